Context: an optimization exercise on an open-source flow, tuned for small area, a short achievable clock period and few clock cycles. The choices shown serve that exercise and are no tape-out recipe.
RTL that was checked went through simulation tests only; none was proved equivalent to the original.
Runs are listed by start time; runs that overlapped did not see each other's results, and the first one shown may already differ from the original design.
Not every run is shown, and edits may drop behaviour that the tests do not exercise.
No functional check of the RTL was part of runs 2, 4 to 6, 12, 15, 18 to 20 and 22.
Power and IR drop assume default switching activity.

==> design/flow/run.sh <==
#!/bin/bash
# synth_recipe.tcl (not shown) runs the flow's synth.tcl, then flattens the netlist and writes it again
# the make line also repeats each setting of config.mk as NAME=value (left out here)
make -C /OpenROAD-flow-scripts/flow DESIGN_CONFIG=/design/flow/config.mk WORK_HOME=/design/flow/orfs CLKGATE_MAP_FILE= SYNTH_SCRIPT=/design/flow/synth_recipe.tcl finish
==> design/flow/config.mk <==
export PLATFORM = sky130hd
export DESIGN_NAME = bmp_row_to_rgb565_blend_top
export DESIGN_NICKNAME = bmp_row_to_rgb565_blend_top
export VERILOG_FILES = /design/flow/design.v
export SDC_FILE = /design/flow/constraint.sdc
export NUM_CORES = 4
export LEC_CHECK = 0
export CAP_MARGIN = 20
export CORE_MARGIN = 2
export CORE_UTILIZATION = 40
export SLEW_MARGIN = 20
==> design/flow/constraint.sdc <==
create_clock -name core_clock -period 8.0 [get_ports {aclk}]
set_input_delay 1.6000 -clock core_clock [delete_from_list [all_inputs] [get_ports {aclk}]]
set_output_delay 1.6000 -clock core_clock [all_outputs]
set_load 0.01 [all_outputs]
==> design/flow/design.v <==
package bmpb_pkg;
    localparam logic [1:0] FMT_RGB565 = 2'd0;
    localparam logic [1:0] FMT_BGR24  = 2'd1;
    localparam logic [1:0] FMT_BGRA32 = 2'd2;
    localparam int unsigned CFG_INDEX_W = 2;
    localparam logic [CFG_INDEX_W-1:0] CFG_PIXEL_FORMAT  = 2'd0;
    localparam logic [CFG_INDEX_W-1:0] CFG_IMAGE_WIDTH   = 2'd1;
    localparam logic [CFG_INDEX_W-1:0] CFG_DISPLAY_WIDTH = 2'd2;
    localparam logic [CFG_INDEX_W-1:0] CFG_BACKGROUND    = 2'd3;
    localparam int unsigned CFG_DATA_W  = 16;
    localparam int unsigned WIDTH_W     = 12;
    localparam int unsigned ROW_BYTES_W = 14;
    localparam logic [1:0]         RESET_FORMAT        = FMT_BGR24;
    localparam logic [WIDTH_W-1:0] RESET_IMAGE_WIDTH   = 12'd320;
    localparam logic [WIDTH_W-1:0] RESET_DISPLAY_WIDTH = 12'd320;
    localparam logic [15:0]        RESET_BACKGROUND    = 16'h0000;
    localparam int unsigned QUEUE_DEPTH = 4;
    localparam int unsigned QUEUE_PTR_W = 2;
    localparam int unsigned QUEUE_CNT_W = 3;
    localparam logic [7:0] ALPHA_OPAQUE = 8'hFF;
    localparam logic [7:0] ALPHA_CLEAR  = 8'h00;
    typedef struct packed {
        logic [1:0]         pixel_format;
        logic [WIDTH_W-1:0] image_width;
        logic [WIDTH_W-1:0] display_width;
        logic [15:0]        background;
    } cfg_t;
    typedef enum logic [1:0] {
        KIND_PASS565,
        KIND_PACK,
        KIND_BGFILL,
        KIND_BLEND
    } pix_kind_t;
    typedef struct packed {
        pix_kind_t   kind;
        logic        row_last;
        logic [31:0] word;
    } entry_t;
    function automatic logic [15:0] pack565(input logic [7:0] r, input logic [7:0] g,
                                            input logic [7:0] b);
        pack565 = {r[7:3], g[7:2], b[7:3]};
    endfunction
    function automatic logic signed [17:0] blend_mult(input logic [7:0] px,
                                                      input logic [7:0] bgc,
                                                      input logic [7:0] alpha);
        logic signed [8:0] diff;
        diff = $signed({1'b0, px}) - $signed({1'b0, bgc});
        blend_mult = diff * $signed({1'b0, alpha});
    endfunction
    function automatic logic [7:0] blend_finish(input logic signed [17:0] prod,
                                                input logic [7:0] bgc);
        logic        neg;
        logic [17:0] mag_wide;
        logic [15:0] mag;
        logic [16:0] sum;
        logic [7:0]  quo;
        neg      = prod[17];
        mag_wide = neg ? 18'(-prod) : 18'(prod);
        mag      = mag_wide[15:0];
        sum      = {1'b0, mag} + {9'b0, mag[15:8]} + 17'd1;
        quo      = sum[15:8];
        blend_finish = neg ? 8'(bgc - quo) : 8'(bgc + quo);
    endfunction
endpackage
module bmpb_front (
    input  logic                 aclk,
    input  logic                 aresetn,
    input  bmpb_pkg::cfg_t       cfg,
    input  logic                 s_valid,
    output logic                 s_ready,
    input  logic [7:0]           s_data_byte,
    input  logic                 queue_full,
    output logic                 push,
    output bmpb_pkg::entry_t     push_entry
);
    logic [1:0]                        byte_in_pixel_reg, byte_in_pixel_next;
    logic [bmpb_pkg::ROW_BYTES_W-1:0]  pixel_column_reg, pixel_column_next;
    logic [bmpb_pkg::ROW_BYTES_W-1:0]  row_byte_count_reg, row_byte_count_next;
    logic [23:0]                       held_bytes_reg, held_bytes_next;
    logic [2:0]                        nbytes;
    logic [bmpb_pkg::ROW_BYTES_W-1:0]  pix_bytes;
    logic [bmpb_pkg::ROW_BYTES_W-1:0]  padded;
    logic [bmpb_pkg::ROW_BYTES_W-1:0]  count_inc;
    logic [bmpb_pkg::WIDTH_W-1:0]      iw, dw, start, keep;
    logic [bmpb_pkg::ROW_BYTES_W-1:0]  offset, start_ext, keep_ext;
    logic [31:0]                       top_byte, word;
    logic                              accept, in_pixel, complete, visible;
    bmpb_pkg::pix_kind_t               kind;
    assign s_ready = !queue_full;
    assign accept  = s_valid && s_ready;
    assign iw      = cfg.image_width;
    assign dw      = cfg.display_width;
    always_comb begin
        case (cfg.pixel_format)
            bmpb_pkg::FMT_RGB565: begin
                nbytes    = 3'd2;
                pix_bytes = {1'b0, iw, 1'b0};
                top_byte  = {16'b0, s_data_byte, 8'b0};
            end
            bmpb_pkg::FMT_BGR24: begin
                nbytes    = 3'd3;
                pix_bytes = {1'b0, iw, 1'b0} + {2'b00, iw};
                top_byte  = {8'b0, s_data_byte, 16'b0};
            end
            default: begin
                nbytes    = 3'd4;
                pix_bytes = {iw, 2'b00};
                top_byte  = {s_data_byte, 24'b0};
            end
        endcase
    end
    assign padded    = (pix_bytes + 14'd3) & ~14'd3;
    assign start     = (iw > dw) ? ((iw - dw) >> 1) : '0;
    assign keep      = (iw > dw) ? dw : iw;
    assign start_ext = {2'b00, start};
    assign keep_ext  = {2'b00, keep};
    assign offset    = pixel_column_reg - start_ext;
    assign visible   = (pixel_column_reg >= start_ext) && (offset < keep_ext);
    assign in_pixel  = row_byte_count_reg < pix_bytes;
    assign complete  = in_pixel && ({1'b0, byte_in_pixel_reg} >= (nbytes - 3'd1));
    assign word      = {8'b0, held_bytes_reg} | top_byte;
    assign count_inc = row_byte_count_reg + 14'd1;
    always_comb begin
        if (nbytes == 3'd2) begin
            kind = bmpb_pkg::KIND_PASS565;
        end else if (nbytes == 3'd3 || word[31:24] == bmpb_pkg::ALPHA_OPAQUE) begin
            kind = bmpb_pkg::KIND_PACK;
        end else if (word[31:24] == bmpb_pkg::ALPHA_CLEAR) begin
            kind = bmpb_pkg::KIND_BGFILL;
        end else begin
            kind = bmpb_pkg::KIND_BLEND;
        end
    end
    assign push                = accept && complete && visible;
    assign push_entry.kind     = kind;
    assign push_entry.row_last = (offset == keep_ext - 14'd1);
    assign push_entry.word     = word;
    always_comb begin
        byte_in_pixel_next  = byte_in_pixel_reg;
        pixel_column_next   = pixel_column_reg;
        row_byte_count_next = row_byte_count_reg;
        held_bytes_next     = held_bytes_reg;
        if (accept) begin
            if (in_pixel) begin
                if (complete) begin
                    pixel_column_next  = pixel_column_reg + 14'd1;
                    byte_in_pixel_next = '0;
                    held_bytes_next    = '0;
                end else begin
                    held_bytes_next    = held_bytes_reg
                                       | ({16'b0, s_data_byte} << {byte_in_pixel_reg, 3'b000});
                    byte_in_pixel_next = byte_in_pixel_reg + 2'd1;
                end
            end
            row_byte_count_next = count_inc;
            if (count_inc >= padded) begin
                byte_in_pixel_next  = '0;
                pixel_column_next   = '0;
                row_byte_count_next = '0;
                held_bytes_next     = '0;
            end
        end
    end
    always_ff @(posedge aclk) begin
        if (!aresetn) begin
            byte_in_pixel_reg  <= '0;
            pixel_column_reg   <= '0;
            row_byte_count_reg <= '0;
            held_bytes_reg     <= '0;
        end else begin
            byte_in_pixel_reg  <= byte_in_pixel_next;
            pixel_column_reg   <= pixel_column_next;
            row_byte_count_reg <= row_byte_count_next;
            held_bytes_reg     <= held_bytes_next;
        end
    end
endmodule
module bmpb_queue (
    input  logic                aclk,
    input  logic                aresetn,
    input  logic                push,
    input  bmpb_pkg::entry_t    push_entry,
    input  logic                pop,
    output logic                full,
    output logic                head_valid,
    output bmpb_pkg::entry_t    head_entry
);
    logic [34:0]                       slot_reg [bmpb_pkg::QUEUE_DEPTH];
    logic [bmpb_pkg::QUEUE_PTR_W-1:0]  wr_ptr_reg, wr_ptr_next;
    logic [bmpb_pkg::QUEUE_PTR_W-1:0]  rd_ptr_reg, rd_ptr_next;
    logic [bmpb_pkg::QUEUE_CNT_W-1:0]  count_reg, count_next;
    assign full       = (count_reg == 3'd4);
    assign head_valid = (count_reg != '0);
    assign head_entry = slot_reg[rd_ptr_reg];
    always_comb begin
        wr_ptr_next = push ? wr_ptr_reg + 2'd1 : wr_ptr_reg;
        rd_ptr_next = pop ? rd_ptr_reg + 2'd1 : rd_ptr_reg;
        count_next  = count_reg;
        if (push && !pop) begin
            count_next = count_reg + 3'd1;
        end else if (pop && !push) begin
            count_next = count_reg - 3'd1;
        end
    end
    always_ff @(posedge aclk) begin
        if (!aresetn) begin
            wr_ptr_reg <= '0;
            rd_ptr_reg <= '0;
            count_reg  <= '0;
        end else begin
            wr_ptr_reg <= wr_ptr_next;
            rd_ptr_reg <= rd_ptr_next;
            count_reg  <= count_next;
        end
    end
    always_ff @(posedge aclk) begin
        if (push) begin
            slot_reg[wr_ptr_reg] <= push_entry;
        end
    end
endmodule
module bmpb_back (
    input  logic                aclk,
    input  logic                aresetn,
    input  logic [15:0]         background,
    input  logic                head_valid,
    input  bmpb_pkg::entry_t    head_entry,
    output logic                pop,
    output logic                m_valid,
    input  logic                m_ready,
    output logic [15:0]         m_pixel_rgb565,
    output logic                m_row_last
);
    logic                    s1_valid_reg;
    logic                    s1_blend_reg;
    logic                    s1_last_reg;
    logic [15:0]             s1_pix_reg;
    logic signed [17:0]      s1_prod_reg [3];
    logic [7:0]              s1_bgc_reg [3];
    logic                    out_valid_reg;
    logic [15:0]             out_pix_reg;
    logic                    out_last_reg;
    logic                    out_en, s1_en;
    logic [7:0]              bgc [3];
    logic [7:0]              pxc [3];
    logic [15:0]             direct_pix;
    logic [15:0]             blend_pix;
    assign out_en = !out_valid_reg || m_ready;
    assign s1_en  = !s1_valid_reg || out_en;
    assign pop    = head_valid && s1_en;
    assign bgc[0] = {background[15:11], 3'b000};
    assign bgc[1] = {background[10:5], 2'b00};
    assign bgc[2] = {background[4:0], 3'b000};
    assign pxc[0] = head_entry.word[23:16];
    assign pxc[1] = head_entry.word[15:8];
    assign pxc[2] = head_entry.word[7:0];
    always_comb begin
        case (head_entry.kind)
            bmpb_pkg::KIND_PASS565: direct_pix = head_entry.word[15:0];
            bmpb_pkg::KIND_PACK:    direct_pix = bmpb_pkg::pack565(pxc[0], pxc[1], pxc[2]);
            bmpb_pkg::KIND_BGFILL:  direct_pix = background;
            default:                direct_pix = '0;
        endcase
    end
    always_ff @(posedge aclk) begin
        if (!aresetn) begin
            s1_valid_reg <= 1'b0;
        end else if (s1_en) begin
            s1_valid_reg <= head_valid;
        end
    end
    always_ff @(posedge aclk) begin
        if (s1_en) begin
            s1_blend_reg <= (head_entry.kind == bmpb_pkg::KIND_BLEND);
            s1_last_reg  <= head_entry.row_last;
            s1_pix_reg   <= direct_pix;
            for (int c = 0; c < 3; c++) begin
                s1_prod_reg[c] <= bmpb_pkg::blend_mult(pxc[c], bgc[c], head_entry.word[31:24]);
                s1_bgc_reg[c]  <= bgc[c];
            end
        end
    end
    assign blend_pix = bmpb_pkg::pack565(bmpb_pkg::blend_finish(s1_prod_reg[0], s1_bgc_reg[0]),
                                         bmpb_pkg::blend_finish(s1_prod_reg[1], s1_bgc_reg[1]),
                                         bmpb_pkg::blend_finish(s1_prod_reg[2], s1_bgc_reg[2]));
    always_ff @(posedge aclk) begin
        if (!aresetn) begin
            out_valid_reg <= 1'b0;
        end else if (out_en) begin
            out_valid_reg <= s1_valid_reg;
        end
    end
    always_ff @(posedge aclk) begin
        if (out_en) begin
            out_pix_reg  <= s1_blend_reg ? blend_pix : s1_pix_reg;
            out_last_reg <= s1_last_reg;
        end
    end
    assign m_valid        = out_valid_reg;
    assign m_pixel_rgb565 = out_pix_reg;
    assign m_row_last     = out_last_reg;
endmodule
module bmp_row_to_rgb565_blend_top (
    input  logic                               aclk,
    input  logic                               aresetn,
    input  logic                               cfg_valid,
    output logic                               cfg_ready,
    input  logic [bmpb_pkg::CFG_INDEX_W-1:0]   cfg_index,
    input  logic [bmpb_pkg::CFG_DATA_W-1:0]    cfg_data,
    input  logic                               s_valid,
    output logic                               s_ready,
    input  logic [7:0]                         s_data_byte,
    output logic                               m_valid,
    input  logic                               m_ready,
    output logic [15:0]                        m_pixel_rgb565,
    output logic                               m_row_last
);
    bmpb_pkg::cfg_t     cfg_reg, cfg_next;
    logic               push, pop, queue_full, head_valid;
    bmpb_pkg::entry_t   push_entry, head_entry;
    assign cfg_ready = 1'b1;
    always_comb begin
        cfg_next = cfg_reg;
        if (cfg_valid && cfg_ready) begin
            case (cfg_index)
                bmpb_pkg::CFG_PIXEL_FORMAT:  cfg_next.pixel_format  = cfg_data[1:0];
                bmpb_pkg::CFG_IMAGE_WIDTH:   cfg_next.image_width   = cfg_data[11:0];
                bmpb_pkg::CFG_DISPLAY_WIDTH: cfg_next.display_width = cfg_data[11:0];
                bmpb_pkg::CFG_BACKGROUND:    cfg_next.background    = cfg_data[15:0];
                default:                     cfg_next = cfg_reg;
            endcase
        end
    end
    always_ff @(posedge aclk) begin
        if (!aresetn) begin
            cfg_reg.pixel_format  <= bmpb_pkg::RESET_FORMAT;
            cfg_reg.image_width   <= bmpb_pkg::RESET_IMAGE_WIDTH;
            cfg_reg.display_width <= bmpb_pkg::RESET_DISPLAY_WIDTH;
            cfg_reg.background    <= bmpb_pkg::RESET_BACKGROUND;
        end else begin
            cfg_reg <= cfg_next;
        end
    end
    bmpb_front u_front (
        .aclk        (aclk),
        .aresetn     (aresetn),
        .cfg         (cfg_reg),
        .s_valid     (s_valid),
        .s_ready     (s_ready),
        .s_data_byte (s_data_byte),
        .queue_full  (queue_full),
        .push        (push),
        .push_entry  (push_entry)
    );
    bmpb_queue u_queue (
        .aclk       (aclk),
        .aresetn    (aresetn),
        .push       (push),
        .push_entry (push_entry),
        .pop        (pop),
        .full       (queue_full),
        .head_valid (head_valid),
        .head_entry (head_entry)
    );
    bmpb_back u_back (
        .aclk           (aclk),
        .aresetn        (aresetn),
        .background     (cfg_reg.background),
        .head_valid     (head_valid),
        .head_entry     (head_entry),
        .pop            (pop),
        .m_valid        (m_valid),
        .m_ready        (m_ready),
        .m_pixel_rgb565 (m_pixel_rgb565),
        .m_row_last     (m_row_last)
    );
endmodule
==> impl_metrics.json, run 1 <==
{
  "grt_antenna_before_repair": 2,
  "register_area_mm2": 0.00941,
  "gr-usage-all-layers_pct": 19.2,
  "floorplan.io_pins": 51,
  "placement.io_buffers": 49,
  "end_kind": "register",
  "cts_resized": 0,
  "totalWireLength_um": 69900,
  "cts_inserted_buffers": 42,
  "floorplan.die_area_mm2": 0.0734,
  "grt_start_max_net_pins": 84,
  "nNetsFinal": 3442,
  "rsz0062_at_grt": "no",
  "number_of_synthesis_warnings": 8,
  "series_of_cell_instances_along_the_critical_path": "mux4_2, inv_1, ha_1, inv_1, fa_1, a21o_1, a21oi_1, o21bai_1, a21oi_1, nand2_1, fa_1, inv_1, fa_1, fa_1, fa_1, ha_1, a21boi_0, o21ai_0, a21boi_0, o21ai_0, a21boi_0, or4_1, nand3_1",
  "drt.antenna.violating_nets": 0,
  "layout-drive-gt1-share_pct": 5.77,
  "vias": 20900,
  "multiInputGateArea_mm2": 0.0173,
  "post_synth_edffs": 242,
  "htreeDepth": 2,
  "timing.final.setup_violations": 0,
  "layoutNonFillerInstCount": 3939,
  "cp.arrival_ps": 7770,
  "dr.pass1.iters": 5,
  "synth_cells": 2929,
  "drt_drc_violations_left": 0,
  "gp_congestion": 0.875,
  "slowest_stage": "sky130_fd_sc_hd__dfxtp_2",
  "min_path_type": "register to register",
  "path_max_fanout": 14,
  "synth_async_sr_flop_share_pct": 0,
  "max_slew.worst_pin.slew_ps": 1090,
  "synth-seq-area-share_pct": 33.0,
  "final.setup.tns_ps": 0,
  "clock.fmax_mhz": 136,
  "detailed_place_hpwl_um": 53500,
  "tritoncts": "built",
  "floorplan.die.width_um": 271,
  "largest_register_ff_count": 140,
  "root_buffer": "sky130_fd_sc_hd__clkbuf_16",
  "min_period_ps": 7330,
  "synth_area_per_cell_um2": 9.73,
  "postCtsSetupRepairBufs": 0,
  "synthToLayoutAreaGrowth_pct": 10.3,
  "fill_cells": 6626,
  "die_h_um": 271,
  "final_util_pct": 44.7,
  "overflow": 0,
  "dp.cells": 3859,
  "clockBufferDepth": 3,
  "drt_iter0_drc": 1282,
  "core_mm2": 0.0703,
  "slew_headroom_pct": 27.0,
  "run_status": "no timing/DRC/antenna violations",
  "finalHoldWorstSlack_ps": 418,
  "synth_fp_nets": 3407,
  "timing.critical_path.slowest_cell_delay_ps": 640,
  "postSynthRegisterBits": 349,
  "startpoint_type": "register",
  "tritoncts_num_sinks": 349,
  "period_share_pct": 91.7,
  "row_count": 97,
  "report.final.hold_viol_count": 0,
  "initial_core_util_pct": 40.5,
  "via_per_inst": 5.30,
  "critical_path_required_ps": 8440,
  "worst_clock_skew_ps": 32.8,
  "path_clk_slew_ps": 60,
  "worstSkewPairLatency_ps": 590,
  "post_drt_wl_per_cell_um": 17.7,
  "hold_buffer_count_at_cts": 0,
  "critical_path_class": "register to register",
  "post_synth_num_cell_types": 80,
  "area_of_the_mapped_netlist_mm2": 0.0285,
  "grt_pass1_vias": 21200,
  "synth_flop_cell": "sky130_fd_sc_hd__edfxtp_1",
  "global_route_wire_length_before_repair_um": 113000,
  "critical_path.most_common_cell": "sky130_fd_sc_hd__fa_1",
  "drv_slew": 0,
  "timing.max_cap.violations": 0
}
## final timing paths
check,to,slack [ps],from,cells past startpoint
setup / recovery,u_back.s1_prod_reg[1][14],670,register,23
hold / removal,u_back.out_last_reg,420,u_back.s1_last_reg,0
setup reg to reg,u_back.s1_prod_reg[1][14],670,register,23
hold reg to reg,u_back.out_last_reg,420,u_back.s1_last_reg,0
## per-layer routing
layer  part of all wire, %  GRT usage [%]  vias to the layer above
met3                   4.5           2.99                      101
met2                    49           33.4                      431
met4                   2.2           4.87                        2
li1                      -              -                    10100
met1                    44           24.7                    10300
met5                 0.017              0                        -
## through the flow
stage	setup WS (ps)	instance area [um2]
floorplan	682	28500
global placement	856	30000
detailed placement	688	30000
CTS	628	31400
global route	20.6	31400
finish	666	31400
## critical path, delay by kind of cell (launching register included)
family          cells  cell delay [ps]
compound gates      9             1990
fa+ha+maj           7             2980
buf+inv             3              200
flops               1              640
mux                 1              590
simple gates        3              780
## cell families after synthesis
group           count (synthesis)  synth area share, %
fa+ha+maj                     447                 24.6
simple gates                  847                 14.0
xor+xnor                      192                 5.98
buf+inv                       488                 6.48
mux                            90                 4.38
other cells                     1               0.0132
flops                         349                 33.0
compound gates                515                 11.5
## final cells by class
type / count / share of cell area, %
Tap cell: 940 / 3.74
Inverter: 403 / 4.81
Clock buffer: 53 / 3.64
Multi-Input combinational cell: 2092 / 54.9
Antenna cell: 1 / 0.00796
Clock inverter: 25 / 0.645
Sequential cell: 349 / 30.0
Timing Repair Buffer: 76 / 2.27
## synthesized netlist by cell type, drive strengths merged, types with 15 or more instances
master,count,area (um2)
xnor2,136,1200
clkbuf,72,270
and3,25,156
o31ai,19,166
ha,257,3220
o21ai,106,531
a21o,57,428
inv,403,1510
fa,190,3800
nor2,250,938
or3,18,113
and2,49,307
mux2i,46,460
dfxtp,107,2140
nand2b,33,206
xor2,55,482
a21oi,178,891
nor3,38,190
edfxtp,242,7270
nand3,47,235
nor2b,15,93.8
o21a,27,203
o211ai,18,135
mux2,18,203
mux4,26,586
nand2,281,1050
a211oi,24,180
or4,19,158
## layout by cell type (no fill, tap or decap), types with 55 or more instances in the layout
| cell type | count |
|---|---|
| sky130_fd_sc_hd__a21o_1 | 57 |
| sky130_fd_sc_hd__edfxtp_1 | 242 |
| sky130_fd_sc_hd__ha_1 | 257 |
| sky130_fd_sc_hd__xnor2_1 | 135 |
| sky130_fd_sc_hd__nand2_1 | 280 |
| sky130_fd_sc_hd__dfxtp_1 | 105 |
| sky130_fd_sc_hd__xor2_1 | 55 |
| sky130_fd_sc_hd__nor2_1 | 250 |
| sky130_fd_sc_hd__a21oi_1 | 178 |
| sky130_fd_sc_hd__o21ai_0 | 94 |
| sky130_fd_sc_hd__inv_1 | 402 |
| sky130_fd_sc_hd__fa_1 | 190 |
Testbench counts, summed over its fixed seeds: cycles 144,725.
Power of run 1 is left out: the tool's default activity adds up to more than one toggle a clock period on the data nets, which glitch-free logic cannot reach.
==> run 2, diff against run 1 <==
==> design/flow/design.v (replaced) <==
package bmpb_pkg;
    localparam logic [1:0] FMT_RGB565 = 2'd0;
    localparam logic [1:0] FMT_BGR24  = 2'd1;
    localparam logic [1:0] CFG_PIXEL_FORMAT  = 2'd0;
    localparam logic [1:0] CFG_IMAGE_WIDTH   = 2'd1;
    localparam logic [1:0] CFG_DISPLAY_WIDTH = 2'd2;
    localparam logic [1:0] CFG_BACKGROUND    = 2'd3;
    localparam logic [1:0]  RESET_FORMAT        = FMT_BGR24;
    localparam logic [11:0] RESET_IMAGE_WIDTH   = 12'd320;
    localparam logic [11:0] RESET_DISPLAY_WIDTH = 12'd320;
    localparam logic [15:0] RESET_BACKGROUND    = 16'h0000;
    localparam logic [1:0] PH_SKIP = 2'd0;
    localparam logic [1:0] PH_KEEP = 2'd1;
    localparam logic [1:0] PH_REST = 2'd2;
    localparam logic [1:0] PH_PAD  = 2'd3;
    localparam int unsigned QUEUE_DEPTH = 4;
    localparam int unsigned QUEUE_PTR_W = 2;
endpackage
module bmp_row_to_rgb565_blend_top (
    input  logic         aclk,
    input  logic         aresetn,
    input  logic         cfg_valid,
    output logic         cfg_ready,
    input  logic [1:0]   cfg_index,
    input  logic [15:0]  cfg_data,
    input  logic         s_valid,
    output logic         s_ready,
    input  logic [7:0]   s_data_byte,
    output logic         m_valid,
    input  logic         m_ready,
    output logic [15:0]  m_pixel_rgb565,
    output logic         m_row_last
);
    localparam int unsigned D  = bmpb_pkg::QUEUE_DEPTH;
    localparam int unsigned PW = bmpb_pkg::QUEUE_PTR_W;
    logic [1:0]  fmt;
    logic [11:0] iw, dw;
    logic [15:0] bg;
    assign cfg_ready = 1'b1;
    always_ff @(posedge aclk) begin
        if (!aresetn) begin
            fmt <= bmpb_pkg::RESET_FORMAT;
            iw  <= bmpb_pkg::RESET_IMAGE_WIDTH;
            dw  <= bmpb_pkg::RESET_DISPLAY_WIDTH;
            bg  <= bmpb_pkg::RESET_BACKGROUND;
        end else if (cfg_valid) begin
            case (cfg_index)
                bmpb_pkg::CFG_PIXEL_FORMAT:  fmt <= cfg_data[1:0];
                bmpb_pkg::CFG_IMAGE_WIDTH:   iw  <= cfg_data[11:0];
                bmpb_pkg::CFG_DISPLAY_WIDTH: dw  <= cfg_data[11:0];
                default:                     bg  <= cfg_data;
            endcase
        end
    end
    logic f565, f24;
    logic [1:0] lastb;               
    assign f565  = (fmt == bmpb_pkg::FMT_RGB565);
    assign f24   = (fmt == bmpb_pkg::FMT_BGR24);
    assign lastb = f565 ? 2'd1 : (f24 ? 2'd2 : 2'd3);
    logic        gt;
    logic [11:0] ediff, st, kp, rs;
    logic [1:0]  pd;
    logic        st_nz, kp_nz, pd_nz;
    assign gt    = (iw > dw);
    assign ediff = iw - dw;
    assign st    = gt ? {1'b0, ediff[11:1]} : 12'd0;
    assign kp    = gt ? dw : iw;
    assign rs    = st + {11'd0, gt & ediff[0]};
    assign pd    = f565 ? {iw[0], 1'b0} : (f24 ? iw[1:0] : 2'd0);
    assign st_nz = gt && (ediff[11:1] != 11'd0);
    assign kp_nz = (kp != 12'd0);
    assign pd_nz = (pd != 2'd0);
    logic        fresh;              
    logic [1:0]  ph;
    logic [11:0] cnt;
    logic [1:0]  bip;                
    logic        cnt_one, at_last, cvis, accept, emit, emit565, emitbl;
    logic        full;
    assign cnt_one = (cnt == 12'd1);
    assign at_last = (bip == lastb);
    assign cvis    = !fresh && (ph == bmpb_pkg::PH_KEEP) && at_last;
    assign s_ready = !cvis || !full;
    assign accept  = s_valid && s_ready;
    assign emit    = accept && cvis;
    assign emit565 = emit && f565;
    assign emitbl  = emit && !f565;
    always_ff @(posedge aclk) begin
        if (!aresetn) begin
            fresh <= 1'b1;
            ph    <= bmpb_pkg::PH_SKIP;
            cnt   <= 12'd0;
            bip   <= 2'd0;
        end else if (accept) begin
            if (fresh) begin
                if (iw != 12'd0) begin
                    fresh <= 1'b0;
                    bip   <= 2'd1;
                    if (st_nz) begin
                        ph  <= bmpb_pkg::PH_SKIP;
                        cnt <= st;
                    end else if (kp_nz) begin
                        ph  <= bmpb_pkg::PH_KEEP;
                        cnt <= kp;
                    end else begin
                        ph  <= bmpb_pkg::PH_REST;
                        cnt <= rs;
                    end
                end
            end else if (ph == bmpb_pkg::PH_PAD) begin
                if (cnt_one) fresh <= 1'b1;
                cnt <= cnt - 12'd1;
            end else if (!at_last) begin
                bip <= bip + 2'd1;
            end else begin
                bip <= 2'd0;
                cnt <= cnt - 12'd1;
                if (cnt_one) begin
                    case (ph)
                        bmpb_pkg::PH_SKIP: begin
                            if (kp_nz) begin
                                ph  <= bmpb_pkg::PH_KEEP;
                                cnt <= kp;
                            end else begin
                                ph  <= bmpb_pkg::PH_REST;
                                cnt <= rs;
                            end
                        end
                        bmpb_pkg::PH_KEEP: begin
                            if (gt) begin
                                ph  <= bmpb_pkg::PH_REST;
                                cnt <= rs;
                            end else if (pd_nz) begin
                                ph  <= bmpb_pkg::PH_PAD;
                                cnt <= {10'd0, pd};
                            end else begin
                                fresh <= 1'b1;
                            end
                        end
                        default: begin
                            if (pd_nz) begin
                                ph  <= bmpb_pkg::PH_PAD;
                                cnt <= {10'd0, pd};
                            end else begin
                                fresh <= 1'b1;
                            end
                        end
                    endcase
                end
            end
        end
    end
    logic [7:0] hb, hg, hr, ha;
    logic       hl;
    always_ff @(posedge aclk) begin
        if (accept && bip == 2'd0) hb <= s_data_byte;
        if (accept && bip == 2'd1) hg <= s_data_byte;
        if (accept && bip == 2'd2) hr <= s_data_byte;
        if (emit) begin
            ha <= f24 ? 8'hFF : s_data_byte;
            hl <= cnt_one;
        end
    end
    logic [1:0] seq;                 
    logic       v0b, v0g, v0r;
    logic [7:0] c0, k0, d0;
    logic       s0;
    assign v0b = emitbl;
    assign v0g = (seq == 2'd1);
    assign v0r = (seq == 2'd2);
    always_ff @(posedge aclk) begin
        if (!aresetn) seq <= 2'd0;
        else          seq <= v0b ? 2'd1 : (v0g ? 2'd2 : 2'd0);
    end
    always_comb begin
        if (v0g) begin
            c0 = hg;
            k0 = {bg[10:5], 2'b00};
        end else if (v0r) begin
            c0 = hr;
            k0 = {bg[15:11], 3'b000};
        end else begin
            c0 = hb;
            k0 = {bg[4:0], 3'b000};
        end
        s0 = (c0 < k0);
        d0 = s0 ? (k0 - c0) : (c0 - k0);
    end
    logic       t1b, t1g, t1r, s1;
    logic [7:0] d1;
    logic       t2b, t2g, t2r, s2;
    logic [15:0] p2;
    always_ff @(posedge aclk) begin
        if (!aresetn) begin
            {t1b, t1g, t1r} <= 3'b000;
            {t2b, t2g, t2r} <= 3'b000;
        end else begin
            {t1b, t1g, t1r} <= {v0b, v0g, v0r};
            {t2b, t2g, t2r} <= {t1b, t1g, t1r};
        end
    end
    always_ff @(posedge aclk) begin
        s1 <= s0;
        d1 <= d0;
        s2 <= s1;
        p2 <= d1 * ha;
    end
    logic [7:0] k2, res;
    logic       c2;
    logic [8:0] lowsum;
    always_comb begin
        if (t2g)      k2 = {bg[10:5], 2'b00};
        else if (t2r) k2 = {bg[15:11], 3'b000};
        else          k2 = {bg[4:0], 3'b000};
        lowsum = {1'b0, p2[7:0]} + {1'b0, p2[15:8]} + 9'd1;
        c2     = lowsum[8];
        res    = k2 + (p2[15:8] ^ {8{s2}}) + {7'd0, c2 ^ s2};
    end
    logic [15:0]   qpix [D];
    logic          qlst [D];
    logic [PW-1:0] wp, rp;
    logic [PW:0]   used, ready_cnt;
    logic          wen_b, wen_g, wen_r, commit, pop;
    logic [15:0]   wd;
    logic          wl;
    assign wen_b  = emit565 || t2b;
    assign wen_g  = emit565 || t2g;
    assign wen_r  = emit565 || t2r;
    assign commit = emit565 || t2r;
    assign wd     = f565 ? {s_data_byte, hb} : {res[7:3], res[7:2], res[7:3]};
    assign wl     = f565 ? cnt_one : hl;
    always_ff @(posedge aclk) begin
        for (int i = 0; i < D; i++) begin
            if (wp == PW'(i)) begin
                if (wen_b) begin
                    qpix[i][4:0] <= wd[4:0];
                    qlst[i]      <= wl;
                end
                if (wen_g) qpix[i][10:5]  <= wd[10:5];
                if (wen_r) qpix[i][15:11] <= wd[15:11];
            end
        end
    end
    assign full = (used == (PW+1)'(D));
    assign pop  = m_valid && m_ready;
    always_ff @(posedge aclk) begin
        if (!aresetn) begin
            wp        <= '0;
            rp        <= '0;
            used      <= '0;
            ready_cnt <= '0;
            m_valid   <= 1'b0;
        end else begin
            if (commit) wp <= wp + 1'b1;
            if (pop)    rp <= rp + 1'b1;
            used      <= used + (PW+1)'(emit) - (PW+1)'(pop);
            ready_cnt <= ready_cnt + (PW+1)'(commit) - (PW+1)'(pop);
            m_valid   <= (ready_cnt + (PW+1)'(commit) - (PW+1)'(pop)) != '0;
        end
    end
    assign m_pixel_rgb565 = qpix[rp];
    assign m_row_last     = qlst[rp];
endmodule
==> run 2 against run 1 <==
Effect of this change:
- critical path depth is 7 lower
- cell count decreased by 52%
- count of clock-buffer cells in the layout is 20 lower
- via count fell by 51%
- largest cell class unchanged
==> impl_metrics.json, run 2 <==
{
  "run_status": "no timing/DRC/antenna violations",
  "post_synth_num_cell_types": 90,
  "critical_path_class": "register to register",
  "path_max_fanout": 31,
  "worst_r2r_path_depth": 16,
  "critical_path_required_ps": 8410,
  "clockBufferDepth": 3,
  "core_mm2": 0.0325,
  "synth_fp_nets": 1566,
  "min_path_type": "register to register",
  "overflow": 0,
  "via_per_inst": 5.44,
  "row_count": 66,
  "timing.max_cap.violations": 0,
  "worst_clock_skew_ps": 16.6,
  "die_h_um": 186,
  "htreeDepth": 1,
  "grt_start_max_net_pins": 52,
  "synth.largest_area_cell": "sky130_fd_sc_hd__edfxtp_1",
  "global_route_wire_length_before_repair_um": 55300,
  "postSynthRegisterBits": 204,
  "worstSkewPairLatency_ps": 530,
  "floorplan.die.width_um": 186,
  "vias": 10200,
  "dr.pass1.iters": 5,
  "placement.io_buffers": 49,
  "drt_drc_violations_left": 0,
  "root_buffer": "sky130_fd_sc_hd__clkbuf_16",
  "startpoint_type": "register",
  "grt_antenna_before_repair": 0,
  "detailed_place_hpwl_um": 25700,
  "slew_headroom_pct": 27.7,
  "post_synth_edffs": 101,
  "clock.fmax_mhz": 197,
  "drt_iter0_drc": 748,
  "largest_register_ff_count": 64,
  "tritoncts": "built",
  "layout_commonest_cell": "sky130_fd_sc_hd__nand2_1",
  "area_of_the_mapped_netlist_mm2": 0.0132,
  "layout-drive-gt1-share_pct": 6.32,
  "nNetsFinal": 1584,
  "postCtsSetupRepairBufs": 0,
  "gr-usage-all-layers_pct": 20.5,
  "final.setup.tns_ps": 0,
  "min_period_ps": 5080,
  "synth_top_area_share_pct": 23.0,
  "p_leak_uw": 0.00586,
  "post_drt_wl_per_cell_um": 18.2,
  "synthMostInstantiatedCell": "sky130_fd_sc_hd__nand2_1",
  "floorplan.io_pins": 51,
  "tritoncts_num_sinks": 204,
  "hold_buffer_count_at_cts": 0,
  "cts_inserted_buffers": 24,
  "floorplan.die_area_mm2": 0.0345,
  "dp.cells": 1839,
  "vdd_ir_drop_max_mv": 0.149,
  "synthToLayoutAreaGrowth_pct": 12.5,
  "synth_area_per_cell_um2": 9.40,
  "cts_resized": 0,
  "highest_count_cells_in_the_layout_ignoring_fill_and_taps": "sky130_fd_sc_hd__nand2_1 (160), sky130_fd_sc_hd__inv_1 (129), sky130_fd_sc_hd__dfxtp_1 (103), sky130_fd_sc_hd__edfxtp_1 (101), sky130_fd_sc_hd__ha_1 (89)",
  "report.final.hold_viol_count": 0,
  "number_of_synthesis_warnings": 3,
  "timing.hold.worst_path_depth": 0,
  "antenna_cells_inserted": 0,
  "synth_flop_cell": "sky130_fd_sc_hd__dfxtp_1",
  "ys_top_cells_by_area": "sky130_fd_sc_hd__edfxtp_1 (23%), sky130_fd_sc_hd__dfxtp_1 (16%), sky130_fd_sc_hd__ha_1 (8.5%), sky130_fd_sc_hd__fa_1 (6.1%), sky130_fd_sc_hd__nand2_1 (4.5%)",
  "rsz0062_at_grt": "no",
  "power_per_cell_area_mw_per_mm2": 254,
  "drv_slew": 0,
  "initial_core_util_pct": 40.6,
  "synth_cells": 1405,
  "gp_congestion": 0.883,
  "period_share_pct": 63.5,
  "layoutNonFillerInstCount": 1883,
  "synth_top_cells_by_count": "sky130_fd_sc_hd__nand2_1 (160), sky130_fd_sc_hd__inv_1 (129), sky130_fd_sc_hd__dfxtp_1 (103), sky130_fd_sc_hd__edfxtp_1 (101), sky130_fd_sc_hd__ha_1 (90)",
  "max_slew.worst_pin.slew_ps": 1080,
  "totalWireLength_um": 34200,
  "synth-seq-area-share_pct": 38.6,
  "cp.arrival_ps": 5490,
  "regToRegSetupSlack_ps": 2920,
  "synth_async_sr_flop_share_pct": 0,
  "grt_pass1_vias": 10200,
  "timing.final.setup_violations": 0,
  "fill_cells": 3177,
  "drt.antenna.violating_nets": 0,
  "end_kind": "register",
  "path_clk_slew_ps": 60
}
[run 2: cell types whose count changed after synthesis, sizes merged, moves of 21 or more]
cell	change
o21ai	-31
xor2	-39
nor2	-168
o21a	-21
edfxtp	-141
clkbuf	-25
nand2	-121
xnor2	-100
ha	-167
mux4	-26
inv	-273
a21oi	-101
fa	-150
a21o	-40
[run 2: kinds of logic (layout without fill, tap and decap cells)]
family / after synthesis / after routing / share of synthesized area, %
xor+xnor: 52 / 52 / 3.45
flops: 204 / 204 / 38.6
other cells: 1 / 1 / 0.0284
simple gates: 476 / 476 / 18.3
buf+inv: 194 / 230 / 5.75
compound gates: 296 / 296 / 15.3
fa+ha+maj: 130 / 130 / 14.6
mux: 52 / 52 / 4.03
[run 2: metrics by stage]
step | setup slack, ps | util, % | power [uW] | hold slack, ps | cell area (um2)
floorplan | 3390 | - | 2290 | 310 | 13200
global placement | 3230 | 43.1 | 2650 | 312 | 14000
detailed placement | 3030 | 43.1 | 2670 | 318 | 14000
CTS | 3000 | 45.7 | 3800 | 332 | 14900
global route | 2570 | 45.7 | 4020 | 346 | 14900
finish | 2920 | 45.7 | 3770 | 331 | 14900
[run 2: layout make-up]
cell class / instances / area (um2) / area share (%)
clock buffers: 33 / 728 / 4.90
well taps: 442 / 553 / 3.72
multi-input cells: 1007 / 7360 / 49.5
flip-flops and latches: 204 / 5090 / 34.3
clock inverters: 11 / 100 / 0.674
repair buffers: 54 / 528 / 3.55
inverters: 132 / 495 / 3.33
[run 2: routing by layer]
layer  wire (um)  GRT usage, %
met5           0             0
met4         819          5.13
met3        1750          2.47
met2       16100          34.7
met1       15600          27.8
[run 2: final timing paths]
check | startpoint | endpoint
max reg2reg | iw[0] | cnt[9]
min reg2reg | s1 | s2
max | iw[0] | cnt[9]
min | s1 | s2
[run 2: worst max-delay path, cell delays in order, from the launching register on]
cell	delay, ps
sky130_fd_sc_hd__dfxtp_1	410
sky130_fd_sc_hd__inv_1	110
sky130_fd_sc_hd__ha_1	230
sky130_fd_sc_hd__fa_1	460
sky130_fd_sc_hd__nand2b_1	220
sky130_fd_sc_hd__a211oi_1	470
sky130_fd_sc_hd__nor3_1	140
sky130_fd_sc_hd__or2_2	580
sky130_fd_sc_hd__nor2_1	300
sky130_fd_sc_hd__ha_1	270
sky130_fd_sc_hd__and3_1	190
sky130_fd_sc_hd__or4b_1	560
sky130_fd_sc_hd__nor4_2	320
sky130_fd_sc_hd__nand3_1	180
sky130_fd_sc_hd__a21oi_1	170
sky130_fd_sc_hd__o211ai_1	110
sky130_fd_sc_hd__o221a_1	220
[run 2: power by group]
part / internal [uW] / switching (uW)
registers: 1250 / 85.9
clock network: 673 / 448
logic: 546 / 763
total: 2470 / 1300
==> run 3, diff against run 2 <==
--- a/design/flow/design.v
+++ b/design/flow/design.v
@@ -15,3 +15,3 @@
     localparam logic [1:0] PH_PAD  = 2'd3;
-    localparam int unsigned QUEUE_DEPTH = 4;
+    localparam int unsigned QUEUE_DEPTH = 3;
     localparam int unsigned QUEUE_PTR_W = 2;
@@ -252,4 +252,4 @@
         end else begin
-            if (commit) wp <= wp + 1'b1;
-            if (pop)    rp <= rp + 1'b1;
+            if (commit) wp <= (wp == PW'(D-1)) ? '0 : wp + 1'b1;
+            if (pop)    rp <= (rp == PW'(D-1)) ? '0 : rp + 1'b1;
             used      <= used + (PW+1)'(emit) - (PW+1)'(pop);
==> run 3 against run 2 <==
Effect of this change:
- flip-flop and latch count is 17 lower
- core utilization is 1.1 points lower
- sequential power is 8% lower
- largest cell class unchanged
- largest power group is now combinational logic
==> impl_metrics.json, run 3 <==
{
  "synth_flop_cell": "sky130_fd_sc_hd__dfxtp_1",
  "vias": 10100,
  "largest_register_ff_count": 48,
  "totalWireLength_um": 33000,
  "worst_r2r_path_depth": 16,
  "overflow": 0,
  "cp.arrival_ps": 4830,
  "synth_fp_nets": 1563,
  "critical_path_class": "register to register",
  "ys_top_cells_by_area": "sky130_fd_sc_hd__edfxtp_1 (20%), sky130_fd_sc_hd__dfxtp_1 (16%), sky130_fd_sc_hd__ha_1 (8.5%), sky130_fd_sc_hd__fa_1 (6.4%), sky130_fd_sc_hd__nand2_1 (5.1%)",
  "slowest_stage": "sky130_fd_sc_hd__fa_1",
  "clockBufferDepth": 2,
  "post_drt_wl_per_cell_um": 18.0,
  "antenna_cells_inserted": 0,
  "synth_top_cells_by_count": "sky130_fd_sc_hd__nand2_1 (171), sky130_fd_sc_hd__a21oi_1 (113), sky130_fd_sc_hd__inv_1 (110), sky130_fd_sc_hd__dfxtp_1 (103), sky130_fd_sc_hd__ha_1 (86)",
  "grt_pass1_vias": 9776,
  "series_of_cell_instances_along_the_critical_path": "and2_1, fa_1, inv_1, fa_1, inv_1, fa_1, inv_1, fa_1, inv_1, ha_1, a21boi_0, o21ai_0, a21oi_1, a41oi_1, nor2b_1, xnor2_1",
  "rsz0062_at_grt": "no",
  "worst_clock_skew_ps": 12.2,
  "min_path_type": "register to register",
  "hold_buffer_count_at_cts": 0,
  "post_synth_num_cell_types": 79,
  "synth.largest_area_cell": "sky130_fd_sc_hd__edfxtp_1",
  "p_total_uw": 3470,
  "tritoncts": "built",
  "row_count": 65,
  "synth_async_sr_flop_share_pct": 0,
  "synthToLayoutAreaGrowth_pct": 10.7,
  "report.final.hold_viol_count": 0,
  "synth-seq-area-share_pct": 36.4,
  "synth_area_per_cell_um2": 8.97,
  "number_of_synthesis_warnings": 3,
  "global_route_wire_length_before_repair_um": 53900,
  "synth_top_area_share_pct": 20.0,
  "placement.io_buffers": 49,
  "floorplan.die_area_mm2": 0.0330,
  "tritoncts_num_sinks": 187,
  "gr-usage-all-layers_pct": 20.7,
  "multiInputGateArea_mm2": 0.00733,
  "max_slew.worst_pin.slew_ps": 1070,
  "slew_headroom_pct": 28.5,
  "register_area_mm2": 0.00458,
  "root_buffer": "sky130_fd_sc_hd__clkbuf_16",
  "nNetsFinal": 1572,
  "run_status": "no timing/DRC/antenna violations",
  "cts_resized": 0,
  "timing.critical_path.slowest_cell_delay_ps": 540,
  "final.setup.tns_ps": 0,
  "regToRegSetupSlack_ps": 3510,
  "drv_slew": 0,
  "critical_path_required_ps": 8340,
  "timing.final.setup_violations": 0,
  "critical_path.top_delay_family": "adder cells",
  "drt.antenna.violating_nets": 0,
  "floorplan.io_pins": 51,
  "postCtsSetupRepairBufs": 0,
  "period_share_pct": 56.2,
  "layout_commonest_cell": "sky130_fd_sc_hd__nand2_1",
  "htreeDepth": 4,
  "grt_antenna_before_repair": 1,
  "grt_start_max_net_pins": 46,
  "clock.fmax_mhz": 223,
  "floorplan.die.width_um": 182,
  "synth_cells": 1406,
  "end_kind": "register",
  "highest_count_cells_in_the_layout_ignoring_fill_and_taps": "sky130_fd_sc_hd__nand2_1 (171), sky130_fd_sc_hd__a21oi_1 (113), sky130_fd_sc_hd__inv_1 (110), sky130_fd_sc_hd__dfxtp_1 (103), sky130_fd_sc_hd__ha_1 (85)",
  "drt_iter0_drc": 915,
  "layout-drive-gt1-share_pct": 5.04,
  "worstHoldStart": "s1",
  "worstSkewPairLatency_ps": 440,
  "vdd_ir_drop_max_mv": 0.145,
  "post_synth_edffs": 84,
  "min_to": "s2",
  "die_h_um": 182,
  "power_per_cell_area_mw_per_mm2": 248,
  "critical_path.n_buffers_inverters": 4,
  "fill_cells": 3013,
  "timing.max_cap.violations": 0,
  "postSynthRegisterBits": 187,
  "drt_drc_violations_left": 0,
  "timing.hold.worst_path_depth": 0,
  "cts_inserted_buffers": 17,
  "regToRegEndpoint": "p2[13]",
  "path_clk_slew_ps": 80,
  "core_mm2": 0.0313,
  "detailed_place_hpwl_um": 24900,
  "p_leak_uw": 0.00542,
  "min_period_ps": 4490,
  "regToRegStartpoint": "ha[4]",
  "initial_core_util_pct": 40.3,
  "startpoint_type": "register",
  "via_per_inst": 5.54,
  "area_of_the_mapped_netlist_mm2": 0.0126,
  "gp_congestion": 0.937,
  "synthMostInstantiatedCell": "sky130_fd_sc_hd__nand2_1",
  "dr.pass1.iters": 5,
  "path_max_fanout": 8
}
==> run 3: worst max-delay path by stage <==
stage,startpoint,endpoint,slack [ps],cells after the start
global placement,ha[4],p2[13],3590,16
finish,ha[4],p2[13],3510,16
floorplan,ha[4],p2[13],3900,16
detailed placement,ha[4],p2[13],3510,16
CTS,ha[4],p2[13],3510,16
global route,iw[0],cnt[8],3080,16
==> run 3: cell type report <==
class	instances	share of cell area, %
Timing Repair Buffer	55	3.84
Inverter	111	2.99
Clock inverter	15	1.15
Sequential cell	187	32.8
Clock buffer	17	3.05
Tap cell	402	3.60
Multi-Input combinational cell	1043	52.5
==> run 3: logic make-up after synthesis <==
family                     Yosys count  synth area share, %
DFF                                187                 36.4
adders and majority gates          126                 14.9
muxes                               40                 3.30
AOI/OAI and AO/OA                  344                 17.5
buffers and inverters              176                 5.54
xor gates and xnor gates            54                 3.75
other                                1               0.0297
and+or+nand+nor                    478                 18.6
==> run 3: metal layers <==
metal | global-route usage [%] | up-vias | share of wire [%]
li1 | - | 4958 | -
met2 | 32.4 | 291 | 46
met5 | 0 | - | 0
met1 | 29.4 | 4850 | 48
met3 | 3.47 | 38 | 4.8
met4 | 5.89 | 0 | 1.9
==> run 3: stage by stage <==
step	worst slack, ps	hold WS [ps]	std cells	util (%)	area, um2
after floorplan	3900	310	1406	-	12600
after global placement	3590	346	1798	42.7	13400
after detailed placement	3510	318	1798	42.7	13400
final	3510	346	1830	44.6	14000
after CTS	3510	346	1830	44.5	13900
after global routing	3080	354	1830	44.6	14000
==> run 3: power by group <==
| group | internal (uW) | total, uW | switching (uW) |
|---|---|---|---|
| combinational | 572 | 1400 | 825 |
| clock | 420 | 841 | 421 |
| sequential | 1140 | 1230 | 87.2 |
| total | 2130 | 3470 | 1330 |
Testbench counts for the RTL of run 3, summed over its fixed seeds: cycles 145,041.
==> run 4, diff against run 3 <==
==> design/flow/design.v (replaced) <==
package bmpb_pkg;
    localparam logic [1:0] FMT_RGB565 = 2'd0;
    localparam logic [1:0] FMT_BGR24  = 2'd1;
    localparam logic [1:0] CFG_PIXEL_FORMAT  = 2'd0;
    localparam logic [1:0] CFG_IMAGE_WIDTH   = 2'd1;
    localparam logic [1:0] CFG_DISPLAY_WIDTH = 2'd2;
    localparam logic [1:0] CFG_BACKGROUND    = 2'd3;
    localparam logic [1:0]  RESET_FORMAT        = FMT_BGR24;
    localparam logic [11:0] RESET_IMAGE_WIDTH   = 12'd320;
    localparam logic [11:0] RESET_DISPLAY_WIDTH = 12'd320;
    localparam logic [15:0] RESET_BACKGROUND    = 16'h0000;
    localparam logic [1:0] PH_SKIP = 2'd0;
    localparam logic [1:0] PH_KEEP = 2'd1;
    localparam logic [1:0] PH_REST = 2'd2;
    localparam logic [1:0] PH_PAD  = 2'd3;
    localparam int unsigned QUEUE_DEPTH = 3;
    localparam int unsigned QUEUE_PTR_W = 2;
endpackage
module bmp_row_to_rgb565_blend_top (
    input  logic         aclk,
    input  logic         aresetn,
    input  logic         cfg_valid,
    output logic         cfg_ready,
    input  logic [1:0]   cfg_index,
    input  logic [15:0]  cfg_data,
    input  logic         s_valid,
    output logic         s_ready,
    input  logic [7:0]   s_data_byte,
    output logic         m_valid,
    input  logic         m_ready,
    output logic [15:0]  m_pixel_rgb565,
    output logic         m_row_last
);
    localparam int unsigned D = bmpb_pkg::QUEUE_DEPTH;
    logic [1:0]  fmt;
    logic [11:0] iw, dw;
    logic [15:0] bg;
    assign cfg_ready = 1'b1;
    always_ff @(posedge aclk) begin
        if (!aresetn) begin
            fmt <= bmpb_pkg::RESET_FORMAT;
            iw  <= bmpb_pkg::RESET_IMAGE_WIDTH;
            dw  <= bmpb_pkg::RESET_DISPLAY_WIDTH;
            bg  <= bmpb_pkg::RESET_BACKGROUND;
        end else if (cfg_valid) begin
            case (cfg_index)
                bmpb_pkg::CFG_PIXEL_FORMAT:  fmt <= cfg_data[1:0];
                bmpb_pkg::CFG_IMAGE_WIDTH:   iw  <= cfg_data[11:0];
                bmpb_pkg::CFG_DISPLAY_WIDTH: dw  <= cfg_data[11:0];
                default:                     bg  <= cfg_data;
            endcase
        end
    end
    logic f565, f24;
    logic [1:0] lastb;               
    assign f565  = (fmt == bmpb_pkg::FMT_RGB565);
    assign f24   = (fmt == bmpb_pkg::FMT_BGR24);
    assign lastb = f565 ? 2'd1 : (f24 ? 2'd2 : 2'd3);
    logic [11:0] ediff, st, kp;
    logic [1:0]  pd;
    logic        pd_nz;
    logic        gt_r, st_nz_r, kp_nz_r, odd_r, iw_nz_r;
    assign ediff = iw - dw;
    assign st    = {1'b0, ediff[11:1]};
    assign kp    = gt_r ? dw : iw;
    assign pd    = f565 ? {iw[0], 1'b0} : (f24 ? iw[1:0] : 2'd0);
    assign pd_nz = (pd != 2'd0);
    always_ff @(posedge aclk) begin
        gt_r    <= (iw > dw);
        st_nz_r <= (iw > dw) && (ediff[11:1] != 11'd0);
        kp_nz_r <= (iw > dw) ? (dw != 12'd0) : (iw != 12'd0);
        odd_r   <= (iw > dw) && ediff[0];
        iw_nz_r <= (iw != 12'd0);
    end
    logic        fresh;              
    logic [1:0]  ph;
    logic [11:0] cnt, cnt_dec;
    logic [1:0]  bip;                
    logic        cnt_end, at_last, pad_end, cvis, accept, emit, emit565, emitbl;
    logic        s_ready_r;
    always_comb begin
        for (int i = 0; i < 12; i++) begin
            logic zb;
            zb = 1'b1;
            for (int j = 0; j < i; j++) zb = zb & !cnt[j];
            cnt_dec[i] = cnt[i] ^ zb;
        end
    end
    assign cnt_end = (cnt[11:1] == 11'd0)
                   && (cnt[0] ^ (ph == bmpb_pkg::PH_REST && odd_r));
    assign at_last = (bip == lastb);
    assign pad_end = (bip == pd - 2'd1);
    assign cvis    = !fresh && (ph == bmpb_pkg::PH_KEEP) && at_last;
    assign s_ready = s_ready_r;
    assign accept  = s_valid && s_ready_r;
    assign emit    = accept && cvis;
    assign emit565 = emit && f565;
    assign emitbl  = emit && !f565;
    logic        fresh_n;
    logic [1:0]  ph_n;
    logic [11:0] cnt_n;
    logic [1:0]  bip_n;
    always_comb begin
        fresh_n = fresh;
        ph_n    = ph;
        cnt_n   = cnt;
        bip_n   = bip;
        if (accept) begin
            if (fresh) begin
                if (iw_nz_r) begin
                    fresh_n = 1'b0;
                    bip_n   = 2'd1;
                    if (st_nz_r) begin
                        ph_n  = bmpb_pkg::PH_SKIP;
                        cnt_n = st;
                    end else if (kp_nz_r) begin
                        ph_n  = bmpb_pkg::PH_KEEP;
                        cnt_n = kp;
                    end else begin
                        ph_n  = bmpb_pkg::PH_REST;
                        cnt_n = st;
                    end
                end
            end else if (ph == bmpb_pkg::PH_PAD) begin
                if (pad_end) begin
                    fresh_n = 1'b1;
                    bip_n   = 2'd0;
                end else begin
                    bip_n   = bip + 2'd1;
                end
            end else if (!at_last) begin
                bip_n = bip + 2'd1;
            end else begin
                bip_n = 2'd0;
                cnt_n = cnt_dec;
                if (cnt_end) begin
                    case (ph)
                        bmpb_pkg::PH_SKIP: begin
                            if (kp_nz_r) begin
                                ph_n  = bmpb_pkg::PH_KEEP;
                                cnt_n = kp;
                            end else begin
                                ph_n  = bmpb_pkg::PH_REST;
                                cnt_n = st;
                            end
                        end
                        bmpb_pkg::PH_KEEP: begin
                            if (gt_r) begin
                                ph_n  = bmpb_pkg::PH_REST;
                                cnt_n = st;
                            end else if (pd_nz) begin
                                ph_n  = bmpb_pkg::PH_PAD;
                            end else begin
                                fresh_n = 1'b1;
                            end
                        end
                        default: begin
                            if (pd_nz) ph_n    = bmpb_pkg::PH_PAD;
                            else       fresh_n = 1'b1;
                        end
                    endcase
                end
            end
        end
    end
    always_ff @(posedge aclk) begin
        if (!aresetn) begin
            fresh <= 1'b1;
            ph    <= bmpb_pkg::PH_SKIP;
            cnt   <= 12'd0;
            bip   <= 2'd0;
        end else begin
            fresh <= fresh_n;
            ph    <= ph_n;
            cnt   <= cnt_n;
            bip   <= bip_n;
        end
    end
    logic [7:0] hb, hg, hr, ha, a_in;
    logic [9:0] ha3;
    logic       hl;
    assign a_in = f24 ? 8'hFF : s_data_byte;
    always_ff @(posedge aclk) begin
        if (accept && bip == 2'd0) hb <= s_data_byte;
        if (accept && bip == 2'd1) hg <= s_data_byte;
        if (accept && bip == 2'd2) hr <= s_data_byte;
        if (emit) begin
            ha  <= a_in;
            ha3 <= {2'b00, a_in} + {1'b0, a_in, 1'b0};
            hl  <= cnt_end;
        end
    end
    logic [1:0] seq;                 
    logic       v0b, v0g, v0r;
    logic [7:0] c0, k0, d0;
    logic [8:0] df0;
    logic       s0;
    assign v0b = emitbl;
    assign v0g = (seq == 2'd1);
    assign v0r = (seq == 2'd2);
    always_ff @(posedge aclk) begin
        if (!aresetn) seq <= 2'd0;
        else          seq <= v0b ? 2'd1 : (v0g ? 2'd2 : 2'd0);
    end
    always_comb begin
        if (v0g) begin
            c0 = hg;
            k0 = {bg[10:5], 2'b00};
        end else if (v0r) begin
            c0 = hr;
            k0 = {bg[15:11], 3'b000};
        end else begin
            c0 = hb;
            k0 = {bg[4:0], 3'b000};
        end
        df0 = {1'b0, c0} - {1'b0, k0};
        s0  = df0[8];
        d0  = s0 ? (8'd0 - df0[7:0]) : df0[7:0];
    end
    logic       t1b, t1g, t1r, s1;
    logic [7:0] d1;
    logic       t2b, t2g, t2r, s2;
    logic [15:0] p2;
    always_ff @(posedge aclk) begin
        if (!aresetn) begin
            {t1b, t1g, t1r} <= 3'b000;
            {t2b, t2g, t2r} <= 3'b000;
        end else begin
            {t1b, t1g, t1r} <= {v0b, v0g, v0r};
            {t2b, t2g, t2r} <= {t1b, t1g, t1r};
        end
    end
    logic [9:0]  pp [4];
    logic [15:0] p1;
    always_comb begin
        for (int j = 0; j < 4; j++) begin
            case (d1[2*j +: 2])
                2'd0:    pp[j] = 10'd0;
                2'd1:    pp[j] = {2'b00, ha};
                2'd2:    pp[j] = {1'b0, ha, 1'b0};
                default: pp[j] = ha3;
            endcase
        end
        p1 = {6'd0, pp[0]} + {4'd0, pp[1], 2'd0} + {2'd0, pp[2], 4'd0} + {pp[3], 6'd0};
    end
    always_ff @(posedge aclk) begin
        s1 <= s0;
        d1 <= d0;
        s2 <= s1;
        p2 <= p1;
    end
    logic [7:0] k2, res, x2;
    logic       c2;
    logic [8:0] lowsum;
    always_comb begin
        if (t2g)      k2 = {bg[10:5], 2'b00};
        else if (t2r) k2 = {bg[15:11], 3'b000};
        else          k2 = {bg[4:0], 3'b000};
        lowsum = {1'b0, p2[7:0]} + {1'b0, p2[15:8]} + 9'd1;
        c2     = lowsum[8];
        x2     = p2[15:8] ^ {8{s2}};
        res    = k2 + x2 + {7'd0, c2 ^ s2};
    end
    logic [5:0] r_prev;
    logic [4:0] r_prev2;
    logic       hl2;
    always_ff @(posedge aclk) begin
        r_prev  <= res[7:2];
        r_prev2 <= r_prev[5:1];
        if (t2b) hl2 <= hl;
    end
    logic [15:0] qpix [D];
    logic        qlst [D];
    logic [D-1:0] vld, used;
    logic        commit, pop;
    logic [15:0] wd;
    logic        wl;
    assign commit = emit565 || t2r;
    assign wd     = f565 ? {s_data_byte, hb} : {res[7:3], r_prev, r_prev2};
    assign wl     = f565 ? cnt_end : hl2;
    assign pop    = vld[0] && m_ready;
    always_ff @(posedge aclk) begin
        for (int i = 0; i < D; i++) begin
            logic wsel;
            if (pop) wsel = vld[i] && (i == D-1 || !vld[(i+1) % D]);
            else     wsel = (i == 0 || vld[(i+D-1) % D]) && !vld[i];
            if (commit && wsel) begin
                qpix[i] <= wd;
                qlst[i] <= wl;
            end else if (pop && i < D-1) begin
                qpix[i] <= qpix[(i+1) % D];
                qlst[i] <= qlst[(i+1) % D];
            end
        end
    end
    logic [D-1:0] vld_n, used_n;
    always_comb begin
        vld_n = vld;
        if (commit && !pop)      vld_n = {vld[D-2:0], 1'b1};
        else if (!commit && pop) vld_n = {1'b0, vld[D-1:1]};
        used_n = used;
        if (emit && !pop)        used_n = {used[D-2:0], 1'b1};
        else if (!emit && pop)   used_n = {1'b0, used[D-1:1]};
    end
    logic cvis_n;
    assign cvis_n = !fresh_n && (ph_n == bmpb_pkg::PH_KEEP) && (bip_n == lastb);
    always_ff @(posedge aclk) begin
        if (!aresetn) begin
            vld       <= '0;
            used      <= '0;
            s_ready_r <= 1'b0;
        end else begin
            vld       <= vld_n;
            used      <= used_n;
            s_ready_r <= !cfg_valid && (!cvis_n || !used_n[D-1]);
        end
    end
    assign m_valid        = vld[0];
    assign m_pixel_rgb565 = qpix[0];
    assign m_row_last     = qlst[0];
endmodule
==> run 4 against run 3 <==
Effect of this change:
- clock skew up 4.3 ps
- combinational power decreased by 41%
- clock power is 27% higher
- cell count fell by 3.7%
- global-route usage decreased by 1.9 points
- synthesized area is 0.30% lower
- via count down 4.2%
- critical endpoint is now qpix[0][5]
==> impl_metrics.json, run 4 <==
{
  "synth_area_per_cell_um2": 9.44,
  "row_count": 64,
  "drt_drc_violations_left": 0,
  "end_kind": "register",
  "slew_headroom_pct": 27.8,
  "timing.critical_path.slowest_cell_delay_ps": 730,
  "layout-drive-gt1-share_pct": 7.91,
  "layoutNonFillerInstCount": 1762,
  "startpoint_type": "input port",
  "overflow": 0,
  "highest_count_cells_in_the_layout_ignoring_fill_and_taps": "sky130_fd_sc_hd__nand2_1 (169), sky130_fd_sc_hd__dfxtp_1 (115), sky130_fd_sc_hd__edfxtp_1 (94), sky130_fd_sc_hd__nor2_1 (86), sky130_fd_sc_hd__inv_1 (84)",
  "cts_inserted_buffers": 24,
  "fill_cells": 2927,
  "clock.fmax_mhz": 220,
  "vdd_ir_drop_max_mv": 0.134,
  "final.setup.tns_ps": 0,
  "timing.critical_path.from": "s_valid",
  "postSynthRegisterBits": 209,
  "critical_path.most_common_cell": "sky130_fd_sc_hd__nand2_1",
  "timing.final.setup_violations": 0,
  "die_h_um": 181,
  "timing.max_cap.violations": 0,
  "slowest_stage": "sky130_fd_sc_hd__a21o_1",
  "via_per_inst": 5.51,
  "regToRegSetupSlack_ps": 3760,
  "antenna_cells_inserted": 0,
  "final_cell_area_mm2": 0.0141,
  "worst_clock_skew_ps": 16.5,
  "floorplan.die.width_um": 181,
  "clockBufferDepth": 3,
  "cp.arrival_ps": 4660,
  "post_synth_num_cell_types": 80,
  "htreeDepth": 1,
  "synth_top_area_share_pct": 22.5,
  "critical_path_class": "input port to register",
  "root_buffer": "sky130_fd_sc_hd__clkbuf_16",
  "core_mm2": 0.0307,
  "placement.io_buffers": 49,
  "synth_fp_nets": 1458,
  "nNetsFinal": 1476,
  "drv_slew": 0,
  "min_path_type": "register to register",
  "min_period_ps": 4540,
  "area_of_the_mapped_netlist_mm2": 0.0126,
  "worstSkewPairLatency_ps": 530,
  "dpl_cell_area_mm2": 0.0133,
  "gr-usage-all-layers_pct": 18.7,
  "synth.largest_area_cell": "sky130_fd_sc_hd__edfxtp_1",
  "synth_cells": 1331,
  "detailed_place_hpwl_um": 22800,
  "p_total_uw": 3190,
  "tritoncts": "built",
  "dr.pass1.iters": 5,
  "tritoncts_num_sinks": 209,
  "post_synth_edffs": 94,
  "grt_antenna_before_repair": 0,
  "dp.cells": 1719,
  "synth_top_cells_by_count": "sky130_fd_sc_hd__nand2_1 (169), sky130_fd_sc_hd__dfxtp_1 (115), sky130_fd_sc_hd__edfxtp_1 (94), sky130_fd_sc_hd__nor2_1 (86), sky130_fd_sc_hd__inv_1 (84)",
  "layout_commonest_cell": "sky130_fd_sc_hd__nand2_1",
  "drt.antenna.violating_nets": 0,
  "synth-seq-area-share_pct": 40.8,
  "post_drt_wl_per_cell_um": 17.5,
  "regToRegStartpoint": "d1[4]",
  "number_of_synthesis_warnings": 4,
  "path_max_fanout": 28,
  "report.final.hold_viol_count": 0,
  "synth_flop_cell": "sky130_fd_sc_hd__dfxtp_1",
  "cts_resized": 0,
  "drt_iter0_drc": 851,
  "global_route_wire_length_before_repair_um": 49800,
  "totalWireLength_um": 30800,
  "floorplan.die_area_mm2": 0.0329,
  "critical_path_required_ps": 8110,
  "rsz0062_at_grt": "no",
  "floorplan.io_pins": 51,
  "series_of_cell_instances_along_the_critical_path": "clkdlybuf4s50_1, and2_1, nand2_1, nor3_4, buf_4, a21oi_2, a21o_1, nand2_1",
  "p_leak_uw": 0.00550,
  "initial_core_util_pct": 40.9,
  "largest_register_ff_count": 48,
  "ys_top_cells_by_area": "sky130_fd_sc_hd__edfxtp_1 (22%), sky130_fd_sc_hd__dfxtp_1 (18%), sky130_fd_sc_hd__ha_1 (8.0%), sky130_fd_sc_hd__nand2_1 (5.0%), sky130_fd_sc_hd__mux2_2 (3.4%)",
  "run_status": "no timing/DRC/antenna violations",
  "grt_pass1_vias": 9222,
  "synth_async_sr_flop_share_pct": 0,
  "synthToLayoutAreaGrowth_pct": 12.1,
  "hold_buffer_count_at_cts": 0,
  "postCtsSetupRepairBufs": 0,
  "power_per_cell_area_mw_per_mm2": 226,
  "gp_congestion": 0.905,
  "period_share_pct": 56.8,
  "max_slew.worst_pin.slew_ps": 1080,
  "worstHoldStart": "s1",
  "path_clk_slew_ps": 60,
  "grt_start_max_net_pins": 76,
  "vias": 9707,
  "synthMostInstantiatedCell": "sky130_fd_sc_hd__nand2_1"
}
-- run 4: cell count changes after synthesis, sizes merged, moves of 12 or more --
cell | previous run | this run
and2 | 67 | 16
a21boi | 5 | 41
a21oi | 114 | 79
inv | 110 | 84
mux2 | 12 | 38
fa | 40 | 16
nor2b | 9 | 33
a22o | 1 | 19
mux2i | 28 | 41
nand3 | 33 | 20
xnor2 | 36 | 23
a21o | 25 | 13
dfxtp | 103 | 115
-- run 4: path summary, 6_finish.rpt --
| check | end | depth (start not counted) |
|---|---|---|
| max | qpix[0][5] | 8 |
| min | s2 | 0 |
| max reg2reg | p2[13] | 13 |
| min reg2reg | s2 | 0 |
-- run 4: metal layers --
| layer | GRT usage, % | up-vias | share of wire [%] |
|---|---|---|---|
| li1 | - | 4788 | - |
| met1 | 28.5 | 4621 | 50 |
| met2 | 28.1 | 254 | 43 |
| met3 | 2.28 | 44 | 4.8 |
| met4 | 4.52 | 0 | 2.0 |
| met5 | 0 | - | 0 |
-- run 4: report_power, final --
part,switching (uW),internal [uW]
logic,495,335
registers,76.8,1210
clock network,433,634
-- run 4: logic make-up after synthesis --
family | Yosys count | share of synthesized area, %
AO/OA/AOI/OAI | 332 | 17.9
XOR/XNOR | 46 | 3.21
adder cells (fa/ha/maj) | 96 | 10.5
buffers and inverters | 150 | 4.87
flip-flops | 209 | 40.8
multiplexers | 79 | 6.67
other | 1 | 0.0298
AND/OR/NAND/NOR | 418 | 16.0
-- run 4: critical path, delay by kind of cell --
kind,cells,cell delay [ps]
AND/OR/NAND/NOR,4,1120
AO/OA/AOI/OAI,2,1190
buffers and inverters,2,730
-- run 4: final cells by class --
class,count,area [um2],area share (%)
Sequential cell,209,5120,36.4
Clock buffer,36,697,4.95
Tap cell,396,495,3.52
Multi-Input combinational cell,972,6830,48.5
Clock inverter,7,73.8,0.524
Inverter,85,319,2.26
Timing Repair Buffer,57,546,3.87
-- run 4: through the flow --
stage | hold WS (ps) | utilization (%) | setup slack [ps]
floorplan | 310 | - | 4030
global placement | 316 | 43.3 | 3020
detailed placement | 325 | 43.3 | 2850
CTS | 339 | 45.8 | 3410
global route | 352 | 45.8 | 3180
finish | 337 | 45.8 | 3460
==> run 5, diff against run 4 <==
--- a/design/flow/config.mk
+++ b/design/flow/config.mk
@@ -7,2 +7,3 @@
 export LEC_CHECK = 0
+export ABC_CLOCK_PERIOD_IN_PS = 2500
 export CAP_MARGIN = 20
@@ -10,2 +11,3 @@
 export CORE_UTILIZATION = 40
+export SETUP_SLACK_MARGIN = 5
 export SLEW_MARGIN = 20
==> run 5 against run 4 <==
Effect of this change:
- non-clock buffer count increased by 62
- critical path depth is 6 higher
- wire length rose by 7.5%
- die area unchanged
- sequential share of layout area shrank 2.8 points
- synthesized area stayed put
- via count rose by 3.2%
- flip-flop and latch count unchanged
- maximum frequency is 24% higher
- clock skew rose by 9.8 ps
==> impl_metrics.json, run 5 <==
{
  "gr-usage-all-layers_pct": 19.9,
  "synth_top_cells_by_count": "sky130_fd_sc_hd__nand2_1 (169), sky130_fd_sc_hd__dfxtp_1 (115), sky130_fd_sc_hd__edfxtp_1 (94), sky130_fd_sc_hd__nor2_1 (86), sky130_fd_sc_hd__inv_1 (84)",
  "final.setup.tns_ps": 0,
  "die_h_um": 181,
  "critical_path.n_buffers_inverters": 2,
  "path_clk_slew_ps": 60,
  "vdd_ir_drop_max_mv": 0.154,
  "root_buffer": "sky130_fd_sc_hd__clkbuf_16",
  "vias": 10000,
  "layoutNonFillerInstCount": 1830,
  "number_of_synthesis_warnings": 4,
  "min_period_ps": 3680,
  "top_layer_used": "met4",
  "dp.cells": 1718,
  "timing.critical_path.slowest_cell_delay_ps": 550,
  "antenna_cells_inserted": 0,
  "slowest_stage": "sky130_fd_sc_hd__fa_1",
  "m1WireLength_um": 15800,
  "synth_cells": 1331,
  "post_drt_wl_per_cell_um": 18.1,
  "worst_clock_skew_ps": 26.3,
  "drt_iter0_drc": 703,
  "p_leak_uw": 0.00613,
  "area_of_the_mapped_netlist_mm2": 0.0126,
  "post_synth_edffs": 94,
  "synth-seq-area-share_pct": 40.8,
  "highest_count_cells_in_the_layout_ignoring_fill_and_taps": "sky130_fd_sc_hd__nand2_1 (163), sky130_fd_sc_hd__dfxtp_1 (100), sky130_fd_sc_hd__edfxtp_1 (94), sky130_fd_sc_hd__inv_1 (80), sky130_fd_sc_hd__nor2_1 (80)",
  "row_count": 64,
  "timing.final.setup_violations": 0,
  "power_per_cell_area_mw_per_mm2": 226,
  "end_kind": "register",
  "report.final.hold_viol_count": 0,
  "synth.largest_area_cell": "sky130_fd_sc_hd__edfxtp_1",
  "met2RoutedLength_um": 15200,
  "post_synth_num_cell_types": 80,
  "hold_buffer_count_at_cts": 0,
  "cp.arrival_ps": 4130,
  "synth_flop_cell": "sky130_fd_sc_hd__dfxtp_1",
  "global_route_wire_length_before_repair_um": 53100,
  "period_share_pct": 46.0,
  "gp_congestion": 0.868,
  "slew_headroom_pct": 35.0,
  "critical_path.top_delay_family": "adder cells",
  "cts_inserted_buffers": 25,
  "floorplan.io_pins": 51,
  "drt_drc_violations_left": 0,
  "final_cell_area_mm2": 0.0154,
  "dpl_cell_area_mm2": 0.0136,
  "grt_start_max_net_pins": 76,
  "synthToLayoutAreaGrowth_pct": 22.4,
  "grt_pass1_vias": 9894,
  "synth_area_per_cell_um2": 9.44,
  "rsz0062_at_grt": "yes",
  "detailed_place_hpwl_um": 22900,
  "htreeDepth": 1,
  "dr.pass1.iters": 5,
  "initial_core_util_pct": 40.9,
  "layout-drive-gt1-share_pct": 20.6,
  "via_per_inst": 5.48,
  "synth_top_area_share_pct": 22.5,
  "clock.fmax_mhz": 272,
  "startpoint_type": "register",
  "run_status": "no timing/DRC/antenna violations",
  "floorplan.die.width_um": 181,
  "drt.antenna.violating_nets": 0,
  "floorplan.die_area_mm2": 0.0329,
  "largest_register_ff_count": 48,
  "min_path_type": "register to register",
  "worstSkewPairLatency_ps": 540,
  "placement.io_buffers": 49,
  "post_route_worst_setup_slack_ps": 4320,
  "postSynthRegisterBits": 209,
  "synthMostInstantiatedCell": "sky130_fd_sc_hd__nand2_1",
  "max_slew.worst_pin.slew_ps": 967,
  "ys_top_cells_by_area": "sky130_fd_sc_hd__edfxtp_1 (22%), sky130_fd_sc_hd__dfxtp_1 (18%), sky130_fd_sc_hd__ha_1 (8.0%), sky130_fd_sc_hd__nand2_1 (5.0%), sky130_fd_sc_hd__mux2_2 (3.4%)",
  "critical_path_required_ps": 8450,
  "series_of_cell_instances_along_the_critical_path": "mux2_4, a22o_1, fa_1, inv_2, fa_1, inv_2, ha_4, nand2_4, o21ai_4, o41a_1, o21a_1, o21ai_2, nor2b_4, xnor2_2",
  "synth_fp_nets": 1458,
  "path_max_fanout": 4,
  "critical_path_class": "register to register",
  "clockBufferDepth": 3,
  "timing.max_cap.violations": 0,
  "tritoncts_num_sinks": 209,
  "totalWireLength_um": 33200,
  "synth_async_sr_flop_share_pct": 0,
  "core_mm2": 0.0307,
  "overflow": 0,
  "nNetsFinal": 1542,
  "grt_antenna_before_repair": 0,
  "preCtsSetupSlack_ps": 3450,
  "tritoncts": "built",
  "drv_slew": 0,
  "finalHoldWorstSlack_ps": 326,
  "wl_met3_um": 1560,
  "layout_commonest_cell": "sky130_fd_sc_hd__nand2_1"
}
==> run 5: cell counts after synthesis <==
No cell type changed its count.
==> run 5: per-layer routing <==
metal	up-vias	GRT usage, %
li1	4927	-
met1	4809	27.5
met2	238	32.9
met3	46	2.88
met4	0	4.72
met5	-	0
==> run 5: layout make-up <==
class,count,area (um2)
clock inverters,12,151
inverters,85,319
well taps,396,495
clock buffers,34,669
flip-flops and latches,209,5160
repair buffers,119,1080
multi-input cells,975,7510
fillers,2834,15400
==> run 5: path summary, 6_finish.rpt <==
| check | start | endpoint | slack, ps | cells past startpoint |
|---|---|---|---|---|
| worst max-delay path | ha3[3] | p2[13] | 4320 | 14 |
| worst min-delay path | s1 | s2 | 330 | 0 |
| worst max register to register | ha3[3] | p2[13] | 4320 | 14 |
| worst min register to register | s1 | s2 | 330 | 0 |
==> run 5: logic make-up after synthesis <==
family	count (synthesis)	share of synthesized area, %
flops	209	40.8
compound gates	332	17.9
xor+xnor	46	3.21
other cells	1	0.0298
buf+inv	150	4.87
simple gates	418	16.0
mux	79	6.67
fa+ha+maj	96	10.5
==> run 5: repair_timing <==
item                       CTS  global route
setup endpoints to repair  133           100
setup buffers               46            15
cloned                       4             1
resized for setup           88            70
pin swaps                   15            29
==> run 5: through the flow <==
stage          power, uW  util [%]
3_5_place_dp        2180      44.1
2_1_floorplan       1920         -
5_1_grt             3660      50.0
3_3_place_gp        2170      44.1
6_report            3480      50.0
4_1_cts             3410      48.8
==> run 5: where the power goes <==
group / leakage, uW / internal [uW] / switching [uW]
Sequential: 0.00180 / 1210 / 80.5
Combinational: 0.00393 / 435 / 594
Clock: 0.000398 / 687 / 464
==> run 6, diff against run 5 <==
--- a/design/flow/config.mk
+++ b/design/flow/config.mk
@@ -7,3 +7,2 @@
 export LEC_CHECK = 0
-export ABC_CLOCK_PERIOD_IN_PS = 2500
 export CAP_MARGIN = 20
==> run 6 against run 5 <==
Effect of this change:
- still clean on timing, DRC and antenna
- register-to-register slack about the same
- synthesized cell count unchanged
- via count unchanged
- die area stayed put
- non-clock buffer count unchanged
- sequential share of layout area stayed put
- clock power about the same
- clock skew stayed put
- hold slack stayed put
- combinational power about the same
- first-iteration DRC count is the same
- count of clock-buffer cells in the layout unchanged
==> impl_metrics.json, run 6 <==
{
  "ys_top_cells_by_area": "sky130_fd_sc_hd__edfxtp_1 (22%), sky130_fd_sc_hd__dfxtp_1 (18%), sky130_fd_sc_hd__ha_1 (8.0%), sky130_fd_sc_hd__nand2_1 (5.0%), sky130_fd_sc_hd__mux2_2 (3.4%)",
  "worstHoldStart": "s1",
  "rsz0062_at_grt": "yes",
  "synth_top_area_share_pct": 22.5,
  "post_synth_edffs": 94,
  "gp_congestion": 0.868,
  "number_of_synthesis_warnings": 4,
  "critical_path_class": "register to register",
  "htreeDepth": 1,
  "floorplan.die.width_um": 181,
  "row_count": 64,
  "via_per_inst": 5.48,
  "vias": 10000,
  "final.setup.tns_ps": 0,
  "grt_pass1_vias": 9894,
  "wl_met3_um": 1560,
  "timing.critical_path.slowest_cell_delay_ps": 550,
  "power.switching_fraction_pct": 32.8,
  "grt_antenna_before_repair": 0,
  "path_max_fanout": 4,
  "report.final.hold_viol_count": 0,
  "synthToLayoutAreaGrowth_pct": 22.4,
  "root_buffer": "sky130_fd_sc_hd__clkbuf_16",
  "post_drt_wl_per_cell_um": 18.1,
  "critical_path.top_delay_family": "adder cells",
  "power_per_cell_area_mw_per_mm2": 226,
  "synth-seq-area-share_pct": 40.8,
  "slew_headroom_pct": 35.0,
  "cts_inserted_buffers": 25,
  "synth_fp_nets": 1458,
  "highest_count_cells_in_the_layout_ignoring_fill_and_taps": "sky130_fd_sc_hd__nand2_1 (163), sky130_fd_sc_hd__dfxtp_1 (100), sky130_fd_sc_hd__edfxtp_1 (94), sky130_fd_sc_hd__inv_1 (80), sky130_fd_sc_hd__nor2_1 (80)",
  "vdd_ir_drop_max_mv": 0.154,
  "drt.antenna.violating_nets": 0,
  "power.clock.fraction_pct": 33.1,
  "regToRegStartpoint": "ha3[3]",
  "slowest_stage": "sky130_fd_sc_hd__fa_1",
  "nNetsFinal": 1542,
  "tritoncts": "built",
  "max_slew.worst_pin.slew_ps": 967,
  "antenna_cells_inserted": 0,
  "global_route_wire_length_before_repair_um": 53100,
  "cp.arrival_ps": 4130,
  "placement.io_buffers": 49,
  "hold_buffer_count_at_cts": 0,
  "internal_power_uw": 2340,
  "series_of_cell_instances_along_the_critical_path": "mux2_4, a22o_1, fa_1, inv_2, fa_1, inv_2, ha_4, nand2_4, o21ai_4, o41a_1, o21a_1, o21ai_2, nor2b_4, xnor2_2",
  "final_util_pct": 50.0,
  "gr-usage-all-layers_pct": 19.9,
  "layout-drive-gt1-share_pct": 20.6,
  "critical_path_required_ps": 8450,
  "core_mm2": 0.0307,
  "critical_path.n_buffers_inverters": 2,
  "min_to": "s2",
  "period_share_pct": 46.0,
  "min_period_ps": 3680,
  "p_leak_uw": 0.00613,
  "met2RoutedLength_um": 15200,
  "post_synth_num_cell_types": 80,
  "area_of_the_mapped_netlist_mm2": 0.0126,
  "tritoncts_num_sinks": 209,
  "worst_r2r_path_depth": 14,
  "synth_area_per_cell_um2": 9.44,
  "layout_commonest_cell": "sky130_fd_sc_hd__nand2_1",
  "overflow": 0,
  "run_status": "no timing/DRC/antenna violations",
  "synthMostInstantiatedCell": "sky130_fd_sc_hd__nand2_1",
  "synth_top_cells_by_count": "sky130_fd_sc_hd__nand2_1 (169), sky130_fd_sc_hd__dfxtp_1 (115), sky130_fd_sc_hd__edfxtp_1 (94), sky130_fd_sc_hd__nor2_1 (86), sky130_fd_sc_hd__inv_1 (84)",
  "end_kind": "register",
  "drv_slew": 0,
  "grt_start_max_net_pins": 76,
  "p_switching_uw": 1140,
  "synth.largest_area_cell": "sky130_fd_sc_hd__edfxtp_1",
  "timing.hold.worst_path_depth": 0,
  "drt_iter0_drc": 703,
  "die_h_um": 181,
  "clock.fmax_mhz": 272,
  "p_total_uw": 3480,
  "top_layer_used": "met4",
  "dp.cells": 1718,
  "floorplan.io_pins": 51,
  "postSynthRegisterBits": 209,
  "synth_flop_cell": "sky130_fd_sc_hd__dfxtp_1",
  "p_comb_share_pct": 29.6,
  "detailed_place_hpwl_um": 22900,
  "timing.final.setup_violations": 0,
  "synth_cells": 1331,
  "layoutNonFillerInstCount": 1830,
  "dr.pass1.iters": 5,
  "synth_async_sr_flop_share_pct": 0,
  "regToRegSetupSlack_ps": 4320,
  "worstSkewPairLatency_ps": 540,
  "regToRegEndpoint": "p2[13]",
  "seq_power_share_pct": 37.2,
  "floorplan.die_area_mm2": 0.0329,
  "path_clk_slew_ps": 60,
  "timing.max_cap.violations": 0,
  "largest_register_ff_count": 48,
  "m1WireLength_um": 15800,
  "min_path_type": "register to register",
  "startpoint_type": "register",
  "worst_clock_skew_ps": 26.3,
  "initial_core_util_pct": 40.9,
  "clockBufferDepth": 3,
  "totalWireLength_um": 33200,
  "drt_drc_violations_left": 0
}
==> run 6: cell counts in the layout (fill, tap and decap cells not counted) <==
Identical to the previous run, type by type.
==> run 6: power by group through the flow <==
stage / registers (uW) / logic [uW] / clock network, uW
after floorplan: 1270 / 654 / 0
after global placement: 1320 / 855 / 0
after detailed placement: 1320 / 865 / 0
after CTS: 1290 / 944 / 1170
after global routing: 1300 / 1140 / 1220
final: 1290 / 1030 / 1150
==> run 6: kinds of logic (layout without fill, tap and decap cells) <==
logic type	Yosys count	in the layout	synth area share, %
AND/OR/NAND/NOR	418	419	16.0
AO/OA/AOI/OAI	332	334	17.9
flip-flops	209	209	40.8
buffers and inverters	150	250	4.87
adder cells (fa/ha/maj)	96	96	10.5
multiplexers	79	79	6.67
XOR/XNOR	46	46	3.21
other	1	1	0.0298
==> run 6: metrics by stage <==
stage / worst slack (ps) / area [um2] / hold WS, ps
floorplan: 4390 / 12900 / 310
global placement: 3600 / 13600 / 317
detailed placement: 3450 / 13600 / 314
CTS: 4400 / 15000 / 329
global route: 4230 / 15400 / 335
finish: 4320 / 15400 / 326
==> run 6: repair_timing <==
action | CTS | global route
gates resized for setup | 88 | 70
setup endpoints to repair | 133 | 100
setup buffers | 46 | 15
pin swaps | 15 | 29
cloned | 4 | 1
==> run 6: worst reg2reg max path, cell delays in order, from the launching register on <==
cell and delay [ps]:
sky130_fd_sc_hd__edfxtp_1 450, sky130_fd_sc_hd__mux2_4 280, sky130_fd_sc_hd__a22o_1 200, sky130_fd_sc_hd__fa_1 550, sky130_fd_sc_hd__inv_2 40, sky130_fd_sc_hd__fa_1 520
sky130_fd_sc_hd__inv_2 50, sky130_fd_sc_hd__ha_4 240, sky130_fd_sc_hd__nand2_4 70, sky130_fd_sc_hd__o21ai_4 60, sky130_fd_sc_hd__o41a_1 400, sky130_fd_sc_hd__o21a_1 210
sky130_fd_sc_hd__o21ai_2 190, sky130_fd_sc_hd__nor2b_4 200, sky130_fd_sc_hd__xnor2_2 130
==> run 6: worst max-delay path by stage <==
stage / slack, ps / depth (start not counted) / start / end
2_1_floorplan: 4390 / 8 / s_valid / qlst[0]
3_3_place_gp: 3600 / 9 / s_valid / qpix[0][11]
3_5_place_dp: 3450 / 9 / s_valid / qpix[0][11]
4_1_cts: 4400 / 14 / ha[7] / p2[13]
5_1_grt: 4230 / 14 / ha3[3] / p2[13]
6_report: 4320 / 14 / ha3[3] / p2[13]
==> run 6: cell type report <==
type,count,area [um2]
Clock buffer,34,669
Timing Repair Buffer,119,1080
Multi-Input combinational cell,975,7510
Clock inverter,12,151
Tap cell,396,495
Fill cell,2834,15400
Sequential cell,209,5160
Inverter,85,319
==> run 6: layer usage <==
metal	vias to the layer above	GRT usage, %
met3	46	2.88
met1	4809	27.5
met2	238	32.9
met4	0	4.72
met5	-	0
li1	4927	-
==> run 7, diff against run 6 <==
--- a/design/flow/design.v
+++ b/design/flow/design.v
@@ -78,11 +78,7 @@
     logic [1:0]  bip;                
-    logic        cnt_end, at_last, pad_end, cvis, accept, emit, emit565, emitbl;
+    logic        cnt_end, at_last, pad_end, cvis, accept, emit, emitdir, emitbl;
     logic        s_ready_r;
-    always_comb begin
-        for (int i = 0; i < 12; i++) begin
-            logic zb;
-            zb = 1'b1;
-            for (int j = 0; j < i; j++) zb = zb & !cnt[j];
-            cnt_dec[i] = cnt[i] ^ zb;
-        end
+    assign cnt_dec[0] = !cnt[0];
+    for (genvar i = 1; i < 12; i++) begin : g_dec
+        assign cnt_dec[i] = cnt[i] ^ !(|cnt[i-1:0]);
     end
@@ -96,4 +92,4 @@
     assign emit    = accept && cvis;
-    assign emit565 = emit && f565;
-    assign emitbl  = emit && !f565;
+    assign emitdir = emit && !fmt[1];
+    assign emitbl  = emit && fmt[1];
     logic        fresh_n;
@@ -178,6 +174,5 @@
     end
-    logic [7:0] hb, hg, hr, ha, a_in;
+    logic [7:0] hb, hg, hr, ha;
     logic [9:0] ha3;
     logic       hl;
-    assign a_in = f24 ? 8'hFF : s_data_byte;
     always_ff @(posedge aclk) begin
@@ -187,4 +182,4 @@
         if (emit) begin
-            ha  <= a_in;
-            ha3 <= {2'b00, a_in} + {1'b0, a_in, 1'b0};
+            ha  <= s_data_byte;
+            ha3 <= {2'b00, s_data_byte} + {1'b0, s_data_byte, 1'b0};
             hl  <= cnt_end;
@@ -222,3 +217,5 @@
     logic       t2b, t2g, t2r, s2;
-    logic [15:0] p2;
+    logic [11:0] x2, y2;
+    logic       t3b, t3g, t3r, s3, c3;
+    logic [7:0] ph3;
     always_ff @(posedge aclk) begin
@@ -227,2 +224,3 @@
             {t2b, t2g, t2r} <= 3'b000;
+            {t3b, t3g, t3r} <= 3'b000;
         end else begin
@@ -230,2 +228,3 @@
             {t2b, t2g, t2r} <= {t1b, t1g, t1r};
+            {t3b, t3g, t3r} <= {t2b, t2g, t2r};
         end
@@ -233,3 +232,3 @@
     logic [9:0]  pp [4];
-    logic [15:0] p1;
+    logic [11:0] x1, y1;
     always_comb begin
@@ -243,29 +242,26 @@
         end
-        p1 = {6'd0, pp[0]} + {4'd0, pp[1], 2'd0} + {2'd0, pp[2], 4'd0} + {pp[3], 6'd0};
+        x1 = {2'd0, pp[0]} + {pp[1], 2'd0};
+        y1 = {2'd0, pp[2]} + {pp[3], 2'd0};
     end
+    logic [15:0] p2;
+    logic [8:0]  lowsum;
+    assign p2     = {4'd0, x2} + {y2, 4'd0};
+    assign lowsum = {1'b0, p2[7:0]} + {1'b0, p2[15:8]} + 9'd1;
     always_ff @(posedge aclk) begin
-        s1 <= s0;
-        d1 <= d0;
-        s2 <= s1;
-        p2 <= p1;
-    end
-    logic [7:0] k2, res, x2;
-    logic       c2;
-    logic [8:0] lowsum;
-    always_comb begin
-        if (t2g)      k2 = {bg[10:5], 2'b00};
-        else if (t2r) k2 = {bg[15:11], 3'b000};
-        else          k2 = {bg[4:0], 3'b000};
-        lowsum = {1'b0, p2[7:0]} + {1'b0, p2[15:8]} + 9'd1;
-        c2     = lowsum[8];
-        x2     = p2[15:8] ^ {8{s2}};
-        res    = k2 + x2 + {7'd0, c2 ^ s2};
-    end
-    logic [5:0] r_prev;
-    logic [4:0] r_prev2;
-    logic       hl2;
-    always_ff @(posedge aclk) begin
-        r_prev  <= res[7:2];
-        r_prev2 <= r_prev[5:1];
-        if (t2b) hl2 <= hl;
+        s1  <= s0;
+        d1  <= d0;
+        s2  <= s1;
+        x2  <= x1;
+        y2  <= y1;
+        s3  <= s2;
+        ph3 <= p2[15:8];
+        c3  <= lowsum[8];
+    end
+    logic [7:0] k3, res, xr;
+    always_comb begin
+        if (t3g)      k3 = {bg[10:5], 2'b00};
+        else if (t3r) k3 = {bg[15:11], 3'b000};
+        else          k3 = {bg[4:0], 3'b000};
+        xr  = ph3 ^ {8{s3}};
+        res = k3 + xr + {7'd0, c3 ^ s3};
     end
@@ -277,5 +273,15 @@
     logic        wl;
-    assign commit = emit565 || t2r;
-    assign wd     = f565 ? {s_data_byte, hb} : {res[7:3], r_prev, r_prev2};
-    assign wl     = f565 ? cnt_end : hl2;
+    logic cdir, wr_b, wr_g, wr_r;
+    always_ff @(posedge aclk) begin
+        if (!aresetn) cdir <= 1'b0;
+        else          cdir <= emitdir;
+    end
+    assign wr_b   = cdir || t3b;
+    assign wr_g   = cdir || t3g;
+    assign wr_r   = cdir || t3r;
+    assign commit = cdir || t3r;
+    assign wd[4:0]   = fmt[1] ? res[7:3] : (f565 ? hb[4:0] : hb[7:3]);
+    assign wd[10:5]  = fmt[1] ? res[7:2] : (f565 ? {hg[2:0], hb[7:5]} : hg[7:2]);
+    assign wd[15:11] = fmt[1] ? res[7:3] : (f565 ? hg[7:3] : hr[7:3]);
+    assign wl     = hl;
     assign pop    = vld[0] && m_ready;
@@ -286,6 +292,3 @@
             else     wsel = (i == 0 || vld[(i+D-1) % D]) && !vld[i];
-            if (commit && wsel) begin
-                qpix[i] <= wd;
-                qlst[i] <= wl;
-            end else if (pop && i < D-1) begin
+            if (pop && i < D-1) begin
                 qpix[i] <= qpix[(i+1) % D];
@@ -293,2 +296,8 @@
             end
+            if (wr_b && wsel) begin
+                qpix[i][4:0] <= wd[4:0];
+                qlst[i]      <= wl;
+            end
+            if (wr_g && wsel) qpix[i][10:5]  <= wd[10:5];
+            if (wr_r && wsel) qpix[i][15:11] <= wd[15:11];
         end
@@ -304,4 +313,14 @@
     end
-    logic cvis_n;
-    assign cvis_n = !fresh_n && (ph_n == bmpb_pkg::PH_KEEP) && (bip_n == lastb);
+    logic cvis_acc, cvis_n, full_n;
+    always_comb begin
+        if (fresh) cvis_acc = iw_nz_r && !st_nz_r && kp_nz_r && f565;
+        else       cvis_acc = (ph == bmpb_pkg::PH_KEEP) && !at_last
+                           && (bip + 2'd1 == lastb);
+        cvis_n = accept ? cvis_acc : cvis;
+        case ({emit, pop})
+            2'b10:   full_n = used[D-2];
+            2'b01:   full_n = 1'b0;
+            default: full_n = used[D-1];
+        endcase
+    end
     always_ff @(posedge aclk) begin
@@ -314,3 +333,3 @@
             used      <= used_n;
-            s_ready_r <= !cfg_valid && (!cvis_n || !used_n[D-1]);
+            s_ready_r <= !cfg_valid && !(cvis_n && full_n);
         end
--- a/design/flow/config.mk
+++ b/design/flow/config.mk
@@ -9,3 +9,3 @@
 export CORE_MARGIN = 2
-export CORE_UTILIZATION = 40
+export CORE_UTILIZATION = 60
 export SETUP_SLACK_MARGIN = 5
==> run 7 against run 6 <==
Effect of this change:
- maximum frequency increased by 24%
- largest power group unchanged
- sequential power increased by 3%
- global-route usage increased by 7.7 points
- critical endpoint is now qpix[2][5]
- still clean
==> impl_metrics.json, run 7 <==
{
  "p_leak_uw": 0.00547,
  "slowest_stage": "sky130_fd_sc_hd__clkdlybuf4s50_1",
  "highest_count_cells_in_the_layout_ignoring_fill_and_taps": "sky130_fd_sc_hd__nand2_1 (153), sky130_fd_sc_hd__dfxtp_1 (116), sky130_fd_sc_hd__a21oi_1 (100), sky130_fd_sc_hd__edfxtp_1 (93), sky130_fd_sc_hd__nor2_1 (76)",
  "layout-drive-gt1-share_pct": 14.0,
  "worst_clock_skew_ps": 21.4,
  "worstHoldStart": "s2",
  "critical_path_required_ps": 8160,
  "synth_area_per_cell_um2": 9.60,
  "final_util_pct": 70.0,
  "path_clk_slew_ps": 60,
  "die_h_um": 148,
  "grt_antenna_before_repair": 0,
  "critical_path.most_common_cell": "sky130_fd_sc_hd__nand2_1",
  "cp.arrival_ps": 3140,
  "run_status": "no timing/DRC/antenna violations",
  "timing.final.setup_violations": 0,
  "vdd_ir_drop_max_mv": 0.140,
  "core_mm2": 0.0203,
  "critical_path.n_buffers_inverters": 1,
  "synth_flop_cell": "sky130_fd_sc_hd__dfxtp_1",
  "detailed_place_hpwl_um": 22400,
  "grt_start_max_net_pins": 41,
  "timing.critical_path.slowest_cell_delay_ps": 490,
  "path_max_fanout": 9,
  "synth_top_area_share_pct": 22.5,
  "critical_path_class": "input port to register",
  "synth_cells": 1295,
  "min_period_ps": 2980,
  "synth_top_cells_by_count": "sky130_fd_sc_hd__nand2_1 (156), sky130_fd_sc_hd__dfxtp_1 (126), sky130_fd_sc_hd__a21oi_1 (106), sky130_fd_sc_hd__edfxtp_1 (93), sky130_fd_sc_hd__nor2_1 (84)",
  "period_share_pct": 37.2,
  "slew_headroom_pct": 30.2,
  "min_path_type": "register to register",
  "timing.critical_path.from": "m_ready",
  "floorplan.io_pins": 51,
  "nNetsFinal": 1443,
  "htreeDepth": 1,
  "drt_iter0_drc": 705,
  "power_per_cell_area_mw_per_mm2": 228,
  "hold_buffer_count_at_cts": 0,
  "regToRegStartpoint": "iw[0]",
  "synth_fp_nets": 1406,
  "synth.largest_area_cell": "sky130_fd_sc_hd__edfxtp_1",
  "report.final.hold_viol_count": 0,
  "drt_drc_violations_left": 0,
  "regToRegSetupSlack_ps": 5090,
  "global_route_wire_length_before_repair_um": 48400,
  "floorplan.die.width_um": 148,
  "floorplan.die_area_mm2": 0.0219,
  "vias": 9709,
  "series_of_cell_instances_along_the_critical_path": "clkdlybuf4s50_1, nand2_1, nand2_1, nor2_1, a31oi_2, nor2_2",
  "worstSkewPairLatency_ps": 520,
  "timing.max_cap.violations": 0,
  "end_kind": "register",
  "dr.pass1.iters": 6,
  "placement.io_buffers": 49,
  "postSynthRegisterBits": 219,
  "cts_inserted_buffers": 24,
  "number_of_synthesis_warnings": 4,
  "grt_pass1_vias": 9122,
  "overflow": 0,
  "totalWireLength_um": 30200,
  "clock.fmax_mhz": 336,
  "area_of_the_mapped_netlist_mm2": 0.0124,
  "gr-usage-all-layers_pct": 27.6,
  "row_count": 52,
  "rsz0062_at_grt": "yes",
  "final.setup.tns_ps": 0,
  "via_per_inst": 5.99,
  "post_synth_num_cell_types": 72,
  "critical_path.top_delay_family": "simple AND/OR/NAND/NOR gates",
  "largest_register_ff_count": 48,
  "tritoncts": "built",
  "synth-seq-area-share_pct": 42.7,
  "synth_async_sr_flop_share_pct": 0,
  "gp_congestion": 0.912,
  "ys_top_cells_by_area": "sky130_fd_sc_hd__edfxtp_1 (22%), sky130_fd_sc_hd__dfxtp_1 (20%), sky130_fd_sc_hd__ha_1 (7.4%), sky130_fd_sc_hd__mux2_2 (5.6%), sky130_fd_sc_hd__nand2_1 (4.7%)",
  "layout_commonest_cell": "sky130_fd_sc_hd__nand2_1",
  "tritoncts_num_sinks": 219,
  "drv_slew": 0,
  "post_drt_wl_per_cell_um": 18.7,
  "root_buffer": "sky130_fd_sc_hd__clkbuf_16",
  "synthToLayoutAreaGrowth_pct": 14.2,
  "initial_core_util_pct": 61.2,
  "synthMostInstantiatedCell": "sky130_fd_sc_hd__nand2_1",
  "clockBufferDepth": 3,
  "post_synth_edffs": 93,
  "drt.antenna.violating_nets": 0,
  "startpoint_type": "input port",
  "max_slew.worst_pin.slew_ps": 1040,
  "antenna_cells_inserted": 0
}
==> run 7: final timing paths <==
check | to | depth (start not counted)
max | qpix[2][5] | 6
min | s3 | 0
max reg2reg | kp_nz_r | 11
min reg2reg | s3 | 0
==> run 7: cell families (layout without fill, tap and decap cells) <==
group	count (synthesis)	count (layout)	synth area share [%]
DFF	219	219	42.7
other	1	1	0.0302
AOI/OAI and AO/OA	333	333	17.5
adders and majority gates	80	80	8.41
xor gates and xnor gates	66	66	4.71
muxes	97	97	8.43
and+or+nand+nor	390	390	14.8
buffers and inverters	109	164	3.41
==> run 7: stage by stage <==
step                      cell area, um2  setup WS, ps  hold slack (ps)  power (uW)  cells
final                              14200          5020              336        3240   1620
after global routing               14200          4910              347        3400   1620
after CTS                          14100          4970              341        3220   1614
after detailed placement           13200          4110              313        2100   1565
after global placement             13200          4180              316        2090   1565
after floorplan                    12500          4730              310        1910   1295
==> run 7: cell type report <==
cell class,instances,area (um2)
inverters,55,210
multi-input cells,967,6900
clock inverters,15,133
well taps,270,338
clock buffers,29,676
repair buffers,65,602
flip-flops and latches,219,5340
fillers,1612,6100
==> run 7: what timing repair did <==
action,4_1_cts,5_1_grt
gates resized for setup,33,39
setup buffers,5,6
setup endpoints to repair,64,83
pin swaps,1,9
==> run 7: metal layers <==
metal | vias up | track usage [%] | share of wire [%]
met5 | - | 0 | 0
li1 | 4756 | - | -
met4 | 0 | 6.71 | 2.2
met1 | 4581 | 40.4 | 46
met3 | 63 | 3.77 | 6.4
met2 | 309 | 43.7 | 45
==> run 7: where the power goes <==
part | switching (uW) | leakage [uW] | internal [uW]
clock | 443 | 0.000397 | 667
combinational | 444 | 0.00319 | 355
sequential | 80.1 | 0.00188 | 1250
total | 968 | 0.00547 | 2270
Testbench counts for the RTL of run 7, summed over its fixed seeds: cycles 145,623.
==> run 8, diff against run 7 <==
--- a/design/flow/config.mk
+++ b/design/flow/config.mk
@@ -9,3 +9,3 @@
 export CORE_MARGIN = 2
-export CORE_UTILIZATION = 60
+export CORE_UTILIZATION = 40
 export SETUP_SLACK_MARGIN = 5
==> run 8 against run 7 <==
Effect of this change:
- global-route usage shrank 8.9 points
- sequential share of layout area shrank 0.18 points
- wire length grew 1.8%
- maximum frequency grew 3.2%
- first-iteration DRC count grew 16%
- highest routed layer unchanged
- non-clock buffer count shrank 4
- count of clock-buffer cells in the layout grew 4
- cell count grew 7.5%
- clock power is essentially flat
- sequential power is essentially flat
==> impl_metrics.json, run 8 <==
{
  "gp_congestion": 0.902,
  "cts_inserted_buffers": 25,
  "tritoncts_num_sinks": 219,
  "synth_cells": 1295,
  "die_h_um": 180,
  "number_of_synthesis_warnings": 4,
  "rsz0062_at_grt": "yes",
  "gr-usage-all-layers_pct": 18.7,
  "floorplan.io_pins": 51,
  "area_of_the_mapped_netlist_mm2": 0.0124,
  "synth_fp_nets": 1406,
  "initial_core_util_pct": 40.6,
  "slowest_stage": "sky130_fd_sc_hd__dfxtp_1",
  "critical_path.n_buffers_inverters": 1,
  "dpl_cell_area_mm2": 0.0133,
  "startpoint_type": "register",
  "dr.pass1.iters": 7,
  "hold_buffer_count_at_cts": 0,
  "synth_top_cells_by_count": "sky130_fd_sc_hd__nand2_1 (156), sky130_fd_sc_hd__dfxtp_1 (126), sky130_fd_sc_hd__a21oi_1 (106), sky130_fd_sc_hd__edfxtp_1 (93), sky130_fd_sc_hd__nor2_1 (84)",
  "fill_cells": 2933,
  "clockBufferDepth": 3,
  "synthToLayoutAreaGrowth_pct": 14.9,
  "floorplan.die.width_um": 180,
  "synth-seq-area-share_pct": 42.7,
  "drt_drc_violations_left": 0,
  "overflow": 0,
  "drt.antenna.violating_nets": 0,
  "layout-drive-gt1-share_pct": 13.2,
  "final_cell_area_mm2": 0.0143,
  "tritoncts": "built",
  "drv_slew": 0,
  "grt_start_max_net_pins": 52,
  "critical_path_class": "register to register",
  "min_path_type": "register to register",
  "vias": 9559,
  "largest_register_ff_count": 48,
  "synth_area_per_cell_um2": 9.60,
  "report.final.hold_viol_count": 0,
  "cp.arrival_ps": 3300,
  "post_synth_edffs": 93,
  "timing.critical_path.slowest_cell_delay_ps": 410,
  "drt_iter0_drc": 817,
  "highest_count_cells_in_the_layout_ignoring_fill_and_taps": "sky130_fd_sc_hd__nand2_1 (151), sky130_fd_sc_hd__dfxtp_1 (114), sky130_fd_sc_hd__a21oi_1 (100), sky130_fd_sc_hd__edfxtp_1 (93), sky130_fd_sc_hd__nor2_1 (80)",
  "min_period_ps": 2880,
  "path_max_fanout": 4,
  "end_kind": "register",
  "layout_commonest_cell": "sky130_fd_sc_hd__nand2_1",
  "via_per_inst": 5.49,
  "layoutNonFillerInstCount": 1741,
  "synthMostInstantiatedCell": "sky130_fd_sc_hd__nand2_1",
  "final.setup.tns_ps": 0,
  "grt_antenna_before_repair": 0,
  "placement.io_buffers": 49,
  "power_per_cell_area_mw_per_mm2": 225,
  "antenna_cells_inserted": 0,
  "postSynthRegisterBits": 219,
  "synth.largest_area_cell": "sky130_fd_sc_hd__edfxtp_1",
  "max_slew.worst_pin.slew_ps": 1080,
  "detailed_place_hpwl_um": 23000,
  "floorplan.die_area_mm2": 0.0325,
  "slew_headroom_pct": 27.7,
  "root_buffer": "sky130_fd_sc_hd__clkbuf_16",
  "post_drt_wl_per_cell_um": 17.7,
  "p_leak_uw": 0.00551,
  "series_of_cell_instances_along_the_critical_path": "ha_1, inv_1, fa_1, a21o_1, a221oi_4, o21ai_2, o31ai_2, nor2b_1, o31ai_4, mux2_2",
  "grt_pass1_vias": 9048,
  "dp.cells": 1691,
  "post_synth_num_cell_types": 72,
  "row_count": 64,
  "vdd_ir_drop_max_mv": 0.167,
  "core_mm2": 0.0306,
  "critical_path.top_delay_family": "compound AO/OA/AOI/OAI gates",
  "synth_flop_cell": "sky130_fd_sc_hd__dfxtp_1",
  "path_clk_slew_ps": 60,
  "timing.max_cap.violations": 0,
  "nNetsFinal": 1440,
  "global_route_wire_length_before_repair_um": 49600,
  "critical_path_required_ps": 8410,
  "timing.final.setup_violations": 0,
  "period_share_pct": 36.0,
  "ys_top_cells_by_area": "sky130_fd_sc_hd__edfxtp_1 (22%), sky130_fd_sc_hd__dfxtp_1 (20%), sky130_fd_sc_hd__ha_1 (7.4%), sky130_fd_sc_hd__mux2_2 (5.6%), sky130_fd_sc_hd__nand2_1 (4.7%)",
  "htreeDepth": 1,
  "run_status": "no timing/DRC/antenna violations",
  "worst_clock_skew_ps": 11.5,
  "synth_async_sr_flop_share_pct": 0,
  "synth_top_area_share_pct": 22.5,
  "totalWireLength_um": 30800,
  "worstSkewPairLatency_ps": 530,
  "clock.fmax_mhz": 347
}
run 8: changes by cell type in the layout (fill, tap and decap cells not counted), moves of 4 or more:
cell | previous run | this run
sky130_fd_sc_hd__nor2_2 | 8 | 4
sky130_fd_sc_hd__clkdlybuf4s50_1 | 39 | 22
sky130_fd_sc_hd__buf_4 | 14 | 9
sky130_fd_sc_hd__dlygate4sd2_1 | 5 | 16
sky130_fd_sc_hd__nor2_1 | 76 | 80
sky130_fd_sc_hd__dlymetal6s2s_1 | 2 | 7
run 8: per-stage QoR:
step / total power, uW / setup slack, ps / utilization (%) / hold WS (ps)
after floorplan: 1910 / 4730 / - / 310
after global placement: 2100 / 3920 / 43.5 / 310
after detailed placement: 2110 / 3870 / 43.5 / 314
after CTS: 3230 / 5000 / 46.3 / 328
after global routing: 3400 / 4960 / 46.7 / 334
final: 3220 / 5120 / 46.7 / 328
run 8: worst paths after layout:
path              cells after the start   from  endpoint  slack, ps
setup / recovery                     10  dw[0]   kp_nz_r       5120
hold / removal                        0     s2        s3        330
setup reg to reg                     10  dw[0]   kp_nz_r       5120
hold reg to reg                       0     s2        s3        330
run 8: cell type report:
type | count | area [um2] | share of cell area, %
Clock buffer | 33 | 708 | 4.96
Clock inverter | 10 | 95.1 | 0.666
Inverter | 55 | 206 | 1.45
Multi-Input combinational cell | 967 | 6860 | 48.0
Sequential cell | 219 | 5340 | 37.4
Tap cell | 396 | 495 | 3.47
Timing Repair Buffer | 61 | 578 | 4.05
run 8: report_power, final:
group / internal (uW) / switching (uW)
clock: 656 / 454
sequential: 1250 / 69.5
combinational: 348 / 445
total: 2250 / 969
run 8: metal layers:
layer / global-route usage, % / part of all wire [%] / vias up
met5: 0 / 0 / -
met3: 2.41 / 5.5 / 51
met1: 28.3 / 49 / 4495
met2: 28.2 / 43 / 257
li1: - / - / 4756
met4: 4.68 / 2.4 / 0
run 8: kinds of logic after synthesis:
group / synth area share, %
other: 0.0302
buffers and inverters: 3.41
xor gates and xnor gates: 4.71
DFF: 42.7
adders and majority gates: 8.41
muxes: 8.43
and+or+nand+nor: 14.8
AOI/OAI and AO/OA: 17.5
run 8: worst reg2reg max path, delay by kind of cell, from the launching register on:
kind            cells  cell delay (ps)
buf+inv             1               50
compound gates      5             1230
fa+ha+maj           2              590
flops               1              410
simple gates        1              120
mux                 1              370
run 8: timing repair:
action                                  4_1_cts  5_1_grt
endpoints found under the hold margin         0        0
resized for setup                            39       40
gates cloned                                  0        0
endpoints found under the setup margin      106       92
pin swaps                                     2        6
setup buffers                                 3        4
==> run 9, diff against run 8 <==
--- a/design/flow/design.v
+++ b/design/flow/design.v
@@ -15,3 +15,3 @@
     localparam logic [1:0] PH_PAD  = 2'd3;
-    localparam int unsigned QUEUE_DEPTH = 3;
+    localparam int unsigned QUEUE_DEPTH = 2;
     localparam int unsigned QUEUE_PTR_W = 2;
==> run 9 against run 8 <==
Effect of this change:
- still clean
- maximum frequency shrank 1.0%
- die area decreased by 5.8%
- wire length shrank 3.2%
- sequential share of layout area decreased by 1.3 points
- global-route usage up 0.95 points
- synthesized area shrank 6.0%
- flip-flop and latch count decreased by 19
- combinational power down 3.2%
- non-clock buffer count fell by 3
- cell count is 4.0% lower
- sequential power decreased by 8%
- total power fell by 11%
- largest power group unchanged
==> impl_metrics.json, run 9 <==
{
  "drt_iter0_drc": 645,
  "end_kind": "register",
  "initial_core_util_pct": 40.6,
  "synth_area_per_cell_um2": 9.32,
  "timing.final.setup_violations": 0,
  "clock.fmax_mhz": 343,
  "slew_headroom_pct": 34.3,
  "final.setup.tns_ps": 0,
  "drv_slew": 0,
  "via_per_inst": 5.47,
  "min_period_ps": 2910,
  "grt_start_max_net_pins": 40,
  "worst_clock_skew_ps": 16.8,
  "synth_fp_nets": 1366,
  "htreeDepth": 4,
  "nNetsFinal": 1385,
  "tritoncts": "built",
  "synth_async_sr_flop_share_pct": 0,
  "period_share_pct": 36.4,
  "antenna_cells_inserted": 0,
  "overflow": 0,
  "regToRegSetupSlack_ps": 5110,
  "cts_inserted_buffers": 17,
  "post_synth_num_cell_types": 80,
  "worstSkewPairLatency_ps": 440,
  "regToRegStartpoint": "t3r",
  "number_of_synthesis_warnings": 4,
  "grt_antenna_before_repair": 0,
  "synth_cells": 1255,
  "path_max_fanout": 9,
  "power_per_cell_area_mw_per_mm2": 217,
  "floorplan.io_pins": 51,
  "clockBufferDepth": 2,
  "floorplan.die.width_um": 175,
  "p_total_uw": 2870,
  "root_buffer": "sky130_fd_sc_hd__clkbuf_16",
  "synth_top_area_share_pct": 21.2,
  "row_count": 62,
  "run_status": "no timing/DRC/antenna violations",
  "cp.arrival_ps": 3100,
  "highest_count_cells_in_the_layout_ignoring_fill_and_taps": "sky130_fd_sc_hd__nand2_1 (145), sky130_fd_sc_hd__dfxtp_1 (117), sky130_fd_sc_hd__a21oi_1 (112), sky130_fd_sc_hd__nor2_1 (82), sky130_fd_sc_hd__edfxtp_1 (76)",
  "postSynthRegisterBits": 200,
  "synth_flop_cell": "sky130_fd_sc_hd__dfxtp_1",
  "report.final.hold_viol_count": 0,
  "vias": 9141,
  "gp_congestion": 0.900,
  "area_of_the_mapped_netlist_mm2": 0.0117,
  "vdd_ir_drop_max_mv": 0.153,
  "detailed_place_hpwl_um": 22300,
  "max_slew.worst_pin.slew_ps": 985,
  "min_to": "s2",
  "post_drt_wl_per_cell_um": 17.8,
  "worstHoldStart": "s1",
  "timing.hold.worst_path_depth": 0,
  "hold_buffer_count_at_cts": 0,
  "floorplan.die_area_mm2": 0.0306,
  "startpoint_type": "input port",
  "layout_commonest_cell": "sky130_fd_sc_hd__nand2_1",
  "rsz0062_at_grt": "no",
  "global_route_wire_length_before_repair_um": 47500,
  "die_h_um": 175,
  "drt_drc_violations_left": 0,
  "largest_register_ff_count": 32,
  "critical_path_class": "input port to register",
  "layout-drive-gt1-share_pct": 11.0,
  "p_leak_uw": 0.00511,
  "regToRegEndpoint": "qpix[0][2]",
  "grt_pass1_vias": 8647,
  "path_clk_slew_ps": 80,
  "gr-usage-all-layers_pct": 19.7,
  "synthToLayoutAreaGrowth_pct": 13.1,
  "placement.io_buffers": 49,
  "drt.antenna.violating_nets": 0,
  "post_synth_edffs": 76,
  "critical_path_required_ps": 8190,
  "synth.largest_area_cell": "sky130_fd_sc_hd__dfxtp_1",
  "worst_r2r_path_depth": 8,
  "dr.pass1.iters": 5,
  "totalWireLength_um": 29800,
  "tritoncts_num_sinks": 200,
  "ys_top_cells_by_area": "sky130_fd_sc_hd__dfxtp_1 (21%), sky130_fd_sc_hd__edfxtp_1 (20%), sky130_fd_sc_hd__ha_1 (7.9%), sky130_fd_sc_hd__a21oi_1 (4.9%), sky130_fd_sc_hd__nand2_1 (4.7%)",
  "timing.max_cap.violations": 0,
  "synth_top_cells_by_count": "sky130_fd_sc_hd__nand2_1 (146), sky130_fd_sc_hd__dfxtp_1 (124), sky130_fd_sc_hd__a21oi_1 (115), sky130_fd_sc_hd__nor2_1 (84), sky130_fd_sc_hd__edfxtp_1 (76)",
  "core_mm2": 0.0288,
  "min_path_type": "register to register",
  "synth-seq-area-share_pct": 40.8,
  "synthMostInstantiatedCell": "sky130_fd_sc_hd__nand2_1"
}
-- run 9: cells by family after synthesis --
kind of cell / count (synthesis) / synth area share, %
AND/OR/NAND/NOR: 384 / 15.7
AO/OA/AOI/OAI: 326 / 18.3
flip-flops: 200 / 40.8
buffers and inverters: 118 / 3.94
adder cells (fa/ha/maj): 80 / 8.95
multiplexers: 80 / 7.34
XOR/XNOR: 66 / 4.94
other: 1 / 0.0321
-- run 9: per-stage QoR --
stage / instances / area, um2 / hold WS (ps) / utilization, % / setup slack (ps)
after floorplan: 1255 / 11700 / 310 / - / 5000
after global placement: 1634 / 12500 / 318 / 43.4 / 4210
after detailed placement: 1634 / 12500 / 318 / 43.4 / 4160
after CTS: 1670 / 13200 / 336 / 45.7 / 5010
after global routing: 1671 / 13200 / 337 / 45.9 / 5000
final: 1671 / 13200 / 336 / 45.9 / 5090
-- run 9: power breakdown --
part | internal (uW) | leakage (uW) | switching, uW | total, uW
logic | 341 | 0.00310 | 427 | 768
clock network | 446 | 0.000298 | 430 | 876
registers | 1140 | 0.00171 | 81.8 | 1220
-- run 9: routing by layer --
layer	share of wire, %	global-route usage [%]
met5	0	0
met4	1.5	5.07
met3	4.2	3.22
met2	48	32.9
met1	46	26.5
-- run 9: cell type report --
| cell class | instances | area (um2) |
|---|---|---|
| sequential | 200 | 4780 |
| inverter | 59 | 225 |
| clock inverter | 13 | 144 |
| fill | 2778 | 15600 |
| clock buffer | 19 | 464 |
| tap | 384 | 480 |
| timing repair buffer | 58 | 554 |
| multi-input combinational | 938 | 6570 |
-- run 9: worst max path at each step --
stage / to / start / slack, ps
finish: qpix[0][11] / m_ready / 5090
global route: x2[9] / d1[2] / 5000
CTS: qpix[0][0] / m_ready / 5010
detailed placement: ha3[7] / s_data_byte[1] / 4160
global placement: ha3[7] / s_data_byte[1] / 4210
floorplan: ha3[8] / s_data_byte[1] / 5000
-- run 9: timing repair --
item	in CTS	in global routing
resized for setup	27	28
hold endpoints to repair	0	0
endpoints found under the setup margin	29	55
pin swaps	2	0
gates cloned	1	0
setup buffers	3	1
-- run 9: critical path: stages --
cell	delay, ps
sky130_fd_sc_hd__clkdlybuf4s50_1	530
sky130_fd_sc_hd__inv_1	70
sky130_fd_sc_hd__o21ai_1	250
sky130_fd_sc_hd__nand2_1	290
sky130_fd_sc_hd__mux2_2	360
Testbench counts for the RTL of run 9, summed over its fixed seeds: cycles 149,051.
==> run 10, diff against run 9 <==
--- a/design/flow/config.mk
+++ b/design/flow/config.mk
@@ -10,2 +10,3 @@
 export CORE_UTILIZATION = 40
+export CTS_BUF_LIST = sky130_fd_sc_hd__clkbuf_8
 export SETUP_SLACK_MARGIN = 5
==> run 10 against run 9 <==
Effect of this change:
- non-clock buffer count did not move
- total power down 6.9%
- sequential share of layout area increased by 0.46 points
- first-iteration DRC count is 5.4% higher
- sequential power about the same
- synthesized area is the same
- combinational power about the same
- synthesized cell count unchanged
- flip-flop and latch count unchanged
- via count fell by 0.32%
- critical endpoint is now qpix[0][0]
==> impl_metrics.json, run 10 <==
{
  "grt_pass1_vias": 8649,
  "fill_cells": 2785,
  "min_period_ps": 2940,
  "synthToLayoutAreaGrowth_pct": 11.7,
  "drt_iter0_drc": 680,
  "p_leak_uw": 0.00514,
  "drt_drc_violations_left": 0,
  "series_of_cell_instances_along_the_critical_path": "clkdlybuf4s50_1, inv_1, o21ai_0, o21ai_1, mux2_2",
  "critical_path.top_delay_family": "compound AO/OA/AOI/OAI gates",
  "largest_register_ff_count": 32,
  "core_mm2": 0.0288,
  "overflow": 0,
  "grt_antenna_before_repair": 0,
  "number_of_synthesis_warnings": 4,
  "dp.cells": 1634,
  "synthMostInstantiatedCell": "sky130_fd_sc_hd__nand2_1",
  "synth-seq-area-share_pct": 40.8,
  "power_per_cell_area_mw_per_mm2": 204,
  "htreeDepth": 4,
  "timing.max_cap.violations": 0,
  "layout_commonest_cell": "sky130_fd_sc_hd__nand2_1",
  "final.setup.tns_ps": 0,
  "vdd_ir_drop_max_mv": 0.115,
  "run_status": "no timing/DRC/antenna violations",
  "timing.final.setup_violations": 0,
  "synth_top_area_share_pct": 21.2,
  "floorplan.die.width_um": 175,
  "synth_area_per_cell_um2": 9.32,
  "placement.io_buffers": 49,
  "global_route_wire_length_before_repair_um": 47600,
  "highest_count_cells_in_the_layout_ignoring_fill_and_taps": "sky130_fd_sc_hd__nand2_1 (145), sky130_fd_sc_hd__dfxtp_1 (115), sky130_fd_sc_hd__a21oi_1 (112), sky130_fd_sc_hd__nor2_1 (82), sky130_fd_sc_hd__edfxtp_1 (76)",
  "synth_async_sr_flop_share_pct": 0,
  "end_kind": "register",
  "startpoint_type": "input port",
  "min_path_type": "register to register",
  "synth_top_cells_by_count": "sky130_fd_sc_hd__nand2_1 (146), sky130_fd_sc_hd__dfxtp_1 (124), sky130_fd_sc_hd__a21oi_1 (115), sky130_fd_sc_hd__nor2_1 (84), sky130_fd_sc_hd__edfxtp_1 (76)",
  "detailed_place_hpwl_um": 22300,
  "slowest_stage": "sky130_fd_sc_hd__clkdlybuf4s50_1",
  "cts_inserted_buffers": 17,
  "rsz0062_at_grt": "yes",
  "via_per_inst": 5.45,
  "path_clk_slew_ps": 110,
  "clock.fmax_mhz": 341,
  "dr.pass1.iters": 4,
  "tritoncts_num_sinks": 200,
  "row_count": 62,
  "totalWireLength_um": 29700,
  "layout-drive-gt1-share_pct": 11.1,
  "floorplan.io_pins": 51,
  "vias": 9112,
  "floorplan.die_area_mm2": 0.0306,
  "max_slew.worst_pin.slew_ps": 958,
  "post_drt_wl_per_cell_um": 17.8,
  "layoutNonFillerInstCount": 1671,
  "post_synth_edffs": 76,
  "drv_slew": 0,
  "worstSkewPairLatency_ps": 490,
  "gr-usage-all-layers_pct": 19.7,
  "antenna_cells_inserted": 0,
  "critical_path.n_buffers_inverters": 2,
  "cp.arrival_ps": 3180,
  "synth_cells": 1255,
  "die_h_um": 175,
  "synth_fp_nets": 1366,
  "drt.antenna.violating_nets": 0,
  "root_buffer": "sky130_fd_sc_hd__clkbuf_8",
  "slew_headroom_pct": 36.1,
  "tritoncts": "built",
  "regToRegSetupSlack_ps": 5130,
  "post_synth_num_cell_types": 80,
  "grt_start_max_net_pins": 40,
  "period_share_pct": 36.7,
  "area_of_the_mapped_netlist_mm2": 0.0117,
  "clockBufferDepth": 2,
  "critical_path_required_ps": 8250,
  "gp_congestion": 0.900,
  "worst_clock_skew_ps": 27.4,
  "initial_core_util_pct": 40.6,
  "synth_flop_cell": "sky130_fd_sc_hd__dfxtp_1",
  "synth.largest_area_cell": "sky130_fd_sc_hd__dfxtp_1",
  "ys_top_cells_by_area": "sky130_fd_sc_hd__dfxtp_1 (21%), sky130_fd_sc_hd__edfxtp_1 (20%), sky130_fd_sc_hd__ha_1 (7.9%), sky130_fd_sc_hd__a21oi_1 (4.9%), sky130_fd_sc_hd__nand2_1 (4.7%)",
  "nNetsFinal": 1385,
  "report.final.hold_viol_count": 0,
  "path_max_fanout": 9,
  "timing.critical_path.slowest_cell_delay_ps": 520,
  "postSynthRegisterBits": 200,
  "critical_path_class": "input port to register"
}
run 10: cell count changes in the layout (fill, tap and decap cells not counted), sizes merged:
cell,before,now
buf,11,9
dlygate4sd2,3,4
clkdlybuf4s50,40,27
bufinv,0,1
clkbuf,19,20
dlymetal6s2s,2,14
run 10: worst paths after layout:
path,start,endpoint,cells past startpoint
setup / recovery,m_ready,qpix[0][0],5
hold / removal,s1,s2,0
setup reg to reg,t3r,qpix[0][2],8
hold reg to reg,s1,s2,0
run 10: cell type report:
cell class                      count  area, um2  area share, %
Tap cell                          384        480           3.68
Multi-Input combinational cell    938       6570           50.3
Inverter                           59        225           1.72
Clock buffer                       18        248           1.90
Timing Repair Buffer               58        583           4.46
Sequential cell                   200       4780           36.6
Clock inverter                     14        174           1.33
run 10: worst register-to-register path, cell delays in order (launching register included):
cell and delay, ps:
sky130_fd_sc_hd__dfxtp_1 620, sky130_fd_sc_hd__mux2i_1 140, sky130_fd_sc_hd__o21ai_1 380, sky130_fd_sc_hd__ha_1 330, sky130_fd_sc_hd__o21a_2 140, sky130_fd_sc_hd__o21a_4 220
sky130_fd_sc_hd__or3_1 350, sky130_fd_sc_hd__a31oi_1 300, sky130_fd_sc_hd__o21ai_0 140
run 10: logic make-up (layout without fill, tap and decap cells):
kind of cell | Yosys count | after routing | synth area share (%)
xor+xnor | 66 | 66 | 4.94
compound gates | 326 | 326 | 18.3
flops | 200 | 200 | 40.8
mux | 80 | 80 | 7.34
buf+inv | 118 | 149 | 3.94
fa+ha+maj | 80 | 80 | 8.95
other cells | 1 | 1 | 0.0321
simple gates | 384 | 385 | 15.7
run 10: per-stage QoR:
stage	worst slack [ps]	instance area [um2]	power (uW)	utilization, %	hold WS, ps
after floorplan	5000	11700	1800	-	310
after CTS	5000	13000	2680	45.0	343
final	5060	13100	2670	45.4	342
after global routing	4940	13100	2830	45.4	345
after global placement	4210	12500	1990	43.4	318
after detailed placement	4160	12500	2000	43.4	318
run 10: repair_timing:
item	4_1_cts	5_1_grt
setup endpoints to repair	23	57
hold buffers	0	0
pin swaps	2	0
cloned	1	0
gates resized for setup	22	42
endpoints found under the hold margin	0	0
setup buffers	3	1
run 10: where the power goes:
group,switching [uW],internal [uW]
combinational,428,341
sequential,81.6,1140
clock,403,274
run 10: layer usage:
metal / vias up / share of wire, % / wire (um) / global-route usage, %
li1: 4555 / - / - / -
met1: 4331 / 47 / 13900 / 26.3
met5: - / 0 / 0 / 0
met4: 0 / 1.6 / 484 / 5.59
met3: 34 / 3.9 / 1170 / 3.61
met2: 192 / 48 / 14200 / 32.8
==> run 11, diff against run 10 <==
--- a/design/flow/config.mk
+++ b/design/flow/config.mk
@@ -10,3 +10,4 @@
 export CORE_UTILIZATION = 40
-export CTS_BUF_LIST = sky130_fd_sc_hd__clkbuf_8
+export CTS_BUF_LIST = sky130_fd_sc_hd__clkbuf_4 sky130_fd_sc_hd__clkbuf_8
+export CTS_CLUSTER_SIZE = 30
 export SETUP_SLACK_MARGIN = 5
==> run 11 against run 10 <==
Effect of this change:
- sequential share of layout area is the same
- global-route usage is the same
- combinational power is essentially flat
- setup slack is the same
- via count is the same
- largest cell class unchanged
- still clean on timing, DRC and antenna
- flip-flop and latch count is the same
- core utilization is the same
- total power is the same
- count of clock-buffer cells in the layout is the same
- critical endpoint unchanged
- hold slack is the same
==> impl_metrics.json, run 11 <==
{
  "run_status": "no timing/DRC/antenna violations",
  "cp.arrival_ps": 3180,
  "antenna_cells_inserted": 0,
  "highest_count_cells_in_the_layout_ignoring_fill_and_taps": "sky130_fd_sc_hd__nand2_1 (145), sky130_fd_sc_hd__dfxtp_1 (115), sky130_fd_sc_hd__a21oi_1 (112), sky130_fd_sc_hd__nor2_1 (82), sky130_fd_sc_hd__edfxtp_1 (76)",
  "grt_antenna_before_repair": 0,
  "post_synth_num_cell_types": 80,
  "worstSkewPairLatency_ps": 490,
  "layout-drive-gt1-share_pct": 11.1,
  "worst_clock_skew_ps": 27.4,
  "via_per_inst": 5.45,
  "largest_register_ff_count": 32,
  "synth_area_per_cell_um2": 9.32,
  "timing.max_cap.violations": 0,
  "min_period_ps": 2940,
  "initial_core_util_pct": 40.6,
  "floorplan.die_area_mm2": 0.0306,
  "placement.io_buffers": 49,
  "gp_congestion": 0.900,
  "path_clk_slew_ps": 110,
  "report.final.hold_viol_count": 0,
  "row_count": 62,
  "end_kind": "register",
  "max_slew.worst_pin.slew_ps": 958,
  "drt_iter0_drc": 680,
  "fill_cells": 2785,
  "synthToLayoutAreaGrowth_pct": 11.7,
  "dp.cells": 1634,
  "number_of_synthesis_warnings": 4,
  "tritoncts": "built",
  "clockBufferDepth": 2,
  "cts_inserted_buffers": 17,
  "path_max_fanout": 9,
  "synthMostInstantiatedCell": "sky130_fd_sc_hd__nand2_1",
  "synth_fp_nets": 1366,
  "startpoint_type": "input port",
  "post_drt_wl_per_cell_um": 17.8,
  "gr-usage-all-layers_pct": 19.7,
  "layoutNonFillerInstCount": 1671,
  "die_h_um": 175,
  "postSynthRegisterBits": 200,
  "rsz0062_at_grt": "yes",
  "slew_headroom_pct": 36.1,
  "ys_top_cells_by_area": "sky130_fd_sc_hd__dfxtp_1 (21%), sky130_fd_sc_hd__edfxtp_1 (20%), sky130_fd_sc_hd__ha_1 (7.9%), sky130_fd_sc_hd__a21oi_1 (4.9%), sky130_fd_sc_hd__nand2_1 (4.7%)",
  "root_buffer": "sky130_fd_sc_hd__clkbuf_8",
  "layout_commonest_cell": "sky130_fd_sc_hd__nand2_1",
  "floorplan.die.width_um": 175,
  "p_leak_uw": 0.00514,
  "detailed_place_hpwl_um": 22300,
  "synth_top_area_share_pct": 21.2,
  "synth.largest_area_cell": "sky130_fd_sc_hd__dfxtp_1",
  "synth_async_sr_flop_share_pct": 0,
  "power_per_cell_area_mw_per_mm2": 204,
  "drt_drc_violations_left": 0,
  "synth_top_cells_by_count": "sky130_fd_sc_hd__nand2_1 (146), sky130_fd_sc_hd__dfxtp_1 (124), sky130_fd_sc_hd__a21oi_1 (115), sky130_fd_sc_hd__nor2_1 (84), sky130_fd_sc_hd__edfxtp_1 (76)",
  "global_route_wire_length_before_repair_um": 47600,
  "timing.final.setup_violations": 0,
  "overflow": 0,
  "floorplan.io_pins": 51,
  "vdd_ir_drop_max_mv": 0.115,
  "synth_cells": 1255,
  "final.setup.tns_ps": 0,
  "totalWireLength_um": 29700,
  "nNetsFinal": 1385,
  "critical_path_class": "input port to register",
  "min_path_type": "register to register",
  "synth-seq-area-share_pct": 40.8,
  "clock.fmax_mhz": 341,
  "critical_path_required_ps": 8250,
  "drt.antenna.violating_nets": 0,
  "vias": 9112,
  "htreeDepth": 4,
  "grt_pass1_vias": 8649,
  "tritoncts_num_sinks": 200,
  "core_mm2": 0.0288,
  "synth_flop_cell": "sky130_fd_sc_hd__dfxtp_1",
  "dr.pass1.iters": 4,
  "area_of_the_mapped_netlist_mm2": 0.0117,
  "period_share_pct": 36.7,
  "drv_slew": 0,
  "post_synth_edffs": 76,
  "grt_start_max_net_pins": 40
}
run 11: per-layer routing:
layer / routed length, um / global-route usage (%) / up-vias
met5: 0 / 0 / -
met4: 484 / 5.59 / 0
met3: 1170 / 3.61 / 34
met2: 14200 / 32.8 / 192
met1: 13900 / 26.3 / 4331
li1: - / - / 4555
run 11: kinds of logic after synthesis:
| group | count (synthesis) | synth area share (%) |
|---|---|---|
| flip-flops | 200 | 40.8 |
| XOR/XNOR | 66 | 4.94 |
| buffers and inverters | 118 | 3.94 |
| adder cells (fa/ha/maj) | 80 | 8.95 |
| AND/OR/NAND/NOR | 384 | 15.7 |
| multiplexers | 80 | 7.34 |
| other | 1 | 0.0321 |
| AO/OA/AOI/OAI | 326 | 18.3 |
run 11: final cells by class:
class	count	area, um2	share of cell area (%)
clock inverter	14	174	1.33
tap	384	480	3.68
inverter	59	225	1.72
multi-input combinational	938	6570	50.3
clock buffer	18	248	1.90
sequential	200	4780	36.6
timing repair buffer	58	583	4.46
run 11: timing repair:
action	in CTS	in global routing
resized for setup	22	42
pin swaps	2	0
endpoints found under the setup margin	23	57
setup buffers	3	1
cloned	1	0
hold buffers	0	0
run 11: power breakdown:
group / switching, uW / internal, uW / leakage [uW] / total [uW]
sequential: 81.6 / 1140 / 0.00171 / 1220
clock: 403 / 274 / 0.000213 / 678
combinational: 428 / 341 / 0.00321 / 769
total: 913 / 1760 / 0.00514 / 2670
run 11: worst paths after layout:
path                               from          to  slack (ps)  cells past startpoint
worst max register to register      t3r  qpix[0][2]        5130                      8
worst max-delay path            m_ready  qpix[0][0]        5060                      5
worst min-delay path                 s1          s2         340                      0
worst min register to register       s1          s2         340                      0
run 11: critical path, stage by stage:
cell                              delay, ps
sky130_fd_sc_hd__clkdlybuf4s50_1        520
sky130_fd_sc_hd__inv_1                   70
sky130_fd_sc_hd__o21ai_0                300
sky130_fd_sc_hd__o21ai_1                330
sky130_fd_sc_hd__mux2_2                 360
run 11: metrics by stage:
step	hold slack, ps	setup WS, ps	utilization (%)	cell area, um2	total power (uW)
final	342	5060	45.4	13100	2670
after detailed placement	318	4160	43.4	12500	2000
after floorplan	310	5000	-	11700	1800
after global placement	318	4210	43.4	12500	1990
after CTS	343	5000	45.0	13000	2680
after global routing	345	4940	45.4	13100	2830
==> run 12, diff against run 11 <==
--- a/design/flow/design.v
+++ b/design/flow/design.v
@@ -274,6 +274,3 @@
     logic cdir, wr_b, wr_g, wr_r;
-    always_ff @(posedge aclk) begin
-        if (!aresetn) cdir <= 1'b0;
-        else          cdir <= emitdir;
-    end
+    assign cdir = emitdir;
     assign wr_b   = cdir || t3b;
@@ -283,5 +280,5 @@
     assign wd[4:0]   = fmt[1] ? res[7:3] : (f565 ? hb[4:0] : hb[7:3]);
-    assign wd[10:5]  = fmt[1] ? res[7:2] : (f565 ? {hg[2:0], hb[7:5]} : hg[7:2]);
-    assign wd[15:11] = fmt[1] ? res[7:3] : (f565 ? hg[7:3] : hr[7:3]);
-    assign wl     = hl;
+    assign wd[10:5]  = fmt[1] ? res[7:2] : (f565 ? {s_data_byte[2:0], hb[7:5]} : hg[7:2]);
+    assign wd[15:11] = fmt[1] ? res[7:3] : (f565 ? s_data_byte[7:3] : s_data_byte[7:3]);
+    assign wl     = cdir ? cnt_end : hl;
     assign pop    = vld[0] && m_ready;
--- a/design/flow/config.mk
+++ b/design/flow/config.mk
@@ -10,4 +10,2 @@
 export CORE_UTILIZATION = 40
-export CTS_BUF_LIST = sky130_fd_sc_hd__clkbuf_4 sky130_fd_sc_hd__clkbuf_8
-export CTS_CLUSTER_SIZE = 30
 export SETUP_SLACK_MARGIN = 5
==> run 12 against run 11 <==
Effect of this change:
- via count is 0.36% higher
- still clean on timing, DRC and antenna
- critical path depth is 3 higher
- maximum frequency is 0.17% lower
- sequential power hardly changed
- synthesized cell count is 1.8% lower
- cell count is 0.72% lower
- wire length is 1.7% lower
- synthesized area is 1.3% lower
==> impl_metrics.json, run 12 <==
{
  "synthMostInstantiatedCell": "sky130_fd_sc_hd__nand2_1",
  "power_per_cell_area_mw_per_mm2": 216,
  "area_of_the_mapped_netlist_mm2": 0.0115,
  "ys_top_cells_by_area": "sky130_fd_sc_hd__dfxtp_1 (21%), sky130_fd_sc_hd__edfxtp_1 (20%), sky130_fd_sc_hd__ha_1 (8.0%), sky130_fd_sc_hd__a21oi_1 (4.8%), sky130_fd_sc_hd__nand2_1 (4.6%)",
  "synth_area_per_cell_um2": 9.37,
  "gp_congestion": 0.878,
  "final.setup.tns_ps": 0,
  "totalWireLength_um": 29200,
  "nNetsFinal": 1373,
  "end_kind": "register",
  "initial_core_util_pct": 40.4,
  "core_mm2": 0.0285,
  "grt_pass1_vias": 8678,
  "max_slew.worst_pin.slew_ps": 1060,
  "root_buffer": "sky130_fd_sc_hd__clkbuf_16",
  "placement.io_buffers": 49,
  "gr-usage-all-layers_pct": 19.3,
  "post_synth_edffs": 76,
  "slew_headroom_pct": 29.4,
  "post_drt_wl_per_cell_um": 17.6,
  "synth_fp_nets": 1343,
  "post_synth_num_cell_types": 66,
  "die_h_um": 174,
  "clockBufferDepth": 2,
  "drt.antenna.violating_nets": 0,
  "synth_cells": 1232,
  "p_leak_uw": 0.00517,
  "final_cell_area_mm2": 0.0133,
  "worstSkewPairLatency_ps": 440,
  "min_period_ps": 2940,
  "floorplan.io_pins": 51,
  "synth_xor_area_share_pct": 5.24,
  "synth-compound-area-share_pct": 17.2,
  "row_count": 62,
  "htreeDepth": 4,
  "cp.arrival_ps": 3110,
  "layout-drive-gt1-share_pct": 12.9,
  "highest_count_cells_in_the_layout_ignoring_fill_and_taps": "sky130_fd_sc_hd__nand2_1 (141), sky130_fd_sc_hd__dfxtp_1 (109), sky130_fd_sc_hd__a21oi_1 (104), sky130_fd_sc_hd__edfxtp_1 (76), sky130_fd_sc_hd__nor2_1 (75)",
  "largest_register_ff_count": 32,
  "path_max_fanout": 7,
  "run_status": "no timing/DRC/antenna violations",
  "timing.critical_path.from": "s_data_byte[4]",
  "timing.final.setup_violations": 0,
  "hold_buffer_count_at_cts": 0,
  "grt_antenna_before_repair": 0,
  "detailed_place_hpwl_um": 22000,
  "tritoncts_num_sinks": 199,
  "layout_commonest_cell": "sky130_fd_sc_hd__nand2_1",
  "vdd_ir_drop_max_mv": 0.148,
  "worstHoldStart": "s2",
  "overflow": 0,
  "clock.fmax_mhz": 340,
  "critical_path_class": "input port to register",
  "grt_start_max_net_pins": 55,
  "cts_inserted_buffers": 17,
  "antenna_cells_inserted": 0,
  "timing.max_cap.violations": 0,
  "yosys.area_share.adder_pct": 9.06,
  "regToRegStartpoint": "iw[0]",
  "synthToLayoutAreaGrowth_pct": 14.9,
  "synth_flop_cell": "sky130_fd_sc_hd__dfxtp_1",
  "drv_slew": 0,
  "floorplan.die.width_um": 174,
  "dr.pass1.iters": 6,
  "global_route_wire_length_before_repair_um": 46800,
  "postSynthRegisterBits": 199,
  "vias": 9145,
  "worst_clock_skew_ps": 12.3,
  "startpoint_type": "input port",
  "rsz0062_at_grt": "no",
  "synth_async_sr_flop_share_pct": 0,
  "synth_top_area_share_pct": 21.3,
  "path_clk_slew_ps": 70,
  "synth_comb_area_leader": "compound AO/OA/AOI/OAI gates",
  "synth.mux.area_fraction_pct": 8.05,
  "critical_path_required_ps": 8170,
  "dpl_cell_area_mm2": 0.0124,
  "period_share_pct": 36.8,
  "drt_drc_violations_left": 0,
  "drt_iter0_drc": 754,
  "tritoncts": "built",
  "min_path_type": "register to register",
  "synth.largest_area_cell": "sky130_fd_sc_hd__dfxtp_1",
  "via_per_inst": 5.51,
  "fill_cells": 2759,
  "yosys.area_share.simple_pct": 15.7,
  "report.final.hold_viol_count": 0,
  "number_of_synthesis_warnings": 4,
  "synth-seq-area-share_pct": 41.1,
  "synth_top_cells_by_count": "sky130_fd_sc_hd__nand2_1 (141), sky130_fd_sc_hd__dfxtp_1 (123), sky130_fd_sc_hd__a21oi_1 (110), sky130_fd_sc_hd__nor2_1 (80), sky130_fd_sc_hd__edfxtp_1 (76)",
  "floorplan.die_area_mm2": 0.0302
}
==> run 12: changes by cell type in the layout (fill, tap and decap cells not counted), sizes merged, moves of 6 or more <==
cell / before / now
dlymetal6s2s: 14 / 3
clkdlybuf4s50: 27 / 38
and3: 16 / 10
a211oi: 21 / 14
buf: 9 / 21
xnor2: 44 / 36
o21a: 4 / 10
a21oi: 116 / 110
o31ai: 12 / 5
xor2: 22 / 33
mux2i: 34 / 41
==> run 12: path summary, 6_finish.rpt <==
path	end	cells after the start	slack, ps
setup reg to reg	st_nz_r	10	5160
setup / recovery	ha3[8]	8	5060
hold reg to reg	s3	0	340
hold / removal	s3	0	340
==> run 12: repair_timing <==
item | CTS | global route
setup buffers | 5 | 10
resized for setup | 38 | 41
pin swaps | 5 | 10
endpoints found under the hold margin | 0 | 0
setup endpoints to repair | 90 | 75
cloned | 0 | 1
==> run 12: kinds of logic (layout without fill, tap and decap cells) <==
kind of cell | count (synthesis) | in the layout
and+or+nand+nor | 378 | 379
AOI/OAI and AO/OA | 308 | 308
DFF | 199 | 199
buffers and inverters | 110 | 152
muxes | 87 | 87
adders and majority gates | 80 | 80
xor gates and xnor gates | 69 | 69
other | 1 | 1
==> run 12: stage by stage <==
stage / setup WS [ps] / total power, uW / utilization [%] / hold WS (ps) / instances
3_3_place_gp: 4230 / 2010 / 43.5 / 312 / 1611
3_5_place_dp: 4180 / 2010 / 43.5 / 321 / 1611
6_report: 5060 / 2870 / 46.4 / 337 / 1659
2_1_floorplan: 5000 / 1810 / - / 310 / 1232
4_1_cts: 5000 / 2860 / 45.9 / 338 / 1648
5_1_grt: 4990 / 3030 / 46.4 / 347 / 1659
==> run 12: metal layers <==
layer / GRT usage, % / share of wire [%]
met2: 31.4 / 47
met3: 2.96 / 4.2
met5: 0 / 0
met4: 4.52 / 1.4
met1: 26.9 / 47
==> run 12: power breakdown <==
part,internal [uW],switching [uW]
clock,420,425
sequential,1140,78.4
combinational,365,442
==> run 12: cell type report <==
| type | count | area (um2) | area share, % |
|---|---|---|---|
| Inverter | 52 | 198 | 1.49 |
| Clock inverter | 14 | 154 | 1.16 |
| Timing Repair Buffer | 68 | 634 | 4.78 |
| Clock buffer | 18 | 429 | 3.24 |
| Tap cell | 384 | 480 | 3.62 |
| Multi-Input combinational cell | 924 | 6580 | 49.7 |
| Sequential cell | 199 | 4780 | 36.1 |
==> run 12: critical path: stages <==
cell and delay [ps]:
sky130_fd_sc_hd__dlygate4sd2_1 460, sky130_fd_sc_hd__ha_1 340, sky130_fd_sc_hd__inv_1 90, sky130_fd_sc_hd__o21bai_1 80, sky130_fd_sc_hd__a21o_1 170, sky130_fd_sc_hd__a21oi_1 120, sky130_fd_sc_hd__o21bai_1 90, sky130_fd_sc_hd__xor2_1 140
==> run 13, diff against run 12 <==
--- a/design/flow/design.v
+++ b/design/flow/design.v
@@ -274,3 +274,6 @@
     logic cdir, wr_b, wr_g, wr_r;
-    assign cdir = emitdir;
+    always_ff @(posedge aclk) begin
+        if (!aresetn) cdir <= 1'b0;
+        else          cdir <= emitdir;
+    end
     assign wr_b   = cdir || t3b;
@@ -280,5 +283,5 @@
     assign wd[4:0]   = fmt[1] ? res[7:3] : (f565 ? hb[4:0] : hb[7:3]);
-    assign wd[10:5]  = fmt[1] ? res[7:2] : (f565 ? {s_data_byte[2:0], hb[7:5]} : hg[7:2]);
-    assign wd[15:11] = fmt[1] ? res[7:3] : (f565 ? s_data_byte[7:3] : s_data_byte[7:3]);
-    assign wl     = cdir ? cnt_end : hl;
+    assign wd[10:5]  = fmt[1] ? res[7:2] : (f565 ? {hg[2:0], hb[7:5]} : hg[7:2]);
+    assign wd[15:11] = fmt[1] ? res[7:3] : (f565 ? hg[7:3] : hr[7:3]);
+    assign wl     = hl;
     assign pop    = vld[0] && m_ready;
==> design/flow/flow/run.sh (new file) <==
#!/bin/bash
set -euo pipefail
MARGIN=5.5
sed -e "s/SETUP_SLACK_MARGIN=[0-9.]*/SETUP_SLACK_MARGIN=${MARGIN}/" standard.sh > standard_tight.sh
grep -q "SETUP_SLACK_MARGIN=${MARGIN}" standard_tight.sh
export BUFFER_PORTS_ARGS="-buffer_cell sky130_fd_sc_hd__buf_2"
bash standard_tight.sh > flow_make.log 2>&1
test -s out/final.def
==> design/flow/standard.sh (new file) <==
#!/bin/bash
# synth_recipe.tcl (not shown) runs the flow's synth.tcl, then flattens the netlist and writes it again
# the make line also repeats each setting of config.mk as NAME=value (left out here)
make -C /OpenROAD-flow-scripts/flow DESIGN_CONFIG=/design/flow/config.mk WORK_HOME=/design/flow/orfs CLKGATE_MAP_FILE= SYNTH_SCRIPT=/design/flow/synth_recipe.tcl "${@:-finish}"
removed: design/flow/run.sh
==> run 13 against run 12 <==
Effect of this change:
- clock power grew 11%
- synthesized cell count grew 1.9%
- sequential share of layout area shrank 2.3 points
- flip-flop and latch count grew 1
- critical path type is now register to register
- via count grew 5.2%
- non-clock buffer count grew 56
- maximum frequency grew 8.2%
- hold slack gained 15 ps
- highest routed layer unchanged
==> impl_metrics.json, run 13 <==
{
  "run_status": "no timing/DRC/antenna violations",
  "worst_clock_skew_ps": 12.4,
  "global_route_wire_length_before_repair_um": 49800,
  "startpoint_type": "register",
  "worst_r2r_path_depth": 13,
  "p_leak_uw": 0.00560,
  "layout_commonest_cell": "sky130_fd_sc_hd__nand2_1",
  "synth_top_area_share_pct": 21.2,
  "slew_headroom_pct": 38.4,
  "htreeDepth": 4,
  "initial_core_util_pct": 40.6,
  "placement.io_buffers": 49,
  "min_path_type": "register to register",
  "synth_cells": 1255,
  "number_of_synthesis_warnings": 4,
  "synthToLayoutAreaGrowth_pct": 22.3,
  "max_slew.worst_pin.slew_ps": 915,
  "post_drt_wl_per_cell_um": 18.3,
  "synth_top_cells_by_count": "sky130_fd_sc_hd__nand2_1 (146), sky130_fd_sc_hd__dfxtp_1 (124), sky130_fd_sc_hd__a21oi_1 (115), sky130_fd_sc_hd__nor2_1 (84), sky130_fd_sc_hd__edfxtp_1 (76)",
  "regToRegEndpoint": "c3",
  "floorplan.io_pins": 51,
  "synthMostInstantiatedCell": "sky130_fd_sc_hd__nand2_1",
  "synth_area_per_cell_um2": 9.32,
  "layoutNonFillerInstCount": 1739,
  "grt_antenna_before_repair": 1,
  "postSynthRegisterBits": 200,
  "detailed_place_hpwl_um": 22500,
  "floorplan.die_area_mm2": 0.0306,
  "critical_path_required_ps": 8330,
  "min_period_ps": 2720,
  "dr.pass1.iters": 5,
  "final.setup.tns_ps": 0,
  "timing.critical_path.slowest_cell_delay_ps": 360,
  "worstSkewPairLatency_ps": 440,
  "overflow": 0,
  "floorplan.die.width_um": 175,
  "critical_path_class": "register to register",
  "die_h_um": 175,
  "clock.fmax_mhz": 368,
  "drt_drc_violations_left": 0,
  "dpl_cell_area_mm2": 0.0124,
  "power_per_cell_area_mw_per_mm2": 218,
  "via_per_inst": 5.53,
  "synth.largest_area_cell": "sky130_fd_sc_hd__dfxtp_1",
  "drv_slew": 0,
  "crit_path_end": "c3",
  "highest_count_cells_in_the_layout_ignoring_fill_and_taps": "sky130_fd_sc_hd__nand2_1 (142), sky130_fd_sc_hd__dfxtp_1 (99), sky130_fd_sc_hd__a21oi_1 (90), sky130_fd_sc_hd__nor2_1 (78), sky130_fd_sc_hd__edfxtp_1 (76)",
  "synth_fp_nets": 1366,
  "series_of_cell_instances_along_the_critical_path": "ha_4, fa_2, a21o_1, a21oi_2, o21bai_1, a21oi_2, o31ai_4, xor2_2, ha_2, a21o_1, a21o_1, a21oi_1, o21ai_1",
  "path_clk_slew_ps": 80,
  "drt.antenna.violating_nets": 0,
  "drt_iter0_drc": 763,
  "area_of_the_mapped_netlist_mm2": 0.0117,
  "synth_async_sr_flop_share_pct": 0,
  "vdd_ir_drop_max_mv": 0.165,
  "layout-drive-gt1-share_pct": 27.5,
  "regToRegStartpoint": "x2[4]",
  "timing.critical_path.from": "x2[4]",
  "clockBufferDepth": 2,
  "hold_buffer_count_at_cts": 0,
  "cts_inserted_buffers": 17,
  "path_max_fanout": 2,
  "critical_path.n_buffers_inverters": 0,
  "rsz0062_at_grt": "yes",
  "final_cell_area_mm2": 0.0143,
  "gr-usage-all-layers_pct": 20.6,
  "vias": 9622,
  "finalHoldWorstSlack_ps": 352,
  "synth_flop_cell": "sky130_fd_sc_hd__dfxtp_1",
  "nNetsFinal": 1452,
  "post_synth_num_cell_types": 80,
  "row_count": 62,
  "slowest_stage": "sky130_fd_sc_hd__fa_2",
  "grt_start_max_net_pins": 40,
  "tritoncts_num_sinks": 200,
  "report.final.hold_viol_count": 0,
  "root_buffer": "sky130_fd_sc_hd__clkbuf_16",
  "cp.arrival_ps": 3050,
  "timing.final.setup_violations": 0,
  "tritoncts": "built",
  "p_total_uw": 3120,
  "timing.max_cap.violations": 0,
  "end_kind": "register",
  "critical_path.top_delay_family": "compound AO/OA/AOI/OAI gates",
  "regToRegSetupSlack_ps": 5280,
  "largest_register_ff_count": 32,
  "synth-seq-area-share_pct": 40.8,
  "ys_top_cells_by_area": "sky130_fd_sc_hd__dfxtp_1 (21%), sky130_fd_sc_hd__edfxtp_1 (20%), sky130_fd_sc_hd__ha_1 (7.9%), sky130_fd_sc_hd__a21oi_1 (4.9%), sky130_fd_sc_hd__nand2_1 (4.7%)",
  "critical_path.most_common_cell": "sky130_fd_sc_hd__a21o_1",
  "totalWireLength_um": 31900,
  "period_share_pct": 34.0,
  "core_mm2": 0.0288,
  "dp.cells": 1632,
  "gp_congestion": 0.874,
  "crit_cells": 13,
  "grt_pass1_vias": 9135,
  "post_synth_edffs": 76
}
## run 13: repair_timing
action / 4_1_cts / 5_1_grt
setup buffers: 46 / 26
pin swaps: 31 / 63
resized for setup: 87 / 112
cloned: 1 / 1
setup endpoints to repair: 118 / 62
## run 13: logic make-up (layout without fill, tap and decap cells)
family	count (synthesis)	count (layout)	synth area share [%]
AND/OR/NAND/NOR	384	385	15.7
AO/OA/AOI/OAI	326	327	18.3
adder cells (fa/ha/maj)	80	80	8.95
buffers and inverters	118	215	3.94
flip-flops	200	200	40.8
other	1	2	0.0321
XOR/XNOR	66	66	4.94
multiplexers	80	80	7.34
## run 13: final cells by class
| class | count | area [um2] |
|---|---|---|
| Antenna cell | 1 | 2.50 |
| Timing Repair Buffer | 124 | 918 |
| Tap cell | 384 | 480 |
| Sequential cell | 200 | 4830 |
| Inverter | 59 | 234 |
| Fill cell | 2665 | 14500 |
| Multi-Input combinational cell | 939 | 7210 |
| Clock inverter | 14 | 200 |
| Clock buffer | 18 | 429 |
## run 13: how the worst min path moves through the flow
| stage | end | slack (ps) | depth (start not counted) | start |
|---|---|---|---|---|
| floorplan | s2 | 310 | 0 | s1 |
| global placement | s2 | 320 | 0 | s1 |
| detailed placement | s2 | 330 | 0 | s1 |
| CTS | s2 | 350 | 0 | s1 |
| global route | s3 | 360 | 0 | s2 |
| finish | s2 | 350 | 0 | s1 |
## run 13: per-stage QoR
step / util, % / setup WS (ps)
after floorplan: - / 5040
after global placement: 43.1 / 4740
after detailed placement: 43.1 / 4700
after CTS: 47.4 / 5280
after global routing: 49.7 / 5170
final: 49.7 / 5280
## run 13: where the power goes
| part | internal [uW] | switching [uW] |
|---|---|---|
| Clock | 507 | 427 |
| Combinational | 458 | 502 |
| Sequential | 1140 | 88.9 |
## run 13: per-layer routing
metal  routed length (um)  GRT usage (%)  up-vias
met4                  682           6.46        0
met5                    0              0        -
met1                14600           27.6     4602
met2                15000           33.9      269
li1                     -              -     4707
met3                 1610           3.39       44
Testbench counts for the RTL of run 13, summed over its fixed seeds: cycles 149,051.
==> run 14, diff against run 13 <==
--- a/design/flow/flow/run.sh
+++ b/design/flow/flow/run.sh
@@ -2,3 +2,3 @@
 set -euo pipefail
-MARGIN=5.5
+MARGIN=5.7
 sed -e "s/SETUP_SLACK_MARGIN=[0-9.]*/SETUP_SLACK_MARGIN=${MARGIN}/" standard.sh > standard_tight.sh
==> run 14 against run 13 <==
Effect of this change:
- clock skew grew 4.4 ps
- wire length up 7.6%
- maximum frequency grew 1.1%
- critical path depth shrank 4
- clock power down 7.6%
- via count grew 3.6%
- global-route usage grew 1.2 points
- die area stayed put
- highest routed layer unchanged
==> impl_metrics.json, run 14 <==
{
  "drt.antenna.violating_nets": 0,
  "gp_congestion": 0.914,
  "area_of_the_mapped_netlist_mm2": 0.0117,
  "hold_buffer_count_at_cts": 0,
  "rsz0062_at_grt": "yes",
  "initial_core_util_pct": 40.6,
  "p_leak_uw": 0.00609,
  "nNetsFinal": 1505,
  "report.final.hold_viol_count": 0,
  "regToRegSetupSlack_ps": 5350,
  "synth_top_cells_by_count": "sky130_fd_sc_hd__nand2_1 (146), sky130_fd_sc_hd__dfxtp_1 (124), sky130_fd_sc_hd__a21oi_1 (115), sky130_fd_sc_hd__nor2_1 (84), sky130_fd_sc_hd__edfxtp_1 (76)",
  "antenna_cells_inserted": 0,
  "vias": 9972,
  "clock.fmax_mhz": 372,
  "ys_top_cells_by_area": "sky130_fd_sc_hd__dfxtp_1 (21%), sky130_fd_sc_hd__edfxtp_1 (20%), sky130_fd_sc_hd__ha_1 (7.9%), sky130_fd_sc_hd__a21oi_1 (4.9%), sky130_fd_sc_hd__nand2_1 (4.7%)",
  "min_period_ps": 2690,
  "clockBufferDepth": 2,
  "dr.pass1.iters": 5,
  "synthToLayoutAreaGrowth_pct": 32.5,
  "largest_register_ff_count": 32,
  "end_kind": "register",
  "tritoncts_num_sinks": 200,
  "post_synth_num_cell_types": 80,
  "timing.critical_path.from": "s_data_byte[1]",
  "max_slew.worst_pin.slew_ps": 819,
  "synthMostInstantiatedCell": "sky130_fd_sc_hd__nand2_1",
  "worst_clock_skew_ps": 16.8,
  "regToRegStartpoint": "x2[4]",
  "row_count": 62,
  "number_of_synthesis_warnings": 4,
  "htreeDepth": 4,
  "post_synth_edffs": 76,
  "tritoncts": "built",
  "cp.arrival_ps": 2880,
  "final.setup.tns_ps": 0,
  "synth_async_sr_flop_share_pct": 0,
  "dp.cells": 1633,
  "synth_flop_cell": "sky130_fd_sc_hd__dfxtp_1",
  "synth_fp_nets": 1366,
  "root_buffer": "sky130_fd_sc_hd__clkbuf_16",
  "critical_path_class": "input port to register",
  "cts_inserted_buffers": 17,
  "layout-drive-gt1-share_pct": 36.2,
  "vdd_ir_drop_max_mv": 0.159,
  "synth_top_area_share_pct": 21.2,
  "grt_pass1_vias": 9507,
  "power_per_cell_area_mw_per_mm2": 203,
  "totalWireLength_um": 34300,
  "die_h_um": 175,
  "drt_drc_violations_left": 0,
  "critical_path_required_ps": 8190,
  "placement.io_buffers": 49,
  "timing.final.setup_violations": 0,
  "layout_commonest_cell": "sky130_fd_sc_hd__nand2_1",
  "path_clk_slew_ps": 80,
  "timing.max_cap.violations": 0,
  "period_share_pct": 33.6,
  "synth_cells": 1255,
  "synth.largest_area_cell": "sky130_fd_sc_hd__dfxtp_1",
  "detailed_place_hpwl_um": 23200,
  "drv_slew": 0,
  "floorplan.die_area_mm2": 0.0306,
  "post_drt_wl_per_cell_um": 19.1,
  "regToRegEndpoint": "c3",
  "preCtsSetupSlack_ps": 4710,
  "final_util_pct": 53.8,
  "floorplan.io_pins": 51,
  "synth_area_per_cell_um2": 9.32,
  "postSynthRegisterBits": 200,
  "via_per_inst": 5.57,
  "path_max_fanout": 4,
  "drt_iter0_drc": 617,
  "grt_start_max_net_pins": 40,
  "synth-seq-area-share_pct": 40.8,
  "startpoint_type": "input port",
  "core_mm2": 0.0288,
  "global_route_wire_length_before_repair_um": 52100,
  "finalHoldWorstSlack_ps": 341,
  "floorplan.die.width_um": 175,
  "post_route_worst_setup_slack_ps": 5310,
  "run_status": "no timing/DRC/antenna violations",
  "highest_count_cells_in_the_layout_ignoring_fill_and_taps": "sky130_fd_sc_hd__nand2_1 (134), sky130_fd_sc_hd__buf_4 (99), sky130_fd_sc_hd__dfxtp_1 (97), sky130_fd_sc_hd__a21oi_1 (80), sky130_fd_sc_hd__edfxtp_1 (76)",
  "crit_path_end": "ha3[8]",
  "overflow": 0,
  "layoutNonFillerInstCount": 1791,
  "worst_r2r_path_depth": 13,
  "gr-usage-all-layers_pct": 21.7,
  "min_path_type": "register to register",
  "slew_headroom_pct": 44.8,
  "grt_antenna_before_repair": 0,
  "worstSkewPairLatency_ps": 450
}
run 14: cell counts after synthesis:
Identical to the previous run, type by type.
run 14: kinds of logic (layout without fill, tap and decap cells):
group           count (synthesis)  after routing  share of synthesized area [%]
buf+inv                       118            267                           3.94
other cells                     1              1                         0.0321
fa+ha+maj                      80             80                           8.95
simple gates                  384            386                           15.7
mux                            80             80                           7.34
flops                         200            200                           40.8
compound gates                326            327                           18.3
xor+xnor                       66             66                           4.94
run 14: how the worst min path moves through the flow:
stage | start | end | slack [ps] | cells after the start
after floorplan | s1 | s2 | 310 | 0
after global placement | s2 | s3 | 310 | 0
after detailed placement | s1 | s2 | 320 | 0
after CTS | s2 | s3 | 330 | 0
after global routing | s2 | s3 | 340 | 0
final | s2 | s3 | 340 | 0
run 14: layer usage:
layer	global-route usage (%)	share of wire, %
met1	28.7	45
met2	36.2	49
met5	0	0
met4	7.29	2.3
met3	3.52	3.9
run 14: layout make-up:
cell class / count / area (um2)
clock buffers: 18 / 429
clock inverters: 14 / 148
fillers: 2520 / 13300
inverters: 59 / 251
multi-input cells: 940 / 7920
flip-flops and latches: 200 / 4840
well taps: 384 / 480
repair buffers: 176 / 1420
run 14: repair_timing:
action	4_1_cts	5_1_grt
pin swaps	86	100
setup endpoints to repair	166	113
hold endpoints to repair	0	0
cloned	3	0
setup buffers	95	28
resized for setup	166	149
run 14: metrics by stage:
stage	power (uW)	cell area, um2
4_1_cts	3040	14600
5_1_grt	3300	15500
6_report	3140	15500
2_1_floorplan	1840	12200
3_5_place_dp	2030	12600
3_3_place_gp	2020	12600
run 14: worst max-delay path, stage by stage:
cell and delay, ps:
sky130_fd_sc_hd__buf_12 110, sky130_fd_sc_hd__ha_4 220, sky130_fd_sc_hd__a21o_1 160, sky130_fd_sc_hd__a21oi_2 140, sky130_fd_sc_hd__o21bai_1 90, sky130_fd_sc_hd__a21o_1 190, sky130_fd_sc_hd__a21oi_2 110, sky130_fd_sc_hd__o21bai_1 90
sky130_fd_sc_hd__xor2_1 160
run 14: where the power goes:
group,total [uW],switching (uW),leakage (uW),internal [uW]
combinational,1060,556,0.00408,509
sequential,1210,73.9,0.00172,1140
clock,863,431,0.000287,432
==> run 15, diff against run 14 <==
--- a/design/flow/design.v
+++ b/design/flow/design.v
@@ -164,4 +164,2 @@
             fresh <= 1'b1;
-            ph    <= bmpb_pkg::PH_SKIP;
-            cnt   <= 12'd0;
             bip   <= 2'd0;
@@ -169,6 +167,6 @@
             fresh <= fresh_n;
-            ph    <= ph_n;
-            cnt   <= cnt_n;
             bip   <= bip_n;
         end
+        ph  <= ph_n;
+        cnt <= cnt_n;
     end
@@ -259,10 +257,11 @@
     end
-    logic [7:0] k3, res, xr;
-    always_comb begin
-        if (t3g)      k3 = {bg[10:5], 2'b00};
-        else if (t3r) k3 = {bg[15:11], 3'b000};
-        else          k3 = {bg[4:0], 3'b000};
-        xr  = ph3 ^ {8{s3}};
-        res = k3 + xr + {7'd0, c3 ^ s3};
-    end
+    logic [7:0] xr;
+    logic       cin;
+    logic [4:0] k5, sum5;
+    logic [5:0] sum6;
+    assign xr   = ph3 ^ {8{s3}};
+    assign cin  = c3 ^ s3;
+    assign k5   = t3r ? bg[15:11] : bg[4:0];
+    assign sum5 = k5 + xr[7:3] + {4'd0, cin & (&xr[2:0])};
+    assign sum6 = bg[10:5] + xr[7:2] + {5'd0, cin & (&xr[1:0])};
     logic [15:0] qpix [D];
@@ -282,5 +281,5 @@
     assign commit = cdir || t3r;
-    assign wd[4:0]   = fmt[1] ? res[7:3] : (f565 ? hb[4:0] : hb[7:3]);
-    assign wd[10:5]  = fmt[1] ? res[7:2] : (f565 ? {hg[2:0], hb[7:5]} : hg[7:2]);
-    assign wd[15:11] = fmt[1] ? res[7:3] : (f565 ? hg[7:3] : hr[7:3]);
+    assign wd[4:0]   = fmt[1] ? sum5 : (f565 ? hb[4:0] : hb[7:3]);
+    assign wd[10:5]  = fmt[1] ? sum6 : (f565 ? {hg[2:0], hb[7:5]} : hg[7:2]);
+    assign wd[15:11] = fmt[1] ? sum5 : (f565 ? hg[7:3] : hr[7:3]);
     assign wl     = hl;
--- a/design/flow/flow/run.sh
+++ b/design/flow/flow/run.sh
@@ -2,3 +2,3 @@
 set -euo pipefail
-MARGIN=5.7
+MARGIN=5.3
 sed -e "s/SETUP_SLACK_MARGIN=[0-9.]*/SETUP_SLACK_MARGIN=${MARGIN}/" standard.sh > standard_tight.sh
==> run 15 against run 14 <==
Effect of this change:
- cell count down 7.8%
- via count decreased by 10%
- critical path depth rose by 4
- die area fell by 0.32%
- first-iteration DRC count is 24% higher
- flip-flop and latch count is the same
- non-clock buffer count fell by 84
- synthesized cell count fell by 4.9%
- register-to-register slack got worse by 150 ps
- critical path type is now register to register
==> impl_metrics.json, run 15 <==
{
  "via_per_inst": 5.42,
  "layout-drive-gt1-share_pct": 21.5,
  "worst_clock_skew_ps": 18.0,
  "global_route_wire_length_before_repair_um": 46600,
  "synth_area_per_cell_um2": 9.76,
  "antenna_cells_inserted": 0,
  "path_clk_slew_ps": 70,
  "preCtsSetupSlack_ps": 4680,
  "worst_r2r_path_depth": 13,
  "post_drt_wl_per_cell_um": 18.0,
  "floorplan.die_area_mm2": 0.0305,
  "layoutNonFillerInstCount": 1652,
  "synth_fp_nets": 1311,
  "critical_path_required_ps": 8320,
  "seq_power_share_pct": 42.2,
  "layout_commonest_cell": "sky130_fd_sc_hd__nand2_1",
  "row_count": 62,
  "synth_top_cells_by_count": "sky130_fd_sc_hd__nand2_1 (132), sky130_fd_sc_hd__dfxtp_1 (110), sky130_fd_sc_hd__a21oi_1 (102), sky130_fd_sc_hd__edfxtp_1 (90), sky130_fd_sc_hd__nor2_1 (84)",
  "synth_cells": 1194,
  "ys_top_cells_by_area": "sky130_fd_sc_hd__edfxtp_1 (23%), sky130_fd_sc_hd__dfxtp_1 (19%), sky130_fd_sc_hd__ha_1 (8.2%), sky130_fd_sc_hd__mux2_2 (4.9%), sky130_fd_sc_hd__a21oi_1 (4.4%)",
  "vdd_ir_drop_max_mv": 0.107,
  "regToRegSetupSlack_ps": 5200,
  "post_route_worst_setup_slack_ps": 5200,
  "synth_async_sr_flop_share_pct": 0,
  "tritoncts": "built",
  "vias": 8960,
  "totalWireLength_um": 29700,
  "timing.hold.worst_path_depth": 0,
  "critical_path_class": "register to register",
  "floorplan.die.width_um": 175,
  "synth_flop_cell": "sky130_fd_sc_hd__dfxtp_1",
  "cp.arrival_ps": 3110,
  "postSynthRegisterBits": 200,
  "number_of_synthesis_warnings": 4,
  "path_max_fanout": 2,
  "slew_headroom_pct": 30.8,
  "drt_drc_violations_left": 0,
  "worstSkewPairLatency_ps": 440,
  "report.final.hold_viol_count": 0,
  "hold_buffer_count_at_cts": 0,
  "largest_register_ff_count": 32,
  "dp.cells": 1579,
  "run_status": "no timing/DRC/antenna violations",
  "grt_start_max_net_pins": 44,
  "gr-usage-all-layers_pct": 19.4,
  "grt_pass1_vias": 8436,
  "synth_top_area_share_pct": 23.2,
  "grt_antenna_before_repair": 0,
  "post_synth_num_cell_types": 73,
  "regToRegEndpoint": "c3",
  "fill_cells": 2703,
  "p_total_uw": 2930,
  "die_h_um": 175,
  "power_per_cell_area_mw_per_mm2": 216,
  "placement.io_buffers": 49,
  "cts_inserted_buffers": 17,
  "drt_iter0_drc": 764,
  "drv_slew": 0,
  "tritoncts_num_sinks": 200,
  "drt.antenna.violating_nets": 0,
  "clock.fmax_mhz": 357,
  "min_period_ps": 2800,
  "detailed_place_hpwl_um": 21800,
  "core_mm2": 0.0287,
  "min_to": "s3",
  "min_path_type": "register to register",
  "max_slew.worst_pin.slew_ps": 1030,
  "post_synth_edffs": 90,
  "power.clock.fraction_pct": 29.0,
  "area_of_the_mapped_netlist_mm2": 0.0117,
  "synth.largest_area_cell": "sky130_fd_sc_hd__edfxtp_1",
  "timing.final.setup_violations": 0,
  "timing.max_cap.violations": 0,
  "dr.pass1.iters": 5,
  "synthToLayoutAreaGrowth_pct": 16.5,
  "regToRegStartpoint": "x2[4]",
  "end_kind": "register",
  "rsz0062_at_grt": "yes",
  "nNetsFinal": 1372,
  "root_buffer": "sky130_fd_sc_hd__clkbuf_16",
  "period_share_pct": 35.0,
  "overflow": 0,
  "p_comb_share_pct": 28.8,
  "startpoint_type": "register",
  "gp_congestion": 0.862,
  "p_switching_uw": 968,
  "clockBufferDepth": 2,
  "worstHoldStart": "s2",
  "floorplan.io_pins": 51,
  "initial_core_util_pct": 40.6,
  "synth-seq-area-share_pct": 42.1,
  "power.switching_fraction_pct": 33.0,
  "internal_power_uw": 1960,
  "synthMostInstantiatedCell": "sky130_fd_sc_hd__nand2_1",
  "htreeDepth": 4,
  "final.setup.tns_ps": 0,
  "highest_count_cells_in_the_layout_ignoring_fill_and_taps": "sky130_fd_sc_hd__nand2_1 (130), sky130_fd_sc_hd__dfxtp_1 (91), sky130_fd_sc_hd__a21oi_1 (90), sky130_fd_sc_hd__edfxtp_1 (90), sky130_fd_sc_hd__nor2_1 (81)",
  "p_leak_uw": 0.00548
}
[run 15: stage by stage]
step           hold slack (ps)  instance area (um2)  utilization, %
3_3_place_gp               313                12300            42.8
6_report                   333                13600            47.3
4_1_cts                    325                13200            46.1
3_5_place_dp               312                12300            42.8
5_1_grt                    342                13600            47.3
2_1_floorplan              310                11800               -
[run 15: power groups by stage]
stage / Sequential, uW / Clock (uW) / Combinational [uW]
floorplan: 1210 / 0 / 611
global placement: 1250 / 0 / 752
detailed placement: 1250 / 0 / 766
CTS: 1240 / 862 / 809
global route: 1250 / 899 / 934
finish: 1240 / 850 / 844
[run 15: cell families after synthesis]
logic type	Yosys count	share of synthesized area (%)
simple gates	344	13.8
compound gates	292	16.4
flops	200	42.1
buf+inv	103	3.58
mux	93	8.54
fa+ha+maj	86	9.88
xor+xnor	75	5.76
other cells	1	0.0322
[run 15: metal layers]
| metal | GRT usage [%] | vias up | wire length [um] |
|---|---|---|---|
| met2 | 30.0 | 249 | 13100 |
| li1 | - | 4425 | - |
| met4 | 5.24 | 0 | 445 |
| met3 | 2.85 | 43 | 1430 |
| met1 | 28.4 | 4243 | 14700 |
| met5 | 0 | - | 0 |
[run 15: area by class of cell]
cell class / count / area (um2) / area share, %
clock buffer: 19 / 443 / 3.26
clock inverter: 13 / 134 / 0.986
inverter: 52 / 210 / 1.55
multi-input combinational: 892 / 6770 / 49.8
sequential: 200 / 4950 / 36.4
tap: 384 / 480 / 3.54
timing repair buffer: 92 / 596 / 4.39
[run 15: critical path: stages (launching register included)]
cell                      delay, ps
sky130_fd_sc_hd__dfxtp_2        330
sky130_fd_sc_hd__ha_4           150
sky130_fd_sc_hd__fa_2           330
sky130_fd_sc_hd__a21o_1         170
sky130_fd_sc_hd__a21oi_2        150
sky130_fd_sc_hd__nor2b_1         70
sky130_fd_sc_hd__o21a_1         180
sky130_fd_sc_hd__o41a_1         370
sky130_fd_sc_hd__xor2_2         180
sky130_fd_sc_hd__ha_2           190
sky130_fd_sc_hd__a21o_1         170
sky130_fd_sc_hd__a21o_1         160
sky130_fd_sc_hd__a21oi_1        140
sky130_fd_sc_hd__o21ai_1         80
[run 15: worst max path at each step]
stage / start / endpoint / slack, ps
6_report: x2[4] / c3 / 5200
5_1_grt: x2[4] / c3 / 5070
4_1_cts: x2[4] / c3 / 5180
3_5_place_dp: s_data_byte[1] / ha3[7] / 4680
3_3_place_gp: s_data_byte[1] / ha3[7] / 4730
2_1_floorplan: s_data_byte[1] / ha3[8] / 5010
[run 15: repair_timing]
item | in CTS | in global routing
setup endpoints to repair | 49 | 46
pin swaps | 20 | 27
gates resized for setup | 63 | 57
cloned | 1 | 0
setup buffers | 22 | 18
==> run 16, diff against run 15 <==
--- a/design/flow/design.v
+++ b/design/flow/design.v
@@ -164,2 +164,4 @@
             fresh <= 1'b1;
+            ph    <= bmpb_pkg::PH_SKIP;
+            cnt   <= 12'd0;
             bip   <= 2'd0;
@@ -167,6 +169,6 @@
             fresh <= fresh_n;
+            ph    <= ph_n;
+            cnt   <= cnt_n;
             bip   <= bip_n;
         end
-        ph  <= ph_n;
-        cnt <= cnt_n;
     end
@@ -257,11 +259,10 @@
     end
-    logic [7:0] xr;
-    logic       cin;
-    logic [4:0] k5, sum5;
-    logic [5:0] sum6;
-    assign xr   = ph3 ^ {8{s3}};
-    assign cin  = c3 ^ s3;
-    assign k5   = t3r ? bg[15:11] : bg[4:0];
-    assign sum5 = k5 + xr[7:3] + {4'd0, cin & (&xr[2:0])};
-    assign sum6 = bg[10:5] + xr[7:2] + {5'd0, cin & (&xr[1:0])};
+    logic [7:0] k3, res, xr;
+    always_comb begin
+        if (t3g)      k3 = {bg[10:5], 2'b00};
+        else if (t3r) k3 = {bg[15:11], 3'b000};
+        else          k3 = {bg[4:0], 3'b000};
+        xr  = ph3 ^ {8{s3}};
+        res = k3 + xr + {7'd0, c3 ^ s3};
+    end
     logic [15:0] qpix [D];
@@ -281,5 +282,5 @@
     assign commit = cdir || t3r;
-    assign wd[4:0]   = fmt[1] ? sum5 : (f565 ? hb[4:0] : hb[7:3]);
-    assign wd[10:5]  = fmt[1] ? sum6 : (f565 ? {hg[2:0], hb[7:5]} : hg[7:2]);
-    assign wd[15:11] = fmt[1] ? sum5 : (f565 ? hg[7:3] : hr[7:3]);
+    assign wd[4:0]   = fmt[1] ? res[7:3] : (f565 ? hb[4:0] : hb[7:3]);
+    assign wd[10:5]  = fmt[1] ? res[7:2] : (f565 ? {hg[2:0], hb[7:5]} : hg[7:2]);
+    assign wd[15:11] = fmt[1] ? res[7:3] : (f565 ? hg[7:3] : hr[7:3]);
     assign wl     = hl;
==> run 16 against run 15 <==
Effect of this change:
- combinational power grew 3.4%
- wire length rose by 3.3%
- still clean on timing, DRC and antenna
- critical path depth shrank 4
- clock skew down 5.7 ps
- count of clock-buffer cells in the layout fell by 1
- die area grew 0.32%
- synthesized area increased by 0.33%
- highest routed layer is now met5
- synthesized cell count grew 5.1%
==> impl_metrics.json, run 16 <==
{
  "die_h_um": 175,
  "drv_slew": 0,
  "cp.arrival_ps": 2870,
  "startpoint_type": "input port",
  "post_synth_num_cell_types": 80,
  "final_cell_area_mm2": 0.0134,
  "synth-seq-area-share_pct": 40.8,
  "synth_top_area_share_pct": 21.2,
  "row_count": 62,
  "min_period_ps": 2690,
  "power_per_cell_area_mw_per_mm2": 219,
  "area_of_the_mapped_netlist_mm2": 0.0117,
  "synth_top_cells_by_count": "sky130_fd_sc_hd__nand2_1 (146), sky130_fd_sc_hd__dfxtp_1 (124), sky130_fd_sc_hd__a21oi_1 (115), sky130_fd_sc_hd__nor2_1 (84), sky130_fd_sc_hd__edfxtp_1 (76)",
  "worstHoldStart": "s2",
  "synth_async_sr_flop_share_pct": 0,
  "series_of_cell_instances_along_the_critical_path": "buf_12, ha_4, a21o_1, a21oi_2, o21bai_1, a21o_1, a21oi_2, o21bai_1, xor2_1",
  "timing.max_cap.violations": 0,
  "synth.largest_area_cell": "sky130_fd_sc_hd__dfxtp_1",
  "max_slew.worst_pin.slew_ps": 984,
  "timing.critical_path.slowest_cell_delay_ps": 220,
  "min_to": "s3",
  "number_of_synthesis_warnings": 4,
  "placement.io_buffers": 49,
  "floorplan.io_pins": 51,
  "slew_headroom_pct": 34.2,
  "worstSkewPairLatency_ps": 440,
  "critical_path.n_buffers_inverters": 1,
  "path_max_fanout": 3,
  "floorplan.die.width_um": 175,
  "grt_start_max_net_pins": 49,
  "ys_top_cells_by_area": "sky130_fd_sc_hd__dfxtp_1 (21%), sky130_fd_sc_hd__edfxtp_1 (20%), sky130_fd_sc_hd__ha_1 (7.9%), sky130_fd_sc_hd__a21oi_1 (4.9%), sky130_fd_sc_hd__nand2_1 (4.7%)",
  "overflow": 0,
  "timing.final.setup_violations": 0,
  "vias": 9329,
  "via_per_inst": 5.48,
  "post_synth_edffs": 76,
  "regToRegStartpoint": "x2[5]",
  "crit_cells": 9,
  "fill_cells": 2732,
  "grt_antenna_before_repair": 0,
  "cts_inserted_buffers": 17,
  "slowest_stage": "sky130_fd_sc_hd__ha_4",
  "layout-drive-gt1-share_pct": 20.0,
  "post_drt_wl_per_cell_um": 18.0,
  "critical_path_class": "input port to register",
  "end_kind": "register",
  "gr-usage-all-layers_pct": 19.9,
  "htreeDepth": 4,
  "vdd_ir_drop_max_mv": 0.129,
  "critical_path_required_ps": 8180,
  "min_path_type": "register to register",
  "synthToLayoutAreaGrowth_pct": 15.0,
  "final_util_pct": 46.7,
  "synth_area_per_cell_um2": 9.32,
  "preCtsSetupSlack_ps": 4610,
  "path_clk_slew_ps": 70,
  "core_mm2": 0.0288,
  "drt_iter0_drc": 593,
  "synth_cells": 1255,
  "regToRegSetupSlack_ps": 5330,
  "drt_drc_violations_left": 0,
  "postSynthRegisterBits": 200,
  "layout_commonest_cell": "sky130_fd_sc_hd__nand2_1",
  "dpl_cell_area_mm2": 0.0123,
  "rsz0062_at_grt": "yes",
  "p_leak_uw": 0.00530,
  "post_route_worst_setup_slack_ps": 5310,
  "tritoncts_num_sinks": 200,
  "regToRegEndpoint": "c3",
  "run_status": "no timing/DRC/antenna violations",
  "clock.fmax_mhz": 371,
  "period_share_pct": 33.7,
  "largest_register_ff_count": 32,
  "report.final.hold_viol_count": 0,
  "critical_path.top_delay_family": "compound AO/OA/AOI/OAI gates",
  "root_buffer": "sky130_fd_sc_hd__clkbuf_16",
  "p_total_uw": 2950,
  "grt_pass1_vias": 8761,
  "gp_congestion": 0.871,
  "dr.pass1.iters": 5,
  "hold_buffer_count_at_cts": 0,
  "nNetsFinal": 1414,
  "global_route_wire_length_before_repair_um": 48100,
  "synth_flop_cell": "sky130_fd_sc_hd__dfxtp_1",
  "synthMostInstantiatedCell": "sky130_fd_sc_hd__nand2_1",
  "initial_core_util_pct": 40.6,
  "tritoncts": "built",
  "totalWireLength_um": 30700,
  "worst_clock_skew_ps": 12.3,
  "drt.antenna.violating_nets": 0,
  "highest_count_cells_in_the_layout_ignoring_fill_and_taps": "sky130_fd_sc_hd__nand2_1 (145), sky130_fd_sc_hd__dfxtp_1 (104), sky130_fd_sc_hd__a21oi_1 (100), sky130_fd_sc_hd__nor2_1 (83), sky130_fd_sc_hd__edfxtp_1 (76)",
  "detailed_place_hpwl_um": 22400,
  "final.setup.tns_ps": 0,
  "synth_fp_nets": 1366,
  "floorplan.die_area_mm2": 0.0306,
  "worst_r2r_path_depth": 13,
  "timing.hold.worst_path_depth": 0,
  "clockBufferDepth": 2
}
==> run 16: worst max-delay path by stage <==
stage	from	to	slack, ps
after floorplan	s_data_byte[1]	ha3[8]	5040
after global placement	s_data_byte[1]	ha3[7]	4710
after detailed placement	seq[1]	d1[4]	4610
after CTS	seq[0]	d1[4]	5260
after global routing	x2[5]	c3	5190
final	s_data_byte[2]	ha3[8]	5310
==> run 16: worst register-to-register path, stage by stage, from the launching register on <==
cell and delay (ps):
sky130_fd_sc_hd__dfxtp_2 350, sky130_fd_sc_hd__ha_4 260, sky130_fd_sc_hd__a21o_1 120, sky130_fd_sc_hd__a21oi_2 60, sky130_fd_sc_hd__o21bai_2 150, sky130_fd_sc_hd__a211oi_2 110
sky130_fd_sc_hd__o41ai_2 350, sky130_fd_sc_hd__buf_4 180, sky130_fd_sc_hd__buf_4 90, sky130_fd_sc_hd__nand4_1 150, sky130_fd_sc_hd__xnor2_2 200, sky130_fd_sc_hd__ha_1 320
sky130_fd_sc_hd__a21oi_1 140, sky130_fd_sc_hd__o21ai_1 80
==> run 16: layout make-up <==
cell class | count | area [um2] | share of cell area [%]
sequential | 200 | 4810 | 35.8
inverter | 59 | 221 | 1.65
clock buffer | 18 | 429 | 3.19
tap | 384 | 480 | 3.57
timing repair buffer | 87 | 577 | 4.29
multi-input combinational | 938 | 6780 | 50.4
antenna | 1 | 2.50 | 0.0186
clock inverter | 14 | 143 | 1.06
==> run 16: layer usage <==
layer / vias to the layer above / part of all wire, % / global-route usage (%)
met3: 45 / 3.8 / 2.96
met5: - / 0.19 / 1.44
met1: 4416 / 46 / 26.2
met4: 2 / 2.0 / 6.15
met2: 235 / 48 / 33.6
li1: 4631 / - / -
==> run 16: through the flow <==
| stage | hold WS [ps] | instances |
|---|---|---|
| after global placement | 317 | 1632 |
| final | 354 | 1701 |
| after global routing | 362 | 1700 |
| after CTS | 356 | 1679 |
| after floorplan | 310 | 1255 |
| after detailed placement | 339 | 1632 |
==> run 16: what timing repair did <==
| item | CTS | global route |
|---|---|---|
| gates cloned | 1 | 0 |
| gates resized for setup | 51 | 56 |
| endpoints found under the hold margin | 0 | 0 |
| endpoints found under the setup margin | 54 | 41 |
| setup buffers | 14 | 21 |
| pin swaps | 21 | 33 |
==> run 16: logic make-up after synthesis <==
family	count (synthesis)	share of synthesized area, %
DFF	200	40.8
other	1	0.0321
buffers and inverters	118	3.94
adders and majority gates	80	8.95
and+or+nand+nor	384	15.7
AOI/OAI and AO/OA	326	18.3
xor gates and xnor gates	66	4.94
muxes	80	7.34
==> run 16: report_power, final <==
group | internal, uW | switching [uW]
registers | 1140 | 87.1
logic | 407 | 466
clock network | 417 | 426
Testbench counts for the RTL of run 16, summed over its fixed seeds: cycles 149,051.
==> run 17, diff against run 16 <==
--- a/design/flow/flow/run.sh
+++ b/design/flow/flow/run.sh
@@ -2,3 +2,3 @@
 set -euo pipefail
-MARGIN=5.3
+MARGIN=5.2
 sed -e "s/SETUP_SLACK_MARGIN=[0-9.]*/SETUP_SLACK_MARGIN=${MARGIN}/" standard.sh > standard_tight.sh
==> run 17 against run 16 <==
Effect of this change:
- synthesized area stayed put
- cell area is 2.2% lower
- via count is 1.2% lower
- synthesized cell count stayed put
- clock power is 5.3% higher
- non-clock buffer count is 20 lower
- clock skew is 3.3 ps higher
- critical path type unchanged
- largest cell class unchanged
==> impl_metrics.json, run 17 <==
{
  "report.final.hold_viol_count": 0,
  "area_of_the_mapped_netlist_mm2": 0.0117,
  "postSynthRegisterBits": 200,
  "worst_clock_skew_ps": 15.6,
  "synth_area_per_cell_um2": 9.32,
  "run_status": "no timing/DRC/antenna violations",
  "final_util_pct": 45.7,
  "period_share_pct": 34.4,
  "synth_top_area_share_pct": 21.2,
  "largest_register_ff_count": 32,
  "timing.hold.worst_path_depth": 0,
  "gp_congestion": 0.879,
  "cts_inserted_buffers": 17,
  "detailed_place_hpwl_um": 22300,
  "critical_path_required_ps": 8210,
  "via_per_inst": 5.49,
  "final_cell_area_mm2": 0.0131,
  "synthToLayoutAreaGrowth_pct": 12.5,
  "htreeDepth": 4,
  "critical_path.most_common_cell": "sky130_fd_sc_hd__a21o_1",
  "vdd_ir_drop_max_mv": 0.152,
  "final.setup.tns_ps": 0,
  "core_mm2": 0.0288,
  "worstHoldStart": "s2",
  "grt_antenna_before_repair": 0,
  "power_per_cell_area_mw_per_mm2": 222,
  "hold_buffer_count_at_cts": 0,
  "synth_top_cells_by_count": "sky130_fd_sc_hd__nand2_1 (146), sky130_fd_sc_hd__dfxtp_1 (124), sky130_fd_sc_hd__a21oi_1 (115), sky130_fd_sc_hd__nor2_1 (84), sky130_fd_sc_hd__edfxtp_1 (76)",
  "path_max_fanout": 5,
  "gr-usage-all-layers_pct": 19.7,
  "root_buffer": "sky130_fd_sc_hd__clkbuf_16",
  "synth.largest_area_cell": "sky130_fd_sc_hd__dfxtp_1",
  "dpl_cell_area_mm2": 0.0123,
  "drt.antenna.violating_nets": 0,
  "min_path_type": "register to register",
  "synth_flop_cell": "sky130_fd_sc_hd__dfxtp_1",
  "timing.critical_path.slowest_cell_delay_ps": 200,
  "slew_headroom_pct": 32.8,
  "highest_count_cells_in_the_layout_ignoring_fill_and_taps": "sky130_fd_sc_hd__nand2_1 (146), sky130_fd_sc_hd__dfxtp_1 (111), sky130_fd_sc_hd__a21oi_1 (104), sky130_fd_sc_hd__nor2_1 (83), sky130_fd_sc_hd__edfxtp_1 (76)",
  "floorplan.die_area_mm2": 0.0306,
  "timing.max_cap.violations": 0,
  "cp.arrival_ps": 2960,
  "regToRegStartpoint": "x2[5]",
  "layout_commonest_cell": "sky130_fd_sc_hd__nand2_1",
  "grt_start_max_net_pins": 49,
  "nNetsFinal": 1394,
  "totalWireLength_um": 30100,
  "drt_drc_violations_left": 0,
  "drv_slew": 0,
  "min_to": "s3",
  "critical_path_class": "input port to register",
  "max_slew.worst_pin.slew_ps": 1000,
  "row_count": 62,
  "floorplan.die.width_um": 175,
  "die_h_um": 175,
  "synth_cells": 1255,
  "slowest_stage": "sky130_fd_sc_hd__fa_2",
  "synthMostInstantiatedCell": "sky130_fd_sc_hd__nand2_1",
  "critical_path.n_buffers_inverters": 3,
  "end_kind": "register",
  "global_route_wire_length_before_repair_um": 47500,
  "p_leak_uw": 0.00516,
  "dr.pass1.iters": 5,
  "antenna_cells_inserted": 0,
  "layout-drive-gt1-share_pct": 16.2,
  "min_period_ps": 2750,
  "timing.final.setup_violations": 0,
  "number_of_synthesis_warnings": 4,
  "regToRegSetupSlack_ps": 5270,
  "synth_fp_nets": 1366,
  "grt_pass1_vias": 8793,
  "critical_path.top_delay_family": "compound AO/OA/AOI/OAI gates",
  "synth_async_sr_flop_share_pct": 0,
  "synth-seq-area-share_pct": 40.8,
  "worst_r2r_path_depth": 13,
  "dp.cells": 1633,
  "tritoncts_num_sinks": 200,
  "vias": 9215,
  "post_synth_num_cell_types": 80,
  "series_of_cell_instances_along_the_critical_path": "clkbuf_4, ha_4, inv_2, fa_2, inv_1, a21oi_2, o21bai_1, a21o_1, a21o_1, a21o_1",
  "clockBufferDepth": 2,
  "floorplan.io_pins": 51,
  "startpoint_type": "input port",
  "regToRegEndpoint": "c3",
  "post_drt_wl_per_cell_um": 17.9,
  "clock.fmax_mhz": 363,
  "post_synth_edffs": 76,
  "drt_iter0_drc": 623,
  "rsz0062_at_grt": "yes",
  "placement.io_buffers": 49,
  "initial_core_util_pct": 40.6,
  "overflow": 0,
  "tritoncts": "built",
  "ys_top_cells_by_area": "sky130_fd_sc_hd__dfxtp_1 (21%), sky130_fd_sc_hd__edfxtp_1 (20%), sky130_fd_sc_hd__ha_1 (7.9%), sky130_fd_sc_hd__a21oi_1 (4.9%), sky130_fd_sc_hd__nand2_1 (4.7%)",
  "layoutNonFillerInstCount": 1680,
  "path_clk_slew_ps": 70,
  "worstSkewPairLatency_ps": 450
}
## run 17: cell counts after synthesis
No cell type changed its count.
## run 17: how the worst max path moves through the flow
stage                   start  endpoint  slack [ps]  cells past startpoint
6_report       s_data_byte[0]    ha3[9]        5250                     10
5_1_grt                 x2[4]        c3        5090                     13
4_1_cts                 d1[2]    x2[10]        5200                      9
3_3_place_gp   s_data_byte[1]    ha3[7]        4710                     10
3_5_place_dp   s_data_byte[1]    ha3[7]        4690                     10
2_1_floorplan  s_data_byte[1]    ha3[8]        5040                      8
## run 17: metal layers
layer  routed length, um  global-route usage, %
met1               13900                   26.3
met2               14200                   32.2
met3                1210                   3.59
met4                 750                   6.63
met5                   0                      0
## run 17: where the power goes
part / total [uW] / switching, uW / leakage [uW] / internal [uW]
Sequential: 1230 / 85.5 / 0.00171 / 1140
Combinational: 806 / 440 / 0.00315 / 365
Clock: 888 / 412 / 0.000293 / 476
Total: 2920 / 938 / 0.00516 / 1980
## run 17: through the flow
step           total power [uW]  hold slack, ps  setup WS (ps)
3_5_place_dp               1990             316           4690
3_3_place_gp               1970             318           4710
6_report                   2920             333           5250
5_1_grt                    3080             348           5090
4_1_cts                    2900             332           5200
2_1_floorplan              1800             310           5040
## run 17: cell families after synthesis
kind of cell	synth area share, %
buffers and inverters	3.94
adder cells (fa/ha/maj)	8.95
XOR/XNOR	4.94
AO/OA/AOI/OAI	18.3
AND/OR/NAND/NOR	15.7
multiplexers	7.34
other	0.0321
flip-flops	40.8
## run 17: cell type report
| type | instances | area (um2) |
|---|---|---|
| Sequential cell | 200 | 4800 |
| Tap cell | 384 | 480 |
| Inverter | 59 | 221 |
| Fill cell | 2787 | 15600 |
| Timing Repair Buffer | 67 | 395 |
| Clock buffer | 20 | 479 |
| Multi-Input combinational cell | 938 | 6650 |
| Clock inverter | 12 | 129 |
## run 17: timing repair
item                       CTS  global route
cloned                       1             0
setup buffers                1            13
resized for setup           23            34
pin swaps                    2            14
setup endpoints to repair   26            45
==> run 18, diff against run 17 <==
--- a/design/flow/design.v
+++ b/design/flow/design.v
@@ -164,4 +164,2 @@
             fresh <= 1'b1;
-            ph    <= bmpb_pkg::PH_SKIP;
-            cnt   <= 12'd0;
             bip   <= 2'd0;
@@ -169,6 +167,6 @@
             fresh <= fresh_n;
-            ph    <= ph_n;
-            cnt   <= cnt_n;
             bip   <= bip_n;
         end
+        ph  <= ph_n;
+        cnt <= cnt_n;
     end
@@ -259,10 +257,11 @@
     end
-    logic [7:0] k3, res, xr;
-    always_comb begin
-        if (t3g)      k3 = {bg[10:5], 2'b00};
-        else if (t3r) k3 = {bg[15:11], 3'b000};
-        else          k3 = {bg[4:0], 3'b000};
-        xr  = ph3 ^ {8{s3}};
-        res = k3 + xr + {7'd0, c3 ^ s3};
-    end
+    logic [7:0] xr;
+    logic       cin;
+    logic [4:0] k5, sum5;
+    logic [5:0] sum6;
+    assign xr   = ph3 ^ {8{s3}};
+    assign cin  = c3 ^ s3;
+    assign k5   = t3r ? bg[15:11] : bg[4:0];
+    assign sum5 = k5 + xr[7:3] + {4'd0, cin & (&xr[2:0])};
+    assign sum6 = bg[10:5] + xr[7:2] + {5'd0, cin & (&xr[1:0])};
     logic [15:0] qpix [D];
@@ -274,6 +273,3 @@
     logic cdir, wr_b, wr_g, wr_r;
-    always_ff @(posedge aclk) begin
-        if (!aresetn) cdir <= 1'b0;
-        else          cdir <= emitdir;
-    end
+    assign cdir = emitdir;
     assign wr_b   = cdir || t3b;
@@ -282,6 +278,6 @@
     assign commit = cdir || t3r;
-    assign wd[4:0]   = fmt[1] ? res[7:3] : (f565 ? hb[4:0] : hb[7:3]);
-    assign wd[10:5]  = fmt[1] ? res[7:2] : (f565 ? {hg[2:0], hb[7:5]} : hg[7:2]);
-    assign wd[15:11] = fmt[1] ? res[7:3] : (f565 ? hg[7:3] : hr[7:3]);
-    assign wl     = hl;
+    assign wd[4:0]   = fmt[1] ? sum5 : (f565 ? hb[4:0] : hb[7:3]);
+    assign wd[10:5]  = fmt[1] ? sum6 : (f565 ? {s_data_byte[2:0], hb[7:5]} : hg[7:2]);
+    assign wd[15:11] = fmt[1] ? sum5 : s_data_byte[7:3];
+    assign wl     = fmt[1] ? hl : cnt_end;
     assign pop    = vld[0] && m_ready;
--- a/design/flow/flow/run.sh
+++ b/design/flow/flow/run.sh
@@ -2,3 +2,3 @@
 set -euo pipefail
-MARGIN=5.2
+MARGIN=5.3
 sed -e "s/SETUP_SLACK_MARGIN=[0-9.]*/SETUP_SLACK_MARGIN=${MARGIN}/" standard.sh > standard_tight.sh
==> run 18 against run 17 <==
Effect of this change:
- clock power fell by 1%
- synthesized cell count shrank 1.5%
- core utilization rose by 1.5 points
- hold slack gained 11 ps
- highest routed layer unchanged
- cell count up 1.2%
- non-clock buffer count is 27 higher
- wire length rose by 0.27%
==> impl_metrics.json, run 18 <==
{
  "run_status": "no timing/DRC/antenna violations",
  "postSynthRegisterBits": 199,
  "clock.fmax_mhz": 359,
  "grt.met2_usage_pct": 30.0,
  "end_kind": "register",
  "drt_drc_violations_left": 0,
  "synth_top_area_share_pct": 22.8,
  "vdd_ir_drop_max_mv": 0.141,
  "final.setup.tns_ps": 0,
  "number_of_synthesis_warnings": 4,
  "synth_area_per_cell_um2": 9.60,
  "timing.final.setup_violations": 0,
  "grt_pass1_vias": 8710,
  "layout_commonest_cell": "sky130_fd_sc_hd__nand2_1",
  "critical_path.n_buffers_inverters": 1,
  "groute.layer.met3.usage_pct": 3.25,
  "power_per_cell_area_mw_per_mm2": 213,
  "detailed_place_hpwl_um": 22600,
  "final_cell_area_mm2": 0.0139,
  "cts_inserted_buffers": 17,
  "finalHoldWorstSlack_ps": 344,
  "critical_path_class": "input port to register",
  "synthMostInstantiatedCell": "sky130_fd_sc_hd__nand2_1",
  "rsz0062_at_grt": "yes",
  "clockBufferDepth": 2,
  "path_clk_slew_ps": 70,
  "synth-seq-area-share_pct": 41.2,
  "global_route_wire_length_before_repair_um": 47300,
  "htreeDepth": 4,
  "die_h_um": 176,
  "gr-usage-all-layers_pct": 19.5,
  "synthToLayoutAreaGrowth_pct": 16.9,
  "floorplan.die.width_um": 176,
  "critical_path.top_delay_family": "compound AO/OA/AOI/OAI gates",
  "tritoncts": "built",
  "tritoncts_num_sinks": 199,
  "placement.io_buffers": 49,
  "vias": 9255,
  "post_synth_edffs": 90,
  "synth_cells": 1236,
  "area_of_the_mapped_netlist_mm2": 0.0119,
  "dr.pass1.iters": 6,
  "totalWireLength_um": 30100,
  "synth_flop_cell": "sky130_fd_sc_hd__dfxtp_1",
  "grt-busiest-layer": "met2",
  "startpoint_type": "input port",
  "path_max_fanout": 3,
  "timing.critical_path.slowest_cell_delay_ps": 320,
  "worst_clock_skew_ps": 14.1,
  "min_path_type": "register to register",
  "initial_core_util_pct": 40.4,
  "grt_start_max_net_pins": 46,
  "nNetsFinal": 1414,
  "critical_path_required_ps": 8180,
  "slowest_stage": "sky130_fd_sc_hd__o41a_1",
  "highest_count_cells_in_the_layout_ignoring_fill_and_taps": "sky130_fd_sc_hd__nand2_1 (138), sky130_fd_sc_hd__dfxtp_1 (94), sky130_fd_sc_hd__edfxtp_1 (90), sky130_fd_sc_hd__a21oi_1 (85), sky130_fd_sc_hd__ha_1 (71)",
  "final_util_pct": 47.2,
  "layout-drive-gt1-share_pct": 21.4,
  "ys_top_cells_by_area": "sky130_fd_sc_hd__edfxtp_1 (23%), sky130_fd_sc_hd__dfxtp_1 (18%), sky130_fd_sc_hd__ha_1 (8.0%), sky130_fd_sc_hd__mux2_2 (5.2%), sky130_fd_sc_hd__nand2_1 (4.5%)",
  "largest_register_ff_count": 32,
  "synth_top_cells_by_count": "sky130_fd_sc_hd__nand2_1 (141), sky130_fd_sc_hd__dfxtp_1 (109), sky130_fd_sc_hd__a21oi_1 (97), sky130_fd_sc_hd__edfxtp_1 (90), sky130_fd_sc_hd__ha_1 (76)",
  "synth_fp_nets": 1353,
  "slew_headroom_pct": 33.3,
  "worstSkewPairLatency_ps": 440,
  "hold_buffer_count_at_cts": 0,
  "grt.met1_usage_pct": 28.6,
  "grt_antenna_before_repair": 0,
  "max_slew.worst_pin.slew_ps": 1000,
  "synth_async_sr_flop_share_pct": 0,
  "row_count": 63,
  "antenna_cells_inserted": 0,
  "gp_congestion": 0.888,
  "floorplan.die_area_mm2": 0.0311,
  "dpl_cell_area_mm2": 0.0125,
  "timing.max_cap.violations": 0,
  "series_of_cell_instances_along_the_critical_path": "buf_12, ha_4, a21o_1, a21oi_2, nor2b_1, o21a_1, o41a_1, xor2_1",
  "floorplan.io_pins": 51,
  "core_mm2": 0.0294,
  "p_leak_uw": 0.00553,
  "post_synth_num_cell_types": 79,
  "cp.arrival_ps": 2960,
  "drt.antenna.violating_nets": 0,
  "period_share_pct": 34.8,
  "post_drt_wl_per_cell_um": 17.7,
  "drv_slew": 0,
  "synth.largest_area_cell": "sky130_fd_sc_hd__edfxtp_1",
  "report.final.hold_viol_count": 0,
  "p_total_uw": 2960,
  "root_buffer": "sky130_fd_sc_hd__clkbuf_16",
  "overflow": 0,
  "drt_iter0_drc": 680,
  "min_period_ps": 2780,
  "via_per_inst": 5.44
}
==> run 18: worst paths after layout <==
check | from | to | slack [ps] | cells after the start
hold reg to reg | s2 | s3 | 340 | 0
setup / recovery | s_data_byte[1] | ha3[8] | 5220 | 8
hold / removal | s2 | s3 | 340 | 0
setup reg to reg | s3 | qpix[0][4] | 5320 | 10
==> run 18: kinds of logic (layout without fill, tap and decap cells) <==
logic type | after synthesis | after routing | share of synthesized area (%)
other | 1 | 1 | 0.0316
AOI/OAI and AO/OA | 301 | 301 | 16.4
buffers and inverters | 121 | 195 | 4.14
DFF | 199 | 199 | 41.2
xor gates and xnor gates | 67 | 67 | 4.95
muxes | 96 | 96 | 8.76
and+or+nand+nor | 365 | 365 | 14.8
adders and majority gates | 86 | 86 | 9.70
==> run 18: where the power goes <==
group          total, uW  switching [uW]  internal [uW]
logic                847             464            383
clock network        877             403            475
registers           1240            86.4           1150
==> run 18: layout make-up <==
type                    instances  area (um2)
well taps                     390         488
inverters                      69         272
multi-input cells             916        6930
fillers                      2773       15500
clock inverters                10        91.3
flip-flops and latches        199        4920
clock buffers                  22         518
repair buffers                 94         653
==> run 18: timing repair <==
action                     in CTS  in global routing
setup endpoints to repair      77                 69
pin swaps                      15                 19
setup buffers                  22                 19
resized for setup              65                 59
==> run 18: stage by stage <==
stage / worst slack [ps] / instances
after floorplan: 4720 / 1236
after global placement: 4510 / 1627
after detailed placement: 4480 / 1627
after CTS: 5210 / 1681
after global routing: 5170 / 1700
final: 5220 / 1700
==> run 18: routing by layer <==
metal / vias up / part of all wire (%)
met5: - / 0
met4: 0 / 1.2
met3: 27 / 5.2
met2: 223 / 44
met1: 4440 / 49
li1: 4565 / -
==> run 19, diff against run 18 <==
--- a/design/flow/design.v
+++ b/design/flow/design.v
@@ -210,3 +210,3 @@
         s0  = df0[8];
-        d0  = s0 ? (8'd0 - df0[7:0]) : df0[7:0];
+        d0  = s0 ? (k0 - c0) : df0[7:0];
     end
@@ -273,3 +273,6 @@
     logic cdir, wr_b, wr_g, wr_r;
-    assign cdir = emitdir;
+    always_ff @(posedge aclk) begin
+        if (!aresetn) cdir <= 1'b0;
+        else          cdir <= emitdir;
+    end
     assign wr_b   = cdir || t3b;
@@ -279,5 +282,5 @@
     assign wd[4:0]   = fmt[1] ? sum5 : (f565 ? hb[4:0] : hb[7:3]);
-    assign wd[10:5]  = fmt[1] ? sum6 : (f565 ? {s_data_byte[2:0], hb[7:5]} : hg[7:2]);
-    assign wd[15:11] = fmt[1] ? sum5 : s_data_byte[7:3];
-    assign wl     = fmt[1] ? hl : cnt_end;
+    assign wd[10:5]  = fmt[1] ? sum6 : (f565 ? {hg[2:0], hb[7:5]} : hg[7:2]);
+    assign wd[15:11] = fmt[1] ? sum5 : (f565 ? hg[7:3] : hr[7:3]);
+    assign wl     = hl;
     assign pop    = vld[0] && m_ready;
==> run 19 against run 18 <==
Effect of this change:
- still clean
- cell area down 1.1%
- non-clock buffer count grew 10
- setup slack worse by 180 ps
- flip-flop and latch count up 1
- synthesized area is 2.2% lower
- synthesized cell count shrank 4.8%
- critical path type is now register to register
- largest cell class unchanged
==> impl_metrics.json, run 19 <==
{
  "root_buffer": "sky130_fd_sc_hd__clkbuf_16",
  "drv_slew": 0,
  "crit_path_end": "c3",
  "via_per_inst": 5.43,
  "power.switching_fraction_pct": 33.1,
  "grt_pass1_vias": 8428,
  "gr-usage-all-layers_pct": 19.4,
  "clock.fmax_mhz": 337,
  "layout_commonest_cell": "sky130_fd_sc_hd__nand2_1",
  "regToRegEndpoint": "c3",
  "post_synth_edffs": 90,
  "ys_top_cells_by_area": "sky130_fd_sc_hd__edfxtp_1 (23%), sky130_fd_sc_hd__dfxtp_1 (19%), sky130_fd_sc_hd__ha_1 (8.7%), sky130_fd_sc_hd__mux2_2 (4.9%), sky130_fd_sc_hd__nand2_1 (4.4%)",
  "antenna_cells_inserted": 0,
  "layoutNonFillerInstCount": 1650,
  "p_switching_uw": 979,
  "synth_flop_cell": "sky130_fd_sc_hd__dfxtp_1",
  "clockBufferDepth": 2,
  "synth_top_cells_by_count": "sky130_fd_sc_hd__nand2_1 (137), sky130_fd_sc_hd__dfxtp_1 (110), sky130_fd_sc_hd__a21oi_1 (98), sky130_fd_sc_hd__edfxtp_1 (90), sky130_fd_sc_hd__ha_1 (81)",
  "synth_comb_area_leader": "compound AO/OA/AOI/OAI gates",
  "floorplan.die_area_mm2": 0.0304,
  "yosys.area_share.adder_pct": 10.5,
  "critical_path_class": "register to register",
  "postSynthRegisterBits": 200,
  "synth_xor_area_share_pct": 5.63,
  "p_comb_share_pct": 29.0,
  "preCtsSetupSlack_ps": 4560,
  "worstSkewPairLatency_ps": 450,
  "drt.antenna.violating_nets": 0,
  "drt_drc_violations_left": 0,
  "rsz0062_at_grt": "yes",
  "synth-compound-area-share_pct": 17.6,
  "yosys.area_share.simple_pct": 13.0,
  "worst_clock_skew_ps": 19.7,
  "drt_iter0_drc": 726,
  "cts_inserted_buffers": 17,
  "power_per_cell_area_mw_per_mm2": 216,
  "max_slew.worst_pin.slew_ps": 870,
  "run_status": "no timing/DRC/antenna violations",
  "grt_start_max_net_pins": 44,
  "vdd_ir_drop_max_mv": 0.129,
  "tritoncts": "built",
  "post_synth_num_cell_types": 72,
  "finalHoldWorstSlack_ps": 338,
  "row_count": 62,
  "initial_core_util_pct": 40.6,
  "timing.max_cap.violations": 0,
  "synth.largest_area_cell": "sky130_fd_sc_hd__edfxtp_1",
  "synthMostInstantiatedCell": "sky130_fd_sc_hd__nand2_1",
  "synth_fp_nets": 1299,
  "slowest_stage": "sky130_fd_sc_hd__dfxtp_2",
  "worstHoldStart": "s1",
  "startpoint_type": "register",
  "register_area_mm2": 0.00494,
  "layout-drive-gt1-share_pct": 23.5,
  "dp.cells": 1564,
  "worst_r2r_path_depth": 14,
  "post_drt_wl_per_cell_um": 18.3,
  "path_clk_slew_ps": 80,
  "gp_congestion": 0.864,
  "core_mm2": 0.0286,
  "grt_antenna_before_repair": 0,
  "totalWireLength_um": 30100,
  "regToRegSetupSlack_ps": 5030,
  "multiInputGateArea_mm2": 0.00679,
  "power.clock.fraction_pct": 29.5,
  "fill_cells": 2638,
  "report.final.hold_viol_count": 0,
  "end_kind": "register",
  "detailed_place_hpwl_um": 22000,
  "die_h_um": 174,
  "min_path_type": "register to register",
  "placement.io_buffers": 49,
  "overflow": 0,
  "synth_cells": 1177,
  "period_share_pct": 37.1,
  "floorplan.die.width_um": 174,
  "internal_power_uw": 1980,
  "vias": 8965,
  "htreeDepth": 4,
  "regToRegStartpoint": "y2[0]",
  "cp.arrival_ps": 3300,
  "nNetsFinal": 1375,
  "p_leak_uw": 0.00557,
  "number_of_synthesis_warnings": 4,
  "min_period_ps": 2970,
  "synth_async_sr_flop_share_pct": 0,
  "path_max_fanout": 2,
  "seq_power_share_pct": 41.6,
  "critical_path_required_ps": 8330,
  "synth.mux.area_fraction_pct": 7.62,
  "global_route_wire_length_before_repair_um": 46400,
  "synthToLayoutAreaGrowth_pct": 18.2,
  "final.setup.tns_ps": 0,
  "synth-seq-area-share_pct": 42.2,
  "synth_top_area_share_pct": 23.3,
  "dr.pass1.iters": 5,
  "timing.critical_path.from": "y2[0]",
  "area_of_the_mapped_netlist_mm2": 0.0116,
  "post_route_worst_setup_slack_ps": 5030,
  "floorplan.io_pins": 51,
  "hold_buffer_count_at_cts": 0,
  "synth_area_per_cell_um2": 9.86,
  "highest_count_cells_in_the_layout_ignoring_fill_and_taps": "sky130_fd_sc_hd__nand2_1 (136), sky130_fd_sc_hd__dfxtp_1 (95), sky130_fd_sc_hd__edfxtp_1 (90), sky130_fd_sc_hd__a21oi_1 (82), sky130_fd_sc_hd__ha_1 (74)",
  "timing.final.setup_violations": 0,
  "timing.critical_path.slowest_cell_delay_ps": 340,
  "slew_headroom_pct": 41.8,
  "largest_register_ff_count": 32,
  "series_of_cell_instances_along_the_critical_path": "ha_4, fa_2, a21o_1, a21oi_2, nor2b_1, o21a_1, o41ai_4, nor2_2, xor2_2, ha_1, a21o_1, a21oi_2, o21a_1, a31oi_1",
  "tritoncts_num_sinks": 200
}
[run 19: worst min-delay path by stage]
stage | slack [ps] | depth (start not counted) | to
global route | 350 | 0 | s2
floorplan | 310 | 0 | s2
global placement | 330 | 0 | s2
finish | 340 | 0 | s2
detailed placement | 320 | 0 | s2
CTS | 340 | 0 | s2
[run 19: routing by layer]
| layer | global-route usage (%) | vias up | part of all wire (%) |
|---|---|---|---|
| li1 | - | 4401 | - |
| met1 | 28.2 | 4292 | 49 |
| met2 | 30.4 | 246 | 45 |
| met3 | 2.95 | 26 | 4.8 |
| met4 | 4.69 | 0 | 1.3 |
| met5 | 0 | - | 0 |
[run 19: repair_timing]
action,CTS,global route
setup buffers,19,32
setup endpoints to repair,48,36
resized for setup,55,56
gates cloned,0,3
pin swaps,24,30
endpoints found under the hold margin,0,0
[run 19: cell families (layout without fill, tap and decap cells)]
kind of cell | count (synthesis) | after routing
buffers and inverters | 102 | 188
adders and majority gates | 91 | 91
DFF | 200 | 200
AOI/OAI and AO/OA | 308 | 309
xor gates and xnor gates | 73 | 73
other | 1 | 1
muxes | 82 | 82
and+or+nand+nor | 320 | 322
[run 19: layout make-up]
type | count | area share [%]
multi-input cells | 878 | 49.5
flip-flops and latches | 200 | 36.0
repair buffers | 104 | 5.12
well taps | 384 | 3.50
clock buffers | 17 | 3.10
inverters | 52 | 1.46
clock inverters | 15 | 1.27
[run 19: power groups by stage]
stage / logic, uW / clock network [uW] / registers (uW)
after detailed placement: 758 / 0 / 1240
after global routing: 960 / 932 / 1240
after CTS: 825 / 886 / 1230
after global placement: 750 / 0 / 1240
after floorplan: 609 / 0 / 1210
final: 856 / 872 / 1230
[run 19: critical path: cells and delay by family (launching register included)]
kind	cells	cell delay [ps]
fa+ha+maj	3	820
xor+xnor	1	200
simple gates	2	150
flops	1	340
compound gates	8	1360
[run 19: stage by stage]
step	instance area (um2)	power, uW	utilization [%]
final	13700	2960	47.9
after global routing	13700	3130	47.9
after CTS	13300	2940	46.3
after detailed placement	12300	2000	43.0
after global placement	12300	1990	43.0
after floorplan	11800	1820	-
==> run 20, diff against run 19 <==
--- a/design/flow/design.v
+++ b/design/flow/design.v
@@ -164,2 +164,4 @@
             fresh <= 1'b1;
+            ph    <= bmpb_pkg::PH_SKIP;
+            cnt   <= 12'd0;
             bip   <= 2'd0;
@@ -167,6 +169,6 @@
             fresh <= fresh_n;
+            ph    <= ph_n;
+            cnt   <= cnt_n;
             bip   <= bip_n;
         end
-        ph  <= ph_n;
-        cnt <= cnt_n;
     end
@@ -210,3 +212,3 @@
         s0  = df0[8];
-        d0  = s0 ? (k0 - c0) : df0[7:0];
+        d0  = s0 ? (8'd0 - df0[7:0]) : df0[7:0];
     end
@@ -257,11 +259,10 @@
     end
-    logic [7:0] xr;
-    logic       cin;
-    logic [4:0] k5, sum5;
-    logic [5:0] sum6;
-    assign xr   = ph3 ^ {8{s3}};
-    assign cin  = c3 ^ s3;
-    assign k5   = t3r ? bg[15:11] : bg[4:0];
-    assign sum5 = k5 + xr[7:3] + {4'd0, cin & (&xr[2:0])};
-    assign sum6 = bg[10:5] + xr[7:2] + {5'd0, cin & (&xr[1:0])};
+    logic [7:0] k3, res, xr;
+    always_comb begin
+        if (t3g)      k3 = {bg[10:5], 2'b00};
+        else if (t3r) k3 = {bg[15:11], 3'b000};
+        else          k3 = {bg[4:0], 3'b000};
+        xr  = ph3 ^ {8{s3}};
+        res = k3 + xr + {7'd0, c3 ^ s3};
+    end
     logic [15:0] qpix [D];
@@ -273,6 +274,3 @@
     logic cdir, wr_b, wr_g, wr_r;
-    always_ff @(posedge aclk) begin
-        if (!aresetn) cdir <= 1'b0;
-        else          cdir <= emitdir;
-    end
+    assign cdir = emitdir;
     assign wr_b   = cdir || t3b;
@@ -281,6 +279,6 @@
     assign commit = cdir || t3r;
-    assign wd[4:0]   = fmt[1] ? sum5 : (f565 ? hb[4:0] : hb[7:3]);
-    assign wd[10:5]  = fmt[1] ? sum6 : (f565 ? {hg[2:0], hb[7:5]} : hg[7:2]);
-    assign wd[15:11] = fmt[1] ? sum5 : (f565 ? hg[7:3] : hr[7:3]);
-    assign wl     = hl;
+    assign wd[4:0]   = fmt[1] ? res[7:3] : (f565 ? hb[4:0] : hb[7:3]);
+    assign wd[10:5]  = fmt[1] ? res[7:2] : (f565 ? {s_data_byte[2:0], hb[7:5]} : hg[7:2]);
+    assign wd[15:11] = fmt[1] ? res[7:3] : (f565 ? s_data_byte[7:3] : s_data_byte[7:3]);
+    assign wl     = cdir ? cnt_end : hl;
     assign pop    = vld[0] && m_ready;
==> run 20 against run 19 <==
Effect of this change:
- global-route usage up 0.87 points
- via count grew 2.9%
- critical path depth did not move
- sequential share of layout area fell by 1.2 points
- core utilization rose by 0.20 points
- sequential power barely moved
- count of clock-buffer cells in the layout grew 6
- clock skew down 6.3 ps
- first-iteration DRC count shrank 11%
- hold slack lost 8.8 ps
- setup slack better by 160 ps
- total power rose by 3.8%
==> impl_metrics.json, run 20 <==
{
  "run_status": "no timing/DRC/antenna violations",
  "final.setup.tns_ps": 0,
  "row_count": 62,
  "cts_inserted_buffers": 17,
  "area_of_the_mapped_netlist_mm2": 0.0115,
  "postSynthRegisterBits": 199,
  "overflow": 0,
  "p_leak_uw": 0.00543,
  "register_area_mm2": 0.00479,
  "critical_path.n_buffers_inverters": 0,
  "dpl_cell_area_mm2": 0.0123,
  "global_route_wire_length_before_repair_um": 48400,
  "highest_count_cells_in_the_layout_ignoring_fill_and_taps": "sky130_fd_sc_hd__nand2_1 (139), sky130_fd_sc_hd__dfxtp_1 (101), sky130_fd_sc_hd__a21oi_1 (92), sky130_fd_sc_hd__edfxtp_1 (76), sky130_fd_sc_hd__nor2_1 (73)",
  "floorplan.die_area_mm2": 0.0302,
  "placement.io_buffers": 49,
  "tritoncts": "built",
  "vias": 9225,
  "tritoncts_num_sinks": 199,
  "grt_antenna_before_repair": 1,
  "synth_top_area_share_pct": 21.3,
  "totalWireLength_um": 30900,
  "floorplan.die.width_um": 174,
  "min_period_ps": 2810,
  "core_mm2": 0.0285,
  "series_of_cell_instances_along_the_critical_path": "ha_4, fa_2, a21o_1, a21oi_2, nor2b_1, o21ai_1, a211o_1, nor2_2, xor2_2, ha_1, a21o_1, a21oi_2, o21a_1, a31oi_1",
  "floorplan.io_pins": 51,
  "critical_path.top_delay_family": "compound AO/OA/AOI/OAI gates",
  "period_share_pct": 35.1,
  "initial_core_util_pct": 40.4,
  "synthToLayoutAreaGrowth_pct": 19.1,
  "synth_async_sr_flop_share_pct": 0,
  "final_cell_area_mm2": 0.0137,
  "via_per_inst": 5.42,
  "ys_top_cells_by_area": "sky130_fd_sc_hd__dfxtp_1 (21%), sky130_fd_sc_hd__edfxtp_1 (20%), sky130_fd_sc_hd__ha_1 (8.0%), sky130_fd_sc_hd__a21oi_1 (4.8%), sky130_fd_sc_hd__nand2_1 (4.6%)",
  "drt_drc_violations_left": 0,
  "gr-usage-all-layers_pct": 20.3,
  "critical_path_class": "register to register",
  "cp.arrival_ps": 3120,
  "htreeDepth": 4,
  "synth-seq-area-share_pct": 41.1,
  "grt_start_max_net_pins": 55,
  "vdd_ir_drop_max_mv": 0.141,
  "clockBufferDepth": 2,
  "synth_fp_nets": 1343,
  "timing.max_cap.violations": 0,
  "power_per_cell_area_mw_per_mm2": 223,
  "worstSkewPairLatency_ps": 440,
  "layout-drive-gt1-share_pct": 22.7,
  "end_kind": "register",
  "gp_congestion": 0.863,
  "number_of_synthesis_warnings": 4,
  "post_synth_edffs": 76,
  "worst_clock_skew_ps": 13.4,
  "post_synth_num_cell_types": 66,
  "fill_cells": 2752,
  "synth_area_per_cell_um2": 9.37,
  "multiInputGateArea_mm2": 0.00683,
  "min_path_type": "register to register",
  "path_clk_slew_ps": 70,
  "critical_path_required_ps": 8320,
  "path_max_fanout": 2,
  "die_h_um": 174,
  "grt_pass1_vias": 8909,
  "layout_commonest_cell": "sky130_fd_sc_hd__nand2_1",
  "timing.final.setup_violations": 0,
  "slew_headroom_pct": 31.8,
  "startpoint_type": "register",
  "synthMostInstantiatedCell": "sky130_fd_sc_hd__nand2_1",
  "root_buffer": "sky130_fd_sc_hd__clkbuf_16",
  "synth_flop_cell": "sky130_fd_sc_hd__dfxtp_1",
  "largest_register_ff_count": 32,
  "p_total_uw": 3070,
  "max_slew.worst_pin.slew_ps": 1020,
  "nNetsFinal": 1415,
  "detailed_place_hpwl_um": 22300,
  "drt_iter0_drc": 646,
  "synth.largest_area_cell": "sky130_fd_sc_hd__dfxtp_1",
  "clock.fmax_mhz": 356,
  "synth_top_cells_by_count": "sky130_fd_sc_hd__nand2_1 (141), sky130_fd_sc_hd__dfxtp_1 (123), sky130_fd_sc_hd__a21oi_1 (110), sky130_fd_sc_hd__nor2_1 (80), sky130_fd_sc_hd__edfxtp_1 (76)",
  "synth_cells": 1232,
  "report.final.hold_viol_count": 0,
  "post_drt_wl_per_cell_um": 18.2,
  "timing.critical_path.slowest_cell_delay_ps": 330,
  "rsz0062_at_grt": "yes",
  "drv_slew": 0,
  "dr.pass1.iters": 6,
  "drt.antenna.violating_nets": 0,
  "slowest_stage": "sky130_fd_sc_hd__dfxtp_1"
}
==> run 20: changes by cell type in the layout (fill, tap and decap cells not counted), sizes merged, moves of 8 or more <==
cell / previous run / this run
edfxtp: 90 / 76
nand3: 16 / 26
mux2i: 31 / 41
dfxtp: 110 / 123
a21boi: 12 / 3
nand4: 2 / 10
nand2b: 7 / 15
nor2: 72 / 80
o21ai: 46 / 54
a21oi: 98 / 110
==> run 20: what timing repair did <==
| item | 4_1_cts | 5_1_grt |
|---|---|---|
| cloned | 2 | 1 |
| setup buffers | 35 | 20 |
| setup endpoints to repair | 66 | 66 |
| resized for setup | 57 | 62 |
| pin swaps | 27 | 38 |
| hold buffers | 0 | 0 |
==> run 20: metal layers <==
metal / wire [um] / track usage [%]
met5: 0 / 0
met4: 519 / 5.39
met3: 1220 / 3.16
met2: 14500 / 33.5
met1: 14700 / 27.7
==> run 20: worst paths after layout <==
kind	start	to	slack, ps	cells after the start
worst max-delay path	x2[4]	c3	5190	14
worst min-delay path	s2	s3	330	0
worst max register to register	x2[4]	c3	5190	14
worst min register to register	s2	s3	330	0
==> run 20: final cells by class <==
class	count	area share, %
timing repair buffer	109	5.71
sequential	199	34.9
tap	384	3.50
antenna	1	0.0182
inverter	52	1.47
multi-input combinational	925	49.7
clock inverter	9	0.801
clock buffer	23	3.95
==> run 20: per-stage QoR <==
| stage | worst slack, ps | util, % | std cells | hold slack [ps] |
|---|---|---|---|---|
| floorplan | 5020 | - | 1232 | 310 |
| global placement | 4700 | 42.9 | 1611 | 317 |
| detailed placement | 4660 | 42.9 | 1611 | 315 |
| CTS | 5240 | 46.8 | 1680 | 331 |
| global route | 5080 | 48.1 | 1702 | 330 |
| finish | 5190 | 48.1 | 1702 | 329 |
==> run 20: where the power goes <==
| group | switching (uW) | total [uW] | leakage (uW) | internal (uW) |
|---|---|---|---|---|
| sequential | 80.0 | 1220 | 0.00171 | 1140 |
| clock | 397 | 932 | 0.000327 | 535 |
| combinational | 484 | 920 | 0.00340 | 436 |
==> run 20: cells by family (layout without fill, tap and decap cells) <==
| family | count (synthesis) | in the layout | share of synthesized area [%] |
|---|---|---|---|
| buffers and inverters | 110 | 193 | 3.63 |
| AOI/OAI and AO/OA | 308 | 308 | 17.2 |
| DFF | 199 | 199 | 41.1 |
| xor gates and xnor gates | 69 | 69 | 5.24 |
| and+or+nand+nor | 378 | 380 | 15.7 |
| other | 1 | 2 | 0.0325 |
| muxes | 87 | 87 | 8.05 |
| adders and majority gates | 80 | 80 | 9.06 |
==> run 20: worst register-to-register path: stages (launching register included) <==
cell,delay (ps)
sky130_fd_sc_hd__dfxtp_1,330
sky130_fd_sc_hd__ha_4,160
sky130_fd_sc_hd__fa_2,330
sky130_fd_sc_hd__a21o_1,200
sky130_fd_sc_hd__a21oi_2,160
sky130_fd_sc_hd__nor2b_1,70
sky130_fd_sc_hd__o21ai_1,160
sky130_fd_sc_hd__a211o_1,200
sky130_fd_sc_hd__nor2_2,60
sky130_fd_sc_hd__xor2_2,190
sky130_fd_sc_hd__ha_1,320
sky130_fd_sc_hd__a21o_1,190
sky130_fd_sc_hd__a21oi_2,150
sky130_fd_sc_hd__o21a_1,130
sky130_fd_sc_hd__a31oi_1,40
==> run 21, diff against run 20 <==
--- a/design/flow/design.v
+++ b/design/flow/design.v
@@ -274,3 +274,6 @@
     logic cdir, wr_b, wr_g, wr_r;
-    assign cdir = emitdir;
+    always_ff @(posedge aclk) begin
+        if (!aresetn) cdir <= 1'b0;
+        else          cdir <= emitdir;
+    end
     assign wr_b   = cdir || t3b;
@@ -280,5 +283,5 @@
     assign wd[4:0]   = fmt[1] ? res[7:3] : (f565 ? hb[4:0] : hb[7:3]);
-    assign wd[10:5]  = fmt[1] ? res[7:2] : (f565 ? {s_data_byte[2:0], hb[7:5]} : hg[7:2]);
-    assign wd[15:11] = fmt[1] ? res[7:3] : (f565 ? s_data_byte[7:3] : s_data_byte[7:3]);
-    assign wl     = cdir ? cnt_end : hl;
+    assign wd[10:5]  = fmt[1] ? res[7:2] : (f565 ? {hg[2:0], hb[7:5]} : hg[7:2]);
+    assign wd[15:11] = fmt[1] ? res[7:3] : (f565 ? hg[7:3] : hr[7:3]);
+    assign wl     = hl;
     assign pop    = vld[0] && m_ready;
--- a/design/flow/flow/run.sh
+++ b/design/flow/flow/run.sh
@@ -5,3 +5,3 @@
 grep -q "SETUP_SLACK_MARGIN=${MARGIN}" standard_tight.sh
-export BUFFER_PORTS_ARGS="-buffer_cell sky130_fd_sc_hd__buf_2"
+export BUFFER_PORTS_ARGS="-buffer_cell sky130_fd_sc_hd__buf_1"
 bash standard_tight.sh > flow_make.log 2>&1
==> run 21 against run 20 <==
Effect of this change:
- highest routed layer unchanged
- critical path type unchanged
- cell count down 0.12%
- die area grew 1.3%
- synthesized area increased by 1.3%
- non-clock buffer count down 22
- synthesized cell count rose by 1.9%
- sequential power barely moved
- via count rose by 2.0%
==> impl_metrics.json, run 21 <==
{
  "synth.mux.area_fraction_pct": 7.34,
  "synth_async_sr_flop_share_pct": 0,
  "synth.largest_area_cell": "sky130_fd_sc_hd__dfxtp_1",
  "regToRegSetupSlack_ps": 5270,
  "drt.antenna.violating_nets": 0,
  "yosys.area_share.adder_pct": 8.95,
  "grt.met1_usage_pct": 26.1,
  "clock.fmax_mhz": 366,
  "highest_count_cells_in_the_layout_ignoring_fill_and_taps": "sky130_fd_sc_hd__nand2_1 (143), sky130_fd_sc_hd__dfxtp_1 (108), sky130_fd_sc_hd__a21oi_1 (102), sky130_fd_sc_hd__nor2_1 (82), sky130_fd_sc_hd__edfxtp_1 (76)",
  "p_leak_uw": 0.00516,
  "path_clk_slew_ps": 80,
  "synthMostInstantiatedCell": "sky130_fd_sc_hd__nand2_1",
  "p_total_uw": 2940,
  "worst_clock_skew_ps": 14.6,
  "synthToLayoutAreaGrowth_pct": 14.1,
  "power_per_cell_area_mw_per_mm2": 221,
  "drt_iter0_drc": 723,
  "hold_buffer_count_at_cts": 0,
  "startpoint_type": "register",
  "critical_path.top_delay_family": "compound AO/OA/AOI/OAI gates",
  "critical_path_required_ps": 8330,
  "gp_congestion": 0.862,
  "row_count": 62,
  "placement.io_buffers": 49,
  "max_slew.worst_pin.slew_ps": 977,
  "grt.met2_usage_pct": 33.5,
  "seq_power_share_pct": 41.6,
  "synth_fp_nets": 1366,
  "critical_path.n_buffers_inverters": 1,
  "tritoncts": "built",
  "tritoncts_num_sinks": 200,
  "synth_cells": 1255,
  "synth_comb_area_leader": "compound AO/OA/AOI/OAI gates",
  "slowest_stage": "sky130_fd_sc_hd__dfxtp_2",
  "grt_antenna_before_repair": 0,
  "initial_core_util_pct": 40.6,
  "vdd_ir_drop_max_mv": 0.134,
  "yosys.area_share.simple_pct": 15.7,
  "clockBufferDepth": 2,
  "power.clock.fraction_pct": 30.0,
  "synth_xor_area_share_pct": 4.94,
  "min_path_type": "register to register",
  "synth_flop_cell": "sky130_fd_sc_hd__dfxtp_1",
  "p_comb_share_pct": 28.4,
  "synth_area_per_cell_um2": 9.32,
  "cp.arrival_ps": 3060,
  "cts_inserted_buffers": 17,
  "worstSkewPairLatency_ps": 440,
  "critical_path.most_common_cell": "sky130_fd_sc_hd__a21o_1",
  "floorplan.io_pins": 51,
  "dr.pass1.iters": 5,
  "htreeDepth": 4,
  "series_of_cell_instances_along_the_critical_path": "ha_1, a21o_1, a21oi_2, o21bai_2, a211oi_2, o41ai_2, buf_4, nand2_2, xnor2_2, ha_1, a21o_1, a21o_1, a21oi_1, o21ai_1",
  "drv_slew": 0,
  "die_h_um": 175,
  "core_mm2": 0.0288,
  "floorplan.die_area_mm2": 0.0306,
  "overflow": 0,
  "rsz0062_at_grt": "yes",
  "min_period_ps": 2730,
  "report.final.hold_viol_count": 0,
  "groute.layer.met3.usage_pct": 3.37,
  "p_switching_uw": 969,
  "ys_top_cells_by_area": "sky130_fd_sc_hd__dfxtp_1 (21%), sky130_fd_sc_hd__edfxtp_1 (20%), sky130_fd_sc_hd__ha_1 (7.9%), sky130_fd_sc_hd__a21oi_1 (4.9%), sky130_fd_sc_hd__nand2_1 (4.7%)",
  "power.switching_fraction_pct": 32.9,
  "detailed_place_hpwl_um": 22400,
  "post_drt_wl_per_cell_um": 17.9,
  "critical_path_class": "register to register",
  "timing.final.setup_violations": 0,
  "synth_top_cells_by_count": "sky130_fd_sc_hd__nand2_1 (146), sky130_fd_sc_hd__dfxtp_1 (124), sky130_fd_sc_hd__a21oi_1 (115), sky130_fd_sc_hd__nor2_1 (84), sky130_fd_sc_hd__edfxtp_1 (76)",
  "number_of_synthesis_warnings": 4,
  "layout-drive-gt1-share_pct": 15.9,
  "synth_top_area_share_pct": 21.2,
  "via_per_inst": 5.53,
  "area_of_the_mapped_netlist_mm2": 0.0117,
  "post_synth_num_cell_types": 80,
  "post_synth_edffs": 76,
  "largest_register_ff_count": 32,
  "layout_commonest_cell": "sky130_fd_sc_hd__nand2_1",
  "grt-busiest-layer": "met2",
  "final.setup.tns_ps": 0,
  "global_route_wire_length_before_repair_um": 47800,
  "internal_power_uw": 1970,
  "run_status": "no timing/DRC/antenna violations",
  "slew_headroom_pct": 34.8,
  "vias": 9409,
  "antenna_cells_inserted": 0,
  "floorplan.die.width_um": 175,
  "postSynthRegisterBits": 200,
  "gr-usage-all-layers_pct": 19.7,
  "grt_start_max_net_pins": 51,
  "grt_pass1_vias": 8885,
  "period_share_pct": 34.1,
  "path_max_fanout": 2,
  "drt_drc_violations_left": 0,
  "nNetsFinal": 1414,
  "end_kind": "register",
  "synth-seq-area-share_pct": 40.8,
  "timing.max_cap.violations": 0,
  "totalWireLength_um": 30500,
  "timing.critical_path.slowest_cell_delay_ps": 340,
  "root_buffer": "sky130_fd_sc_hd__clkbuf_16",
  "synth-compound-area-share_pct": 18.3
}
## run 21: changes by cell type in the layout (fill, tap and decap cells not counted), sizes merged, moves of 7 or more
| cell | change |
|---|---|
| o31ai | +7 |
| a211oi | +7 |
| buf | -21 |
| xor2 | -11 |
| mux2i | -7 |
| clkbuf | -7 |
| xnor2 | +8 |
| inv | +10 |
## run 21: layout make-up
type	count	area (um2)
Fill cell	2769	15400
Tap cell	384	480
Sequential cell	200	4800
Multi-Input combinational cell	938	6730
Clock inverter	15	174
Timing Repair Buffer	87	508
Inverter	59	221
Clock buffer	17	425
## run 21: final timing paths
check | from | depth (start not counted) | to
setup / recovery | x2[5] | 14 | c3
hold / removal | s2 | 0 | s3
setup reg to reg | x2[5] | 14 | c3
hold reg to reg | s2 | 0 | s3
## run 21: metal layers
metal	share of wire, %	wire length, um
met2	49	14800
met4	1.7	507
met1	45	13800
met3	4.6	1410
met5	0	0
## run 21: power groups by stage
stage          sequential (uW)  combinational, uW  clock [uW]
3_5_place_dp              1250                741           0
6_report                  1220                836         882
3_3_place_gp              1240                731           0
2_1_floorplan             1200                599           0
4_1_cts                   1220                778         898
5_1_grt                   1230                927         937
## run 21: what timing repair did
item                                    CTS  global route
setup buffers                             9            22
pin swaps                                11            21
resized for setup                        45            51
cloned                                    1             0
endpoints found under the setup margin   46            46
## run 21: kinds of logic after synthesis
logic type      after synthesis
mux                          80
simple gates                384
xor+xnor                     66
fa+ha+maj                    80
compound gates              326
other cells                   1
buf+inv                     118
flops                       200
## run 21: stage by stage
stage,area (um2),instances,hold slack (ps),utilization [%],setup WS [ps]
after floorplan,11800,1255,310,-,5040
after global placement,12200,1636,312,42.5,4550
after detailed placement,12200,1636,326,42.5,4510
after CTS,13000,1678,336,45.2,5200
after global routing,13300,1700,332,46.4,5150
final,13300,1700,332,46.4,5270
Testbench counts for the RTL of run 21, summed over its fixed seeds: cycles 149,051.
==> run 22, diff against run 21 <==
--- a/design/flow/design.v
+++ b/design/flow/design.v
@@ -164,4 +164,2 @@
             fresh <= 1'b1;
-            ph    <= bmpb_pkg::PH_SKIP;
-            cnt   <= 12'd0;
             bip   <= 2'd0;
@@ -169,6 +167,6 @@
             fresh <= fresh_n;
-            ph    <= ph_n;
-            cnt   <= cnt_n;
             bip   <= bip_n;
         end
+        ph  <= ph_n;
+        cnt <= cnt_n;
     end
@@ -218,4 +216,3 @@
     logic [11:0] x2, y2;
-    logic       t3b, t3g, t3r, s3, c3;
-    logic [7:0] ph3;
+    logic       t3b, t3g, t3r, s3;
     always_ff @(posedge aclk) begin
@@ -245,24 +242,32 @@
     end
-    logic [15:0] p2;
-    logic [8:0]  lowsum;
-    assign p2     = {4'd0, x2} + {y2, 4'd0};
-    assign lowsum = {1'b0, p2[7:0]} + {1'b0, p2[15:8]} + 9'd1;
+    logic [15:0] p2, p3;
+    assign p2 = {4'd0, x2} + {y2, 4'd0};
     always_ff @(posedge aclk) begin
-        s1  <= s0;
-        d1  <= d0;
-        s2  <= s1;
-        x2  <= x1;
-        y2  <= y1;
-        s3  <= s2;
-        ph3 <= p2[15:8];
-        c3  <= lowsum[8];
-    end
-    logic [7:0] k3, res, xr;
-    always_comb begin
-        if (t3g)      k3 = {bg[10:5], 2'b00};
-        else if (t3r) k3 = {bg[15:11], 3'b000};
-        else          k3 = {bg[4:0], 3'b000};
-        xr  = ph3 ^ {8{s3}};
-        res = k3 + xr + {7'd0, c3 ^ s3};
-    end
+        s1 <= s0;
+        d1 <= d0;
+        s2 <= s1;
+        x2 <= x1;
+        y2 <= y1;
+        s3 <= s2;
+        p3 <= p2;
+    end
+    logic [8:0] lowsum;
+    logic       c3;
+    logic [7:0] xr;
+    logic       cin;
+    logic [4:0] k5, sum5;
+    logic [5:0] sum6;
+    assign lowsum = {1'b0, p3[7:0]} + {1'b0, p3[15:8]} + 9'd1;
+    assign c3     = lowsum[8];
+    assign xr   = p3[15:8] ^ {8{s3}};
+    assign cin  = c3 ^ s3;
+    assign k5   = t3r ? bg[15:11] : bg[4:0];
+    logic [4:0] sum5_0, sum5_1;
+    logic [5:0] sum6_0, sum6_1;
+    assign sum5_0 = k5 + xr[7:3];
+    assign sum5_1 = k5 + xr[7:3] + 5'd1;
+    assign sum6_0 = bg[10:5] + xr[7:2];
+    assign sum6_1 = bg[10:5] + xr[7:2] + 6'd1;
+    assign sum5   = (cin && (&xr[2:0])) ? sum5_1 : sum5_0;
+    assign sum6   = (cin && (&xr[1:0])) ? sum6_1 : sum6_0;
     logic [15:0] qpix [D];
@@ -282,5 +287,5 @@
     assign commit = cdir || t3r;
-    assign wd[4:0]   = fmt[1] ? res[7:3] : (f565 ? hb[4:0] : hb[7:3]);
-    assign wd[10:5]  = fmt[1] ? res[7:2] : (f565 ? {hg[2:0], hb[7:5]} : hg[7:2]);
-    assign wd[15:11] = fmt[1] ? res[7:3] : (f565 ? hg[7:3] : hr[7:3]);
+    assign wd[4:0]   = fmt[1] ? sum5 : (f565 ? hb[4:0] : hb[7:3]);
+    assign wd[10:5]  = fmt[1] ? sum6 : (f565 ? {hg[2:0], hb[7:5]} : hg[7:2]);
+    assign wd[15:11] = fmt[1] ? sum5 : (f565 ? hg[7:3] : hr[7:3]);
     assign wl     = hl;
--- a/design/flow/flow/run.sh
+++ b/design/flow/flow/run.sh
@@ -5,3 +5,3 @@
 grep -q "SETUP_SLACK_MARGIN=${MARGIN}" standard_tight.sh
-export BUFFER_PORTS_ARGS="-buffer_cell sky130_fd_sc_hd__buf_1"
+export BUFFER_PORTS_ARGS="-buffer_cell sky130_fd_sc_hd__buf_2"
 bash standard_tight.sh > flow_make.log 2>&1
==> run 22 against run 21 <==
Effect of this change:
- highest routed layer unchanged
- maximum frequency increased by 2.5%
- critical path depth decreased by 4
- sequential power increased by 7%
- wire length decreased by 4.2%
- register-to-register slack improved by 100 ps
- cell area increased by 4.7%
- still clean on timing, DRC and antenna
- synthesized area increased by 3.7%
- non-clock buffer count decreased by 15
- combinational power increased by 6.7%
- hold slack got worse by 5.8 ps
==> impl_metrics.json, run 22 <==
{
  "timing.critical_path.slowest_cell_delay_ps": 210,
  "largest_register_ff_count": 32,
  "global_route_wire_length_before_repair_um": 47000,
  "htreeDepth": 1,
  "series_of_cell_instances_along_the_critical_path": "buf_12, ha_4, inv_2, fa_2, inv_2, a21oi_2, o21bai_1, a21o_1, a21o_1, a21o_1",
  "synth_area_per_cell_um2": 9.60,
  "drt_drc_violations_left": 0,
  "ys_top_cells_by_area": "sky130_fd_sc_hd__edfxtp_1 (22%), sky130_fd_sc_hd__dfxtp_1 (19%), sky130_fd_sc_hd__ha_1 (8.3%), sky130_fd_sc_hd__a21oi_1 (4.9%), sky130_fd_sc_hd__mux2_2 (4.5%)",
  "run_status": "no timing/DRC/antenna violations",
  "detailed_place_hpwl_um": 22100,
  "synth_cells": 1263,
  "worst_clock_skew_ps": 9.52,
  "wl_met3_um": 1020,
  "drv_slew": 0,
  "grt_start_max_net_pins": 44,
  "drt_iter0_drc": 638,
  "grt_antenna_before_repair": 0,
  "preCtsSetupSlack_ps": 4720,
  "core_mm2": 0.0297,
  "die_h_um": 178,
  "power.clock.fraction_pct": 31.1,
  "vias": 9174,
  "critical_path_class": "input port to register",
  "p_switching_uw": 1000,
  "totalWireLength_um": 29200,
  "post_drt_wl_per_cell_um": 17.0,
  "postSynthRegisterBits": 207,
  "initial_core_util_pct": 40.8,
  "tritoncts": "built",
  "seq_power_share_pct": 40.9,
  "grt_pass1_vias": 8960,
  "row_count": 63,
  "post_synth_num_cell_types": 79,
  "critical_path_required_ps": 8260,
  "max_slew.worst_pin.slew_ps": 951,
  "synth.largest_area_cell": "sky130_fd_sc_hd__edfxtp_1",
  "clock.fmax_mhz": 376,
  "period_share_pct": 33.3,
  "finalHoldWorstSlack_ps": 326,
  "layout-drive-gt1-share_pct": 18.3,
  "floorplan.die_area_mm2": 0.0317,
  "synthToLayoutAreaGrowth_pct": 15.2,
  "area_of_the_mapped_netlist_mm2": 0.0121,
  "final_util_pct": 47.0,
  "slowest_stage": "sky130_fd_sc_hd__fa_2",
  "floorplan.die.width_um": 178,
  "power_per_cell_area_mw_per_mm2": 228,
  "post_route_worst_setup_slack_ps": 5340,
  "antenna_cells_inserted": 0,
  "root_buffer": "sky130_fd_sc_hd__clkbuf_16",
  "tritoncts_num_sinks": 207,
  "hold_buffer_count_at_cts": 0,
  "slew_headroom_pct": 36.5,
  "synthMostInstantiatedCell": "sky130_fd_sc_hd__nand2_1",
  "synth_async_sr_flop_share_pct": 0,
  "internal_power_uw": 2190,
  "min_path_type": "register to register",
  "gr-usage-all-layers_pct": 18.6,
  "min_period_ps": 2660,
  "power.switching_fraction_pct": 31.4,
  "critical_path.most_common_cell": "sky130_fd_sc_hd__a21o_1",
  "rsz0062_at_grt": "yes",
  "timing.final.setup_violations": 0,
  "top_layer_used": "met4",
  "p_comb_share_pct": 28.0,
  "timing.max_cap.violations": 0,
  "dr.pass1.iters": 5,
  "synth-seq-area-share_pct": 41.6,
  "m1WireLength_um": 13500,
  "nNetsFinal": 1425,
  "synth_top_cells_by_count": "sky130_fd_sc_hd__nand2_1 (131), sky130_fd_sc_hd__a21oi_1 (119), sky130_fd_sc_hd__dfxtp_1 (117), sky130_fd_sc_hd__edfxtp_1 (90), sky130_fd_sc_hd__nor2_1 (83)",
  "via_per_inst": 5.36,
  "worstSkewPairLatency_ps": 510,
  "cts_inserted_buffers": 23,
  "cp.arrival_ps": 2930,
  "startpoint_type": "input port",
  "fill_cells": 2808,
  "report.final.hold_viol_count": 0,
  "highest_count_cells_in_the_layout_ignoring_fill_and_taps": "sky130_fd_sc_hd__nand2_1 (129), sky130_fd_sc_hd__a21oi_1 (107), sky130_fd_sc_hd__dfxtp_1 (102), sky130_fd_sc_hd__edfxtp_1 (90), sky130_fd_sc_hd__nor2_1 (81)",
  "number_of_synthesis_warnings": 4,
  "overflow": 0,
  "placement.io_buffers": 49,
  "path_max_fanout": 4,
  "gp_congestion": 0.886,
  "clockBufferDepth": 3,
  "p_total_uw": 3190,
  "met2RoutedLength_um": 14000,
  "synth_fp_nets": 1382,
  "synth_top_area_share_pct": 22.3,
  "path_clk_slew_ps": 60,
  "synth_flop_cell": "sky130_fd_sc_hd__dfxtp_1",
  "p_leak_uw": 0.00551,
  "post_synth_edffs": 90,
  "drt.antenna.violating_nets": 0,
  "end_kind": "register",
  "floorplan.io_pins": 51,
  "layout_commonest_cell": "sky130_fd_sc_hd__nand2_1",
  "vdd_ir_drop_max_mv": 0.161,
  "final.setup.tns_ps": 0
}
-- run 22: cell type report --
| cell class | instances | area [um2] | share of cell area (%) |
|---|---|---|---|
| well taps | 390 | 488 | 3.49 |
| clock buffers | 31 | 627 | 4.49 |
| inverters | 68 | 256 | 1.84 |
| repair buffers | 72 | 482 | 3.45 |
| flip-flops and latches | 207 | 5090 | 36.5 |
| multi-input cells | 934 | 6940 | 49.7 |
| clock inverters | 10 | 78.8 | 0.564 |
-- run 22: worst paths after layout --
kind | startpoint | end | slack, ps | depth (start not counted)
min reg2reg | s2 | s3 | 330 | 0
max reg2reg | d1[1] | x2[10] | 5370 | 10
min | s2 | s3 | 330 | 0
max | s_data_byte[1] | ha3[9] | 5340 | 10
-- run 22: power by group through the flow --
stage / sequential, uW / clock, uW / combinational (uW)
floorplan: 1260 / 0 / 666
global route: 1320 / 1060 / 991
finish: 1300 / 991 / 892
global placement: 1320 / 0 / 802
CTS: 1300 / 1010 / 840
detailed placement: 1320 / 0 / 814
-- run 22: cell families after synthesis --
kind of cell,share of synthesized area [%]
muxes,7.53
and+or+nand+nor,14.5
DFF,41.6
buffers and inverters,3.96
other,0.0309
adders and majority gates,9.57
xor gates and xnor gates,5.70
AOI/OAI and AO/OA,17.1
-- run 22: per-stage QoR --
| stage | instances | instance area (um2) |
|---|---|---|
| after global placement | 1653 | 12700 |
| after CTS | 1699 | 13600 |
| after global routing | 1712 | 14000 |
| after detailed placement | 1653 | 12700 |
| after floorplan | 1263 | 12200 |
| final | 1712 | 14000 |
-- run 22: worst max-delay path, delay by kind of cell --
kind            cells  cell delay, ps
compound gates      5             770
buf+inv             3             200
fa+ha+maj           2             360
-- run 22: routing by layer --
layer  up-vias  GRT usage (%)
met5         -              0
met1      4342           24.8
met3        43           2.30
met2       179           32.0
li1       4610              -
met4         0           4.47
-- run 22: what timing repair did --
item / CTS / global route
pin swaps: 3 / 20
setup endpoints to repair: 57 / 60
gates cloned: 0 / 1
gates resized for setup: 46 / 54
setup buffers: 5 / 12
==> run 23, diff against run 22 <==
==> design/flow/design.v: back to that of run 9 <==
--- a/design/flow/config.mk
+++ b/design/flow/config.mk
@@ -9,3 +9,3 @@
 export CORE_MARGIN = 2
-export CORE_UTILIZATION = 40
+export CORE_UTILIZATION = 55
 export SETUP_SLACK_MARGIN = 5
==> run 23 against run 22 <==
Effect of this change:
- critical path type is now register to register
- still clean
- largest cell class unchanged
- synthesized area is 3.6% lower
- via count is 3.0% higher
- clock skew grew 7.2 ps
==> impl_metrics.json, run 23 <==
{
  "root_buffer": "sky130_fd_sc_hd__clkbuf_16",
  "area_of_the_mapped_netlist_mm2": 0.0117,
  "synth_top_cells_by_count": "sky130_fd_sc_hd__nand2_1 (146), sky130_fd_sc_hd__dfxtp_1 (124), sky130_fd_sc_hd__a21oi_1 (115), sky130_fd_sc_hd__nor2_1 (84), sky130_fd_sc_hd__edfxtp_1 (76)",
  "largest_register_ff_count": 32,
  "worst_clock_skew_ps": 16.8,
  "layoutNonFillerInstCount": 1588,
  "synthToLayoutAreaGrowth_pct": 13.2,
  "synth_flop_cell": "sky130_fd_sc_hd__dfxtp_1",
  "critical_path_class": "register to register",
  "synth_top_area_share_pct": 21.2,
  "timing.max_cap.violations": 0,
  "fill_cells": 1809,
  "via_per_inst": 5.95,
  "min_path_type": "register to register",
  "highest_count_cells_in_the_layout_ignoring_fill_and_taps": "sky130_fd_sc_hd__nand2_1 (144), sky130_fd_sc_hd__dfxtp_1 (108), sky130_fd_sc_hd__a21oi_1 (97), sky130_fd_sc_hd__nor2_1 (82), sky130_fd_sc_hd__edfxtp_1 (76)",
  "run_status": "no timing/DRC/antenna violations",
  "final.setup.tns_ps": 0,
  "synthMostInstantiatedCell": "sky130_fd_sc_hd__nand2_1",
  "die_h_um": 150,
  "path_max_fanout": 2,
  "cts_inserted_buffers": 17,
  "dp.cells": 1525,
  "htreeDepth": 4,
  "final_util_pct": 63.2,
  "layout-drive-gt1-share_pct": 19.3,
  "cp.arrival_ps": 3130,
  "min_period_ps": 2790,
  "p_leak_uw": 0.00527,
  "number_of_synthesis_warnings": 4,
  "max_slew.worst_pin.slew_ps": 776,
  "critical_path.most_common_cell": "sky130_fd_sc_hd__a21o_1",
  "vias": 9447,
  "drt_iter0_drc": 745,
  "timing.final.setup_violations": 0,
  "grt_antenna_before_repair": 2,
  "synth_fp_nets": 1366,
  "row_count": 53,
  "synth_cells": 1255,
  "drv_slew": 0,
  "placement.io_buffers": 49,
  "global_route_wire_length_before_repair_um": 48600,
  "grt_pass1_vias": 8769,
  "antenna_cells_inserted": 0,
  "nNetsFinal": 1411,
  "totalWireLength_um": 30800,
  "drt.antenna.violating_nets": 0,
  "dr.pass1.iters": 5,
  "postSynthRegisterBits": 200,
  "final_cell_area_mm2": 0.0132,
  "rsz0062_at_grt": "yes",
  "detailed_place_hpwl_um": 22700,
  "dpl_cell_area_mm2": 0.0121,
  "post_synth_edffs": 76,
  "startpoint_type": "register",
  "slew_headroom_pct": 48.2,
  "report.final.hold_viol_count": 0,
  "register_area_mm2": 0.00480,
  "tritoncts_num_sinks": 200,
  "hold_buffer_count_at_cts": 0,
  "end_kind": "register",
  "vdd_ir_drop_max_mv": 0.161,
  "synth.largest_area_cell": "sky130_fd_sc_hd__dfxtp_1",
  "timing.critical_path.slowest_cell_delay_ps": 370,
  "clockBufferDepth": 2,
  "ys_top_cells_by_area": "sky130_fd_sc_hd__dfxtp_1 (21%), sky130_fd_sc_hd__edfxtp_1 (20%), sky130_fd_sc_hd__ha_1 (7.9%), sky130_fd_sc_hd__a21oi_1 (4.9%), sky130_fd_sc_hd__nand2_1 (4.7%)",
  "core_mm2": 0.0210,
  "tritoncts": "built",
  "floorplan.die.width_um": 150,
  "initial_core_util_pct": 55.8,
  "layout_commonest_cell": "sky130_fd_sc_hd__nand2_1",
  "critical_path_required_ps": 8340,
  "overflow": 0,
  "post_drt_wl_per_cell_um": 19.4,
  "synth-seq-area-share_pct": 40.8,
  "slowest_stage": "sky130_fd_sc_hd__o41ai_2",
  "multiInputGateArea_mm2": 0.00674,
  "synth_async_sr_flop_share_pct": 0,
  "period_share_pct": 34.9,
  "path_clk_slew_ps": 80,
  "gr-usage-all-layers_pct": 28.2,
  "grt_start_max_net_pins": 46,
  "worstSkewPairLatency_ps": 450,
  "clock.fmax_mhz": 358,
  "series_of_cell_instances_along_the_critical_path": "ha_1, a21o_1, a21oi_2, o21bai_2, a211oi_2, o41ai_2, nand2_1, xnor2_2, ha_1, a21o_1, a21o_1, a21oi_2, o21ai_1",
  "gp_congestion": 0.903,
  "post_synth_num_cell_types": 80,
  "floorplan.io_pins": 51,
  "floorplan.die_area_mm2": 0.0224,
  "power_per_cell_area_mw_per_mm2": 223,
  "synth_area_per_cell_um2": 9.32,
  "drt_drc_violations_left": 0
}
run 23: layer usage:
layer | track usage [%] | share of wire, % | vias to the layer above
li1 | - | - | 4624
met1 | 40.8 | 48 | 4479
met2 | 44.3 | 45 | 307
met3 | 3.45 | 5.2 | 37
met4 | 8.82 | 2.1 | 0
met5 | 0 | 0 | -
run 23: worst max-delay path, delay by kind of cell (launching register included):
| kind | cells | cell delay, ps |
|---|---|---|
| AO/OA/AOI/OAI | 9 | 1340 |
| adder cells (fa/ha/maj) | 2 | 560 |
| flip-flops | 1 | 330 |
| XOR/XNOR | 1 | 300 |
| AND/OR/NAND/NOR | 1 | 150 |
run 23: path summary, 6_finish.rpt:
check	start	end	slack, ps	depth (start not counted)
setup / recovery	y2[1]	c3	5210	13
hold / removal	s2	s3	330	0
setup reg to reg	y2[1]	c3	5210	13
hold reg to reg	s2	s3	330	0
run 23: layout make-up:
cell class,instances,area share [%]
Timing Repair Buffer,84,4.08
Clock buffer,18,3.24
Clock inverter,14,1.18
Sequential cell,200,36.3
Tap cell,275,2.60
Multi-Input combinational cell,938,50.9
Inverter,59,1.67
run 23: logic make-up after synthesis:
family	synth area share (%)
xor+xnor	4.94
mux	7.34
other cells	0.0321
fa+ha+maj	8.95
buf+inv	3.94
compound gates	18.3
simple gates	15.7
flops	40.8
run 23: timing repair:
action                     4_1_cts  5_1_grt
setup buffers                   11       19
pin swaps                       18       23
gates cloned                     1        0
gates resized for setup         43       47
hold endpoints to repair         0        0
setup endpoints to repair       36       41
run 23: power breakdown:
part / internal (uW) / leakage (uW) / switching [uW] / total, uW
Sequential: 1140 / 0.00171 / 69.9 / 1210
Combinational: 379 / 0.00327 / 498 / 877
Clock: 420 / 0.000287 / 440 / 860
Total: 1940 / 0.00527 / 1010 / 2950
run 23: through the flow:
step | setup slack (ps) | power, uW | hold WS, ps
after detailed placement | 4680 | 2010 | 318
after global placement | 4690 | 2000 | 312
after global routing | 5070 | 3100 | 330
after floorplan | 5040 | 1800 | 310
after CTS | 5100 | 2910 | 333
final | 5210 | 2950 | 330
Testbench counts for the RTL of run 23, summed over its fixed seeds: cycles 149,051.
==> run 24, diff against run 23 <==
--- a/design/flow/config.mk
+++ b/design/flow/config.mk
@@ -9,3 +9,3 @@
 export CORE_MARGIN = 2
-export CORE_UTILIZATION = 55
+export CORE_UTILIZATION = 30
 export SETUP_SLACK_MARGIN = 5
==> run 24 against run 23 <==
Effect of this change:
- still clean on timing, DRC and antenna
- via count barely moved
- cell area grew 3.1%
- combinational power is 2% lower
- critical endpoint is now ha3[9]
==> impl_metrics.json, run 24 <==
{
  "synth.largest_area_cell": "sky130_fd_sc_hd__dfxtp_1",
  "post_synth_edffs": 76,
  "drt_drc_violations_left": 0,
  "critical_path.most_common_cell": "sky130_fd_sc_hd__a21o_1",
  "final_cell_area_mm2": 0.0136,
  "min_period_ps": 2720,
  "worst_clock_skew_ps": 13.3,
  "floorplan.io_pins": 51,
  "synth_fp_nets": 1366,
  "synth-seq-area-share_pct": 40.8,
  "synth_comb_area_leader": "compound AO/OA/AOI/OAI gates",
  "critical_path_required_ps": 8200,
  "layoutNonFillerInstCount": 1839,
  "path_max_fanout": 7,
  "period_share_pct": 34.0,
  "power.clock.fraction_pct": 29.9,
  "drv_slew": 0,
  "initial_core_util_pct": 30.3,
  "grt_start_max_net_pins": 32,
  "largest_register_ff_count": 32,
  "htreeDepth": 4,
  "cts_inserted_buffers": 17,
  "timing.final.setup_violations": 0,
  "grt_antenna_before_repair": 3,
  "drt.antenna.violating_nets": 0,
  "clock.fmax_mhz": 367,
  "critical_path_class": "input port to register",
  "postSynthRegisterBits": 200,
  "fill_cells": 3994,
  "gp_congestion": 0.884,
  "slowest_stage": "sky130_fd_sc_hd__fa_2",
  "synth_flop_cell": "sky130_fd_sc_hd__dfxtp_1",
  "totalWireLength_um": 31500,
  "die_h_um": 201,
  "via_per_inst": 5.14,
  "synth_cells": 1255,
  "synthMostInstantiatedCell": "sky130_fd_sc_hd__nand2_1",
  "row_count": 72,
  "hold_buffer_count_at_cts": 0,
  "area_of_the_mapped_netlist_mm2": 0.0117,
  "p_switching_uw": 958,
  "ys_top_cells_by_area": "sky130_fd_sc_hd__dfxtp_1 (21%), sky130_fd_sc_hd__edfxtp_1 (20%), sky130_fd_sc_hd__ha_1 (7.9%), sky130_fd_sc_hd__a21oi_1 (4.9%), sky130_fd_sc_hd__nand2_1 (4.7%)",
  "final.setup.tns_ps": 0,
  "root_buffer": "sky130_fd_sc_hd__clkbuf_16",
  "critical_path.top_delay_family": "compound AO/OA/AOI/OAI gates",
  "finalHoldWorstSlack_ps": 333,
  "synth_top_cells_by_count": "sky130_fd_sc_hd__nand2_1 (146), sky130_fd_sc_hd__dfxtp_1 (124), sky130_fd_sc_hd__a21oi_1 (115), sky130_fd_sc_hd__nor2_1 (84), sky130_fd_sc_hd__edfxtp_1 (76)",
  "post_drt_wl_per_cell_um": 17.1,
  "series_of_cell_instances_along_the_critical_path": "buf_12, ha_4, inv_2, fa_2, inv_2, a21oi_2, o21bai_1, a21o_1, a21o_1, a21o_1",
  "p_leak_uw": 0.00531,
  "worstSkewPairLatency_ps": 450,
  "regToRegSetupSlack_ps": 5350,
  "path_clk_slew_ps": 80,
  "grt_pass1_vias": 8824,
  "floorplan.die.width_um": 201,
  "detailed_place_hpwl_um": 23100,
  "post_synth_num_cell_types": 80,
  "vias": 9451,
  "core_mm2": 0.0386,
  "startpoint_type": "input port",
  "gr-usage-all-layers_pct": 15.3,
  "yosys.area_share.simple_pct": 15.7,
  "floorplan.die_area_mm2": 0.0406,
  "dpl_cell_area_mm2": 0.0124,
  "timing.critical_path.slowest_cell_delay_ps": 200,
  "timing.critical_path.from": "s_data_byte[1]",
  "tritoncts": "built",
  "synth_xor_area_share_pct": 4.94,
  "p_comb_share_pct": 29.1,
  "global_route_wire_length_before_repair_um": 49300,
  "number_of_synthesis_warnings": 4,
  "cp.arrival_ps": 2920,
  "placement.io_buffers": 49,
  "layout_commonest_cell": "sky130_fd_sc_hd__nand2_1",
  "synthToLayoutAreaGrowth_pct": 16.7,
  "power.switching_fraction_pct": 32.4,
  "max_slew.worst_pin.slew_ps": 1010,
  "timing.max_cap.violations": 0,
  "synth_area_per_cell_um2": 9.32,
  "drt_iter0_drc": 707,
  "clockBufferDepth": 2,
  "report.final.hold_viol_count": 0,
  "synth.mux.area_fraction_pct": 7.34,
  "slew_headroom_pct": 32.3,
  "run_status": "no timing/DRC/antenna violations",
  "worstHoldStart": "s2",
  "dr.pass1.iters": 5,
  "regToRegStartpoint": "x2[4]",
  "tritoncts_num_sinks": 200,
  "seq_power_share_pct": 41.0,
  "synth_top_area_share_pct": 21.2,
  "synth_async_sr_flop_share_pct": 0,
  "yosys.area_share.adder_pct": 8.95,
  "synth-compound-area-share_pct": 18.3,
  "min_path_type": "register to register",
  "rsz0062_at_grt": "yes",
  "highest_count_cells_in_the_layout_ignoring_fill_and_taps": "sky130_fd_sc_hd__nand2_1 (145), sky130_fd_sc_hd__dfxtp_1 (106), sky130_fd_sc_hd__a21oi_1 (98), sky130_fd_sc_hd__nor2_1 (83), sky130_fd_sc_hd__edfxtp_1 (76)",
  "power_per_cell_area_mw_per_mm2": 217,
  "dp.cells": 1768,
  "layout-drive-gt1-share_pct": 20.2,
  "vdd_ir_drop_max_mv": 0.147,
  "internal_power_uw": 2000,
  "overflow": 0,
  "nNetsFinal": 1417,
  "critical_path.n_buffers_inverters": 3,
  "end_kind": "register"
}
[run 24: kinds of logic (layout without fill, tap and decap cells)]
logic type / Yosys count / count (layout)
compound gates: 326 / 326
xor+xnor: 66 / 66
flops: 200 / 200
mux: 80 / 80
other cells: 1 / 3
buf+inv: 118 / 181
simple gates: 384 / 385
fa+ha+maj: 80 / 80
[run 24: path summary, 6_finish.rpt]
path / to / cells after the start
max: ha3[9] / 10
min: s3 / 0
max reg2reg: c3 / 13
min reg2reg: s3 / 0
[run 24: stage by stage]
stage | utilization (%) | power, uW | worst slack [ps]
6_report | 35.4 | 2960 | 5280
5_1_grt | 35.4 | 3130 | 5170
4_1_cts | 34.5 | 2920 | 5250
3_5_place_dp | 32.3 | 1980 | 4690
3_3_place_gp | 32.3 | 1960 | 4730
2_1_floorplan | - | 1800 | 5040
[run 24: routing by layer]
metal  track usage (%)  wire (um)  part of all wire (%)  vias up
met4              5.91        920                   2.9        2
met2              24.4      14500                    46      259
met3              2.48       1490                   4.7       43
met5                 0         13                 0.041        -
met1              20.9      14600                    46     4507
li1                  -          -                     -     4640
[run 24: worst reg2reg max path: cells and delay by family (launching register included)]
family                   cells  cell delay [ps]
XOR/XNOR                     1              150
adder cells (fa/ha/maj)      3              880
AO/OA/AOI/OAI                8             1070
AND/OR/NAND/NOR              1              130
flip-flops                   1              310
[run 24: layout make-up]
cell class                 count  area (um2)  area share (%)
antenna                        2        5.00          0.0367
clock buffer                  18         429            3.15
clock inverter                14         158            1.16
inverter                      59         225            1.65
multi-input combinational    938        6790            49.8
sequential                   200        4810            35.2
tap                          518         648            4.75
timing repair buffer          89         573            4.20
timing repair inverter         1        5.00          0.0367
[run 24: timing repair]
item	CTS	global route
gates cloned	2	0
pin swaps	23	29
resized for setup	49	50
endpoints found under the setup margin	70	35
setup buffers	14	21
[run 24: power by group through the flow]
stage	combinational [uW]	sequential [uW]	clock, uW
floorplan	599	1200	0
global placement	727	1230	0
detailed placement	743	1240	0
CTS	806	1220	903
global route	959	1230	944
finish	861	1210	885
==> run 25, diff against run 24 <==
--- a/design/flow/design.v
+++ b/design/flow/design.v
@@ -187,4 +187,4 @@
     end
-    logic [1:0] seq;                 
     logic       v0b, v0g, v0r;
+    logic       t1b, t1g, t1r, s1;
     logic [7:0] c0, k0, d0;
@@ -193,8 +193,4 @@
     assign v0b = emitbl;
-    assign v0g = (seq == 2'd1);
-    assign v0r = (seq == 2'd2);
-    always_ff @(posedge aclk) begin
-        if (!aresetn) seq <= 2'd0;
-        else          seq <= v0b ? 2'd1 : (v0g ? 2'd2 : 2'd0);
-    end
+    assign v0g = t1b;
+    assign v0r = t1g;
     always_comb begin
@@ -214,3 +210,2 @@
     end
-    logic       t1b, t1g, t1r, s1;
     logic [7:0] d1;
@@ -274,6 +269,3 @@
     logic cdir, wr_b, wr_g, wr_r;
-    always_ff @(posedge aclk) begin
-        if (!aresetn) cdir <= 1'b0;
-        else          cdir <= emitdir;
-    end
+    assign cdir = emitdir;
     assign wr_b   = cdir || t3b;
@@ -283,5 +275,5 @@
     assign wd[4:0]   = fmt[1] ? res[7:3] : (f565 ? hb[4:0] : hb[7:3]);
-    assign wd[10:5]  = fmt[1] ? res[7:2] : (f565 ? {hg[2:0], hb[7:5]} : hg[7:2]);
-    assign wd[15:11] = fmt[1] ? res[7:3] : (f565 ? hg[7:3] : hr[7:3]);
-    assign wl     = hl;
+    assign wd[10:5]  = fmt[1] ? res[7:2] : (f565 ? {s_data_byte[2:0], hb[7:5]} : hg[7:2]);
+    assign wd[15:11] = fmt[1] ? res[7:3] : (f565 ? s_data_byte[7:3] : s_data_byte[7:3]);
+    assign wl     = cdir ? cnt_end : hl;
     assign pop    = vld[0] && m_ready;
--- a/design/flow/config.mk
+++ b/design/flow/config.mk
@@ -9,3 +9,3 @@
 export CORE_MARGIN = 2
-export CORE_UTILIZATION = 30
+export CORE_UTILIZATION = 40
 export SETUP_SLACK_MARGIN = 5
==> run 25 against run 24 <==
Effect of this change:
- count of clock-buffer cells in the layout increased by 1
- largest power group unchanged
- die area decreased by 25%
- non-clock buffer count increased by 4
- synthesized area decreased by 1.0%
- still clean on timing, DRC and antenna
- maximum frequency decreased by 1.7%
- flip-flop and latch count decreased by 6
==> impl_metrics.json, run 25 <==
{
  "run_status": "no timing/DRC/antenna violations",
  "slowest_stage": "sky130_fd_sc_hd__dfxtp_2",
  "synth.largest_area_cell": "sky130_fd_sc_hd__dfxtp_1",
  "clockBufferDepth": 2,
  "timing.critical_path.slowest_cell_delay_ps": 350,
  "grt_pass1_vias": 8667,
  "worstSkewPairLatency_ps": 440,
  "placement.io_buffers": 49,
  "series_of_cell_instances_along_the_critical_path": "ha_4, inv_2, fa_2, nor2b_2, o21ai_2, a21boi_2, o21ai_2, a21oi_2, nand3_2, xnor2_4, ha_4, nor2b_1, o21ai_1, o21ai_1, a211o_1",
  "tritoncts": "built",
  "path_max_fanout": 2,
  "post_synth_num_cell_types": 79,
  "area_of_the_mapped_netlist_mm2": 0.0116,
  "global_route_wire_length_before_repair_um": 46800,
  "row_count": 62,
  "timing.final.setup_violations": 0,
  "synth_area_per_cell_um2": 9.38,
  "drt_drc_violations_left": 0,
  "max_slew.worst_pin.slew_ps": 977,
  "final_cell_area_mm2": 0.0135,
  "layout-drive-gt1-share_pct": 21.0,
  "vias": 9086,
  "tritoncts_num_sinks": 194,
  "grt_antenna_before_repair": 0,
  "floorplan.die.width_um": 174,
  "critical_path.n_buffers_inverters": 1,
  "drv_slew": 0,
  "postSynthRegisterBits": 194,
  "report.final.hold_viol_count": 0,
  "nNetsFinal": 1401,
  "critical_path_required_ps": 8330,
  "p_leak_uw": 0.00533,
  "synth_async_sr_flop_share_pct": 0,
  "synth-seq-area-share_pct": 40.1,
  "synth_fp_nets": 1345,
  "clock.fmax_mhz": 361,
  "synth_flop_cell": "sky130_fd_sc_hd__dfxtp_1",
  "largest_register_ff_count": 32,
  "end_kind": "register",
  "htreeDepth": 4,
  "dp.cells": 1613,
  "die_h_um": 174,
  "path_clk_slew_ps": 70,
  "root_buffer": "sky130_fd_sc_hd__clkbuf_16",
  "slew_headroom_pct": 34.6,
  "synthToLayoutAreaGrowth_pct": 16.7,
  "dpl_cell_area_mm2": 0.0122,
  "grt_start_max_net_pins": 74,
  "startpoint_type": "register",
  "initial_core_util_pct": 40.4,
  "post_drt_wl_per_cell_um": 17.8,
  "synth_top_area_share_pct": 20.4,
  "min_period_ps": 2770,
  "min_path_type": "register to register",
  "synth_cells": 1234,
  "power_per_cell_area_mw_per_mm2": 213,
  "antenna_cells_inserted": 0,
  "drt.antenna.violating_nets": 0,
  "dr.pass1.iters": 5,
  "ys_top_cells_by_area": "sky130_fd_sc_hd__dfxtp_1 (20%), sky130_fd_sc_hd__edfxtp_1 (20%), sky130_fd_sc_hd__ha_1 (8.0%), sky130_fd_sc_hd__nand2_1 (5.1%), sky130_fd_sc_hd__mux2_2 (4.0%)",
  "layoutNonFillerInstCount": 1687,
  "vdd_ir_drop_max_mv": 0.146,
  "highest_count_cells_in_the_layout_ignoring_fill_and_taps": "sky130_fd_sc_hd__nand2_1 (156), sky130_fd_sc_hd__dfxtp_1 (98), sky130_fd_sc_hd__edfxtp_1 (76), sky130_fd_sc_hd__nor2_1 (69), sky130_fd_sc_hd__ha_1 (66)",
  "timing.max_cap.violations": 0,
  "hold_buffer_count_at_cts": 0,
  "via_per_inst": 5.39,
  "worst_clock_skew_ps": 15.5,
  "floorplan.die_area_mm2": 0.0303,
  "synthMostInstantiatedCell": "sky130_fd_sc_hd__nand2_1",
  "gp_congestion": 0.869,
  "number_of_synthesis_warnings": 4,
  "fill_cells": 2685,
  "rsz0062_at_grt": "yes",
  "p_total_uw": 2880,
  "gr-usage-all-layers_pct": 19.4,
  "period_share_pct": 34.6,
  "totalWireLength_um": 30100,
  "synth_top_cells_by_count": "sky130_fd_sc_hd__nand2_1 (158), sky130_fd_sc_hd__dfxtp_1 (118), sky130_fd_sc_hd__nor2_1 (78), sky130_fd_sc_hd__edfxtp_1 (76), sky130_fd_sc_hd__ha_1 (74)",
  "final_util_pct": 47.2,
  "critical_path_class": "register to register",
  "drt_iter0_drc": 609,
  "final.setup.tns_ps": 0,
  "cp.arrival_ps": 3100,
  "core_mm2": 0.0286,
  "floorplan.io_pins": 51,
  "layout_commonest_cell": "sky130_fd_sc_hd__nand2_1",
  "detailed_place_hpwl_um": 21900,
  "overflow": 0,
  "cts_inserted_buffers": 17,
  "post_synth_edffs": 76,
  "critical_path.top_delay_family": "compound AO/OA/AOI/OAI gates"
}
## run 25: changes by cell type after synthesis, sizes merged, moves of 5 or more
| cell | previous run | this run |
|---|---|---|
| o31ai | 12 | 5 |
| a21oi | 116 | 64 |
| dfxtp | 124 | 118 |
| a21boi | 3 | 42 |
| a211oi | 21 | 3 |
| o21ai | 59 | 51 |
| nand2 | 146 | 158 |
| and2 | 13 | 18 |
| mux2i | 34 | 42 |
| and3 | 15 | 10 |
## run 25: final cells by class
| cell class | count | area, um2 | share of cell area [%] |
|---|---|---|---|
| Sequential cell | 194 | 4690 | 34.8 |
| Tap cell | 384 | 480 | 3.56 |
| Clock inverter | 13 | 121 | 0.899 |
| Inverter | 61 | 235 | 1.74 |
| Timing Repair Buffer | 93 | 633 | 4.69 |
| Clock buffer | 19 | 433 | 3.21 |
| Multi-Input combinational cell | 923 | 6900 | 51.1 |
## run 25: worst paths after layout
check,end,startpoint,slack (ps),depth (start not counted)
setup reg to reg,c3,y2[0],5230,15
hold / removal,s3,s2,320,0
setup / recovery,c3,y2[0],5230,15
hold reg to reg,s3,s2,320,0
## run 25: what timing repair did
action | in CTS | in global routing
setup buffers | 17 | 24
setup endpoints to repair | 92 | 51
gates resized for setup | 55 | 61
pin swaps | 22 | 41
gates cloned | 1 | 0
## run 25: where the power goes
part / internal [uW] / switching (uW)
logic: 408 / 480
clock network: 410 / 399
registers: 1110 / 73.2
## run 25: cells by family (layout without fill, tap and decap cells)
group | Yosys count | count (layout) | synth area share (%)
AND/OR/NAND/NOR | 392 | 393 | 16.0
AO/OA/AOI/OAI | 295 | 295 | 17.7
flip-flops | 194 | 194 | 40.1
buffers and inverters | 118 | 186 | 3.98
multiplexers | 84 | 84 | 7.75
adder cells (fa/ha/maj) | 80 | 80 | 9.04
XOR/XNOR | 70 | 70 | 5.30
other | 1 | 1 | 0.0324
## run 25: stage by stage
| step | setup WS (ps) | hold WS [ps] |
|---|---|---|
| CTS | 5050 | 317 |
| detailed placement | 4500 | 312 |
| floorplan | 4900 | 310 |
| global placement | 4540 | 311 |
| global route | 5090 | 327 |
| finish | 5230 | 318 |
## run 25: layer usage
metal	vias to the layer above	part of all wire (%)	global-route usage, %
met1	4334	47	26.3
met2	200	48	32.5
met5	-	0	0
li1	4521	-	-
met3	31	3.6	3.02
met4	0	1.6	5.01
Testbench counts for the RTL of run 25, summed over its fixed seeds: cycles 148,106.

-- port drivers added, routing unchanged --
In the flow no input, the clock included, has a driving cell. The finished layouts below were timed again as built, in two steps. Step 1 sets driving cells, clkbuf_16 on the clock port and buf_2 on the other inputs (assumed; they add their load-dependent delay and slew). Step 2 times the ports against the registers' clock, not the clock port: input delays grow and output delays shrink by t, the midpoint of the rising clock arrivals with the driver on. a / b / c = ideal / step 1 / step 2; a / b = the first two.
run | shift t [ns] | slack for setup (ns) | worst hold slack (ns) | worst data-port slew with drivers (ns)
run 1 | 0.629 | 0.666 / 0.666 / 0.666 | 0.418 / 0.418 / 0.418 | 0.07
run 2 | 0.567 | 2.923 / 2.923 / 2.923 | 0.331 / 0.331 / 0.331 | 0.04
run 3 | 0.483 | 3.507 / 3.507 / 3.507 | 0.346 / 0.346 / 0.346 | 0.04
run 4 | 0.573 | 3.456 / 3.483 / 2.909 | 0.337 / 0.337 / 0.337 | 0.03
run 5 | 0.577 | 4.323 / 4.323 / 4.323 | 0.326 / 0.326 / 0.326 | 0.04
run 6 | 0.577 | 4.323 / 4.323 / 4.323 | 0.326 / 0.326 / 0.326 | 0.04
run 7 | 0.553 | 5.024 / 4.991 / 4.495 | 0.336 / 0.336 / 0.336 | 0.05
run 8 | 0.581 | 5.116 / 5.116 / 4.574 | 0.328 / 0.328 / 0.328 | 0.04
run 9 | 0.485 | 5.086 / 5.039 / 4.584 | 0.336 / 0.336 / 0.336 | 0.07
run 10 | 0.520 | 5.064 / 5.030 / 4.544 | 0.342 / 0.342 / 0.342 | 0.06
run 11 | 0.520 | 5.064 / 5.030 / 4.544 | 0.342 / 0.342 / 0.342 | 0.06
run 12 | 0.477 | 5.059 / 5.014 / 4.601 | 0.337 / 0.337 / 0.337 | 0.06
run 13 | 0.484 | 5.282 / 5.282 / 4.825 | 0.352 / 0.352 / 0.352 | 0.09
run 14 | 0.486 | 5.311 / 5.288 / 4.801 | 0.341 / 0.341 / 0.341 | 0.10
run 15 | 0.482 | 5.202 / 5.202 / 4.810 | 0.333 / 0.333 / 0.333 | 0.06
run 16 | 0.479 | 5.308 / 5.289 / 4.809 | 0.354 / 0.354 / 0.354 | 0.09
run 17 | 0.491 | 5.247 / 5.230 / 4.739 | 0.333 / 0.333 / 0.333 | 0.09
run 18 | 0.483 | 5.218 / 5.184 / 4.701 | 0.344 / 0.344 / 0.344 | 0.12
run 19 | 0.489 | 5.035 / 5.035 / 4.804 | 0.338 / 0.338 / 0.338 | 0.06
run 20 | 0.481 | 5.195 / 5.195 / 4.798 | 0.329 / 0.329 / 0.329 | 0.10
run 21 | 0.476 | 5.270 / 5.270 / 4.820 | 0.332 / 0.332 / 0.332 | 0.09
run 22 | 0.550 | 5.338 / 5.321 / 4.786 | 0.326 / 0.326 / 0.326 | 0.06
run 23 | 0.489 | 5.210 / 5.210 / 4.829 | 0.330 / 0.330 / 0.330 | 0.05
run 24 | 0.490 | 5.277 / 5.276 / 4.786 | 0.333 / 0.333 / 0.333 | 0.06
run 25 | 0.477 | 5.229 / 5.229 / 4.777 | 0.318 / 0.318 / 0.318 | 0.10
After both steps setup and hold are still met in every run listed. For run 22, which loses most, drivers alone change the setup slack by -0.017 ns; drivers and shift together by -0.552 ns.
